This design comes from an exercise in tuning for small area, a short achievable clock period and few clock cycles on the open sky130 flow, not from production work.
RTL that was checked went through simulation tests only; none was proved equivalent to the original.
Order is by start time. A run may have started before the one above it ended, and the first run may already hold edits.
The series may have gaps, and a smaller design here may also do less where the tests do not look.
No functional check of the RTL was part of runs 1 to 5, 9 to 11, 13, 14, 18 and 20.

===== config.mk =====
export PLATFORM = sky130hd
export DESIGN_NAME = dcache_top
export DESIGN_NICKNAME = dcache_top
export VERILOG_FILES = /design/flow/design.v
export SDC_FILE = /design/flow/constraint.sdc
export NUM_CORES = 4
export LEC_CHECK = 0
export CAP_MARGIN = 20
export CORE_MARGIN = 2
export CORE_UTILIZATION = 40
export PLACE_DENSITY = 0.6
export SLEW_MARGIN = 20

===== constraint.sdc =====
create_clock -name core_clock -period 6.5 [get_ports {clk}]
set_input_delay 1.3000 -clock core_clock [delete_from_list [all_inputs] [get_ports {clk}]]
set_output_delay 1.3000 -clock core_clock [all_outputs]
set_load 0.01 [all_outputs]

===== design.v =====
`timescale 1ns/1ps
package cache_pkg;
	localparam int ADDR_WIDTH = 32;                  
	localparam int DATA_WIDTH = 32;
	localparam int BYTE_SEL_WIDTH = $clog2(DATA_WIDTH / 8);
	localparam int TAG_MAX = 28;
	localparam int META_WIDTH = TAG_MAX + 2;
	typedef logic [DATA_WIDTH-1:0] word_t;
	typedef logic [DATA_WIDTH/8-1:0] byte_en_t;
	typedef struct packed {
		logic               valid;
		logic               dirty;
		logic [TAG_MAX-1:0] tag;
	} line_meta_t;
endpackage
`timescale 1ns/1ps
package mem_bus_pkg;
	localparam logic BUS_READ  = 1'b0;    
	localparam logic BUS_WRITE = 1'b1;    
	typedef enum logic [2:0] {
		IDLE      = 3'd0,    
		WB_BURST  = 3'd1,    
		WB_DONE   = 3'd2,    
		RF_BURST  = 3'd3,    
		RF_FINISH = 3'd4     
	} miss_state_t;
endpackage
`timescale 1ns/1ps
`timescale 1ns/1ps
`timescale 1ns/1ps
`timescale 1ns/1ps
module dcache_top #(
	parameter int NUM_WAYS     = 2,
	parameter int INDEX_WIDTH  = 2,
	parameter int OFFSET_WIDTH = 2
) (
	input  logic                             clk,
	input  logic                             rst,
	input  logic [cache_pkg::ADDR_WIDTH-1:0] cpu_addr,
	input  cache_pkg::byte_en_t              cpu_byte_en,
	input  logic                             cpu_read,
	input  logic                             cpu_write,
	input  cache_pkg::word_t                 cpu_wr_data,
	output cache_pkg::word_t                 cpu_rd_data,
	output logic                             cpu_stall,
	output logic [cache_pkg::ADDR_WIDTH-1:0] mem_addr,
	output logic                             mem_addr_valid,
	output logic                             mem_we,
	output cache_pkg::word_t                 mem_wr_data,
	output logic                             mem_wr_valid,
	output logic                             mem_wr_last,
	input  logic                             mem_addr_ready,
	input  logic                             mem_rd_valid,
	input  cache_pkg::word_t                 mem_rd_data,
	input  logic                             mem_wr_ready,
	input  logic                             mem_wr_done
);
	localparam int TW = 26;    
	logic          valid [2][4];
	logic          dirty [2][4];
	logic [TW-1:0] tag   [2][4];
	logic [31:0]   data  [2][4][4];
	logic          rr;
	logic       stall_q;         
	logic       req_missed;      
	logic       req_rf_started;  
	logic       start_q;         
	logic       miss_way;        
	logic       wr_q;            
	logic       wr_way_q;
	logic       av_q;            
	logic       wb_active;       
	logic       wb_set_hi, wb_set_lo;
	logic [1:0] wb_set;
	logic       wb_way;
	logic [1:0] wb_ld;           
	logic       wv_q;            
	logic       wl_q;            
	logic       rf_busy;         
	logic [1:0] rf_beat;
	logic [1:0] rf_set;
	logic       rf_way;
	logic [31:0] rd_q;
	logic [31:0] wd_q;
	logic [31:0] ma_q;
	logic        we_q;
	assign cpu_stall      = stall_q;
	assign cpu_rd_data    = rd_q;
	assign mem_addr       = ma_q;
	assign mem_addr_valid = av_q;
	assign mem_we         = we_q;
	assign mem_wr_data    = wd_q;
	assign mem_wr_valid   = wv_q;
	assign mem_wr_last    = wl_q;
	logic [1:0]    cset, coff;
	logic [TW-1:0] ctag;
	logic          req, look;
	logic          hit0, hit1, hit, hw;
	logic          v;              
	logic          wbneed;
	assign cset = cpu_addr[5:4];
	assign coff = cpu_addr[3:2];
	assign ctag = cpu_addr[31:6];
	assign req  = cpu_read | cpu_write;
	assign look = req & stall_q;
	assign hit0 = valid[0][cset] & (tag[0][cset] == ctag);
	assign hit1 = valid[1][cset] & (tag[1][cset] == ctag);
	assign hit  = hit0 | hit1;
	assign hw   = !hit0;
	assign v      = !valid[0][cset] ? 1'b0 : !valid[1][cset] ? 1'b1 : rr;
	assign wbneed = valid[v][cset] & dirty[v][cset];
	logic [1:0]  rsel_set, rsel_off;
	logic [31:0] rword0, rword1;
	assign rsel_set = wb_active ? wb_set : cset;
	assign rsel_off = wb_active ? wb_ld : coff;
	assign rword0   = data[0][rsel_set][rsel_off];
	assign rword1   = data[1][rsel_set][rsel_off];
	logic rf_word;       
	logic on_rf;         
	logic avail;
	logic res_rd, res_wr, res_arr, resolve, start_miss, can_start;
	logic merge;
	assign rf_word = rf_busy & mem_rd_valid & (rf_beat == coff) & (rf_set == cset);
	assign on_rf   = rf_busy & (rf_set == cset) & (rf_way == hw);
	assign avail   = !on_rf | (coff < rf_beat);
	assign res_rd  = cpu_read & hit & (avail | (on_rf & rf_word));
	assign res_wr  = cpu_write & hit & !rf_busy;
	assign res_arr = req_rf_started & rf_word;
	assign resolve = look & (req_missed ? res_arr : (res_rd | res_wr));
	assign can_start  = !av_q & !wb_active;
	assign start_miss = look & !req_missed & !hit & can_start;
	assign merge      = req_missed & req_rf_started & cpu_write & rf_word;
	logic take_a, take_w, rf_take, rf_we;
	assign take_a  = av_q & mem_addr_ready;
	assign take_w  = wv_q & mem_wr_ready;
	assign rf_take = take_a & !we_q;
	assign rf_we   = rf_busy & mem_rd_valid;
	always_ff @(posedge clk or negedge rst) begin
		if (!rst) begin
			stall_q        <= 1'b1;
			req_missed     <= 1'b0;
			req_rf_started <= 1'b0;
			start_q        <= 1'b0;
			wr_q           <= 1'b0;
			av_q           <= 1'b0;
			wb_active      <= 1'b0;
			wv_q           <= 1'b0;
			wl_q           <= 1'b0;
			rf_busy        <= 1'b0;
			rf_beat        <= 2'd0;
			rr             <= 1'b0;
		end else begin
			stall_q <= stall_q ? !resolve : 1'b1;
			wr_q    <= look & !req_missed & res_wr;
			start_q <= start_miss;
			if (start_q)
				rr <= !rr;
			if (resolve) begin
				req_missed     <= 1'b0;
				req_rf_started <= 1'b0;
			end else begin
				if (start_miss)
					req_missed <= 1'b1;
				if (rf_take)
					req_rf_started <= 1'b1;
			end
			if (start_miss)
				av_q <= 1'b1;
			else if (take_w && wl_q)
				av_q <= 1'b1;                
			else if (take_a)
				av_q <= 1'b0;
			if (start_miss && wbneed) begin
				wb_active <= 1'b1;
				wb_ld     <= 2'd0;
				wv_q      <= 1'b0;
			end else if (wb_active) begin
				if (take_a && we_q) begin
					wv_q  <= 1'b1;               
					wl_q  <= 1'b0;
					wb_ld <= 2'd1;
				end else if (take_w) begin
					if (wl_q) begin
						wb_active <= 1'b0;
						wv_q      <= 1'b0;
						wl_q      <= 1'b0;
					end else begin
						wl_q  <= (wb_ld == 2'd3);
						wb_ld <= wb_ld + 2'd1;
					end
				end
			end
			if (rf_take) begin
				rf_busy <= 1'b1;
				rf_beat <= 2'd0;
			end else if (rf_we) begin
				rf_beat <= rf_beat + 2'd1;
				if (rf_beat == 2'd3)
					rf_busy <= 1'b0;
			end
		end
	end
	always_ff @(posedge clk) begin
		rd_q     <= (rf_word & (req_missed | (rf_way == hw))) ? mem_rd_data :
		            hw ? rword1 : rword0;
		wr_way_q <= hw;
		if (start_miss) begin
			miss_way <= v;
			wb_set   <= cset;
			wb_way   <= v;
		end
		if (rf_take) begin
			rf_set <= cset;
			rf_way <= miss_way;
		end
		if (!av_q && !wb_active) begin
			ma_q <= wbneed ? {tag[v][cset], cset, 4'b0000} : {cpu_addr[31:4], 4'b0000};
			we_q <= wbneed;
		end else if (take_w && wl_q) begin
			ma_q <= {cpu_addr[31:4], 4'b0000};
			we_q <= 1'b0;
		end
		if (wb_active && (!wv_q || take_w))    
			wd_q <= wb_way ? rword1 : rword0;
	end
	always_ff @(posedge clk or negedge rst) begin
		if (!rst) begin
			for (int w = 0; w < 2; w++)
				for (int s = 0; s < 4; s++) begin
					valid[w][s] <= 1'b0;
					dirty[w][s] <= 1'b0;
				end
		end else begin
			for (int w = 0; w < 2; w++)
				for (int s = 0; s < 4; s++) begin
					if (start_q && miss_way == w[0] && cset == s[1:0]) begin
						valid[w][s] <= 1'b1;
						dirty[w][s] <= 1'b0;
					end
					if (wr_q && wr_way_q == w[0] && cset == s[1:0])
						dirty[w][s] <= 1'b1;
					if (merge && rf_way == w[0] && rf_set == s[1:0])
						dirty[w][s] <= 1'b1;
				end
		end
	end
	always_ff @(posedge clk) begin
		for (int w = 0; w < 2; w++)
			for (int s = 0; s < 4; s++)
				if (start_q && miss_way == w[0] && cset == s[1:0])
					tag[w][s] <= ctag;
	end
	logic [31:0] wdata;
	always_comb begin
		for (int b = 0; b < 4; b++)
			wdata[8*b +: 8] = (!rf_we || (merge && cpu_byte_en[b])) ?
				cpu_wr_data[8*b +: 8] : mem_rd_data[8*b +: 8];
	end
	always_ff @(posedge clk) begin
		for (int w = 0; w < 2; w++)
			for (int s = 0; s < 4; s++)
				for (int o = 0; o < 4; o++)
					for (int b = 0; b < 4; b++)
						if ((rf_we && rf_way == w[0] && rf_set == s[1:0] && rf_beat == o[1:0]) ||
							(wr_q && wr_way_q == w[0] && cset == s[1:0] && coff == o[1:0] &&
							 cpu_byte_en[b]))
							data[w][s][o][8*b +: 8] <= wdata[8*b +: 8];
	end
endmodule

===== run.sh =====
#!/bin/bash
# synth_recipe.tcl (not shown) runs the flow's synth.tcl, then flattens the netlist and writes it again
# the make line also repeats each setting of config.mk as NAME=value (left out here)
make -C /OpenROAD-flow-scripts/flow DESIGN_CONFIG=/design/flow/config.mk WORK_HOME=/design/flow/orfs CLKGATE_MAP_FILE= SYNTH_SCRIPT=/design/flow/synth_recipe.tcl finish

==> results of run 1 <==
## registers in the layout (all words and copies together) (netlist names), 8 cells and up
register / flops
dirty: 8
data: 1024
valid: 8
rd_q: 32
wd_q: 32
ma_q: 28
tag: 208
## worst max-delay path: stages
cell and delay [ns]:
buf_4 0.66, nor3b_1 0.86, o22a_4 1.01, a22oi_1 0.16, nand2_1 0.11, or4_1 0.14
o21ai_0 0.33, mux2i_1 0.39, mux2_2 0.21
## routing by layer
layer / wire, um / part of all wire, % / vias up
met3: 12470 / 7.9 / 260
met5: 42 / 0.027 / -
li1: - / - / 13220
met2: 74800 / 48 / 1437
met1: 65340 / 42 / 16170
met4: 4689 / 3.0 / 8
## cell usage after synthesis, drive strengths merged, types with 45 or more instances
library cell | instances | area [um^2]
a22oi | 370 | 2778
edfxtp | 1301 | 39070
clkbuf | 86 | 322.8
nand2 | 127 | 476.7
buf | 100 | 555.5
o21ai | 47 | 239.0
mux2i | 114 | 1141
nand3 | 51 | 255.2
mux2 | 78 | 878.3
nor2 | 104 | 390.4
mux4 | 45 | 1017
a21o | 131 | 983.4
## path summary, 6_finish.rpt
kind,to,slack (ns),depth (start not counted)
setup reg to reg,rd_q[23],2.25,9
hold / removal,valid[6],0.47,1
min in group asynchronous,rr,0.63,1
setup / recovery,rd_q[20],1.93,9
max in group asynchronous,rf_beat[1],5.38,1
hold reg to reg,valid[6],0.47,1
## per-stage QoR
step | setup WS, ns | instance area (um^2) | utilization, %
after floorplan | 2.095 | 53340 | -
after global placement | 1.239 | 57360 | 43.47
after detailed placement | 1.219 | 57410 | 43.50
after CTS | 2.011 | 61900 | 46.91
after global routing | 1.853 | 61900 | 46.91
final | 1.927 | 61900 | 46.91
## cell families after synthesis
kind of cell | after synthesis | synth area share, %
flip-flops | 1363 | 75.86
AO/OA/AOI/OAI | 781 | 11.13
AND/OR/NAND/NOR | 488 | 4.643
multiplexers | 237 | 5.694
buffers and inverters | 210 | 1.816
XOR/XNOR | 41 | 0.6874
adder cells (fa/ha/maj) | 7 | 0.1642
other | 1 | 0.007032
## layout make-up
type | instances | area, um^2 | share of cell area, %
clock inverter | 66 | 713.2 | 1.152
clock buffer | 186 | 3781 | 6.108
sequential | 1363 | 40460 | 65.35
inverter | 24 | 90.09 | 0.1455
timing repair buffer | 260 | 2522 | 4.075
tap | 1755 | 2196 | 3.547
antenna | 1 | 2.502 | 0.004043
multi-input combinational | 1558 | 12140 | 19.61
## cells in the final DEF (no fill, tap or decap), types with 44 or more instances in the layout
cell type / count
nand3_1: 51
o21ai_0: 44
nor2_1: 99
mux2_2: 66
clkbuf_16: 144
a21o_1: 131
mux4_2: 44
clkdlybuf4s50_1: 198
buf_4: 55
nand2_1: 127
edfxtp_1: 1301
a22oi_1: 370
mux2i_1: 114
==> reports/qor.yml, run 1 <==
yosys_warnings: 5
rsz0062_at_grt: "no"
wl_um: 157400
maxClockFrequency_mhz: 218.7
worst_pin_slew_ns: 1.126
io-pin-count: 209
r2r_start: "wb_active"
min_from: "valid[6]"
fin_crit_ns: 4.573
synth_seq_cells: 1363
critPathMaxFanout: 63
wire_per_inst_um: 30.18
synth_flop_cell: "edfxtp_1"
avgSynthCellArea_um2: 17.05
finalSetupTns_ns: 0
cts_buffers: 143
drv_cap: 0
die_area_um2: 136300
hold_buffers: 0
drc_errors: 0
final_cells: 5213
dp_hpwl_um: 95530
outcome: "timing/DRC/antenna clean"
grt_use_met3_pct: 3.685
async_flop_share_pct: 2.128
ant_nets: 0
area_growth_pct: 16.08
htree_levels: 4
grt_antenna_before_repair: 7
cts_tree: "built"
endpoint_kind: "register"
drtIter0Drc: 4216
finalMaxSlewViolations: 0
die_w_um: 369.1
setup_viol: 0
nFillCells: 11210
crit_start: "cpu_addr[5]"
hold_class: "reg2reg"
grt_pass1_vias: 30400
gr-total-overflow: 0
post_cts_buffers: 0
grt_usage_pct: 22.76
worstSetupPathType: "in2reg"
firstDrtPassIters: 8
worst_setup_path_start_kind: "input port"
io_buffers: 201
clkLatencyLatePin_ns: 0.76
synth.distinct_cells: 77
synth_edf_count: 1301
die_y_um: 369.1
finClkSkew_ns: 0.02564
ctsResizeCount: 0
cts-root-buf: "clkbuf_16"
via_count: 31100
gp_congestion: 0.8695
max-slew-margin-rel_pct: 24.96
syn_area_um2: 53330
hold_slack_ns: 0.4664
postSynthCellCount: 3128
clock-sinks: 1363
period_share_pct: 70.35
required_ns: 7.20
clk_pin_slew_ns: 0.06
initial_core_util_pct: 40.41
avgViaCountPerCell: 5.965
clk_path_buf_depth: 3
grt_most_used_layer: "met2"
synth.yosys.seq_area_share_pct: 75.86
row_count: 133
layout.nets: 3465
final_hold_viol_count: 0
use_met1_pct: 31.69
arrival_ns: 5.27
use_met2_pct: 36.55
drive_above_1_share_pct: 11.77
grt_first_pass_wirelength_um: 222500
dp.cells: 4960
core_um2: 132000
grt_max_degree: 64
Power of run 1 is not shown: the default activity estimate is doubtful for this run.
==> run 2: changes to the inputs <==
--- a/config.mk
+++ b/config.mk
@@ -9,4 +9,5 @@
 export CORE_MARGIN = 2
 export CORE_UTILIZATION = 40
 export PLACE_DENSITY = 0.6
+export SETUP_SLACK_MARGIN = 3.8
 export SLEW_MARGIN = 20
==> reports/qor.yml, run 2 <==
path_cells: "buf_16, mux4_2, xnor2_4, nand4_1, and4bb_1, nand4_4, xnor2_2, o21ai_4, buf_12, buf_16, mux2_2"  # was buf_4, nor3b_1, o22a_4, a22oi_1, nand2_1, or4_1, o21ai_0, mux2i_1, mux2_2
drc_errors: 0  # unchanged
synth_common_cells: "1,301 x edfxtp_1, 370 x a22oi_1, 131 x a21o_1"  # unchanged
worstSetupPathType: "in2reg"  # unchanged
clock-sinks: 1363  # unchanged
finalSetupTns_ns: 0  # unchanged
syn_area_um2: 53330  # unchanged
rsz0062_at_grt: "yes"  # was no
gp_congestion: 0.8971  # was 0.8695
synth_flop_cell: "edfxtp_1"  # unchanged
wl_um: 210100  # was 157,400 um
area_growth_pct: 33.04  # was 16.08%
finClkSkew_ns: 0.04145  # was 0.02564 ns
critPathMaxFanout: 8  # was 63
die_y_um: 369.1  # unchanged
nFillCells: 10190  # was 11,210
synth.area.top_cells: "edfxtp_1 73%, a22oi_1 5.2%, mux2i_1 2.1%, mux4_2 1.9%, a21o_1 1.8%"  # unchanged
synth_top_cell_by_area: "edfxtp_1"  # unchanged
synth_seq_cells: 1363  # unchanged
top_regs: "data: 1024 flops, tag: 208 flops"  # unchanged
cts_buffers: 144  # was 143
fin_crit_ns: 3.547  # was 4.573 ns
dp_hpwl_um: 97230  # was 95,530 um
top_register: "data"  # unchanged
ff_latch_area_um2: 40470  # was 40,460 um^2
layout.nets: 3910  # was 3,465
arrival_ns: 4.21  # was 5.27 ns
avgSynthCellArea_um2: 17.05  # unchanged
die_w_um: 369.1  # unchanged
grt_pass1_vias: 34640  # was 30,400
synth_top_area_share_pct: 73.26  # unchanged
io_buffers: 201  # unchanged
via_count: 36810  # was 31,100
htree_levels: 4  # unchanged
max-slew-margin-rel_pct: 26.99  # was 24.96%
grt_first_pass_wirelength_um: 282400  # was 222,500 um
worst_pin_slew_ns: 1.093  # was 1.126 ns
synth.distinct_cells: 77  # unchanged
die_area_um2: 136300  # unchanged
outcome: "timing/DRC/antenna clean"  # unchanged
drive_above_1_share_pct: 34.06  # was 11.77%
cts-root-buf: "clkbuf_16"  # unchanged
row_count: 133  # unchanged
core_um2: 132000  # unchanged
avgViaCountPerCell: 6.494  # was 5.965
io-pin-count: 209  # unchanged
required_ns: 7.16  # was 7.20 ns
clk_pin_slew_ns: 0.06  # about the same
final_hold_viol_count: 0  # unchanged
grt_usage_pct: 29.92  # was 22.76%
worst_setup_path_start_kind: "input port"  # unchanged
multi_input_area_um2: 17150  # was 12,140 um^2
grt_antenna_before_repair: 9  # was 7
final_cell_mix: "1,301 x edfxtp_1, 341 x a22oi_1, 190 x buf_4, 161 x clkbuf_16, 157 x mux2_4"  # was 1,301 x edfxtp_1, 370 x a22oi_1, 198 x clkdlybuf4s50_1, 144 x clkbuf_16, 131 x a21o_1
cts_tree: "built"  # unchanged
yosys_warnings: 5  # unchanged
critPathSlowestCell: "mux4_2"  # was o22a_4
firstDrtPassIters: 6  # was 8
period_share_pct: 54.57  # was 70.35%
drv_cap: 0  # unchanged
finalMaxSlewViolations: 0  # unchanged
clkLatencyLatePin_ns: 0.79  # was 0.76 ns
endpoint_kind: "register"  # unchanged
async_flop_share_pct: 2.128  # unchanged
initial_core_util_pct: 40.41  # unchanged
setup_viol: 0  # unchanged
slowest_delay_ns: 0.57  # was 1.01 ns
crit_top_cell: "buf_16"
ant_nets: 0  # unchanged
synth_edf_count: 1301  # unchanged
grt_max_degree: 37  # was 64
final_common_cell: "edfxtp_1"  # unchanged
largest_reg_flops: 1024  # unchanged
clk_path_buf_depth: 3  # unchanged
synth.yosys.seq_area_share_pct: 75.86  # unchanged
wire_per_inst_um: 37.07  # was 30.18 um
drtIter0Drc: 5818  # was 4,216
postSynthCellCount: 3128  # unchanged
post-synth-top-count-cell: "edfxtp_1"  # unchanged
maxClockFrequency_mhz: 281.9  # was 218.7 MHz
hold_class: "reg2reg"  # unchanged
gr-total-overflow: 0  # unchanged
[run 2: what timing repair did]
item | CTS | global route
setup buffers | 213 | 67
pin swaps | 89 | 56
hold buffers | 0 | 0
setup endpoints to repair | 2485 | 1685
resized for setup | 765 | 157
cloned | 156 | 14
[run 2: path summary, 6_finish.rpt]
kind                        startpoint   endpoint  slack [ns]  cells after the start
min reg2reg                   valid[7]   valid[7]        0.47                      1
max                        cpu_addr[4]   rd_q[20]        2.95                     11
max in group asynchronous          rst       wv_q        5.19                      2
min in group asynchronous          rst  wb_active        0.94                      2
min                           valid[7]   valid[7]        0.47                      1
max reg2reg                 tag[2][24]   rd_q[20]        3.29                     10
[run 2: worst max-delay path: cells and delay by family]
kind	cells	cell delay, ns
xor gates and xnor gates	2	0.48
muxes	2	0.94
buffers and inverters	3	0.51
and+or+nand+nor	3	0.73
AOI/OAI and AO/OA	1	0.20
[run 2: cell families after synthesis]
kind of cell,Yosys count,share of synthesized area [%]
flip-flops,1363,75.86
AO/OA/AOI/OAI,781,11.13
AND/OR/NAND/NOR,488,4.643
multiplexers,237,5.694
buffers and inverters,210,1.816
XOR/XNOR,41,0.6874
adder cells (fa/ha/maj),7,0.1642
other,1,0.007032
[run 2: final cells by class]
class                      count  share of cell area (%)
clock inverter                62                  0.7795
clock buffer                 194                   5.507
inverter                      24                  0.1481
multi-input combinational   1689                   24.17
antenna                        8                 0.02822
timing repair buffer         572                   9.227
timing repair inverter         1                 0.01058
sequential                  1363                   57.04
tap                         1755                   3.095
[run 2: layer usage]
metal  up-vias  global-route usage, %  part of all wire [%]
li1      14450                      -                     -
met1     18880                  38.60                    36
met2      2808                  45.96                    45
met3       658                  7.991                    12
met4         6                  16.63                   6.6
met5         -                      0                 0.018
[run 2: metrics by stage]
stage | utilization [%] | area (um^2) | worst slack (ns) | hold WS (ns) | instances
6_report | 53.76 | 70950 | 2.953 | 0.4651 | 5668
5_1_grt | 53.75 | 70930 | 2.951 | 0.4883 | 5661
4_1_cts | 52.65 | 69480 | 3.061 | 0.4692 | 5579
3_5_place_dp | 44.85 | 59180 | 1.048 | 0.4583 | 4954
3_3_place_gp | 44.85 | 59180 | 1.037 | 0.4568 | 4954
2_1_floorplan | - | 55650 | 2.618 | 0.4287 | 3131
Power of run 2 is not shown: the default activity estimate is doubtful for this run.
==> run 3: changes to the inputs <==
--- a/design.v
+++ b/design.v
@@ -70,7 +70,6 @@
 	logic       wr_way_q;
 	logic       av_q;            
 	logic       wb_active;       
-	logic       wb_set_hi, wb_set_lo;
 	logic [1:0] wb_set;
 	logic       wb_way;
 	logic [1:0] wb_ld;           
@@ -80,16 +79,15 @@
 	logic [1:0] rf_beat;
 	logic [1:0] rf_set;
 	logic       rf_way;
-	logic [31:0] rd_q;
-	logic [31:0] wd_q;
-	logic [31:0] ma_q;
+	logic [31:0] out_q;
+	logic [27:0] ma_q;
 	logic        we_q;
 	assign cpu_stall      = stall_q;
-	assign cpu_rd_data    = rd_q;
-	assign mem_addr       = ma_q;
+	assign cpu_rd_data    = out_q;
+	assign mem_addr       = {ma_q, 4'b0000};
 	assign mem_addr_valid = av_q;
 	assign mem_we         = we_q;
-	assign mem_wr_data    = wd_q;
+	assign mem_wr_data    = out_q;
 	assign mem_wr_valid   = wv_q;
 	assign mem_wr_last    = wl_q;
 	logic [1:0]    cset, coff;
@@ -103,8 +101,15 @@
 	assign ctag = cpu_addr[31:6];
 	assign req  = cpu_read | cpu_write;
 	assign look = req & stall_q;
-	assign hit0 = valid[0][cset] & (tag[0][cset] == ctag);
-	assign hit1 = valid[1][cset] & (tag[1][cset] == ctag);
+	logic [3:0] m0, m1;
+	always_comb begin
+		for (int s = 0; s < 4; s++) begin
+			m0[s] = valid[0][s] & (tag[0][s] == ctag);
+			m1[s] = valid[1][s] & (tag[1][s] == ctag);
+		end
+	end
+	assign hit0 = m0[cset];
+	assign hit1 = m1[cset];
 	assign hit  = hit0 | hit1;
 	assign hw   = !hit0;
 	assign v      = !valid[0][cset] ? 1'b0 : !valid[1][cset] ? 1'b1 : rr;
@@ -123,7 +128,7 @@
 	assign rf_word = rf_busy & mem_rd_valid & (rf_beat == coff) & (rf_set == cset);
 	assign on_rf   = rf_busy & (rf_set == cset) & (rf_way == hw);
 	assign avail   = !on_rf | (coff < rf_beat);
-	assign res_rd  = cpu_read & hit & (avail | (on_rf & rf_word));
+	assign res_rd  = cpu_read & hit & avail;
 	assign res_wr  = cpu_write & hit & !rf_busy;
 	assign res_arr = req_rf_started & rf_word;
 	assign resolve = look & (req_missed ? res_arr : (res_rd | res_wr));
@@ -201,8 +206,9 @@
 		end
 	end
 	always_ff @(posedge clk) begin
-		rd_q     <= (rf_word & (req_missed | (rf_way == hw))) ? mem_rd_data :
-		            hw ? rword1 : rword0;
+		if (!(wb_active && wv_q && !take_w))    
+			out_q <= (!wb_active && req_missed && rf_word) ? mem_rd_data :
+			         (wb_active ? wb_way : hw) ? rword1 : rword0;
 		wr_way_q <= hw;
 		if (start_miss) begin
 			miss_way <= v;
@@ -214,14 +220,12 @@
 			rf_way <= miss_way;
 		end
 		if (!av_q && !wb_active) begin
-			ma_q <= wbneed ? {tag[v][cset], cset, 4'b0000} : {cpu_addr[31:4], 4'b0000};
+			ma_q <= wbneed ? {tag[v][cset], cset} : cpu_addr[31:4];
 			we_q <= wbneed;
 		end else if (take_w && wl_q) begin
-			ma_q <= {cpu_addr[31:4], 4'b0000};
+			ma_q <= cpu_addr[31:4];
 			we_q <= 1'b0;
 		end
-		if (wb_active && (!wv_q || take_w))    
-			wd_q <= wb_way ? rword1 : rword0;
 	end
 	always_ff @(posedge clk or negedge rst) begin
 		if (!rst) begin
--- a/config.mk
+++ b/config.mk
@@ -9,5 +9,5 @@
 export CORE_MARGIN = 2
 export CORE_UTILIZATION = 40
 export PLACE_DENSITY = 0.6
-export SETUP_SLACK_MARGIN = 3.8
+export SETUP_SLACK_MARGIN = 3.7
 export SLEW_MARGIN = 20
==> reports/qor.yml, run 3 <==
clk_pin_slew_ns: 0.06  # about the same
finClkSkew_ns: 0.03259  # was 0.04145 ns
grt_pass1_vias: 36670  # was 34,640
die_w_um: 374.2  # was 369.1 um
max-slew-margin-rel_pct: 25.94  # was 26.99%
ant_nets: 0  # unchanged
gp_congestion: 1.009  # was 0.8971
clkLatencyLatePin_ns: 0.81  # was 0.79 ns
wl_met3_um: 31990  # was 24,870 um
firstDrtPassIters: 8  # was 6
final_common_cell: "edfxtp_1"  # unchanged
synth_top_cell_by_area: "edfxtp_1"  # unchanged
final_hold_viol_count: 0  # unchanged
worstSetupPathType: "in2reg"  # unchanged
maxClockFrequency_mhz: 307.5  # was 281.9 MHz
rsz0062_at_grt: "yes"  # unchanged
synthMuxAreaShare_pct: 1.718  # was 5.694%
area_growth_pct: 31.46  # was 33.04%
synth_seq_cells: 1331  # was 1,363
grt_usage_pct: 30.28  # was 29.92%
drc_errors: 0  # unchanged
wire_per_inst_um: 38.08  # was 37.07 um
period_share_pct: 50.02  # was 54.57%
row_count: 135  # was 133
post-synth-top-count-cell: "edfxtp_1"  # unchanged
wl_met1_um: 82700  # was 76,020 um
synth_compound_area_share_pct: 13.61  # was 11.13%
clk_path_buf_depth: 3  # unchanged
grt_max_degree: 39  # was 37
top_register: "data"  # unchanged
core_um2: 135800  # was 132,000 um^2
layout.nets: 4343  # was 3,910
worst_setup_path_start_kind: "input port"  # unchanged
wl_um: 233000  # was 210,100 um
drtIter0Drc: 7005  # was 5,818
wl_met2_um: 102600  # was 95,220 um
setup_viol: 0  # unchanged
post-place-ws_ns: 1.234  # was 1.048 ns
top_regs: "data: 1024 flops, tag: 208 flops, out_q: 32 flops"  # was data: 1024 flops, tag: 208 flops
via_count: 40760  # was 36,810
final_cell_mix: "1,301 x edfxtp_1, 291 x buf_4, 250 x a22oi_1, 158 x clkbuf_16, 138 x nand2_1"  # was 1,301 x edfxtp_1, 341 x a22oi_1, 190 x buf_4, 161 x clkbuf_16, 157 x mux2_4
grt_antenna_before_repair: 7  # was 9
syn_area_um2: 54830  # was 53,330 um^2
postSynthCellCount: 3578  # was 3,128
avgSynthCellArea_um2: 15.32  # was 17.05 um^2
final_cells: 6120  # was 5,668
async_flop_share_pct: 2.179  # was 2.128%
synth_flop_cell: "edfxtp_1"  # unchanged
outcome: "timing/DRC/antenna clean"  # unchanged
synth_common_cells: "1,301 x edfxtp_1, 255 x a22oi_1, 162 x nand2_1"  # was 1,301 x edfxtp_1, 370 x a22oi_1, 131 x a21o_1
hold_class: "reg2reg"  # unchanged
synth.area.top_cells: "edfxtp_1 71%, a22oi_1 3.5%, xnor2_1 2.1%, a21o_1 1.9%, o21ai_0 1.5%"  # was edfxtp_1 73%, a22oi_1 5.2%, mux2i_1 2.1%, mux4_2 1.9%, a21o_1 1.8%
drv_cap: 0  # unchanged
finalSetupTns_ns: 0  # unchanged
synth_edf_count: 1301  # unchanged
critPathMaxFanout: 14  # was 8
avgViaCountPerCell: 6.661  # was 6.494
largest_reg_flops: 1024  # unchanged
drive_above_1_share_pct: 30.24  # was 34.06%
finalMaxSlewViolations: 0  # unchanged
synth.distinct_cells: 78  # was 77
clock-sinks: 1331  # was 1,363
required_ns: 7.03  # was 7.16 ns
cts_buffers: 140  # was 144
arrival_ns: 3.78  # was 4.21 ns
synth_comb_area_leader: "compound AO/OA/AOI/OAI gates"  # unchanged
dp_hpwl_um: 130100  # was 97,230 um
fin_crit_ns: 3.252  # was 3.547 ns
synth_fa_ha_area_share_pct: 0.1597  # was 0.1642%
die_y_um: 374.2  # was 369.1 um
worst_pin_slew_ns: 1.108  # was 1.093 ns
cts_tree: "built"  # unchanged
fin_ws_ns: 3.248  # was 2.953 ns
grt_first_pass_wirelength_um: 295500  # was 282,400 um
synth_top_area_share_pct: 71.25  # was 73.26%
io_buffers: 201  # unchanged
dp.cells: 5442  # was 4,954
yosys_warnings: 5  # unchanged
synth_simple_gate_area_share_pct: 6.127  # was 4.643%
die_area_um2: 140100  # was 136,300 um^2
htree_levels: 4  # unchanged
synth.yosys.seq_area_share_pct: 72.61  # was 75.86%
io-pin-count: 209  # unchanged
gr-total-overflow: 0  # unchanged
synth_xor_area_share_pct: 3.386  # was 0.6874%
initial_core_util_pct: 40.37  # was 40.41%
top_layer: "met5"  # unchanged
hold_buffers: 0  # unchanged
cts-root-buf: "clkbuf_16"  # unchanged
endpoint_kind: "register"  # unchanged
-- run 3: changes by cell type in the layout (fill, tap and decap cells not counted), moves of 42 or more --
cell     delta
xnor2_1    +62
o22a_4     -43
a21o_2     +58
mux2i_1    -74
buf_4     +101
o21ai_0   +113
a21oi_1    +42
a21o_4     -66
xor2_1     +75
nand4_1    +42
a22oi_1    -91
-- run 3: worst max-delay path: stages --
cell,delay [ns]
buf_12,0.10
buf_4,0.11
buf_4,0.10
or2_4,0.26
o21a_2,0.41
buf_4,0.44
o21ai_0,0.21
nor4_2,0.34
nor2_1,0.16
a221o_1,0.32
-- run 3: final timing paths --
kind | endpoint | cells after the start | slack, ns | startpoint
min in group asynchronous | wv_q | 2 | 0.89 | rst
worst max register to register | out_q[30] | 7 | 3.34 | wb_active
max in group asynchronous | stall_q | 2 | 5.25 | rst
worst min-delay path | valid[7] | 1 | 0.52 | valid[7]
worst max-delay path | out_q[30] | 10 | 3.25 | cpu_addr[3]
worst min register to register | valid[7] | 1 | 0.52 | valid[7]
-- run 3: metal layers --
layer  GRT usage (%)  up-vias
met3           7.723      779
met2           46.18     3490
met5               0        -
met1           39.78    20530
li1                -    15950
met4           16.27       12
-- run 3: logic make-up after synthesis --
family | Yosys count
AO/OA/AOI/OAI | 1010
XOR/XNOR | 212
adder cells (fa/ha/maj) | 7
buffers and inverters | 269
flip-flops | 1331
multiplexers | 81
other | 1
AND/OR/NAND/NOR | 667
-- run 3: timing repair --
| action | in CTS | in global routing |
|---|---|---|
| setup endpoints to repair | 2334 | 1465 |
| setup buffers | 178 | 107 |
| gates cloned | 49 | 88 |
| resized for setup | 610 | 324 |
| pin swaps | 87 | 68 |
-- run 3: area by class of cell --
class | instances | area [um^2]
clock inverters | 68 | 599.3
flip-flops and latches | 1331 | 39820
repair buffers | 658 | 7088
inverters | 18 | 115.1
well taps | 1781 | 2228
multi-input cells | 2079 | 18430
clock buffers | 182 | 3796
diodes | 3 | 7.507
fillers | 10820 | 63720
-- run 3: through the flow --
stage	util, %	area [um^2]	hold slack, ns
after floorplan	-	56440	0.4490
after global placement	44.48	60410	0.4744
after detailed placement	44.53	60470	0.4784
after CTS	50.60	68720	0.4965
after global routing	53.07	72080	0.5322
final	53.08	72080	0.5169
Power of run 3 is not shown: the default activity estimate is doubtful for this run.
==> run 4: changes to the inputs <==
--- a/design.v
+++ b/design.v
@@ -70,7 +70,6 @@
 	logic       wr_way_q;
 	logic       av_q;            
 	logic       wb_active;       
-	logic [1:0] wb_set;
 	logic       wb_way;
 	logic [1:0] wb_ld;           
 	logic       wv_q;            
@@ -112,29 +111,38 @@
 	assign hit1 = m1[cset];
 	assign hit  = hit0 | hit1;
 	assign hw   = !hit0;
-	assign v      = !valid[0][cset] ? 1'b0 : !valid[1][cset] ? 1'b1 : rr;
-	assign wbneed = valid[v][cset] & dirty[v][cset];
-	logic [1:0]  rsel_set, rsel_off;
+	logic [3:0]    vs, wbn;
+	logic [TW-1:0] vtag [4];
+	always_comb begin
+		for (int s = 0; s < 4; s++) begin
+			vs[s]   = !valid[0][s] ? 1'b0 : !valid[1][s] ? 1'b1 : rr;
+			wbn[s]  = valid[vs[s]][s] & dirty[vs[s]][s];
+			vtag[s] = tag[vs[s]][s];
+		end
+	end
+	assign v      = vs[cset];
+	assign wbneed = wbn[cset];
+	logic [1:0]  rsel_off;
 	logic [31:0] rword0, rword1;
-	assign rsel_set = wb_active ? wb_set : cset;
 	assign rsel_off = wb_active ? wb_ld : coff;
-	assign rword0   = data[0][rsel_set][rsel_off];
-	assign rword1   = data[1][rsel_set][rsel_off];
-	logic rf_word;       
+	assign rword0   = data[0][cset][rsel_off];
+	assign rword1   = data[1][cset][rsel_off];
+	logic myword_q;      
+	logic rf_mine;       
 	logic on_rf;         
 	logic avail;
 	logic res_rd, res_wr, res_arr, resolve, start_miss, can_start;
 	logic merge;
-	assign rf_word = rf_busy & mem_rd_valid & (rf_beat == coff) & (rf_set == cset);
+	assign rf_mine = myword_q & mem_rd_valid;
 	assign on_rf   = rf_busy & (rf_set == cset) & (rf_way == hw);
 	assign avail   = !on_rf | (coff < rf_beat);
 	assign res_rd  = cpu_read & hit & avail;
 	assign res_wr  = cpu_write & hit & !rf_busy;
-	assign res_arr = req_rf_started & rf_word;
+	assign res_arr = rf_mine;
 	assign resolve = look & (req_missed ? res_arr : (res_rd | res_wr));
 	assign can_start  = !av_q & !wb_active;
 	assign start_miss = look & !req_missed & !hit & can_start;
-	assign merge      = req_missed & req_rf_started & cpu_write & rf_word;
+	assign merge      = cpu_write & rf_mine;
 	logic take_a, take_w, rf_take, rf_we;
 	assign take_a  = av_q & mem_addr_ready;
 	assign take_w  = wv_q & mem_wr_ready;
@@ -154,7 +162,11 @@
 			rf_busy        <= 1'b0;
 			rf_beat        <= 2'd0;
 			rr             <= 1'b0;
+			myword_q       <= 1'b0;
 		end else begin
+			myword_q <= ((req_rf_started && !rf_mine) || rf_take) &&
+			            (rf_take || (rf_busy && !(rf_we && rf_beat == 2'd3))) &&
+			            ((rf_take ? 2'd0 : rf_we ? rf_beat + 2'd1 : rf_beat) == coff);
 			stall_q <= stall_q ? !resolve : 1'b1;
 			wr_q    <= look & !req_missed & res_wr;
 			start_q <= start_miss;
@@ -207,12 +219,11 @@
 	end
 	always_ff @(posedge clk) begin
 		if (!(wb_active && wv_q && !take_w))    
-			out_q <= (!wb_active && req_missed && rf_word) ? mem_rd_data :
+			out_q <= rf_mine ? mem_rd_data :
 			         (wb_active ? wb_way : hw) ? rword1 : rword0;
 		wr_way_q <= hw;
 		if (start_miss) begin
 			miss_way <= v;
-			wb_set   <= cset;
 			wb_way   <= v;
 		end
 		if (rf_take) begin
@@ -220,7 +231,7 @@
 			rf_way <= miss_way;
 		end
 		if (!av_q && !wb_active) begin
-			ma_q <= wbneed ? {tag[v][cset], cset} : cpu_addr[31:4];
+			ma_q <= wbneed ? {vtag[cset], cset} : cpu_addr[31:4];
 			we_q <= wbneed;
 		end else if (take_w && wl_q) begin
 			ma_q <= cpu_addr[31:4];
--- a/config.mk
+++ b/config.mk
@@ -5,9 +5,10 @@
 export SDC_FILE = /design/flow/constraint.sdc
 export NUM_CORES = 4
 export LEC_CHECK = 0
+export ABC_CLOCK_PERIOD_IN_PS = 2000
 export CAP_MARGIN = 20
 export CORE_MARGIN = 2
 export CORE_UTILIZATION = 40
 export PLACE_DENSITY = 0.6
-export SETUP_SLACK_MARGIN = 3.7
+export SETUP_SLACK_MARGIN = 3.65
 export SLEW_MARGIN = 20
==> reports/qor.yml, run 4 <==
async_flop_share_pct: 2.256  # was 2.179%
final_cells: 6069  # was 6,120
clkLatencyLatePin_ns: 0.79  # was 0.81 ns
final_area_um2: 69010  # was 72,080 um^2
clk_pin_slew_ns: 0.06  # about the same
core_um2: 139000  # was 135,800 um^2
endpoint_kind: "register"  # unchanged
clk_path_buf_depth: 3  # unchanged
reg2reg_to: "out_q[11]"  # was out_q[30]
wl_um: 222500  # was 233,000 um
required_ns: 7.01  # was 7.03 ns
cts-root-buf: "clkbuf_16"  # unchanged
synth_seq_cells: 1330  # was 1,331
dp.cells: 5607  # was 5,442
drv_cap: 0  # unchanged
avgSynthCellArea_um2: 15.15  # was 15.32 um^2
dp_hpwl_um: 133600  # was 130,100 um
outcome: "timing/DRC/antenna clean"  # unchanged
fin_crit_ns: 3.236  # was 3.252 ns
nFillCells: 11800  # was 10,820
top_regs: "data: 1024 flops, tag: 208 flops, out_q: 32 flops"  # unchanged
io-pin-count: 209  # unchanged
cts_buffers: 142  # was 140
synth_edf_count: 1299  # was 1,301
cts_tree: "built"  # unchanged
grt_antenna_before_repair: 4  # was 7
syn_area_um2: 55880  # was 54,830 um^2
placed_area_um2: 60540  # was 60,470 um^2
firstDrtPassIters: 6  # was 8
gp_congestion: 1.009  # about the same
avgViaCountPerCell: 6.372  # was 6.661
die_y_um: 377.8  # was 374.2 um
reg2reg_slack_ns: 3.39  # was 3.34 ns
area_growth_pct: 23.49  # was 31.46%
clock-sinks: 1330  # was 1,331
final_cell_mix: "1,299 x edfxtp_1, 218 x buf_4, 199 x nand2_1, 173 x xnor2_1, 151 x a22oi_1"  # was 1,301 x edfxtp_1, 291 x buf_4, 250 x a22oi_1, 158 x clkbuf_16, 138 x nand2_1
ant_nets: 0  # unchanged
crit_end: "out_q[2]"  # was out_q[30]
wire_per_inst_um: 36.66  # was 38.08 um
rsz0062_at_grt: "yes"  # unchanged
maxClockFrequency_mhz: 309.1  # was 307.5 MHz
grt_first_pass_wirelength_um: 299700  # was 295,500 um
hold_buffers: 0  # unchanged
finClkSkew_ns: 0.03182  # was 0.03259 ns
synth_top_area_share_pct: 69.81  # was 71.25%
drc_errors: 0  # unchanged
hold_class: "reg2reg"  # unchanged
post-synth-top-count-cell: "edfxtp_1"  # unchanged
initial_core_util_pct: 40.20  # was 40.37%
postSynthCellCount: 3688  # was 3,578
io_buffers: 201  # unchanged
synth_top_cell_by_area: "edfxtp_1"  # unchanged
r2r_start: "wb_ld[0]"  # was wb_active
finalMaxSlewViolations: 0  # unchanged
period_share_pct: 49.78  # was 50.02%
arrival_ns: 3.75  # was 3.78 ns
htree_levels: 4  # unchanged
worst_setup_path_start_kind: "input port"  # unchanged
worstSetupPathType: "in2reg"  # unchanged
synth_flop_cell: "edfxtp_1"  # unchanged
synth_common_cells: "1,299 x edfxtp_1, 210 x xnor2_1, 204 x nand2_1"  # was 1,301 x edfxtp_1, 255 x a22oi_1, 162 x nand2_1
grt_usage_pct: 30.60  # was 30.28%
fin_ws_ns: 3.264  # was 3.248 ns
synth.yosys.seq_area_share_pct: 71.19  # was 72.61%
grt_pass1_vias: 36150  # was 36,670
layout.nets: 4192  # was 4,343
die_area_um2: 142700  # was 140,100 um^2
top_register: "data"  # unchanged
drtIter0Drc: 6746  # was 7,005
drive_above_1_share_pct: 23.87  # was 30.24%
final_common_cell: "edfxtp_1"  # unchanged
worst_pin_slew_ns: 1.186  # was 1.108 ns
die_w_um: 377.8  # was 374.2 um
synth.area.top_cells: "edfxtp_1 70%, xnor2_1 3.3%, mux2i_1 2.7%, a22oi_1 2.0%, a21o_1 1.9%"  # was edfxtp_1 71%, a22oi_1 3.5%, xnor2_1 2.1%, a21o_1 1.9%, o21ai_0 1.5%
yosys_warnings: 6  # was 5
post-place-ws_ns: 0.9705  # was 1.234 ns
gr-total-overflow: 0  # unchanged
reg2reg_depth: 10  # was 7
critPathMaxFanout: 5  # was 14
via_count: 38670  # was 40,760
row_count: 137  # was 135
setup_viol: 0  # unchanged
max-slew-margin-rel_pct: 20.75  # was 25.94%
crit_start: "cpu_addr[24]"  # was cpu_addr[3]
finalSetupTns_ns: 0  # unchanged
synth.distinct_cells: 84  # was 78
final_hold_viol_count: 0  # unchanged
largest_reg_flops: 1024  # unchanged
grt_max_degree: 54  # was 39
## run 4: cell count changes after synthesis, sizes merged, moves of 27 or more
| cell | change |
|---|---|
| mux2i | +117 |
| a22oi | -103 |
| xnor2 | +79 |
| xor2 | -77 |
| a21oi | +51 |
| nand2 | +46 |
| buf | +27 |
## run 4: worst max-delay path, stage by stage
cell      delay [ns]
buf_6           0.10
buf_12          0.13
xnor2_4         0.19
nand4_1         0.29
nor4_2          0.41
a21oi_2         0.12
nor4_4          0.38
inv_2           0.12
buf_6           0.14
buf_12          0.13
buf_16          0.15
mux2i_1         0.16
o211ai_1        0.12
## run 4: per-stage QoR
| step | hold WS (ns) | utilization (%) |
|---|---|---|
| global route | 0.5065 | 49.63 |
| global placement | 0.4659 | 43.55 |
| CTS | 0.4866 | 49.24 |
| finish | 0.5034 | 49.64 |
| floorplan | 0.4461 | - |
| detailed placement | 0.4744 | 43.55 |
## run 4: what timing repair did
action | in CTS | in global routing
pin swaps | 78 | 36
setup endpoints to repair | 2432 | 479
resized for setup | 671 | 81
setup buffers | 159 | 18
cloned | 19 | 5
## run 4: final cells by class
class,count,area [um^2],share of cell area [%]
antenna,4,10.01,0.01451
clock buffer,189,3824,5.541
clock inverter,66,658.1,0.9537
inverter,14,66.31,0.09610
multi-input combinational,2065,16640,24.11
sequential,1330,39780,57.65
tap,1876,2347,3.402
timing repair buffer,525,5677,8.226
## run 4: worst min-delay path by stage
stage,startpoint,end,slack [ns],cells after the start
floorplan,req_missed,wr_q,0.45,1
global placement,req_missed,wr_q,0.47,1
detailed placement,req_missed,wr_q,0.47,1
CTS,req_missed,wr_q,0.49,1
global route,start_q,rr,0.51,1
finish,req_missed,wr_q,0.50,1
## run 4: metal layers
metal,global-route usage (%),up-vias,part of all wire (%)
met5,0,-,0.0072
met2,45.72,2861,44
met3,7.526,484,13
li1,-,15460,-
met1,42.87,19860,39
met4,12.11,4,4.4
## run 4: cell families (layout without fill, tap and decap cells)
group	after synthesis	count (layout)	share of synthesized area, %
mux	226	226	4.400
buf+inv	303	794	2.689
simple gates	610	617	5.264
compound gates	998	998	12.96
flops	1330	1330	71.19
xor+xnor	214	214	3.354
fa+ha+maj	6	6	0.1343
other cells	1	8	0.006711
Power of run 4 is not shown: the default activity estimate is doubtful for this run.
==> run 5: changes to the inputs <==
--- a/config.mk
+++ b/config.mk
@@ -5,10 +5,11 @@
 export SDC_FILE = /design/flow/constraint.sdc
 export NUM_CORES = 4
 export LEC_CHECK = 0
-export ABC_CLOCK_PERIOD_IN_PS = 2000
 export CAP_MARGIN = 20
 export CORE_MARGIN = 2
 export CORE_UTILIZATION = 40
+export CTS_CLUSTER_DIAMETER = 60
+export CTS_CLUSTER_SIZE = 20
 export PLACE_DENSITY = 0.6
 export SETUP_SLACK_MARGIN = 3.65
 export SLEW_MARGIN = 20
==> reports/qor.yml, run 5 <==
required_ns: 7.01  # about the same
final_hold_viol_count: 0  # unchanged
cp.depth: 11  # was 13
synth_top_area_share_pct: 69.81  # unchanged
outcome: "timing/DRC/antenna clean"  # unchanged
firstDrtPassIters: 9  # was 6
rsz0062_at_grt: "yes"  # unchanged
drive_above_1_share_pct: 23.83  # was 23.87%
wl_um: 221100  # was 222,500 um
synth.distinct_cells: 84  # unchanged
clk_path_buf_depth: 3  # unchanged
ant_nets: 0  # unchanged
path_delay_family: "simple AND/OR/NAND/NOR gates"  # unchanged
crit_top_cell: "nand4_1"
synth_common_cells: "1,299 x edfxtp_1, 210 x xnor2_1, 204 x nand2_1"  # unchanged
io-pin-count: 209  # unchanged
synth_comb_area_leader: "compound AO/OA/AOI/OAI gates"  # unchanged
synth_top_cell_by_area: "edfxtp_1"  # unchanged
reg2reg_depth: 10  # unchanged
io_buffers: 201  # unchanged
worstSetupPathType: "in2reg"  # unchanged
maxClockFrequency_mhz: 306.9  # was 309.1 MHz
cts_tree: "built"  # unchanged
setup_viol: 0  # unchanged
drc_errors: 0  # unchanged
critPathMaxFanout: 7  # was 5
synth.area.top_cells: "edfxtp_1 70%, xnor2_1 3.3%, mux2i_1 2.7%, a22oi_1 2.0%, a21o_1 1.9%"  # unchanged
post-synth-top-count-cell: "edfxtp_1"  # unchanged
hold_class: "reg2reg"  # unchanged
grt_antenna_before_repair: 4  # unchanged
path_buf_inv: 4  # was 6
postSynthCellCount: 3688  # unchanged
grt_max_degree: 54  # unchanged
clkLatencyLatePin_ns: 0.77  # was 0.79 ns
htree_levels: 3  # was 4
hold_slack_ns: 0.5019  # was 0.5034 ns
async_flop_share_pct: 2.256  # unchanged
fin_util_pct: 48.95  # was 49.64%
die_area_um2: 142700  # unchanged
worst_setup_path_start_kind: "input port"  # unchanged
largest_reg_flops: 1024  # unchanged
clk_pin_slew_ns: 0.08  # was 0.06 ns
synth_seq_cells: 1330  # unchanged
top_regs: "data: 1024 flops, tag: 208 flops, out_q: 32 flops"  # unchanged
path_cells: "buf_6, buf_8, buf_4, buf_12, xnor2_1, nand4_1, nor4_4, nand3_1, and4_1, nand4_1, a21boi_2"  # was buf_6, buf_12, xnor2_4, nand4_1, nor4_2, a21oi_2, nor4_4, inv_2, buf_6, buf_12, buf_16, mux2i_1, o211ai_1
gp_congestion: 1.009  # unchanged
post-place-ws_ns: 0.9705  # unchanged
row_count: 137  # unchanged
worst_pin_slew_ns: 1.223  # was 1.186 ns
fin_ws_ns: 3.241  # was 3.264 ns
top_register: "data"  # unchanged
arrival_ns: 3.77  # was 3.75 ns
crit_start: "cpu_addr[21]"  # was cpu_addr[24]
synth_edf_count: 1299  # unchanged
final_common_cell: "edfxtp_1"  # unchanged
finalSetupTns_ns: 0  # unchanged
period_share_pct: 50.13  # was 49.78%
crit_end: "wb_ld[0]"  # was out_q[2]
grt_first_pass_wirelength_um: 298700  # was 299,700 um
max-slew-margin-rel_pct: 18.40  # was 20.75%
drv_cap: 0  # unchanged
avgViaCountPerCell: 6.381  # was 6.372
synth_simple_gate_area_share_pct: 5.264  # unchanged
endpoint_kind: "register"  # unchanged
yosys_warnings: 6  # unchanged
cts_buffers: 103  # was 142
grt_usage_pct: 30.47  # was 30.60%
drtIter0Drc: 6376  # was 6,746
synth_fa_ha_area_share_pct: 0.1343  # unchanged
cts-root-buf: "clkbuf_16"  # unchanged
slowest_delay_ns: 0.41  # about the same
reg2reg_to: "out_q[11]"  # unchanged
area_growth_pct: 21.79  # was 23.49%
synth_compound_area_share_pct: 12.96  # unchanged
r2r_start: "wb_ld[0]"  # unchanged
via_count: 38230  # was 38,670
synth_flop_cell: "edfxtp_1"  # unchanged
clock-sinks: 1330  # unchanged
die_w_um: 377.8  # unchanged
synth.yosys.seq_area_share_pct: 71.19  # unchanged
layout.nets: 4142  # was 4,192
syn_area_um2: 55880  # unchanged
synthMuxAreaShare_pct: 4.400  # unchanged
gr-total-overflow: 0  # unchanged
core_um2: 139000  # unchanged
final_cell_mix: "1,299 x edfxtp_1, 206 x buf_4, 198 x nand2_1, 172 x xnor2_1, 151 x a22oi_1"  # was 1,299 x edfxtp_1, 218 x buf_4, 199 x nand2_1, 173 x xnor2_1, 151 x a22oi_1
synth_xor_area_share_pct: 3.354  # unchanged
finalMaxSlewViolations: 0  # unchanged
critPathSlowestCell: "nor4_4"  # was nor4_2
die_y_um: 377.8  # unchanged
dp_hpwl_um: 133600  # unchanged
reg2reg_slack_ns: 3.35  # was 3.39 ns
fin_crit_ns: 3.259  # was 3.236 ns
finClkSkew_ns: 0.03888  # was 0.03182 ns
avgSynthCellArea_um2: 15.15  # unchanged
wire_per_inst_um: 36.91  # was 36.66 um
initial_core_util_pct: 40.20  # unchanged
grt_pass1_vias: 35670  # was 36,150
-- run 5: cell counts after synthesis --
No cell type changed its count.
-- run 5: per-stage QoR --
stage,cell area [um^2],instances
after floorplan,56670,3691
after global placement,60540,5607
after detailed placement,60540,5607
after CTS,67640,5978
after global routing,68050,5988
final,68050,5991
-- run 5: worst min-delay path by stage --
stage	start	end	slack [ns]	cells past startpoint
6_report	req_missed	wr_q	0.50	1
5_1_grt	req_missed	wr_q	0.52	1
4_1_cts	req_missed	wr_q	0.49	1
3_5_place_dp	req_missed	wr_q	0.47	1
3_3_place_gp	req_missed	wr_q	0.47	1
2_1_floorplan	req_missed	wr_q	0.45	1
-- run 5: metal layers --
metal	share of wire [%]	track usage, %	wire length (um)	vias up
met5	0.0036	0	8	-
li1	-	-	-	15340
met3	13	7.553	29150	450
met4	4.6	12.57	10190	2
met2	44	45.19	96810	2914
met1	38	42.74	84950	19520
-- run 5: worst reg2reg max path, stage by stage (launching register included) --
cell      delay (ns)
edfxtp_1        0.52
buf_4           0.22
or3b_4          0.45
buf_12          0.16
nand2_8         0.14
buf_12          0.27
a221oi_1        0.20
nor3_1          0.39
a2111o_1        0.21
mux2i_1         0.08
o211ai_1        0.30
-- run 5: repair_timing --
action	in CTS	in global routing
pin swaps	75	19
hold buffers	0	0
endpoints found under the setup margin	2433	747
setup buffers	161	5
gates cloned	21	2
gates resized for setup	669	73
-- run 5: cell families (layout without fill, tap and decap cells) --
group	Yosys count	count (layout)
simple gates	610	616
mux	226	226
other cells	1	7
flops	1330	1330
buf+inv	303	718
xor+xnor	214	214
compound gates	998	998
fa+ha+maj	6	6
-- run 5: area by class of cell --
| type | count | area, um^2 |
|---|---|---|
| inverters | 14 | 61.31 |
| diodes | 3 | 7.507 |
| flip-flops and latches | 1330 | 39780 |
| fillers | 11840 | 70960 |
| repair buffers | 515 | 5605 |
| clock inverters | 76 | 890.9 |
| clock buffers | 113 | 2645 |
| well taps | 1876 | 2347 |
| multi-input cells | 2064 | 16710 |
Power of run 5 is not shown: the default activity estimate is doubtful for this run.
==> run 6: changes to the inputs <==
--- a/design.v
+++ b/design.v
@@ -70,7 +70,6 @@
 	logic       wr_way_q;
 	logic       av_q;            
 	logic       wb_active;       
-	logic       wb_way;
 	logic [1:0] wb_ld;           
 	logic       wv_q;            
 	logic       wl_q;            
@@ -187,24 +186,21 @@
 				av_q <= 1'b1;                
 			else if (take_a)
 				av_q <= 1'b0;
-			if (start_miss && wbneed) begin
-				wb_active <= 1'b1;
+			if (!wb_active) begin
+				wb_active <= start_miss && wbneed;
 				wb_ld     <= 2'd0;
 				wv_q      <= 1'b0;
-			end else if (wb_active) begin
-				if (take_a && we_q) begin
-					wv_q  <= 1'b1;               
-					wl_q  <= 1'b0;
-					wb_ld <= 2'd1;
-				end else if (take_w) begin
-					if (wl_q) begin
-						wb_active <= 1'b0;
-						wv_q      <= 1'b0;
-						wl_q      <= 1'b0;
-					end else begin
-						wl_q  <= (wb_ld == 2'd3);
-						wb_ld <= wb_ld + 2'd1;
-					end
+				wl_q      <= 1'b0;
+			end else if (take_a && we_q) begin
+				wv_q  <= 1'b1;               
+				wb_ld <= 2'd1;
+			end else if (take_w) begin
+				if (wl_q) begin
+					wb_active <= 1'b0;
+					wv_q      <= 1'b0;
+				end else begin
+					wl_q  <= (wb_ld == 2'd3);
+					wb_ld <= wb_ld + 2'd1;
 				end
 			end
 			if (rf_take) begin
@@ -220,12 +216,10 @@
 	always_ff @(posedge clk) begin
 		if (!(wb_active && wv_q && !take_w))    
 			out_q <= rf_mine ? mem_rd_data :
-			         (wb_active ? wb_way : hw) ? rword1 : rword0;
+			         (wb_active ? miss_way : hw) ? rword1 : rword0;
 		wr_way_q <= hw;
-		if (start_miss) begin
-			miss_way <= v;
-			wb_way   <= v;
-		end
+		if (!req_missed)
+			miss_way <= v;    
 		if (rf_take) begin
 			rf_set <= cset;
 			rf_way <= miss_way;
==> config.mk (replaced) <==
export PLATFORM = sky130hd
export DESIGN_NAME = dcache_top
export DESIGN_NICKNAME = dcache_top
export VERILOG_FILES = /design/flow/design.v
export SDC_FILE = /design/flow/constraint.sdc
export NUM_CORES = 4
export LEC_CHECK = 0
export CAP_MARGIN = 20
export CORE_MARGIN = 2
export CORE_UTILIZATION = 55
export PLACE_DENSITY = 0.7
export SETUP_SLACK_MARGIN = 3.7
export SLEW_MARGIN = 20
export TNS_END_PERCENT = 5
==> reports/qor.yml, run 6 <==
critPathSlowestCell: "xnor2_1"  # was nor4_4
clkLatencyLatePin_ns: 0.77  # about the same
avgViaCountPerCell: 6.891  # was 6.381
cts-root-buf: "clkbuf_16"  # unchanged
via_count: 35890  # was 38,230
grt_max_degree: 48  # was 54
ant_nets: 0  # unchanged
synth.yosys.seq_area_share_pct: 73.03  # was 71.19%
period_share_pct: 50.42  # was 50.13%
r2r_start: "wb_active"  # was wb_ld[0]
fin_crit_ns: 3.277  # was 3.259 ns
hold_path_end: "rr"  # was wr_q
hold_class: "reg2reg"  # unchanged
top_regs: "data: 1024 flops, tag: 208 flops, out_q: 32 flops"  # unchanged
required_ns: 7.11  # was 7.01 ns
reg2reg_slack_ns: 3.35  # about the same
gp_congestion: 0.9762  # was 1.009
worst_pin_slew_ns: 1.108  # was 1.223 ns
maxClockFrequency_mhz: 305.1  # was 306.9 MHz
finalSetupTns_ns: 0  # unchanged
synth_flop_cell: "edfxtp_1"  # unchanged
synth.area.top_cells: "edfxtp_1 72%, a22oi_1 3.7%, xor2_1 1.9%, a21o_1 1.9%, mux2i_1 1.8%"  # was edfxtp_1 70%, xnor2_1 3.3%, mux2i_1 2.7%, a22oi_1 2.0%, a21o_1 1.9%
final_cell_mix: "1,299 x edfxtp_1, 270 x a22oi_1, 171 x clkdlybuf4s50_1, 167 x nand2_1, 154 x buf_4"  # was 1,299 x edfxtp_1, 206 x buf_4, 198 x nand2_1, 172 x xnor2_1, 151 x a22oi_1
finClkSkew_ns: 0.02477  # was 0.03888 ns
synth_edf_count: 1299  # unchanged
drtIter0Drc: 6557  # was 6,376
area_growth_pct: 19.58  # was 21.79%
slowest_delay_ns: 0.43  # was 0.41 ns
htree_levels: 4  # was 3
worstSetupPathType: "in2reg"  # unchanged
die_w_um: 318.7  # was 377.8 um
row_count: 115  # was 137
die_area_um2: 101600  # was 142,700 um^2
critPathMaxFanout: 6  # was 7
cts_buffers: 134  # was 103
syn_area_um2: 54470  # was 55,880 um^2
io-pin-count: 209  # unchanged
setup_viol: 0  # unchanged
largest_reg_flops: 1024  # unchanged
io_buffers: 201  # unchanged
endpoint_kind: "register"  # unchanged
crit_top_cell: "buf_12"  # was nand4_1
grt_usage_pct: 35.18  # was 30.47%
dp_hpwl_um: 105800  # was 133,600 um
layout.nets: 3931  # was 4,142
drive_above_1_share_pct: 20.44  # was 23.83%
firstDrtPassIters: 9  # unchanged
placed_area_um2: 57820  # was 60,540 um^2
async_flop_share_pct: 2.256  # unchanged
gr-total-overflow: 0  # unchanged
grt_pass1_vias: 34340  # was 35,670
final_area_um2: 65130  # was 68,050 um^2
max-slew-margin-rel_pct: 25.93  # was 18.40%
dp.cells: 4834  # was 5,607
multi_input_area_um2: 15070  # was 16,710 um^2
grt_antenna_before_repair: 7  # was 4
worst_setup_path_start_kind: "input port"  # unchanged
final_common_cell: "edfxtp_1"  # unchanged
clk_pin_slew_ns: 0.06  # was 0.08 ns
wire_per_inst_um: 34.59  # was 36.91 um
top_register: "data"  # unchanged
post-synth-top-count-cell: "edfxtp_1"  # unchanged
outcome: "timing/DRC/antenna clean"  # unchanged
synth_common_cells: "1,299 x edfxtp_1, 270 x a22oi_1, 177 x nand2_1"  # was 1,299 x edfxtp_1, 210 x xnor2_1, 204 x nand2_1
grt_first_pass_wirelength_um: 252300  # was 298,700 um
core_um2: 98280  # was 139,000 um^2
clk_path_buf_depth: 3  # unchanged
ff_latch_area_um2: 39780  # about the same
reg2reg_to: "out_q[16]"  # was out_q[11]
clock-sinks: 1330  # unchanged
yosys_warnings: 6  # unchanged
nFillCells: 6607  # was 11,840
synth_top_cell_by_area: "edfxtp_1"  # unchanged
finalMaxSlewViolations: 0  # unchanged
reg2reg_depth: 9  # was 10
synth_top_area_share_pct: 71.62  # was 69.81%
synth.distinct_cells: 83  # was 84
drv_cap: 0  # unchanged
drc_errors: 0  # unchanged
synth_seq_cells: 1330  # unchanged
initial_core_util_pct: 55.42  # was 40.20%
wl_um: 180200  # was 221,100 um
rsz0062_at_grt: "yes"  # unchanged
final_cells: 5209  # was 5,991
final_hold_viol_count: 0  # unchanged
postSynthCellCount: 3521  # was 3,688
hold_buffers: 0  # unchanged
die_y_um: 318.7  # was 377.8 um
arrival_ns: 3.89  # was 3.77 ns
min_from: "start_q"  # was req_missed
cts_tree: "built"  # unchanged
whs_path_depth: 1  # unchanged
path_cells: "buf_2, buf_12, buf_4, xnor2_1, nand4_1, nor2_1, nand4_1, nand3_4, a31oi_4, buf_8, buf_12, and2_4, buf_12, a211oi_2"  # was buf_6, buf_8, buf_4, buf_12, xnor2_1, nand4_1, nor4_4, nand3_1, and4_1, nand4_1, a21boi_2
avgSynthCellArea_um2: 15.47  # was 15.15 um^2
==> run 6: changes by cell type after synthesis, sizes merged, moves of 19 or more <==
cell    previous run  this run
xnor2            210        94
o211ai            41        13
a22oi            152       270
nand2            208       178
a21oi            127        92
nor2             119       143
o21ai            139        80
mux2i            150       100
a221oi            56        24
nor3              31        54
xor2               4       120
nor4              13        32
o221ai            23         3
==> run 6: kinds of logic after synthesis <==
logic type      after synthesis  synth area share (%)
flops                      1330                 73.03
compound gates              860                 11.55
simple gates                665                 5.934
buf+inv                     283                 2.607
xor+xnor                    214                 3.441
mux                         162                 3.285
fa+ha+maj                     6                0.1378
other cells                   1              0.006885
==> run 6: metal layers <==
| metal | track usage (%) | vias to the layer above | part of all wire (%) |
|---|---|---|---|
| met1 | 48.89 | 17900 | 37 |
| met2 | 52.58 | 2988 | 45 |
| met4 | 16.09 | 4 | 5.0 |
| met3 | 9.044 | 497 | 14 |
| li1 | - | 14510 | - |
| met5 | 0 | - | 0.013 |
==> run 6: final cells by class <==
class | count | share of cell area [%]
multi-input cells | 1916 | 23.14
flip-flops and latches | 1330 | 61.08
well taps | 1287 | 2.472
diodes | 3 | 0.01153
repair buffers | 419 | 6.774
inverters | 16 | 0.09221
clock buffers | 165 | 5.408
clock inverters | 73 | 1.026
==> run 6: worst max path at each step <==
stage | startpoint | slack, ns | endpoint
after floorplan | cpu_addr[25] | 3.12 | out_q[0]
after global placement | cpu_addr[9] | 1.46 | out_q[0]
after detailed placement | cpu_addr[11] | 1.42 | out_q[7]
after CTS | mem_rd_valid | 3.29 | data[1][29]
after global routing | cpu_addr[6] | 3.17 | out_q[18]
final | cpu_addr[26] | 3.22 | out_q[18]
==> run 6: stage by stage <==
step	setup slack (ns)	hold slack, ns	util [%]
global placement	1.457	0.4803	58.84
global route	3.169	0.5244	66.27
detailed placement	1.416	0.5041	58.84
floorplan	3.117	0.4614	-
CTS	3.288	0.5036	65.81
finish	3.223	0.4963	66.27
==> run 6: repair_timing <==
action,4_1_cts,5_1_grt
gates resized for setup,495,73
pin swaps,69,22
gates cloned,14,0
setup endpoints to repair,2335,2129
setup buffers,111,7
==> run 6: worst max-delay path: cells and delay by family <==
family	cells	cell delay [ns]
AND/OR/NAND/NOR	5	0.89
buffers and inverters	6	0.89
AO/OA/AOI/OAI	2	0.35
XOR/XNOR	1	0.43
Testbench counts for the RTL of run 6, summed over its fixed seeds: cycles 227,314.
Power of run 6 is not shown: the default activity estimate is doubtful for this run.
==> run 7: changes to the inputs <==
--- a/config.mk
+++ b/config.mk
@@ -9,6 +9,6 @@
 export CORE_MARGIN = 2
 export CORE_UTILIZATION = 55
 export PLACE_DENSITY = 0.7
-export SETUP_SLACK_MARGIN = 3.7
+export SETUP_SLACK_MARGIN = 3.9
 export SLEW_MARGIN = 20
 export TNS_END_PERCENT = 5
==> reports/qor.yml, run 7 <==
top_regs: "data: 1024 flops, tag: 208 flops, out_q: 32 flops"  # unchanged
hold_buffers: 0  # unchanged
die_area_um2: 101600  # unchanged
path_delay_family: "simple AND/OR/NAND/NOR gates"  # was buffers and inverters
io-pin-count: 209  # unchanged
gr-total-overflow: 0  # unchanged
final_common_cell: "edfxtp_1"  # unchanged
synth_fa_ha_area_share_pct: 0.1378  # unchanged
synthMuxAreaShare_pct: 3.285  # unchanged
via_count: 36270  # was 35,890
synth_xor_area_share_pct: 3.441  # unchanged
drv_cap: 0  # unchanged
wire_per_inst_um: 35.05  # was 34.59 um
worst_setup_path_start_kind: "input port"  # unchanged
drtIter0Drc: 6393  # was 6,557
maxClockFrequency_mhz: 320.7  # was 305.1 MHz
core_um2: 98280  # unchanged
r2r_start: "wb_active"  # unchanged
outcome: "timing/DRC/antenna clean"  # unchanged
final_cell_mix: "1,299 x edfxtp_1, 268 x a22oi_1, 165 x nand2_1, 153 x clkdlybuf4s50_1, 148 x buf_4"  # was 1,299 x edfxtp_1, 270 x a22oi_1, 171 x clkdlybuf4s50_1, 167 x nand2_1, 154 x buf_4
grt_pass1_vias: 34800  # was 34,340
clk_path_buf_depth: 3  # unchanged
initial_core_util_pct: 55.42  # unchanged
synth_top_cell_by_area: "edfxtp_1"  # unchanged
cts_buffers: 136  # was 134
synth_common_cells: "1,299 x edfxtp_1, 270 x a22oi_1, 177 x nand2_1"  # unchanged
setup_viol: 0  # unchanged
synth_simple_gate_area_share_pct: 5.934  # unchanged
grt_usage_pct: 35.70  # was 35.18%
post-synth-top-count-cell: "edfxtp_1"  # unchanged
yosys_warnings: 6  # unchanged
path_buf_inv: 4  # was 6
endpoint_kind: "register"  # unchanged
top_register: "data"  # unchanged
clock-sinks: 1330  # unchanged
required_ns: 7.01  # was 7.11 ns
rsz0062_at_grt: "yes"  # unchanged
critPathMaxFanout: 7  # was 6
htree_levels: 4  # unchanged
reg2reg_depth: 11  # was 9
slowest_delay_ns: 0.42  # was 0.43 ns
cts-root-buf: "clkbuf_16"  # unchanged
period_share_pct: 47.97  # was 50.42%
synth_flop_cell: "edfxtp_1"  # unchanged
avgViaCountPerCell: 6.911  # was 6.891
gp_congestion: 0.9796  # was 0.9762
cp.depth: 12  # was 14
crit_end: "out_q[25]"  # was out_q[18]
firstDrtPassIters: 6  # was 9
finClkSkew_ns: 0.03233  # was 0.02477 ns
synth.distinct_cells: 83  # unchanged
path_cells: "buf_12, buf_8, xnor2_4, nand4_1, nor4_4, nand4_1, nand3_4, a31oi_4, buf_12, buf_16, and3_1, a221o_1"  # was buf_2, buf_12, buf_4, xnor2_1, nand4_1, nor2_1, nand4_1, nand3_4, a31oi_4, buf_8, buf_12, and2_4, buf_12, a211oi_2
synth_edf_count: 1299  # unchanged
area_growth_pct: 20.88  # was 19.58%
hold_slack_ns: 0.5188  # was 0.4963 ns
dp_hpwl_um: 107800  # was 105,800 um
async_flop_share_pct: 2.256  # unchanged
final_hold_viol_count: 0  # unchanged
clkLatencyLatePin_ns: 0.76  # was 0.77 ns
finalMaxSlewViolations: 0  # unchanged
largest_reg_flops: 1024  # unchanged
reg2reg_slack_ns: 3.54  # was 3.35 ns
postSynthCellCount: 3521  # unchanged
die_w_um: 318.7  # unchanged
die_y_um: 318.7  # unchanged
worstSetupPathType: "in2reg"  # unchanged
hold_class: "reg2reg"  # unchanged
synth.area.top_cells: "edfxtp_1 72%, a22oi_1 3.7%, xor2_1 1.9%, a21o_1 1.9%, mux2i_1 1.8%"  # unchanged
synth.yosys.seq_area_share_pct: 73.03  # unchanged
wl_um: 183900  # was 180,200 um
fin_crit_ns: 3.118  # was 3.277 ns
drc_errors: 0  # unchanged
critPathSlowestCell: "nor4_4"  # was xnor2_1
drive_above_1_share_pct: 22.57  # was 20.44%
worst_pin_slew_ns: 1.135  # was 1.108 ns
crit_start: "cpu_addr[24]"  # was cpu_addr[26]
avgSynthCellArea_um2: 15.47  # unchanged
cts_tree: "built"  # unchanged
synth_seq_cells: 1330  # unchanged
synth_comb_area_leader: "compound AO/OA/AOI/OAI gates"  # unchanged
row_count: 115  # unchanged
max-slew-margin-rel_pct: 24.16  # was 25.93%
arrival_ns: 3.63  # was 3.89 ns
io_buffers: 201  # unchanged
synth_compound_area_share_pct: 11.55  # unchanged
synth_top_area_share_pct: 71.62  # unchanged
layout.nets: 3964  # was 3,931
grt_first_pass_wirelength_um: 255800  # was 252,300 um
clk_pin_slew_ns: 0.06  # about the same
nFillCells: 6570  # was 6,607
grt_max_degree: 51  # was 48
finalSetupTns_ns: 0  # unchanged
ant_nets: 0  # unchanged
reg2reg_to: "out_q[25]"  # was out_q[16]
grt_antenna_before_repair: 7  # unchanged
syn_area_um2: 54470  # unchanged
run 7: timing repair:
item,in CTS,in global routing
gates resized for setup,595,102
gates cloned,17,3
pin swaps,77,19
setup buffers,125,12
setup endpoints to repair,2420,2357
run 7: stage by stage:
stage / util [%] / cells / setup slack, ns / cell area [um^2]
2_1_floorplan: - / 3524 / 3.117 / 54700
3_3_place_gp: 58.82 / 4840 / 1.198 / 57810
3_5_place_dp: 58.82 / 4840 / 1.128 / 57810
4_1_cts: 66.28 / 5227 / 3.483 / 65140
5_1_grt: 66.99 / 5245 / 3.349 / 65830
6_report: 66.99 / 5248 / 3.382 / 65840
run 7: cells by family (layout without fill, tap and decap cells):
logic type / after synthesis / after routing
other cells: 1 / 8
flops: 1330 / 1330
mux: 162 / 162
simple gates: 665 / 671
fa+ha+maj: 6 / 6
compound gates: 860 / 861
xor+xnor: 214 / 214
buf+inv: 283 / 709
run 7: final cells by class:
| type | instances | area, um^2 | area share [%] |
|---|---|---|---|
| Antenna cell | 4 | 10.01 | 0.01520 |
| Clock buffer | 178 | 3602 | 5.471 |
| Timing Repair Buffer | 448 | 4876 | 7.406 |
| Clock inverter | 67 | 539.3 | 0.8191 |
| Sequential cell | 1330 | 39790 | 60.43 |
| Tap cell | 1287 | 1610 | 2.446 |
| Multi-Input combinational cell | 1918 | 15350 | 23.32 |
| Inverter | 16 | 60.06 | 0.09122 |
run 7: worst min-delay path by stage:
stage                        from  to  slack, ns  cells after the start
after floorplan           start_q  rr       0.46                      1
after global placement    start_q  rr       0.47                      1
after detailed placement  start_q  rr       0.50                      1
after CTS                 start_q  rr       0.51                      1
after global routing      start_q  rr       0.52                      1
final                     start_q  rr       0.52                      1
run 7: metal layers:
metal | global-route usage, % | up-vias | wire length, um | part of all wire, %
li1 | - | 14580 | - | -
met1 | 48.68 | 18010 | 65520 | 36
met2 | 53.63 | 3074 | 82430 | 45
met3 | 10.15 | 592 | 26740 | 15
met4 | 16.30 | 6 | 9210 | 5.0
met5 | 0 | - | 35 | 0.019
Power of run 7 is not shown: the default activity estimate is doubtful for this run.
==> run 8: changes to the inputs <==
--- a/design.v
+++ b/design.v
@@ -78,16 +78,22 @@
 	logic [1:0] rf_set;
 	logic       rf_way;
 	logic [31:0] out_q;
+	logic        rdy_o, av_o, wv_o, wl_o, we_o;
+	logic        av_n, wv_n, wl_n, we_n;
 	logic [27:0] ma_q;
-	logic        we_q;
-	assign cpu_stall      = stall_q;
+	logic        we_q;            
+	assign av_q = !av_n;
+	assign wv_q = !wv_n;
+	assign wl_q = !wl_n;
+	assign we_q = !we_n;
+	assign cpu_stall      = !rdy_o;
 	assign cpu_rd_data    = out_q;
 	assign mem_addr       = {ma_q, 4'b0000};
-	assign mem_addr_valid = av_q;
-	assign mem_we         = we_q;
+	assign mem_addr_valid = av_o;
+	assign mem_we         = we_o;
 	assign mem_wr_data    = out_q;
-	assign mem_wr_valid   = wv_q;
-	assign mem_wr_last    = wl_q;
+	assign mem_wr_valid   = wv_o;
+	assign mem_wr_last    = wl_o;
 	logic [1:0]    cset, coff;
 	logic [TW-1:0] ctag;
 	logic          req, look;
@@ -147,6 +153,13 @@
 	assign take_w  = wv_q & mem_wr_ready;
 	assign rf_take = take_a & !we_q;
 	assign rf_we   = rf_busy & mem_rd_valid;
+	logic stall_d, av_d, wv_d, wl_d;
+	assign stall_d = stall_q ? !resolve : 1'b1;
+	assign av_d    = start_miss ? 1'b1 : (take_w && wl_q) ? 1'b1 :    
+	                 take_a ? 1'b0 : av_q;
+	assign wv_d    = !wb_active ? 1'b0 : (take_a && we_q) ? 1'b1 :    
+	                 (take_w && wl_q) ? 1'b0 : wv_q;
+	assign wl_d    = !wb_active ? 1'b0 : (take_w && !wl_q) ? (wb_ld == 2'd3) : wl_q;
 	always_ff @(posedge clk or negedge rst) begin
 		if (!rst) begin
 			stall_q        <= 1'b1;
@@ -154,19 +167,30 @@
 			req_rf_started <= 1'b0;
 			start_q        <= 1'b0;
 			wr_q           <= 1'b0;
-			av_q           <= 1'b0;
+			av_n           <= 1'b1;
 			wb_active      <= 1'b0;
-			wv_q           <= 1'b0;
-			wl_q           <= 1'b0;
+			wv_n           <= 1'b1;
+			wl_n           <= 1'b1;
 			rf_busy        <= 1'b0;
 			rf_beat        <= 2'd0;
 			rr             <= 1'b0;
 			myword_q       <= 1'b0;
+			rdy_o          <= 1'b0;
+			av_o           <= 1'b0;
+			wv_o           <= 1'b0;
+			wl_o           <= 1'b0;
 		end else begin
+			stall_q <= stall_d;
+			rdy_o   <= !stall_d;
+			av_n    <= !av_d;
+			av_o    <= av_d;
+			wv_n    <= !wv_d;
+			wv_o    <= wv_d;
+			wl_n    <= !wl_d;
+			wl_o    <= wl_d;
 			myword_q <= ((req_rf_started && !rf_mine) || rf_take) &&
 			            (rf_take || (rf_busy && !(rf_we && rf_beat == 2'd3))) &&
 			            ((rf_take ? 2'd0 : rf_we ? rf_beat + 2'd1 : rf_beat) == coff);
-			stall_q <= stall_q ? !resolve : 1'b1;
 			wr_q    <= look & !req_missed & res_wr;
 			start_q <= start_miss;
 			if (start_q)
@@ -180,28 +204,16 @@
 				if (rf_take)
 					req_rf_started <= 1'b1;
 			end
-			if (start_miss)
-				av_q <= 1'b1;
-			else if (take_w && wl_q)
-				av_q <= 1'b1;                
-			else if (take_a)
-				av_q <= 1'b0;
 			if (!wb_active) begin
 				wb_active <= start_miss && wbneed;
 				wb_ld     <= 2'd0;
-				wv_q      <= 1'b0;
-				wl_q      <= 1'b0;
 			end else if (take_a && we_q) begin
-				wv_q  <= 1'b1;               
 				wb_ld <= 2'd1;
 			end else if (take_w) begin
-				if (wl_q) begin
+				if (wl_q)
 					wb_active <= 1'b0;
-					wv_q      <= 1'b0;
-				end else begin
-					wl_q  <= (wb_ld == 2'd3);
+				else
 					wb_ld <= wb_ld + 2'd1;
-				end
 			end
 			if (rf_take) begin
 				rf_busy <= 1'b1;
@@ -226,10 +238,12 @@
 		end
 		if (!av_q && !wb_active) begin
 			ma_q <= wbneed ? {vtag[cset], cset} : cpu_addr[31:4];
-			we_q <= wbneed;
+			we_n <= !wbneed;
+			we_o <= wbneed;
 		end else if (take_w && wl_q) begin
 			ma_q <= cpu_addr[31:4];
-			we_q <= 1'b0;
+			we_n <= 1'b1;
+			we_o <= 1'b0;
 		end
 	end
 	always_ff @(posedge clk or negedge rst) begin
--- a/config.mk
+++ b/config.mk
@@ -11,4 +11,3 @@
 export PLACE_DENSITY = 0.7
 export SETUP_SLACK_MARGIN = 3.9
 export SLEW_MARGIN = 20
-export TNS_END_PERCENT = 5
==> reports/qor.yml, run 8 <==
clock-sinks: 1335  # was 1,330
synth_simple_gate_area_share_pct: 6.409  # was 5.934%
largest_reg_flops: 1024  # unchanged
cts-root-buf: "clkbuf_16"  # unchanged
synth_compound_area_share_pct: 12.25  # was 11.55%
die_y_um: 320.6  # was 318.7 um
clk_pin_slew_ns: 0.06  # about the same
top_register: "data"  # unchanged
row_count: 116  # was 115
post-synth-top-count-cell: "edfxtp_1"  # unchanged
initial_core_util_pct: 55.29  # was 55.42%
syn_area_um2: 55130  # was 54,470 um^2
grt_usage_pct: 38.09  # was 35.70%
final_cell_mix: "1,300 x edfxtp_1, 301 x a22oi_1, 188 x nand2_1, 176 x buf_4, 172 x xor2_1"  # was 1,299 x edfxtp_1, 268 x a22oi_1, 165 x nand2_1, 153 x clkdlybuf4s50_1, 148 x buf_4
synth_edf_count: 1300  # was 1,299
grt_antenna_before_repair: 9  # was 7
period_share_pct: 46.19  # was 47.97%
postSynthCellCount: 3560  # was 3,521
outcome: "timing/DRC/antenna clean"  # unchanged
synth_common_cells: "1,300 x edfxtp_1, 311 x a22oi_1, 201 x xor2_1"  # was 1,299 x edfxtp_1, 270 x a22oi_1, 177 x nand2_1
finalMaxSlewViolations: 0  # unchanged
fin_crit_ns: 3.002  # was 3.118 ns
synth_comb_area_leader: "compound AO/OA/AOI/OAI gates"  # unchanged
die_w_um: 320.6  # was 318.7 um
final_hold_viol_count: 0  # unchanged
final_common_cell: "edfxtp_1"  # unchanged
grt_pass1_vias: 35280  # was 34,800
ant_nets: 0  # unchanged
finClkSkew_ns: 0.03327  # was 0.03233 ns
area_growth_pct: 23.96  # was 20.88%
required_ns: 7.02  # was 7.01 ns
die_area_um2: 102800  # was 101,600 um^2
synth_fa_ha_area_share_pct: 0.1362  # was 0.1378%
synth_top_area_share_pct: 70.81  # was 71.62%
worst_setup_path_start_kind: "input port"  # unchanged
synth_xor_area_share_pct: 3.415  # was 3.441%
synth.yosys.seq_area_share_pct: 72.39  # was 73.03%
drive_above_1_share_pct: 28.30  # was 22.57%
io-pin-count: 209  # unchanged
drtIter0Drc: 6933  # was 6,393
finalSetupTns_ns: 0  # unchanged
synth.distinct_cells: 84  # was 83
cts_tree: "built"  # unchanged
worst_pin_slew_ns: 1.126  # was 1.135 ns
grt_max_degree: 36  # was 51
synth.area.top_cells: "edfxtp_1 71%, a22oi_1 4.2%, xor2_1 3.2%, a21o_1 1.9%, dfrtp_1 1.4%"  # was edfxtp_1 72%, a22oi_1 3.7%, xor2_1 1.9%, a21o_1 1.9%, mux2i_1 1.8%
synthMuxAreaShare_pct: 2.283  # was 3.285%
layout.nets: 4062  # was 3,964
arrival_ns: 3.52  # was 3.63 ns
synth_flop_cell: "edfxtp_1"  # unchanged
rsz0062_at_grt: "yes"  # unchanged
clk_path_buf_depth: 3  # unchanged
gp_congestion: 1.001  # was 0.9796
max-slew-margin-rel_pct: 24.77  # was 24.16%
hold_class: "reg2reg"  # unchanged
avgViaCountPerCell: 7.086  # was 6.911
drv_cap: 0  # unchanged
drc_errors: 0  # unchanged
cts_buffers: 134  # was 136
hold_buffers: 0  # unchanged
dp_hpwl_um: 117500  # was 107,800 um
synth_top_cell_by_area: "edfxtp_1"  # unchanged
htree_levels: 4  # unchanged
wire_per_inst_um: 38.13  # was 35.05 um
grt_first_pass_wirelength_um: 270900  # was 255,800 um
worstSetupPathType: "in2reg"  # unchanged
top_regs: "data: 1024 flops, tag: 208 flops, out_q: 32 flops"  # unchanged
via_count: 37960  # was 36,270
io_buffers: 201  # unchanged
core_um2: 99710  # was 98,280 um^2
async_flop_share_pct: 2.547  # was 2.256%
synth_seq_cells: 1335  # was 1,330
avgSynthCellArea_um2: 15.49  # was 15.47 um^2
critPathMaxFanout: 6  # was 7
wl_um: 204200  # was 183,900 um
endpoint_kind: "register"  # unchanged
maxClockFrequency_mhz: 333.1  # was 320.7 MHz
firstDrtPassIters: 9  # was 6
yosys_warnings: 6  # unchanged
setup_viol: 0  # unchanged
clkLatencyLatePin_ns: 0.79  # was 0.76 ns
gr-total-overflow: 0  # unchanged
==> run 8: kinds of logic (layout without fill, tap and decap cells) <==
logic type | after synthesis | count (layout)
xor+xnor | 215 | 215
fa+ha+maj | 6 | 6
flops | 1335 | 1335
other cells | 1 | 9
compound gates | 907 | 914
simple gates | 689 | 701
mux | 116 | 122
buf+inv | 291 | 756
==> run 8: final cells by class <==
cell class	instances	area, um^2
sequential	1335	39920
clock inverter	75	832.0
timing repair buffer	491	5077
multi-input combinational	1962	17260
fill	6430	31370
inverter	24	97.59
tap	1298	1624
clock buffer	166	3526
antenna	5	12.51
==> run 8: path summary, 6_finish.rpt <==
path,slack [ns],end,cells past startpoint,from
max in group asynchronous,5.27,rr,1,rst
max,3.50,out_q[10],11,cpu_addr[3]
min,0.52,wl_n,2,wl_n
min in group asynchronous,0.62,wv_o,1,rst
min reg2reg,0.52,wl_n,2,wl_n
max reg2reg,3.53,out_q[13],10,wb_ld[0]
==> run 8: per-layer routing <==
metal | share of wire [%] | vias to the layer above | track usage, %
met5 | 0.0054 | - | 0
met4 | 5.9 | 2 | 20.49
met3 | 15 | 634 | 10.66
met2 | 44 | 3381 | 55.22
met1 | 36 | 18950 | 52.53
li1 | - | 14990 | -
==> run 8: worst max-delay path: stages <==
cell      delay, ns
buf_12         0.11
or3b_4         0.29
buf_6          0.12
a21oi_4        0.06
buf_12         0.16
buf_12         0.16
a222oi_1       0.27
nand3_1        0.12
nand4b_1       0.38
a21oi_2        0.42
nor3_2         0.11
==> run 8: through the flow <==
step | hold slack (ns) | setup WS, ns | cell area (um^2) | utilization (%) | instances
finish | 0.5162 | 3.498 | 68340 | 68.54 | 5356
global placement | 0.4971 | 1.245 | 59660 | 59.84 | 4877
detailed placement | 0.5045 | 1.300 | 59660 | 59.84 | 4877
global route | 0.5375 | 3.536 | 68340 | 68.54 | 5355
CTS | 0.5140 | 3.631 | 66730 | 66.93 | 5264
floorplan | 0.4580 | 3.443 | 57410 | - | 3563
==> run 8: repair_timing <==
action	4_1_cts	5_1_grt
pin swaps	91	57
setup endpoints to repair	2428	1789
resized for setup	843	137
setup buffers	122	63
cloned	24	24
Testbench counts for the RTL of run 8, summed over its fixed seeds: cycles 227,314.
Power of run 8 is not shown: the default activity estimate is doubtful for this run.
==> run 9: changes to the inputs <==
--- a/design.v
+++ b/design.v
@@ -68,6 +68,7 @@
 	logic       miss_way;        
 	logic       wr_q;            
 	logic       wr_way_q;
+	logic [3:0] wr_set_q, wr_off_q, wr_be_q;    
 	logic       av_q;            
 	logic       wb_active;       
 	logic [1:0] wb_ld;           
@@ -134,14 +135,13 @@
 	assign rword1   = data[1][cset][rsel_off];
 	logic myword_q;      
 	logic rf_mine;       
-	logic on_rf;         
-	logic avail;
+	logic [1:0] avail;   
 	logic res_rd, res_wr, res_arr, resolve, start_miss, can_start;
 	logic merge;
 	assign rf_mine = myword_q & mem_rd_valid;
-	assign on_rf   = rf_busy & (rf_set == cset) & (rf_way == hw);
-	assign avail   = !on_rf | (coff < rf_beat);
-	assign res_rd  = cpu_read & hit & avail;
+	assign avail[0] = !(rf_busy & (rf_set == cset) & !rf_way) | (coff < rf_beat);
+	assign avail[1] = !(rf_busy & (rf_set == cset) &  rf_way) | (coff < rf_beat);
+	assign res_rd   = cpu_read & ((hit0 & avail[0]) | (hit1 & avail[1]));
 	assign res_wr  = cpu_write & hit & !rf_busy;
 	assign res_arr = rf_mine;
 	assign resolve = look & (req_missed ? res_arr : (res_rd | res_wr));
@@ -230,6 +230,11 @@
 			out_q <= rf_mine ? mem_rd_data :
 			         (wb_active ? miss_way : hw) ? rword1 : rword0;
 		wr_way_q <= hw;
+		for (int i = 0; i < 4; i++) begin
+			wr_set_q[i] <= (cset == i[1:0]);
+			wr_off_q[i] <= (coff == i[1:0]);
+		end
+		wr_be_q  <= cpu_byte_en;
 		if (!req_missed)
 			miss_way <= v;    
 		if (rf_take) begin
@@ -260,7 +265,7 @@
 						valid[w][s] <= 1'b1;
 						dirty[w][s] <= 1'b0;
 					end
-					if (wr_q && wr_way_q == w[0] && cset == s[1:0])
+					if (wr_q && wr_way_q == w[0] && wr_set_q[s])
 						dirty[w][s] <= 1'b1;
 					if (merge && rf_way == w[0] && rf_set == s[1:0])
 						dirty[w][s] <= 1'b1;
@@ -285,8 +290,7 @@
 				for (int o = 0; o < 4; o++)
 					for (int b = 0; b < 4; b++)
 						if ((rf_we && rf_way == w[0] && rf_set == s[1:0] && rf_beat == o[1:0]) ||
-							(wr_q && wr_way_q == w[0] && cset == s[1:0] && coff == o[1:0] &&
-							 cpu_byte_en[b]))
+							(wr_q && wr_way_q == w[0] && wr_set_q[s] && wr_off_q[o] && wr_be_q[b]))
 							data[w][s][o][8*b +: 8] <= wdata[8*b +: 8];
 	end
 endmodule
==> reports/qor.yml, run 9 <==
final_common_cell: "edfxtp_1"  # unchanged
synth_seq_cells: 1347  # was 1,335
setup_viol: 0  # unchanged
drc_errors: 0  # unchanged
top_regs: "data: 1024 flops, tag: 208 flops, out_q: 32 flops"  # unchanged
synth.yosys.seq_area_share_pct: 71.93  # was 72.39%
fin_crit_ns: 3.187  # was 3.002 ns
io-pin-count: 209  # unchanged
clkLatencyLatePin_ns: 0.76  # was 0.79 ns
synth.area.top_cells: "edfxtp_1 70%, nand2_1 3.1%, mux2i_1 3.0%, xor2_1 2.9%, a22oi_1 2.6%"  # was edfxtp_1 71%, a22oi_1 4.2%, xor2_1 3.2%, a21o_1 1.9%, dfrtp_1 1.4%
outcome: "timing/DRC/antenna clean"  # unchanged
post-synth-top-count-cell: "edfxtp_1"  # unchanged
grt_first_pass_wirelength_um: 286200  # was 270,900 um
io_buffers: 201  # unchanged
yosys_warnings: 6  # unchanged
dp_hpwl_um: 126000  # was 117,500 um
async_flop_share_pct: 2.524  # was 2.547%
finClkSkew_ns: 0.02767  # was 0.03327 ns
syn_area_um2: 55820  # was 55,130 um^2
firstDrtPassIters: 9  # unchanged
synth_common_cells: "1,300 x edfxtp_1, 455 x nand2_1, 196 x a22oi_1"  # was 1,300 x edfxtp_1, 311 x a22oi_1, 201 x xor2_1
period_share_pct: 49.03  # was 46.19%
cts_buffers: 136  # was 134
avgSynthCellArea_um2: 14.86  # was 15.49 um^2
drtIter0Drc: 7513  # was 6,933
hold_class: "reg2reg"  # unchanged
top_register: "data"  # unchanged
hold_buffers: 0  # unchanged
synth_top_area_share_pct: 69.93  # was 70.81%
layout.nets: 4296  # was 4,062
drv_cap: 0  # unchanged
worstSetupPathType: "in2reg"  # unchanged
grt_antenna_before_repair: 4  # was 9
maxClockFrequency_mhz: 313.8  # was 333.1 MHz
avgViaCountPerCell: 7.011  # was 7.086
largest_reg_flops: 1024  # unchanged
cts_tree: "built"  # unchanged
synth_top_cell_by_area: "edfxtp_1"  # unchanged
drive_above_1_share_pct: 27.98  # was 28.30%
clock-sinks: 1347  # was 1,335
htree_levels: 4  # unchanged
synth_edf_count: 1300  # unchanged
final_hold_viol_count: 0  # unchanged
synth.distinct_cells: 83  # was 84
worst_setup_path_start_kind: "input port"  # unchanged
max-slew-margin-rel_pct: 25.49  # was 24.77%
die_w_um: 322.6  # was 320.6 um
worst_pin_slew_ns: 1.116  # was 1.126 ns
gp_congestion: 1.039  # was 1.001
grt_max_degree: 69  # was 36
postSynthCellCount: 3757  # was 3,560
clk_path_buf_depth: 3  # unchanged
wl_um: 215400  # was 204,200 um
area_growth_pct: 23.72  # was 23.96%
required_ns: 6.98  # was 7.02 ns
die_y_um: 322.6  # was 320.6 um
endpoint_kind: "register"  # unchanged
gr-total-overflow: 0  # unchanged
core_um2: 100300  # was 99,710 um^2
finalMaxSlewViolations: 0  # unchanged
grt_usage_pct: 40.34  # was 38.09%
finalSetupTns_ns: 0  # unchanged
wire_per_inst_um: 38.15  # was 38.13 um
die_area_um2: 104100  # was 102,800 um^2
synth_flop_cell: "edfxtp_1"  # unchanged
initial_core_util_pct: 55.66  # was 55.29%
clk_pin_slew_ns: 0.06  # about the same
via_count: 39590  # was 37,960
critPathMaxFanout: 6  # unchanged
cts-root-buf: "clkbuf_16"  # unchanged
ant_nets: 0  # unchanged
row_count: 116  # unchanged
rsz0062_at_grt: "yes"  # unchanged
final_cell_mix: "1,300 x edfxtp_1, 273 x nand2_1, 214 x buf_4, 178 x a22oi_1, 166 x mux2i_1"  # was 1,300 x edfxtp_1, 301 x a22oi_1, 188 x nand2_1, 176 x buf_4, 172 x xor2_1
grt_pass1_vias: 36740  # was 35,280
arrival_ns: 3.67  # was 3.52 ns
==> run 9: cell count changes in the layout (fill, tap and decap cells not counted), sizes merged, moves of 19 or more <==
cell	change
a21o	-133
a221oi	+30
a22oi	-118
and3	+24
buf	+56
mux2i	+103
nand2	+261
nand4	-39
nor2	+31
nor3	-37
o21ai	+43
o221ai	+26
xor2	-19
==> run 9: stage by stage <==
step	hold WS [ns]	area (um^2)	std cells	worst slack, ns	util [%]
3_3_place_gp	0.4753	59420	5133	1.341	59.25
4_1_cts	0.4998	67600	5586	3.376	67.41
2_1_floorplan	0.4440	56810	3760	3.262	-
6_report	0.5084	69070	5647	3.313	68.86
3_5_place_dp	0.4881	59440	5134	1.190	59.27
5_1_grt	0.5499	69050	5642	3.286	68.85
==> run 9: worst max-delay path, cell delays in order <==
cell and delay (ns):
buf_12 0.12, or3b_4 0.23, and2_4 0.22, buf_6 0.13, nor2_4 0.04, buf_4 0.17
buf_6 0.15, a222oi_1 0.40, o21ai_1 0.15, nor3_2 0.23, a211oi_1 0.12, a2111o_1 0.40
==> run 9: cell families (layout without fill, tap and decap cells) <==
logic type	after synthesis	count (layout)	synth area share, %
flip-flops	1347	1347	71.93
AND/OR/NAND/NOR	849	862	6.890
AO/OA/AOI/OAI	797	798	10.33
buffers and inverters	307	817	2.788
multiplexers	236	237	4.566
XOR/XNOR	214	214	3.358
adder cells (fa/ha/maj)	6	6	0.1345
other	1	9	0.006718
==> run 9: timing repair <==
item	CTS	global route
pin swaps	86	56
resized for setup	996	216
setup buffers	189	48
cloned	22	8
hold endpoints to repair	0	0
setup endpoints to repair	2425	1731
==> run 9: final cells by class <==
| class | instances | area, um^2 |
|---|---|---|
| flip-flops and latches | 1347 | 40160 |
| fillers | 6624 | 31230 |
| multi-input cells | 2121 | 17150 |
| repair buffers | 544 | 5465 |
| clock buffers | 167 | 3679 |
| well taps | 1357 | 1698 |
| clock inverters | 74 | 668.1 |
| inverters | 30 | 219.0 |
| repair inverters | 2 | 15.01 |
| diodes | 5 | 12.51 |
==> run 9: worst paths after layout <==
path                              from         end  slack (ns)  depth (start not counted)
max                        cpu_addr[3]    out_q[4]        3.31                         12
min                           dirty[4]    dirty[4]        0.51                          2
max reg2reg                  wb_active    out_q[2]        3.36                         12
min reg2reg                   dirty[4]    dirty[4]        0.51                          2
max in group asynchronous          rst   wb_active        5.17                          1
min in group asynchronous          rst  req_missed        0.68                          1
==> run 9: layer usage <==
metal | up-vias | global-route usage [%] | routed length [um]
li1 | 15490 | - | -
met1 | 19820 | 56.66 | 78190
met2 | 3637 | 56.99 | 91320
met3 | 642 | 14.11 | 35290
met4 | 6 | 17.82 | 10600
met5 | - | 0 | 40
Power of run 9 is not shown: the default activity estimate is doubtful for this run.
==> run 10: changes to the inputs <==
--- a/config.mk
+++ b/config.mk
@@ -8,6 +8,9 @@
 export CAP_MARGIN = 20
 export CORE_MARGIN = 2
 export CORE_UTILIZATION = 55
+export CTS_CLUSTER_DIAMETER = 60
+export CTS_CLUSTER_SIZE = 20
 export PLACE_DENSITY = 0.7
 export SETUP_SLACK_MARGIN = 3.9
 export SLEW_MARGIN = 20
+export TNS_END_PERCENT = 5
==> reports/qor.yml, run 10 <==
io_buffers: 201  # unchanged
synth_top_cell_by_area: "edfxtp_1"  # unchanged
area_growth_pct: 22.33  # was 23.72%
period_share_pct: 48.98  # was 49.03%
cts_tree: "built"  # unchanged
grt_antenna_before_repair: 10  # was 4
die_w_um: 322.6  # unchanged
synth_common_cells: "1,300 x edfxtp_1, 455 x nand2_1, 196 x a22oi_1"  # unchanged
drv_cap: 0  # unchanged
grt_pass1_vias: 36540  # was 36,740
largest_reg_flops: 1024  # unchanged
post-synth-top-count-cell: "edfxtp_1"  # unchanged
layout.nets: 4278  # was 4,296
final_cell_mix: "1,300 x edfxtp_1, 349 x nand2_1, 241 x buf_4, 178 x a22oi_1, 166 x mux2i_1"  # was 1,300 x edfxtp_1, 273 x nand2_1, 214 x buf_4, 178 x a22oi_1, 166 x mux2i_1
final_common_cell: "edfxtp_1"  # unchanged
finalMaxSlewViolations: 0  # unchanged
arrival_ns: 3.63  # was 3.67 ns
clock-sinks: 1347  # unchanged
yosys_warnings: 6  # unchanged
postSynthCellCount: 3757  # unchanged
top_register: "data"  # unchanged
whs_path_depth: 2  # unchanged
top_regs: "data: 1024 flops, tag: 208 flops, out_q: 32 flops"  # unchanged
hold_class: "reg2reg"  # unchanged
drive_above_1_share_pct: 24.44  # was 27.98%
setup_viol: 0  # unchanged
synth_top_area_share_pct: 69.93  # unchanged
clk_pin_slew_ns: 0.08  # was 0.06 ns
rsz0062_at_grt: "yes"  # unchanged
dp_hpwl_um: 125500  # was 126,000 um
grt_usage_pct: 40.01  # was 40.34%
async_flop_share_pct: 2.524  # unchanged
grt_first_pass_wirelength_um: 285000  # was 286,200 um
gp_congestion: 1.105  # was 1.039
final_hold_viol_count: 0  # unchanged
ant_nets: 0  # unchanged
outcome: "timing/DRC/antenna clean"  # unchanged
wl_um: 210800  # was 215,400 um
required_ns: 6.95  # was 6.98 ns
hold_buffers: 0  # unchanged
max-slew-margin-rel_pct: 25.10  # was 25.49%
worstSetupPathType: "in2reg"  # unchanged
avgSynthCellArea_um2: 14.86  # unchanged
syn_area_um2: 55820  # unchanged
synth.yosys.seq_area_share_pct: 71.93  # unchanged
finalSetupTns_ns: 0  # unchanged
io-pin-count: 209  # unchanged
cts-root-buf: "clkbuf_16"  # unchanged
firstDrtPassIters: 8  # was 9
synth_seq_cells: 1347  # unchanged
synth.area.top_cells: "edfxtp_1 70%, nand2_1 3.1%, mux2i_1 3.0%, xor2_1 2.9%, a22oi_1 2.6%"  # unchanged
reg2reg_depth: 11  # was 12
fin_crit_ns: 3.184  # was 3.187 ns
via_count: 39290  # was 39,590
die_area_um2: 104100  # unchanged
endpoint_kind: "register"  # unchanged
maxClockFrequency_mhz: 314.1  # was 313.8 MHz
synth_edf_count: 1300  # unchanged
clk_path_buf_depth: 3  # unchanged
avgViaCountPerCell: 7.001  # was 7.011
clkLatencyLatePin_ns: 0.73  # was 0.76 ns
initial_core_util_pct: 55.66  # unchanged
htree_levels: 3  # was 4
fin_ws_ns: 3.316  # was 3.313 ns
wire_per_inst_um: 37.56  # was 38.15 um
core_um2: 100300  # unchanged
post-place-ws_ns: 1.127  # was 1.190 ns
synth.distinct_cells: 83  # unchanged
row_count: 116  # unchanged
synth_flop_cell: "edfxtp_1"  # unchanged
drtIter0Drc: 7910  # was 7,513
worst_setup_path_start_kind: "input port"  # unchanged
gr-total-overflow: 0  # unchanged
die_y_um: 322.6  # unchanged
grt_max_degree: 40  # was 69
worst_pin_slew_ns: 1.122  # was 1.116 ns
critPathMaxFanout: 10  # was 6
drc_errors: 0  # unchanged
hold_slack_ns: 0.4977  # was 0.5084 ns
cts_buffers: 101  # was 136
finClkSkew_ns: 0.03123  # was 0.02767 ns
[run 10: cells by family (layout without fill, tap and decap cells)]
group | count (synthesis) | count (layout) | synth area share, %
other | 1 | 12 | 0.006718
buffers and inverters | 307 | 789 | 2.788
DFF | 1347 | 1347 | 71.93
muxes | 236 | 236 | 4.566
and+or+nand+nor | 849 | 854 | 6.890
AOI/OAI and AO/OA | 797 | 797 | 10.33
adders and majority gates | 6 | 6 | 0.1345
xor gates and xnor gates | 214 | 214 | 3.358
[run 10: per-stage QoR]
step                std cells  area (um^2)  util (%)
floorplan                3760        56050         -
global placement         5149        59230     59.06
detailed placement       5149        59230     59.06
CTS                      5563        67470     67.28
global route             5604        68270     68.07
finish                   5612        68290     68.09
[run 10: critical path: stages]
cell      delay [ns]
buf_6           0.09
buf_6           0.13
nand3b_1        0.12
buf_4           0.13
buf_6           0.14
a21oi_4         0.07
buf_4           0.23
a32oi_1         0.23
nand3_1         0.12
a221o_1         0.33
o22a_1          0.23
a222oi_1        0.33
o21ai_1         0.16
[run 10: final timing paths]
path | start | to | slack, ns
setup / recovery | cpu_addr[3] | out_q[22] | 3.32
hold / removal | wl_n | wl_n | 0.50
setup reg to reg | wb_active | out_q[22] | 3.41
hold reg to reg | wl_n | wl_n | 0.50
max in group asynchronous | rst | wb_active | 5.16
min in group asynchronous | rst | rdy_o | 0.70
[run 10: cell type report]
cell class / count / area, um^2
Antenna cell: 8 / 20.02
Clock buffer: 112 / 2653
Clock inverter: 74 / 894.6
Fill cell: 6744 / 32000
Inverter: 30 / 167.7
Multi-Input combinational cell: 2111 / 16520
Sequential cell: 1347 / 40160
Tap cell: 1357 / 1698
Timing Repair Buffer: 573 / 6182
[run 10: repair_timing]
| item | 4_1_cts | 5_1_grt |
|---|---|---|
| setup buffers | 208 | 38 |
| endpoints found under the setup margin | 2376 | 2355 |
| cloned | 20 | 2 |
| pin swaps | 146 | 87 |
| resized for setup | 665 | 106 |
[run 10: layer usage]
| metal | GRT usage (%) | share of wire (%) | vias to the layer above | wire [um] |
|---|---|---|---|---|
| met1 | 55.69 | 35 | 19520 | 74790 |
| li1 | - | - | 15440 | - |
| met2 | 57.53 | 43 | 3682 | 89940 |
| met3 | 12.36 | 16 | 641 | 33900 |
| met4 | 19.46 | 5.7 | 10 | 12060 |
| met5 | 0 | 0.035 | - | 74 |
Power of run 10 is not shown: the default activity estimate is doubtful for this run.
==> run 11: changes to the inputs <==
--- a/config.mk
+++ b/config.mk
@@ -8,9 +8,7 @@
 export CAP_MARGIN = 20
 export CORE_MARGIN = 2
 export CORE_UTILIZATION = 55
-export CTS_CLUSTER_DIAMETER = 60
-export CTS_CLUSTER_SIZE = 20
 export PLACE_DENSITY = 0.7
-export SETUP_SLACK_MARGIN = 3.9
+export SETUP_SLACK_MARGIN = 4.1
 export SLEW_MARGIN = 20
 export TNS_END_PERCENT = 5
==> reports/qor.yml, run 11 <==
final_hold_viol_count: 0  # unchanged
grt_first_pass_wirelength_um: 292400  # was 285,000 um
finClkSkew_ns: 0.02987  # was 0.03123 ns
drtIter0Drc: 8104  # was 7,910
synth_top_cell_by_area: "edfxtp_1"  # unchanged
whs_path_depth: 2  # unchanged
die_w_um: 322.6  # unchanged
core_um2: 100300  # unchanged
reg2reg_to: "out_q[4]"  # was out_q[22]
outcome: "timing/DRC/antenna clean"  # unchanged
top_regs: "data: 1024 flops, tag: 208 flops, out_q: 32 flops"  # unchanged
die_y_um: 322.6  # unchanged
grt_pass1_vias: 37320  # was 36,540
initial_core_util_pct: 55.66  # unchanged
final_common_cell: "edfxtp_1"  # unchanged
synth_flop_cell: "edfxtp_1"  # unchanged
synth.yosys.seq_area_share_pct: 71.93  # unchanged
via_count: 40330  # was 39,290
cts_buffers: 140  # was 101
layout.nets: 4348  # was 4,278
finalSetupTns_ns: 0  # unchanged
drv_cap: 0  # unchanged
largest_reg_flops: 1024  # unchanged
postSynthCellCount: 3757  # unchanged
clkLatencyLatePin_ns: 0.77  # was 0.73 ns
hold_class: "reg2reg"  # unchanged
row_count: 116  # unchanged
reg2reg_slack_ns: 3.31  # was 3.41 ns
clock-sinks: 1347  # unchanged
io-pin-count: 209  # unchanged
worstSetupPathType: "in2reg"  # unchanged
htree_levels: 4  # was 3
avgViaCountPerCell: 7.061  # was 7.001
maxClockFrequency_mhz: 304.4  # was 314.1 MHz
syn_area_um2: 55820  # unchanged
avgSynthCellArea_um2: 14.86  # unchanged
arrival_ns: 3.91  # was 3.63 ns
grt_max_degree: 43  # was 40
wire_per_inst_um: 38.07  # was 37.56 um
drive_above_1_share_pct: 25.40  # was 24.44%
grt_usage_pct: 41.19  # was 40.01%
max-slew-margin-rel_pct: 38.10  # was 25.10%
worst_setup_path_start_kind: "input port"  # unchanged
dp_hpwl_um: 124700  # was 125,500 um
yosys_warnings: 6  # unchanged
fin_crit_ns: 3.285  # was 3.184 ns
synth_top_area_share_pct: 69.93  # unchanged
cts_tree: "built"  # unchanged
area_growth_pct: 25.11  # was 22.33%
ff_latch_area_um2: 40160  # about the same
setup_viol: 0  # unchanged
synth_fa_ha_area_share_pct: 0.1345  # unchanged
top_register: "data"  # unchanged
synth_xor_area_share_pct: 3.358  # unchanged
async_flop_share_pct: 2.524  # unchanged
firstDrtPassIters: 8  # unchanged
synth_seq_cells: 1347  # unchanged
synth_comb_area_leader: "compound AO/OA/AOI/OAI gates"  # unchanged
synth_simple_gate_area_share_pct: 6.890  # unchanged
worst_pin_slew_ns: 0.9285  # was 1.122 ns
r2r_start: "wb_ld[1]"  # was wb_active
grt_antenna_before_repair: 9  # was 10
wl_um: 217400  # was 210,800 um
ant_nets: 0  # unchanged
period_share_pct: 50.54  # was 48.98%
synth.area.top_cells: "edfxtp_1 70%, nand2_1 3.1%, mux2i_1 3.0%, xor2_1 2.9%, a22oi_1 2.6%"  # unchanged
drc_errors: 0  # unchanged
clk_path_buf_depth: 3  # unchanged
synth_edf_count: 1300  # unchanged
gr-total-overflow: 0  # unchanged
endpoint_kind: "register"  # unchanged
gp_congestion: 1.027  # was 1.105
synth_common_cells: "1,300 x edfxtp_1, 455 x nand2_1, 196 x a22oi_1"  # unchanged
critPathMaxFanout: 6  # was 10
post-synth-top-count-cell: "edfxtp_1"  # unchanged
synth.distinct_cells: 83  # unchanged
required_ns: 7.13  # was 6.95 ns
min_from: "dirty[4]"  # was wl_n
clk_pin_slew_ns: 0.06  # was 0.08 ns
nFillCells: 6534  # was 6,744
rsz0062_at_grt: "yes"  # unchanged
die_area_um2: 104100  # unchanged
io_buffers: 201  # unchanged
synthMuxAreaShare_pct: 4.566  # unchanged
reg2reg_depth: 10  # was 11
multi_input_area_um2: 16800  # was 16,520 um^2
hold_path_end: "dirty[4]"  # was wl_n
final_cell_mix: "1,300 x edfxtp_1, 381 x nand2_1, 238 x buf_4, 173 x a22oi_1, 167 x mux2i_1"  # was 1,300 x edfxtp_1, 349 x nand2_1, 241 x buf_4, 178 x a22oi_1, 166 x mux2i_1
cts-root-buf: "clkbuf_16"  # unchanged
finalMaxSlewViolations: 0  # unchanged
synth_compound_area_share_pct: 10.33  # unchanged
## run 11: cell counts after synthesis
No cell type changed its count.
## run 11: critical path, cell delays in order
cell	delay (ns)
buf_6	0.09
buf_8	0.13
or3b_4	0.40
and2_4	0.17
buf_12	0.16
buf_4	0.15
nor2_4	0.26
buf_4	0.23
buf_4	0.14
nand3_1	0.06
o21ai_0	0.11
o32a_1	0.36
buf_4	0.17
mux2i_1	0.05
o21ai_1	0.11
## run 11: final cells by class
class | count | area share, %
flip-flops and latches | 1347 | 57.50
multi-input cells | 2119 | 24.05
repair buffers | 595 | 9.416
clock buffers | 178 | 5.398
well taps | 1357 | 2.431
clock inverters | 77 | 0.9352
inverters | 30 | 0.2275
diodes | 7 | 0.02508
repair inverters | 1 | 0.01254
## run 11: timing repair
item	in CTS	in global routing
endpoints found under the hold margin	0	0
cloned	27	2
pin swaps	204	77
setup endpoints to repair	2430	2404
gates resized for setup	746	103
setup buffers	238	29
hold buffers	0	0
## run 11: stage by stage
step	cells	setup slack [ns]	instance area, um^2	util, %	hold WS [ns]
finish	5711	3.215	69840	69.64	0.4905
global route	5706	3.255	69830	69.62	0.5126
CTS	5673	3.324	69130	68.93	0.4897
detailed placement	5153	1.050	59290	59.11	0.4787
global placement	5152	1.191	59270	59.09	0.4750
floorplan	3760	3.260	56060	-	0.4340
## run 11: cell families (layout without fill, tap and decap cells)
logic type,after synthesis,after routing
AND/OR/NAND/NOR,849,861
buffers and inverters,307,881
other,1,11
AO/OA/AOI/OAI,797,797
adder cells (fa/ha/maj),6,6
multiplexers,236,237
flip-flops,1347,1347
XOR/XNOR,214,214
## run 11: worst max-delay path by stage
| stage | slack [ns] | start | cells after the start | to |
|---|---|---|---|---|
| final | 3.22 | cpu_addr[2] | 15 | out_q[15] |
| after global routing | 3.25 | cpu_addr[3] | 13 | out_q[15] |
| after CTS | 3.32 | cpu_addr[3] | 13 | out_q[4] |
| after detailed placement | 1.05 | cpu_addr[2] | 11 | out_q[4] |
| after global placement | 1.19 | cpu_addr[10] | 9 | out_q[4] |
| after floorplan | 3.26 | cpu_addr[3] | 11 | out_q[4] |
## run 11: routing by layer
metal | track usage (%) | share of wire, % | vias up
met3 | 18.03 | 19 | 734
met1 | 56.68 | 35 | 19950
li1 | - | - | 15610
met4 | 19.51 | 5.7 | 2
met2 | 56.14 | 41 | 4042
met5 | 0 | 0.0069 | -
Power of run 11 is not shown: the default activity estimate is doubtful for this run.
==> run 12: changes to the inputs <==
==> design.v: back to that of run 6 <==
--- a/config.mk
+++ b/config.mk
@@ -8,7 +8,8 @@
 export CAP_MARGIN = 20
 export CORE_MARGIN = 2
 export CORE_UTILIZATION = 55
+export CTS_BUF_LIST = sky130_fd_sc_hd__clkbuf_8
 export PLACE_DENSITY = 0.7
-export SETUP_SLACK_MARGIN = 4.1
+export SETUP_SLACK_MARGIN = 3.9
 export SLEW_MARGIN = 20
 export TNS_END_PERCENT = 5
==> reports/qor.yml, run 12 <==
outcome: "timing/DRC/antenna clean"  # unchanged
synth.area.top_cells: "edfxtp_1 72%, a22oi_1 3.7%, xor2_1 1.9%, a21o_1 1.9%, mux2i_1 1.8%"  # was edfxtp_1 70%, nand2_1 3.1%, mux2i_1 3.0%, xor2_1 2.9%, a22oi_1 2.6%
synth_common_cells: "1,299 x edfxtp_1, 270 x a22oi_1, 177 x nand2_1"  # was 1,300 x edfxtp_1, 455 x nand2_1, 196 x a22oi_1
die_w_um: 318.7  # was 322.6 um
final_common_cell: "edfxtp_1"  # unchanged
synth_top_cell_by_area: "edfxtp_1"  # unchanged
io-pin-count: 209  # unchanged
clk_pin_slew_ns: 0.06  # about the same
syn_area_um2: 54470  # was 55,820 um^2
clkLatencyLatePin_ns: 0.91  # was 0.77 ns
io_buffers: 201  # unchanged
post-synth-top-count-cell: "edfxtp_1"  # unchanged
endpoint_kind: "register"  # unchanged
period_share_pct: 47.12  # was 50.54%
finClkSkew_ns: 0.04259  # was 0.02987 ns
synth.distinct_cells: 83  # unchanged
max-slew-margin-rel_pct: 20.74  # was 38.10%
die_y_um: 318.7  # was 322.6 um
cts-root-buf: "clkbuf_8"  # was clkbuf_16
critPathSlowestCell: "a21o_1"  # was or3b_4
dp_hpwl_um: 107800  # was 124,700 um
clk_path_buf_depth: 3  # unchanged
drive_above_1_share_pct: 23.88  # was 25.40%
synth_edf_count: 1299  # was 1,300
firstDrtPassIters: 8  # unchanged
required_ns: 7.01  # was 7.13 ns
final_cells: 5394  # was 5,711
largest_reg_flops: 1024  # unchanged
gr-total-overflow: 0  # unchanged
avgViaCountPerCell: 6.825  # was 7.061
grt_antenna_before_repair: 6  # was 9
synth_seq_cells: 1330  # was 1,347
avgSynthCellArea_um2: 15.47  # was 14.86 um^2
htree_levels: 4  # unchanged
async_flop_share_pct: 2.256  # was 2.524%
final_cell_mix: "1,299 x edfxtp_1, 269 x a22oi_1, 212 x clkbuf_8, 166 x nand2_1, 142 x buf_4"  # was 1,300 x edfxtp_1, 381 x nand2_1, 238 x buf_4, 173 x a22oi_1, 167 x mux2i_1
grt_pass1_vias: 35470  # was 37,320
hold_class: "reg2reg"  # unchanged
setup_viol: 0  # unchanged
synth_top_area_share_pct: 71.62  # was 69.93%
synth.yosys.seq_area_share_pct: 73.03  # was 71.93%
clock-sinks: 1330  # was 1,347
path_buf_inv: 3  # was 7
final_area_um2: 65470  # was 69,840 um^2
placed_area_um2: 57810  # was 59,290 um^2
grt_usage_pct: 36.27  # was 41.19%
fin_crit_ns: 3.063  # was 3.285 ns
cts_buffers: 205  # was 140
worst_pin_slew_ns: 1.186  # was 0.9285 ns
finalSetupTns_ns: 0  # unchanged
path_cells: "buf_16, buf_8, nor2b_2, buf_4, nand3_1, nor2_1, a21o_1"  # was buf_6, buf_8, or3b_4, and2_4, buf_12, buf_4, nor2_4, buf_4, buf_4, nand3_1, o21ai_0, o32a_1, buf_4, mux2i_1, o21ai_1
worst_setup_path_start_kind: "input port"  # unchanged
layout.nets: 4039  # was 4,348
row_count: 115  # was 116
initial_core_util_pct: 55.42  # was 55.66%
worstSetupPathType: "in2reg"  # unchanged
final_hold_viol_count: 0  # unchanged
via_count: 36810  # was 40,330
area_growth_pct: 20.19  # was 25.11%
top_regs: "data: 1024 flops, tag: 208 flops, out_q: 32 flops"  # unchanged
ant_nets: 0  # unchanged
drc_errors: 0  # unchanged
arrival_ns: 3.57  # was 3.91 ns
top_register: "data"  # unchanged
finalMaxSlewViolations: 0  # unchanged
path_delay_family: "simple AND/OR/NAND/NOR gates"  # was buffers and inverters
die_area_um2: 101600  # was 104,100 um^2
synth_flop_cell: "edfxtp_1"  # unchanged
core_um2: 98280  # was 100,300 um^2
grt_first_pass_wirelength_um: 259800  # was 292,400 um
gp_congestion: 0.9796  # was 1.027
maxClockFrequency_mhz: 326.5  # was 304.4 MHz
grt_max_degree: 51  # was 43
drtIter0Drc: 6312  # was 8,104
rsz0062_at_grt: "yes"  # unchanged
slowest_delay_ns: 0.62  # was 0.40 ns
yosys_warnings: 6  # unchanged
wl_um: 185100  # was 217,400 um
wire_per_inst_um: 34.32  # was 38.07 um
cts_tree: "built"  # unchanged
drv_cap: 0  # unchanged
dp.cells: 4840  # was 5,153
postSynthCellCount: 3521  # was 3,757
critPathMaxFanout: 19  # was 6
run 12: logic make-up (layout without fill, tap and decap cells):
family,after synthesis,in the layout,share of synthesized area (%)
adders and majority gates,6,6,0.1378
other,1,11,0.006885
xor gates and xnor gates,214,214,3.441
buffers and inverters,283,853,2.607
muxes,162,162,3.285
and+or+nand+nor,665,670,5.934
DFF,1330,1330,73.03
AOI/OAI and AO/OA,860,861,11.55
run 12: stage by stage:
| step | worst slack [ns] | util [%] | hold WS (ns) |
|---|---|---|---|
| after global routing | 3.505 | 66.60 | 0.5135 |
| after floorplan | 3.117 | - | 0.4614 |
| after CTS | 3.559 | 66.27 | 0.4996 |
| final | 3.437 | 66.61 | 0.4910 |
| after global placement | 1.198 | 58.82 | 0.4730 |
| after detailed placement | 1.128 | 58.82 | 0.5012 |
run 12: worst paths after layout:
check	start	end	slack (ns)	cells past startpoint
max in group asynchronous	rst	wb_active	5.35	2
worst max register to register	wb_active	out_q[3]	3.49	8
worst max-delay path	cpu_addr[4]	data[26][15]	3.44	7
min in group asynchronous	rst	wl_q	0.81	2
worst min register to register	start_q	rr	0.49	1
worst min-delay path	start_q	rr	0.49	1
run 12: cell type report:
type | count | area [um^2]
repair buffers | 455 | 4977
diodes | 7 | 17.52
clock inverters | 170 | 762.0
fillers | 6812 | 32810
multi-input cells | 1917 | 15330
inverters | 16 | 63.81
flip-flops and latches | 1330 | 39790
well taps | 1287 | 1610
clock buffers | 212 | 2918
run 12: layer usage:
layer / GRT usage (%) / up-vias / share of wire [%]
met2: 54.67 / 3105 / 45
met1: 49.49 / 18340 / 36
met5: 0 / - / 0.0081
met4: 17.41 / 2 / 5.2
li1: - / 14780 / -
met3: 9.520 / 581 / 14
run 12: timing repair:
item	CTS	global route
hold buffers	0	0
setup endpoints to repair	2400	2192
pin swaps	97	6
gates cloned	19	0
setup buffers	140	4
resized for setup	801	56
Testbench counts for the RTL of run 12, summed over its fixed seeds: cycles 227,314.
Power of run 12 is not shown: the default activity estimate is doubtful for this run.
==> run 13: changes to the inputs <==
--- a/design.v
+++ b/design.v
@@ -68,6 +68,7 @@
 	logic       miss_way;        
 	logic       wr_q;            
 	logic       wr_way_q;
+	logic [3:0] wr_set_q, wr_off_q, wr_be_q;    
 	logic       av_q;            
 	logic       wb_active;       
 	logic [1:0] wb_ld;           
@@ -218,6 +219,11 @@
 			out_q <= rf_mine ? mem_rd_data :
 			         (wb_active ? miss_way : hw) ? rword1 : rword0;
 		wr_way_q <= hw;
+		for (int i = 0; i < 4; i++) begin
+			wr_set_q[i] <= (cset == i[1:0]);
+			wr_off_q[i] <= (coff == i[1:0]);
+		end
+		wr_be_q  <= cpu_byte_en;
 		if (!req_missed)
 			miss_way <= v;    
 		if (rf_take) begin
@@ -246,7 +252,7 @@
 						valid[w][s] <= 1'b1;
 						dirty[w][s] <= 1'b0;
 					end
-					if (wr_q && wr_way_q == w[0] && cset == s[1:0])
+					if (wr_q && wr_way_q == w[0] && wr_set_q[s])
 						dirty[w][s] <= 1'b1;
 					if (merge && rf_way == w[0] && rf_set == s[1:0])
 						dirty[w][s] <= 1'b1;
@@ -271,8 +277,7 @@
 				for (int o = 0; o < 4; o++)
 					for (int b = 0; b < 4; b++)
 						if ((rf_we && rf_way == w[0] && rf_set == s[1:0] && rf_beat == o[1:0]) ||
-							(wr_q && wr_way_q == w[0] && cset == s[1:0] && coff == o[1:0] &&
-							 cpu_byte_en[b]))
+							(wr_q && wr_way_q == w[0] && wr_set_q[s] && wr_off_q[o] && wr_be_q[b]))
 							data[w][s][o][8*b +: 8] <= wdata[8*b +: 8];
 	end
 endmodule
==> reports/qor.yml, run 13 <==
synth_top_area_share_pct: 71.07  # was 71.62%
grt_usage_pct: 36.26  # was 36.27%
die_y_um: 319.9  # was 318.7 um
finalSetupTns_ns: 0  # unchanged
clock-sinks: 1342  # was 1,330
arrival_ns: 4.03  # was 3.57 ns
via_count: 37250  # was 36,810
async_flop_share_pct: 2.235  # was 2.256%
area_growth_pct: 17.44  # was 20.19%
cts_buffers: 205  # unchanged
nFillCells: 6992  # was 6,812
cts_tree: "built"  # unchanged
max-slew-margin-rel_pct: 18.99  # was 20.74%
avgSynthCellArea_um2: 15.10  # was 15.47 um^2
worstSetupPathType: "in2reg"  # unchanged
yosys_warnings: 6  # unchanged
drc_errors: 0  # unchanged
clkLatencyLatePin_ns: 0.92  # was 0.91 ns
drv_cap: 0  # unchanged
synth_seq_cells: 1342  # was 1,330
grt_pass1_vias: 35300  # was 35,470
cts-root-buf: "clkbuf_8"  # unchanged
required_ns: 7.28  # was 7.01 ns
clk_path_buf_depth: 3  # unchanged
hold_class: "reg2reg"  # unchanged
maxClockFrequency_mhz: 307.8  # was 326.5 MHz
largest_reg_flops: 1024  # unchanged
grt_first_pass_wirelength_um: 260000  # was 259,800 um
gp_congestion: 1.022  # was 0.9796
synth_edf_count: 1299  # unchanged
outcome: "timing/DRC/antenna clean"  # unchanged
io_buffers: 201  # unchanged
dp_hpwl_um: 115800  # was 107,800 um
final_common_cell: "edfxtp_1"  # unchanged
period_share_pct: 49.99  # was 47.12%
hold_slack_ns: 0.5006  # was 0.4910 ns
gr-total-overflow: 0  # unchanged
finClkSkew_ns: 0.04258  # was 0.04259 ns
critPathMaxFanout: 21  # was 19
worst_pin_slew_ns: 1.215  # was 1.186 ns
avgViaCountPerCell: 6.817  # was 6.825
layout.nets: 4118  # was 4,039
worst_setup_path_start_kind: "input port"  # unchanged
synth_top_cell_by_area: "edfxtp_1"  # unchanged
final_hold_viol_count: 0  # unchanged
row_count: 115  # unchanged
wl_um: 188400  # was 185,100 um
initial_core_util_pct: 55.61  # was 55.42%
clk_pin_slew_ns: 0.06  # about the same
post-synth-top-count-cell: "edfxtp_1"  # unchanged
final_cell_mix: "1,299 x edfxtp_1, 368 x nand2_1, 270 x a22oi_1, 214 x clkbuf_8, 163 x buf_4"  # was 1,299 x edfxtp_1, 269 x a22oi_1, 212 x clkbuf_8, 166 x nand2_1, 142 x buf_4
finalMaxSlewViolations: 0  # unchanged
ant_nets: 0  # unchanged
syn_area_um2: 54890  # was 54,470 um^2
wire_per_inst_um: 34.48  # was 34.32 um
postSynthCellCount: 3635  # was 3,521
die_area_um2: 102300  # was 101,600 um^2
reg2reg_depth: 11  # was 8
firstDrtPassIters: 7  # was 8
drtIter0Drc: 6459  # was 6,312
grt_max_degree: 84  # was 51
synth.distinct_cells: 87  # was 83
rsz0062_at_grt: "yes"  # unchanged
synth_flop_cell: "edfxtp_1"  # unchanged
synth.yosys.seq_area_share_pct: 72.91  # was 73.03%
drive_above_1_share_pct: 18.50  # was 23.88%
grt_antenna_before_repair: 8  # was 6
core_um2: 98710  # was 98,280 um^2
top_register: "data"  # unchanged
endpoint_kind: "register"  # unchanged
whs_path_depth: 2  # was 1
synth_common_cells: "1,299 x edfxtp_1, 423 x nand2_1, 271 x a22oi_1"  # was 1,299 x edfxtp_1, 270 x a22oi_1, 177 x nand2_1
htree_levels: 4  # unchanged
setup_viol: 0  # unchanged
synth.area.top_cells: "edfxtp_1 71%, a22oi_1 3.7%, nand2_1 2.9%, mux2i_1 2.3%, xnor2_1 2.2%"  # was edfxtp_1 72%, a22oi_1 3.7%, xor2_1 1.9%, a21o_1 1.9%, mux2i_1 1.8%
io-pin-count: 209  # unchanged
top_regs: "data: 1024 flops, tag: 208 flops, out_q: 32 flops"  # unchanged
die_w_um: 319.9  # was 318.7 um
fin_crit_ns: 3.249  # was 3.063 ns
hold_buffers: 0  # unchanged
run 13: cell count changes in the layout (fill, tap and decap cells not counted), sizes merged, moves of 28 or more:
cell | before | now
buf | 286 | 245
nor2 | 143 | 89
nand2 | 178 | 423
xnor2 | 94 | 138
a21o | 136 | 10
xor2 | 120 | 76
nor3 | 54 | 25
mux2i | 100 | 128
clkdlybuf4s50 | 74 | 116
run 13: area by class of cell:
cell class	count	area (um^2)	share of cell area, %
sequential	1342	40030	62.09
multi-input combinational	2007	14720	22.84
timing repair buffer	425	4259	6.607
clock buffer	214	2945	4.569
tap	1287	1610	2.498
clock inverter	156	755.7	1.172
inverter	23	115.1	0.1786
antenna	10	25.02	0.03882
run 13: critical path, stage by stage:
cell	delay, ns
clkdlybuf4s15_2	0.28
or3_4	0.50
buf_12	0.16
a21oi_4	0.16
buf_4	0.46
a222oi_1	0.20
o21ai_1	0.20
a211oi_1	0.10
o21ai_0	0.41
o21a_1	0.24
run 13: timing repair:
action,in CTS,in global routing
gates cloned,7,1
setup buffers,89,20
gates resized for setup,356,105
endpoints found under the setup margin,2382,2212
pin swaps,56,20
run 13: metrics by stage:
stage	area [um^2]	worst slack [ns]	utilization (%)	instances
6_report	64460	3.251	65.30	5464
5_1_grt	64440	3.320	65.28	5455
4_1_cts	63960	3.347	64.80	5433
3_5_place_dp	58590	0.8110	59.35	4967
3_3_place_gp	58590	0.8874	59.35	4967
2_1_floorplan	55260	3.062	-	3638
run 13: cell families (layout without fill, tap and decap cells):
group                      count (synthesis)  count (layout)  share of synthesized area (%)
DFF                                     1342            1342                          72.91
and+or+nand+nor                          835             840                          7.064
AOI/OAI and AO/OA                        754             754                          10.19
buffers and inverters                    294             818                          2.471
xor gates and xnor gates                 214             214                          3.428
muxes                                    189             189                          3.791
adders and majority gates                  6               6                         0.1368
other                                      1              14                       0.006832
run 13: worst paths after layout:
check / start / endpoint / slack [ns]
setup reg to reg: wb_active / out_q[0] / 3.37
setup / recovery: cpu_addr[2] / out_q[9] / 3.25
hold reg to reg: dirty[6] / dirty[6] / 0.50
hold / removal: dirty[6] / dirty[6] / 0.50
max in group asynchronous: rst / wv_q / 5.33
min in group asynchronous: rst / valid[4] / 0.81
run 13: metal layers:
metal | wire length [um] | GRT usage, %
met1 | 65830 | 47.53
met2 | 85670 | 55.90
met3 | 26060 | 10.07
met4 | 10800 | 18.41
met5 | 27 | 0
Power of run 13 is not shown: the default activity estimate is doubtful for this run.
==> run 14: changes to the inputs <==
--- a/design.v
+++ b/design.v
@@ -68,7 +68,6 @@
 	logic       miss_way;        
 	logic       wr_q;            
 	logic       wr_way_q;
-	logic [3:0] wr_set_q, wr_off_q, wr_be_q;    
 	logic       av_q;            
 	logic       wb_active;       
 	logic [1:0] wb_ld;           
@@ -78,17 +77,24 @@
 	logic [1:0] rf_beat;
 	logic [1:0] rf_set;
 	logic       rf_way;
-	logic [31:0] out_q;
+	logic [31:0] rd_q;
+	logic [31:0] wd_q;
+	logic        rdy_o, av_o, wv_o, wl_o, we_o;
+	logic        av_n, wv_n, wl_n, we_n;
 	logic [27:0] ma_q;
-	logic        we_q;
-	assign cpu_stall      = stall_q;
-	assign cpu_rd_data    = out_q;
+	logic        we_q;            
+	assign av_q = !av_n;
+	assign wv_q = !wv_n;
+	assign wl_q = !wl_n;
+	assign we_q = !we_n;
+	assign cpu_stall      = !rdy_o;
+	assign cpu_rd_data    = rd_q;
 	assign mem_addr       = {ma_q, 4'b0000};
-	assign mem_addr_valid = av_q;
-	assign mem_we         = we_q;
-	assign mem_wr_data    = out_q;
-	assign mem_wr_valid   = wv_q;
-	assign mem_wr_last    = wl_q;
+	assign mem_addr_valid = av_o;
+	assign mem_we         = we_o;
+	assign mem_wr_data    = wd_q;
+	assign mem_wr_valid   = wv_o;
+	assign mem_wr_last    = wl_o;
 	logic [1:0]    cset, coff;
 	logic [TW-1:0] ctag;
 	logic          req, look;
@@ -148,6 +154,13 @@
 	assign take_w  = wv_q & mem_wr_ready;
 	assign rf_take = take_a & !we_q;
 	assign rf_we   = rf_busy & mem_rd_valid;
+	logic stall_d, av_d, wv_d, wl_d;
+	assign stall_d = stall_q ? !resolve : 1'b1;
+	assign av_d    = start_miss ? 1'b1 : (take_w && wl_q) ? 1'b1 :    
+	                 take_a ? 1'b0 : av_q;
+	assign wv_d    = !wb_active ? 1'b0 : (take_a && we_q) ? 1'b1 :    
+	                 (take_w && wl_q) ? 1'b0 : wv_q;
+	assign wl_d    = !wb_active ? 1'b0 : (take_w && !wl_q) ? (wb_ld == 2'd3) : wl_q;
 	always_ff @(posedge clk or negedge rst) begin
 		if (!rst) begin
 			stall_q        <= 1'b1;
@@ -155,19 +168,30 @@
 			req_rf_started <= 1'b0;
 			start_q        <= 1'b0;
 			wr_q           <= 1'b0;
-			av_q           <= 1'b0;
+			av_n           <= 1'b1;
 			wb_active      <= 1'b0;
-			wv_q           <= 1'b0;
-			wl_q           <= 1'b0;
+			wv_n           <= 1'b1;
+			wl_n           <= 1'b1;
 			rf_busy        <= 1'b0;
 			rf_beat        <= 2'd0;
 			rr             <= 1'b0;
 			myword_q       <= 1'b0;
+			rdy_o          <= 1'b0;
+			av_o           <= 1'b0;
+			wv_o           <= 1'b0;
+			wl_o           <= 1'b0;
 		end else begin
+			stall_q <= stall_d;
+			rdy_o   <= !stall_d;
+			av_n    <= !av_d;
+			av_o    <= av_d;
+			wv_n    <= !wv_d;
+			wv_o    <= wv_d;
+			wl_n    <= !wl_d;
+			wl_o    <= wl_d;
 			myword_q <= ((req_rf_started && !rf_mine) || rf_take) &&
 			            (rf_take || (rf_busy && !(rf_we && rf_beat == 2'd3))) &&
 			            ((rf_take ? 2'd0 : rf_we ? rf_beat + 2'd1 : rf_beat) == coff);
-			stall_q <= stall_q ? !resolve : 1'b1;
 			wr_q    <= look & !req_missed & res_wr;
 			start_q <= start_miss;
 			if (start_q)
@@ -181,28 +205,16 @@
 				if (rf_take)
 					req_rf_started <= 1'b1;
 			end
-			if (start_miss)
-				av_q <= 1'b1;
-			else if (take_w && wl_q)
-				av_q <= 1'b1;                
-			else if (take_a)
-				av_q <= 1'b0;
 			if (!wb_active) begin
 				wb_active <= start_miss && wbneed;
 				wb_ld     <= 2'd0;
-				wv_q      <= 1'b0;
-				wl_q      <= 1'b0;
 			end else if (take_a && we_q) begin
-				wv_q  <= 1'b1;               
 				wb_ld <= 2'd1;
 			end else if (take_w) begin
-				if (wl_q) begin
+				if (wl_q)
 					wb_active <= 1'b0;
-					wv_q      <= 1'b0;
-				end else begin
-					wl_q  <= (wb_ld == 2'd3);
+				else
 					wb_ld <= wb_ld + 2'd1;
-				end
 			end
 			if (rf_take) begin
 				rf_busy <= 1'b1;
@@ -215,15 +227,10 @@
 		end
 	end
 	always_ff @(posedge clk) begin
-		if (!(wb_active && wv_q && !take_w))    
-			out_q <= rf_mine ? mem_rd_data :
-			         (wb_active ? miss_way : hw) ? rword1 : rword0;
+		rd_q <= rf_mine ? mem_rd_data : hw ? rword1 : rword0;
+		if (wb_active && (!wv_q || take_w))    
+			wd_q <= miss_way ? rword1 : rword0;
 		wr_way_q <= hw;
-		for (int i = 0; i < 4; i++) begin
-			wr_set_q[i] <= (cset == i[1:0]);
-			wr_off_q[i] <= (coff == i[1:0]);
-		end
-		wr_be_q  <= cpu_byte_en;
 		if (!req_missed)
 			miss_way <= v;    
 		if (rf_take) begin
@@ -232,10 +239,12 @@
 		end
 		if (!av_q && !wb_active) begin
 			ma_q <= wbneed ? {vtag[cset], cset} : cpu_addr[31:4];
-			we_q <= wbneed;
+			we_n <= !wbneed;
+			we_o <= wbneed;
 		end else if (take_w && wl_q) begin
 			ma_q <= cpu_addr[31:4];
-			we_q <= 1'b0;
+			we_n <= 1'b1;
+			we_o <= 1'b0;
 		end
 	end
 	always_ff @(posedge clk or negedge rst) begin
@@ -252,7 +261,7 @@
 						valid[w][s] <= 1'b1;
 						dirty[w][s] <= 1'b0;
 					end
-					if (wr_q && wr_way_q == w[0] && wr_set_q[s])
+					if (wr_q && wr_way_q == w[0] && cset == s[1:0])
 						dirty[w][s] <= 1'b1;
 					if (merge && rf_way == w[0] && rf_set == s[1:0])
 						dirty[w][s] <= 1'b1;
@@ -277,7 +286,8 @@
 				for (int o = 0; o < 4; o++)
 					for (int b = 0; b < 4; b++)
 						if ((rf_we && rf_way == w[0] && rf_set == s[1:0] && rf_beat == o[1:0]) ||
-							(wr_q && wr_way_q == w[0] && wr_set_q[s] && wr_off_q[o] && wr_be_q[b]))
+							(wr_q && wr_way_q == w[0] && cset == s[1:0] && coff == o[1:0] &&
+							 cpu_byte_en[b]))
 							data[w][s][o][8*b +: 8] <= wdata[8*b +: 8];
 	end
 endmodule
--- a/config.mk
+++ b/config.mk
@@ -12,4 +12,3 @@
 export PLACE_DENSITY = 0.7
 export SETUP_SLACK_MARGIN = 3.9
 export SLEW_MARGIN = 20
-export TNS_END_PERCENT = 5
==> reports/qor.yml, run 14 <==
endpoint_kind: "register"  # unchanged
cts-root-buf: "clkbuf_8"  # unchanged
finalSetupTns_ns: 0  # unchanged
synth_top_area_share_pct: 68.39  # was 71.07%
worstSetupPathType: "reg2reg"  # was in2reg
grt_max_degree: 55  # was 84
die_area_um2: 106400  # was 102,300 um^2
period_share_pct: 43.56  # was 49.99%
final_common_cell: "edfxtp_1"  # unchanged
maxClockFrequency_mhz: 353.1  # was 307.8 MHz
post-place-ws_ns: 1.287  # was 0.8110 ns
synth_top_cell_by_area: "edfxtp_1"  # unchanged
initial_core_util_pct: 55.31  # was 55.61%
synth_seq_cells: 1367  # was 1,342
setup_viol: 0  # unchanged
die_w_um: 326.1  # was 319.9 um
postSynthCellCount: 3796  # was 3,635
arrival_ns: 3.51  # was 4.03 ns
fin_ws_ns: 3.668  # was 3.251 ns
synth.area.top_cells: "edfxtp_1 68%, mux2i_1 2.2%, a22oi_1 2.2%, nand2_1 1.8%, a21o_1 1.8%"  # was edfxtp_1 71%, a22oi_1 3.7%, nand2_1 2.9%, mux2i_1 2.3%, xnor2_1 2.2%
synth_common_cells: "1,300 x edfxtp_1, 277 x nand2_1, 165 x a22oi_1"  # was 1,299 x edfxtp_1, 423 x nand2_1, 271 x a22oi_1
worst_setup_path_start_kind: "register"  # was input port
synth_flop_cell: "edfxtp_1"  # unchanged
grt_antenna_before_repair: 13  # was 8
final_cell_mix: "1,300 x edfxtp_1, 263 x buf_4, 261 x nand2_1, 226 x clkbuf_8, 151 x a22oi_1"  # was 1,299 x edfxtp_1, 368 x nand2_1, 270 x a22oi_1, 214 x clkbuf_8, 163 x buf_4
required_ns: 7.18  # was 7.28 ns
drive_above_1_share_pct: 31.26  # was 18.50%
post-synth-top-count-cell: "edfxtp_1"  # unchanged
final_cells: 5974  # was 5,464
via_count: 41290  # was 37,250
row_count: 118  # was 115
drv_cap: 0  # unchanged
finalMaxSlewViolations: 0  # unchanged
synth_edf_count: 1300  # was 1,299
area_growth_pct: 26.26  # was 17.44%
avgViaCountPerCell: 6.912  # was 6.817
max-slew-margin-rel_pct: 26.12  # was 18.99%
nFillCells: 6610  # was 6,992
wire_per_inst_um: 36.54  # was 34.48 um
grt_first_pass_wirelength_um: 290100  # was 260,000 um
clkLatencyLatePin_ns: 0.95  # was 0.92 ns
core_um2: 103200  # was 98,710 um^2
reg2reg_depth: 10  # was 11
gp_congestion: 0.9928  # was 1.022
layout.nets: 4521  # was 4,118
gr-total-overflow: 0  # unchanged
clk_path_buf_depth: 3  # unchanged
cts_buffers: 214  # was 205
io-pin-count: 209  # unchanged
final_hold_viol_count: 0  # unchanged
io_buffers: 201  # unchanged
cts_tree: "built"  # unchanged
synth.yosys.seq_area_share_pct: 71.05  # was 72.91%
grt_pass1_vias: 38060  # was 35,300
async_flop_share_pct: 2.487  # was 2.235%
synth.distinct_cells: 93  # was 87
drc_errors: 0  # unchanged
hold_class: "in2async"  # was reg2reg
die_y_um: 326.1  # was 319.9 um
worst_pin_slew_ns: 1.108  # was 1.215 ns
syn_area_um2: 57080  # was 54,890 um^2
top_regs: "data: 1024 flops, tag: 208 flops"  # was data: 1024 flops, tag: 208 flops, out_q: 32 flops
drtIter0Drc: 7821  # was 6,459
clk_pin_slew_ns: 0.06  # about the same
outcome: "timing/DRC/antenna clean"  # unchanged
largest_reg_flops: 1024  # unchanged
finClkSkew_ns: 0.06917  # was 0.04258 ns
dp_hpwl_um: 127700  # was 115,800 um
rsz0062_at_grt: "yes"  # unchanged
critPathMaxFanout: 7  # was 21
firstDrtPassIters: 8  # was 7
yosys_warnings: 6  # unchanged
avgSynthCellArea_um2: 15.04  # was 15.10 um^2
clock-sinks: 1367  # was 1,342
top_register: "data"  # unchanged
grt_usage_pct: 39.25  # was 36.26%
htree_levels: 4  # unchanged
wl_um: 218300  # was 188,400 um
dp.cells: 5231  # was 4,967
fin_crit_ns: 2.832  # was 3.249 ns
ant_nets: 0  # unchanged
## run 14: changes by cell type in the layout (fill, tap and decap cells not counted), moves of 55 or more
cell and delta:
a21o_4 +128, a22oi_1 -119, nand2_1 -107, buf_4 +100, buf_2 +79, buf_6 +58, a21oi_1 +55
## run 14: final timing paths
| kind | from | end | slack [ns] |
|---|---|---|---|
| setup / recovery | wb_active | wd_q[13] | 3.67 |
| hold / removal | rst | wl_o | 0.43 |
| setup reg to reg | wb_active | wd_q[13] | 3.67 |
| hold reg to reg | start_q | rr | 0.52 |
| max in group asynchronous | rst | valid[0] | 5.65 |
| min in group core_clock | start_q | rr | 0.52 |
## run 14: layout make-up
cell class / instances / area [um^2] / share of cell area [%]
Sequential cell: 1367 / 40580 / 56.30
Timing Repair Buffer: 631 / 6678 / 9.266
Tap cell: 1380 / 1727 / 2.396
Antenna cell: 13 / 32.53 / 0.04514
Inverter: 24 / 97.59 / 0.1354
Multi-Input combinational cell: 2169 / 19070 / 26.46
Clock inverter: 166 / 800.8 / 1.111
Clock buffer: 224 / 3083 / 4.278
## run 14: layer usage
| layer | GRT usage, % | wire (um) | vias to the layer above |
|---|---|---|---|
| li1 | - | - | 16280 |
| met1 | 55.41 | 77710 | 20290 |
| met2 | 53.46 | 90550 | 3960 |
| met3 | 14.79 | 37670 | 744 |
| met4 | 19.18 | 12210 | 16 |
| met5 | 0.5768 | 182 | - |
## run 14: cell families (layout without fill, tap and decap cells)
logic type,Yosys count,count (layout),share of synthesized area [%]
muxes,236,236,4.777
other,1,17,0.006570
AOI/OAI and AO/OA,891,891,11.35
and+or+nand+nor,806,818,7.054
DFF,1367,1367,71.05
buffers and inverters,275,1045,2.343
xor gates and xnor gates,214,214,3.284
adders and majority gates,6,6,0.1315
## run 14: worst max-delay path, cell delays in order (launching register included)
cell	delay, ns
dfrtp_2	0.47
buf_12	0.17
buf_12	0.12
nand3b_4	0.18
buf_6	0.16
a211oi_4	0.08
buf_12	0.15
a222oi_1	0.35
nand3_1	0.19
nand4b_1	0.38
mux2_4	0.35
## run 14: stage by stage
step                      hold slack, ns  util [%]  area (um^2)
after global routing              0.4508     69.80        72040
final                             0.4322     69.83        72070
after floorplan                   0.4244         -        59560
after CTS                         0.4168     67.46        69620
after global placement            0.4696     60.33        62260
after detailed placement          0.4852     60.36        62290
## run 14: timing repair
action / 4_1_cts / 5_1_grt
setup buffers: 184 / 120
hold endpoints to repair: 0 / 0
hold buffers: 0 / 0
gates cloned: 25 / 11
pin swaps: 100 / 142
resized for setup: 884 / 242
endpoints found under the setup margin: 2438 / 641
Power of run 14 is not shown: the default activity estimate is doubtful for this run.
==> run 15: changes to the inputs <==
--- a/design.v
+++ b/design.v
@@ -77,8 +77,7 @@
 	logic [1:0] rf_beat;
 	logic [1:0] rf_set;
 	logic       rf_way;
-	logic [31:0] rd_q;
-	logic [31:0] wd_q;
+	logic [31:0] out_q;
 	logic        rdy_o, av_o, wv_o, wl_o, we_o;
 	logic        av_n, wv_n, wl_n, we_n;
 	logic [27:0] ma_q;
@@ -88,11 +87,11 @@
 	assign wl_q = !wl_n;
 	assign we_q = !we_n;
 	assign cpu_stall      = !rdy_o;
-	assign cpu_rd_data    = rd_q;
+	assign cpu_rd_data    = out_q;
 	assign mem_addr       = {ma_q, 4'b0000};
 	assign mem_addr_valid = av_o;
 	assign mem_we         = we_o;
-	assign mem_wr_data    = wd_q;
+	assign mem_wr_data    = out_q;
 	assign mem_wr_valid   = wv_o;
 	assign mem_wr_last    = wl_o;
 	logic [1:0]    cset, coff;
@@ -227,9 +226,9 @@
 		end
 	end
 	always_ff @(posedge clk) begin
-		rd_q <= rf_mine ? mem_rd_data : hw ? rword1 : rword0;
-		if (wb_active && (!wv_q || take_w))    
-			wd_q <= miss_way ? rword1 : rword0;
+		if (!(wb_active && wv_q && !take_w))    
+			out_q <= rf_mine ? mem_rd_data :
+			         (wb_active ? miss_way : hw) ? rword1 : rword0;
 		wr_way_q <= hw;
 		if (!req_missed)
 			miss_way <= v;    
==> reports/qor.yml, run 15 <==
outcome: "timing/DRC/antenna clean"  # unchanged
final_hold_viol_count: 0  # unchanged
required_ns: 5.20  # was 7.18 ns
syn_area_um2: 55130  # was 57,080 um^2
synth_common_cells: "1,300 x edfxtp_1, 311 x a22oi_1, 201 x xor2_1"  # was 1,300 x edfxtp_1, 277 x nand2_1, 165 x a22oi_1
via_count: 38580  # was 41,290
grt_usage_pct: 38.64  # was 39.25%
die_y_um: 320.6  # was 326.1 um
die_area_um2: 102800  # was 106,400 um^2
synth_flop_cell: "edfxtp_1"  # unchanged
final_cells: 5519  # was 5,974
synth.distinct_cells: 84  # was 93
firstDrtPassIters: 8  # unchanged
worstSetupPathType: "reg2out"  # was reg2reg
gp_congestion: 1.001  # was 0.9928
post-place-ws_ns: 1.300  # was 1.287 ns
yosys_warnings: 6  # unchanged
io_buffers: 201  # unchanged
rsz0062_at_grt: "yes"  # unchanged
reg2reg_depth: 11  # was 10
avgSynthCellArea_um2: 15.49  # was 15.04 um^2
clkLatencyLatePin_ns: 0.91  # was 0.95 ns
area_growth_pct: 24.19  # was 26.26%
period_share_pct: 45.04  # was 43.56%
postSynthCellCount: 3560  # was 3,796
gr-total-overflow: 0  # unchanged
hold_buffers: 0  # unchanged
r2r_start: "wb_active"  # unchanged
endpoint_kind: "output port"  # was register
max-slew-margin-rel_pct: 23.35  # was 26.12%
nFillCells: 6473  # was 6,610
cts-root-buf: "clkbuf_8"  # unchanged
core_um2: 99710  # was 103,200 um^2
initial_core_util_pct: 55.29  # was 55.31%
fin_crit_ns: 2.928  # was 2.832 ns
finalSetupTns_ns: 0  # unchanged
grt_max_degree: 36  # was 55
hold_class: "in2async"  # unchanged
critPathMaxFanout: 2  # was 7
drv_cap: 0  # unchanged
post-synth-top-count-cell: "edfxtp_1"  # unchanged
finClkSkew_ns: 0.05741  # was 0.06917 ns
final_common_cell: "edfxtp_1"  # unchanged
cts_tree: "built"  # unchanged
synth_seq_cells: 1335  # was 1,367
reg2reg_slack_ns: 3.66  # was 3.67 ns
placed_area_um2: 59660  # was 62,290 um^2
avgViaCountPerCell: 6.990  # was 6.912
worst_pin_slew_ns: 1.147  # was 1.108 ns
htree_levels: 4  # unchanged
drtIter0Drc: 6565  # was 7,821
drc_errors: 0  # unchanged
die_w_um: 320.6  # was 326.1 um
clk_pin_slew_ns: 0.07  # was 0.06 ns
maxClockFrequency_mhz: 341.6  # was 353.1 MHz
final_area_um2: 68470  # was 72,070 um^2
io-pin-count: 209  # unchanged
finalMaxSlewViolations: 0  # unchanged
grt_antenna_before_repair: 8  # was 13
grt_first_pass_wirelength_um: 274800  # was 290,100 um
dp.cells: 4877  # was 5,231
multi_input_area_um2: 17340  # was 19,070 um^2
drive_above_1_share_pct: 30.43  # was 31.26%
wire_per_inst_um: 36.85  # was 36.54 um
row_count: 116  # was 118
layout.nets: 4177  # was 4,521
synth.yosys.seq_area_share_pct: 72.39  # was 71.05%
synth_top_cell_by_area: "edfxtp_1"  # unchanged
clock-sinks: 1335  # was 1,367
top_register: "data"  # unchanged
largest_reg_flops: 1024  # unchanged
worst_setup_path_start_kind: "register"  # unchanged
synth.area.top_cells: "edfxtp_1 71%, a22oi_1 4.2%, xor2_1 3.2%, a21o_1 1.9%, dfrtp_1 1.4%"  # was edfxtp_1 68%, mux2i_1 2.2%, a22oi_1 2.2%, nand2_1 1.8%, a21o_1 1.8%
fin_ws_ns: 3.572  # was 3.668 ns
ff_latch_area_um2: 39920  # was 40,580 um^2
synth_edf_count: 1300  # unchanged
synth_top_area_share_pct: 70.81  # was 68.39%
arrival_ns: 1.63  # was 3.51 ns
cts_buffers: 203  # was 214
top_regs: "data: 1024 flops, tag: 208 flops, out_q: 32 flops"  # was data: 1024 flops, tag: 208 flops
async_flop_share_pct: 2.547  # was 2.487%
setup_viol: 0  # unchanged
wl_um: 203400  # was 218,300 um
dp_hpwl_um: 117500  # was 127,700 um
reg2reg_to: "out_q[14]"  # was wd_q[13]
grt_pass1_vias: 36080  # was 38,060
ant_nets: 0  # unchanged
final_cell_mix: "1,300 x edfxtp_1, 292 x a22oi_1, 212 x clkbuf_8, 200 x buf_4, 187 x nand2_1"  # was 1,300 x edfxtp_1, 263 x buf_4, 261 x nand2_1, 226 x clkbuf_8, 151 x a22oi_1
clk_path_buf_depth: 3  # unchanged
## run 15: changes by cell type after synthesis, moves of 32 or more
| cell | change |
|---|---|
| nor2_1 | -52 |
| mux2i_1 | -60 |
| mux2_2 | -43 |
| buf_4 | +53 |
| nand2_1 | -77 |
| nor3_1 | +34 |
| xor2_1 | +88 |
| o22ai_1 | +35 |
| o21ai_0 | -44 |
| a22oi_1 | +146 |
| dfxtp_1 | -32 |
| xnor2_1 | -87 |
## run 15: routing by layer
| metal | vias up | wire, um | GRT usage, % |
|---|---|---|---|
| met4 | 0 | 12670 | 22.00 |
| met5 | - | 0 | 0 |
| met1 | 19300 | 72280 | 52.73 |
| met3 | 636 | 29620 | 11.26 |
| met2 | 3407 | 88800 | 55.72 |
| li1 | 15240 | - | - |
## run 15: worst max path at each step
stage                                  to        start  slack [ns]  depth (start not counted)
after floorplan                 out_q[12]  cpu_addr[3]        3.44                         10
after global placement          out_q[10]  cpu_addr[3]        1.24                          9
after detailed placement        out_q[10]  cpu_addr[3]        1.30                          9
after CTS                 mem_wr_data[30]    out_q[30]        3.57                          2
after global routing      mem_wr_data[30]    out_q[30]        3.57                          2
final                     mem_wr_data[26]    out_q[26]        3.57                          2
## run 15: area by class of cell
type	instances	share of cell area [%]
Sequential cell	1335	58.30
Multi-Input combinational cell	1949	25.33
Timing Repair Buffer	550	8.623
Clock buffer	212	4.261
Tap cell	1298	2.372
Clock inverter	143	0.9374
Inverter	24	0.1535
Antenna cell	8	0.02924
## run 15: through the flow
| step | util, % | hold slack [ns] |
|---|---|---|
| final | 68.67 | 0.5145 |
| after global routing | 68.66 | 0.5373 |
| after CTS | 67.40 | 0.4818 |
| after detailed placement | 59.84 | 0.5045 |
| after global placement | 59.84 | 0.4971 |
| after floorplan | - | 0.4580 |
## run 15: worst max-delay path, stage by stage, from the launching register on
cell and delay [ns]:
edfxtp_1 0.42, buf_12 0.17, buf_6 0.12
## run 15: logic make-up (layout without fill, tap and decap cells)
logic type / after synthesis / in the layout / synth area share (%)
other: 1 / 12 / 0.006802
flip-flops: 1335 / 1335 / 72.39
adder cells (fa/ha/maj): 6 / 6 / 0.1362
XOR/XNOR: 215 / 215 / 3.415
AND/OR/NAND/NOR: 689 / 697 / 6.409
buffers and inverters: 291 / 929 / 3.102
AO/OA/AOI/OAI: 907 / 911 / 12.25
multiplexers: 116 / 116 / 2.283
## run 15: what timing repair did
action	4_1_cts	5_1_grt
setup buffers	197	46
cloned	30	6
setup endpoints to repair	2321	1710
pin swaps	139	94
gates resized for setup	925	149
Testbench counts for the RTL of run 15, summed over its fixed seeds: cycles 227,314.
Power of run 15 is not shown: the default activity estimate is doubtful for this run.
==> run 16: changes to the inputs <==
--- a/config.mk
+++ b/config.mk
@@ -10,5 +10,5 @@
 export CORE_UTILIZATION = 55
 export CTS_BUF_LIST = sky130_fd_sc_hd__clkbuf_8
 export PLACE_DENSITY = 0.7
-export SETUP_SLACK_MARGIN = 3.9
+export SETUP_SLACK_MARGIN = 3.75
 export SLEW_MARGIN = 20
==> reports/qor.yml, run 16 <==
outcome: "timing/DRC/antenna clean"  # unchanged
wire_per_inst_um: 35.11  # was 36.85 um
dp_hpwl_um: 112200  # was 117,500 um
synth_top_area_share_pct: 70.81  # unchanged
synthMuxAreaShare_pct: 2.283  # unchanged
required_ns: 7.14  # was 5.20 ns
final_common_cell: "edfxtp_1"  # unchanged
worstSetupPathType: "in2reg"  # was reg2out
grt_antenna_before_repair: 9  # was 8
wl_um: 192000  # was 203,400 um
max-slew-margin-rel_pct: 22.90  # was 23.35%
gp_congestion: 0.9914  # was 1.001
row_count: 116  # unchanged
path_cells: "clkdlybuf4s15_2, buf_6, xor2_1, nor4_2, nand4_1, o22ai_4, buf_6, a32oi_4, nand2_8, buf_12, buf_16, a211oi_2"  # was buf_12, buf_6
synth_common_cells: "1,300 x edfxtp_1, 311 x a22oi_1, 201 x xor2_1"  # unchanged
synth_seq_cells: 1335  # unchanged
hold_slack_ns: 0.4952  # was 0.5145 ns
finalMaxSlewViolations: 0  # unchanged
cts_tree: "built"  # unchanged
final_cell_mix: "1,300 x edfxtp_1, 296 x a22oi_1, 208 x clkbuf_8, 190 x nand2_1, 186 x xor2_1"  # was 1,300 x edfxtp_1, 292 x a22oi_1, 212 x clkbuf_8, 200 x buf_4, 187 x nand2_1
drc_errors: 0  # unchanged
synth_compound_area_share_pct: 12.25  # unchanged
avgViaCountPerCell: 6.832  # was 6.990
ant_nets: 0  # unchanged
arrival_ns: 3.58  # was 1.63 ns
io_buffers: 201  # unchanged
drv_cap: 0  # unchanged
top_register: "data"  # unchanged
r2r_start: "wb_active"  # unchanged
reg2reg_slack_ns: 3.56  # was 3.66 ns
rsz0062_at_grt: "yes"  # unchanged
grt_first_pass_wirelength_um: 262400  # was 274,800 um
finalSetupTns_ns: 0  # unchanged
clock-sinks: 1335  # unchanged
core_um2: 99710  # unchanged
post-place-ws_ns: 1.282  # was 1.300 ns
fin_crit_ns: 2.947  # was 2.928 ns
htree_levels: 4  # unchanged
critPathSlowestCell: "nor4_2"  # was edfxtp_1
nFillCells: 6560  # was 6,473
synth_flop_cell: "edfxtp_1"  # unchanged
firstDrtPassIters: 9  # was 8
slowest_delay_ns: 0.39  # was 0.42 ns
worst_pin_slew_ns: 1.154  # was 1.147 ns
cts_buffers: 204  # was 203
die_area_um2: 102800  # unchanged
fin_ws_ns: 3.553  # was 3.572 ns
top_regs: "data: 1024 flops, tag: 208 flops, out_q: 32 flops"  # unchanged
via_count: 37370  # was 38,580
largest_reg_flops: 1024  # unchanged
synth_comb_area_leader: "compound AO/OA/AOI/OAI gates"  # unchanged
gr-total-overflow: 0  # unchanged
final_hold_viol_count: 0  # unchanged
clk_path_buf_depth: 3  # unchanged
area_growth_pct: 21.35  # was 24.19%
critPathMaxFanout: 6  # was 2
drive_above_1_share_pct: 27.81  # was 30.43%
drtIter0Drc: 6089  # was 6,565
synth_simple_gate_area_share_pct: 6.409  # unchanged
synth_xor_area_share_pct: 3.415  # unchanged
hold_class: "in2async"  # unchanged
synth.area.top_cells: "edfxtp_1 71%, a22oi_1 4.2%, xor2_1 3.2%, a21o_1 1.9%, dfrtp_1 1.4%"  # unchanged
maxClockFrequency_mhz: 339.4  # was 341.6 MHz
post-synth-top-count-cell: "edfxtp_1"  # unchanged
ff_latch_area_um2: 39920  # unchanged
io-pin-count: 209  # unchanged
die_w_um: 320.6  # unchanged
synth.yosys.seq_area_share_pct: 72.39  # unchanged
grt_usage_pct: 36.38  # was 38.64%
setup_viol: 0  # unchanged
syn_area_um2: 55130  # unchanged
layout.nets: 4113  # was 4,177
endpoint_kind: "register"  # was output port
hold_buffers: 0  # unchanged
grt_max_degree: 39  # was 36
die_y_um: 320.6  # unchanged
finClkSkew_ns: 0.03425  # was 0.05741 ns
period_share_pct: 45.34  # was 45.04%
clkLatencyLatePin_ns: 0.92  # was 0.91 ns
multi_input_area_um2: 16440  # was 17,340 um^2
grt_pass1_vias: 35700  # was 36,080
initial_core_util_pct: 55.29  # unchanged
crit_start: "cpu_addr[7]"  # was out_q[26]
synth.distinct_cells: 84  # unchanged
postSynthCellCount: 3560  # unchanged
worst_setup_path_start_kind: "input port"  # was register
crit_top_cell: "buf_6"
async_flop_share_pct: 2.547  # unchanged
avgSynthCellArea_um2: 15.49  # unchanged
clk_pin_slew_ns: 0.06  # was 0.07 ns
synth_top_cell_by_area: "edfxtp_1"  # unchanged
synth_edf_count: 1300  # unchanged
cts-root-buf: "clkbuf_8"  # unchanged
synth_fa_ha_area_share_pct: 0.1362  # unchanged
yosys_warnings: 6  # unchanged
## run 16: cell count changes in the layout (fill, tap and decap cells not counted), sizes merged, moves of 2 or more
| cell | previous run | this run |
|---|---|---|
| buf | 466 | 394 |
| bufbuf | 7 | 9 |
| clkbuf | 221 | 216 |
| clkdlybuf4s15 | 0 | 8 |
| clkdlybuf4s50 | 68 | 73 |
| clkinv | 67 | 83 |
| clkinvlp | 8 | 5 |
| inv | 90 | 96 |
| nor2 | 86 | 82 |
## run 16: worst paths after layout
path / end / cells after the start
hold reg to reg: wl_n / 2
setup / recovery: out_q[6] / 12
min in group core_clock: wl_n / 2
hold / removal: rdy_o / 1
max in group asynchronous: rr / 1
setup reg to reg: out_q[21] / 11
## run 16: timing repair
| action | in CTS | in global routing |
|---|---|---|
| endpoints found under the setup margin | 2218 | 877 |
| setup buffers | 127 | 53 |
| pin swaps | 85 | 74 |
| gates resized for setup | 817 | 159 |
| cloned | 21 | 7 |
## run 16: kinds of logic (layout without fill, tap and decap cells)
| family | count (synthesis) | after routing |
|---|---|---|
| AOI/OAI and AO/OA | 907 | 909 |
| xor gates and xnor gates | 215 | 215 |
| adders and majority gates | 6 | 6 |
| buffers and inverters | 291 | 888 |
| DFF | 1335 | 1335 |
| muxes | 116 | 116 |
| other | 1 | 11 |
| and+or+nand+nor | 689 | 691 |
## run 16: worst max-delay path: cells and delay by family
family          cells  cell delay, ns
compound gates      3            0.46
xor+xnor            1            0.15
buf+inv             5            0.77
simple gates        3            0.88
## run 16: layout make-up
type / instances / share of cell area (%)
well taps: 1298 / 2.427
inverters: 24 / 0.1346
multi-input cells: 1941 / 24.57
repair buffers: 493 / 7.729
diodes: 7 / 0.02618
flip-flops and latches: 1335 / 59.66
clock buffers: 208 / 4.279
clock inverters: 163 / 1.176
## run 16: through the flow
step | std cells | cell area [um^2] | utilization, %
6_report | 5469 | 66910 | 67.10
5_1_grt | 5463 | 66890 | 67.08
4_1_cts | 5402 | 65530 | 65.72
3_5_place_dp | 4883 | 59210 | 59.38
3_3_place_gp | 4883 | 59210 | 59.38
2_1_floorplan | 3563 | 56760 | -
## run 16: layer usage
metal	up-vias	track usage, %	share of wire (%)
met3	613	9.497	13
met5	-	0	0.052
met4	8	18.33	5.9
met1	18710	48.76	36
li1	15070	-	-
met2	2964	55.38	45
Power of run 16 is not shown: the default activity estimate is doubtful for this run.
==> run 17: changes to the inputs <==
--- a/config.mk
+++ b/config.mk
@@ -10,5 +10,5 @@
 export CORE_UTILIZATION = 55
 export CTS_BUF_LIST = sky130_fd_sc_hd__clkbuf_8
 export PLACE_DENSITY = 0.7
-export SETUP_SLACK_MARGIN = 3.75
+export SETUP_SLACK_MARGIN = 3.45
 export SLEW_MARGIN = 20
==> reports/qor.yml, run 17 <==
reg2reg_slack_ns: 3.42  # was 3.56 ns
clkLatencyLatePin_ns: 0.93  # was 0.92 ns
hold_class: "in2async"  # unchanged
core_um2: 99710  # unchanged
period_share_pct: 48.57  # was 45.34%
final_common_cell: "edfxtp_1"  # unchanged
largest_reg_flops: 1024  # unchanged
dp_hpwl_um: 112500  # was 112,200 um
area_growth_pct: 15.42  # was 21.35%
finClkSkew_ns: 0.05096  # was 0.03425 ns
drtIter0Drc: 6786  # was 6,089
die_y_um: 320.6  # unchanged
wl_met2_um: 81050  # was 86,660 um
die_w_um: 320.6  # unchanged
reg2reg_to: "out_q[0]"  # was out_q[21]
die_area_um2: 102800  # unchanged
grt_pass1_vias: 35160  # was 35,700
cts-root-buf: "clkbuf_8"  # unchanged
rsz0062_at_grt: "yes"  # unchanged
max-slew-margin-rel_pct: 20.80  # was 22.90%
worstSetupPathType: "in2reg"  # unchanged
outcome: "timing/DRC/antenna clean"  # unchanged
endpoint_kind: "register"  # unchanged
setup_viol: 0  # unchanged
wl_met3_um: 25740  # was 25,140 um
firstDrtPassIters: 8  # was 9
row_count: 116  # unchanged
initial_core_util_pct: 55.29  # unchanged
clock-sinks: 1335  # unchanged
grt_antenna_before_repair: 6  # was 9
layout.nets: 4011  # was 4,113
post-synth-top-count-cell: "edfxtp_1"  # unchanged
wl_met1_um: 68110  # was 68,790 um
gp_congestion: 0.9881  # was 0.9914
wire_per_inst_um: 34.54  # was 35.11 um
reg2reg_depth: 9  # was 11
cts_tree: "built"  # unchanged
required_ns: 7.15  # was 7.14 ns
wl_um: 185100  # was 192,000 um
synth_common_cells: "1,300 x edfxtp_1, 311 x a22oi_1, 201 x xor2_1"  # unchanged
crit_end: "out_q[0]"  # was out_q[6]
critPathMaxFanout: 24  # was 6
synth_top_cell_by_area: "edfxtp_1"  # unchanged
synth.distinct_cells: 84  # unchanged
grt_first_pass_wirelength_um: 255900  # was 262,400 um
final_hold_viol_count: 0  # unchanged
via_count: 36820  # was 37,370
avgSynthCellArea_um2: 15.49  # unchanged
maxClockFrequency_mhz: 316.8  # was 339.4 MHz
syn_area_um2: 55130  # unchanged
postSynthCellCount: 3560  # unchanged
ant_nets: 0  # unchanged
avgViaCountPerCell: 6.870  # was 6.832
worst_setup_path_start_kind: "input port"  # unchanged
worst_pin_slew_ns: 1.185  # was 1.154 ns
grt_usage_pct: 35.40  # was 36.38%
gr-total-overflow: 0  # unchanged
synth.area.top_cells: "edfxtp_1 71%, a22oi_1 4.2%, xor2_1 3.2%, a21o_1 1.9%, dfrtp_1 1.4%"  # unchanged
synth_edf_count: 1300  # unchanged
drv_cap: 0  # unchanged
yosys_warnings: 6  # unchanged
synth_flop_cell: "edfxtp_1"  # unchanged
synth_seq_cells: 1335  # unchanged
drc_errors: 0  # unchanged
io-pin-count: 209  # unchanged
final_cell_mix: "1,300 x edfxtp_1, 311 x a22oi_1, 207 x clkbuf_8, 199 x xor2_1, 194 x nand2_1"  # was 1,300 x edfxtp_1, 296 x a22oi_1, 208 x clkbuf_8, 190 x nand2_1, 186 x xor2_1
clk_path_buf_depth: 3  # unchanged
finalSetupTns_ns: 0  # unchanged
cts_buffers: 205  # was 204
crit_start: "cpu_addr[4]"  # was cpu_addr[7]
clk_pin_slew_ns: 0.07  # was 0.06 ns
synth_top_area_share_pct: 70.81  # unchanged
top_register: "data"  # unchanged
htree_levels: 4  # unchanged
grt_max_degree: 39  # unchanged
async_flop_share_pct: 2.547  # unchanged
arrival_ns: 3.81  # was 3.58 ns
top_regs: "data: 1024 flops, tag: 208 flops, out_q: 32 flops"  # unchanged
finalMaxSlewViolations: 0  # unchanged
synth.yosys.seq_area_share_pct: 72.39  # unchanged
top_layer: "met5"  # unchanged
fin_crit_ns: 3.157  # was 2.947 ns
io_buffers: 201  # unchanged
drive_above_1_share_pct: 16.93  # was 27.81%
r2r_start: "wb_active"  # unchanged
[run 17: cell counts after synthesis]
No cell type changed its count.
[run 17: routing by layer]
layer  vias up  track usage (%)
li1      14880                -
met1     18290            48.90
met2      3081            52.32
met3       564            9.149
met4         6            17.85
met5         -                0
[run 17: logic make-up (layout without fill, tap and decap cells)]
group | after synthesis | count (layout) | share of synthesized area [%]
XOR/XNOR | 215 | 215 | 3.415
adder cells (fa/ha/maj) | 6 | 6 | 0.1362
AND/OR/NAND/NOR | 689 | 690 | 6.409
flip-flops | 1335 | 1335 | 72.39
other | 1 | 6 | 0.006802
AO/OA/AOI/OAI | 907 | 909 | 12.25
multiplexers | 116 | 116 | 2.283
buffers and inverters | 291 | 784 | 3.102
[run 17: area by class of cell]
cell class | instances | area (um^2)
clock buffer | 206 | 2835
timing repair buffer | 391 | 3913
multi-input combinational | 1940 | 14380
antenna | 2 | 5.005
sequential | 1335 | 39920
fill | 7195 | 36080
tap | 1298 | 1624
inverter | 24 | 93.84
clock inverter | 163 | 868.3
[run 17: per-stage QoR]
stage	hold WS, ns	util [%]	setup WS [ns]	std cells	cell area, um^2
CTS	0.4893	63.32	3.433	5335	63140
detailed placement	0.4892	58.44	1.099	4892	58270
global route	0.5250	63.82	3.401	5359	63630
finish	0.4980	63.82	3.343	5359	63630
floorplan	0.4580	-	3.385	3563	55300
global placement	0.4811	58.37	1.180	4889	58200
[run 17: how the worst min path moves through the flow]
stage / cells past startpoint / from / slack, ns / endpoint
2_1_floorplan: 1 / valid[5] / 0.46 / valid[5]
3_3_place_gp: 2 / wl_n / 0.48 / wl_n
3_5_place_dp: 2 / wl_n / 0.49 / wl_n
4_1_cts: 1 / rst / 0.49 / rf_beat[1]
5_1_grt: 1 / start_q / 0.53 / rr
6_report: 1 / rst / 0.50 / rf_beat[1]
[run 17: worst max-delay path: stages]
cell       delay (ns)
buf_8            0.30
buf_16           0.25
nor2b_2          0.13
buf_4            0.24
o21ai_1          0.31
o2111ai_1        0.17
nor3_1           0.21
nand4_1          0.39
o22ai_1          0.34
a21oi_1          0.07
[run 17: repair_timing]
| action | in CTS | in global routing |
|---|---|---|
| endpoints found under the setup margin | 1290 | 606 |
| pin swaps | 37 | 26 |
| resized for setup | 316 | 75 |
| setup buffers | 68 | 14 |
| hold buffers | 0 | 0 |
| gates cloned | 6 | 6 |
Power of run 17 is not shown: the default activity estimate is doubtful for this run.
==> run 18: changes to the inputs <==
--- a/design.v
+++ b/design.v
@@ -276,17 +276,15 @@
 	logic [31:0] wdata;
 	always_comb begin
 		for (int b = 0; b < 4; b++)
-			wdata[8*b +: 8] = (!rf_we || (merge && cpu_byte_en[b])) ?
-				cpu_wr_data[8*b +: 8] : mem_rd_data[8*b +: 8];
+			wdata[8*b +: 8] = (rf_we ? merge : 1'b1) && cpu_byte_en[b] ? cpu_wr_data[8*b +: 8] :
+			                  rf_we ? mem_rd_data[8*b +: 8] : out_q[8*b +: 8];
 	end
 	always_ff @(posedge clk) begin
 		for (int w = 0; w < 2; w++)
 			for (int s = 0; s < 4; s++)
 				for (int o = 0; o < 4; o++)
-					for (int b = 0; b < 4; b++)
-						if ((rf_we && rf_way == w[0] && rf_set == s[1:0] && rf_beat == o[1:0]) ||
-							(wr_q && wr_way_q == w[0] && cset == s[1:0] && coff == o[1:0] &&
-							 cpu_byte_en[b]))
-							data[w][s][o][8*b +: 8] <= wdata[8*b +: 8];
+					if ((rf_we && rf_way == w[0] && rf_set == s[1:0] && rf_beat == o[1:0]) ||
+						(wr_q && wr_way_q == w[0] && cset == s[1:0] && coff == o[1:0]))
+						data[w][s][o] <= wdata;
 	end
 endmodule
--- a/config.mk
+++ b/config.mk
@@ -10,5 +10,5 @@
 export CORE_UTILIZATION = 55
 export CTS_BUF_LIST = sky130_fd_sc_hd__clkbuf_8
 export PLACE_DENSITY = 0.7
-export SETUP_SLACK_MARGIN = 3.45
+export SETUP_SLACK_MARGIN = 3.6
 export SLEW_MARGIN = 20
==> reports/qor.yml, run 18 <==
synth_top_area_share_pct: 72.36  # was 70.81%
drtIter0Drc: 6567  # was 6,786
final_cells: 5438  # was 5,359
synth_flop_cell: "edfxtp_1"  # unchanged
required_ns: 5.20  # was 7.15 ns
slowest_delay_ns: 0.45  # was 0.39 ns
grt_usage_pct: 37.94  # was 35.40%
clk_path_buf_depth: 3  # unchanged
grt_first_pass_wirelength_um: 264600  # was 255,900 um
critPathSlowestCell: "edfxtp_1"  # was nand4_1
drc_errors: 0  # unchanged
final_cell_mix: "1,300 x edfxtp_1, 360 x a22oi_1, 284 x nand2_1, 212 x clkbuf_8, 196 x xor2_1"  # was 1,300 x edfxtp_1, 311 x a22oi_1, 207 x clkbuf_8, 199 x xor2_1, 194 x nand2_1
path_cells: "buf_4, buf_6, buf_6"  # was buf_8, buf_16, nor2b_2, buf_4, o21ai_1, o2111ai_1, nor3_1, nand4_1, o22ai_1, a21oi_1
hold_slack_ns: 0.4864  # was 0.4980 ns
clk_pin_slew_ns: 0.07  # about the same
dp.cells: 4815  # was 4,892
postSynthCellCount: 3500  # was 3,560
yosys_warnings: 6  # unchanged
die_w_um: 317.2  # was 320.6 um
synth.area.top_cells: "edfxtp_1 72%, a22oi_1 5.0%, xor2_1 3.3%, mux2i_1 2.4%, nand2_1 2.0%"  # was edfxtp_1 71%, a22oi_1 4.2%, xor2_1 3.2%, a21o_1 1.9%, dfrtp_1 1.4%
cts_tree: "built"  # unchanged
arrival_ns: 1.77  # was 3.81 ns
io-pin-count: 209  # unchanged
top_regs: "data: 1024 flops, tag: 208 flops, out_q: 32 flops"  # unchanged
critPathMaxFanout: 2  # was 24
finClkSkew_ns: 0.04889  # was 0.05096 ns
gp_congestion: 0.9361  # was 0.9881
final_common_cell: "edfxtp_1"  # unchanged
synth_seq_cells: 1335  # unchanged
top_register: "data"  # unchanged
synth_top_cell_by_area: "edfxtp_1"  # unchanged
path_buf_inv: 3  # unchanged
grt_pass1_vias: 35450  # was 35,160
rsz0062_at_grt: "yes"  # unchanged
area_growth_pct: 21.52  # was 15.42%
io_buffers: 201  # unchanged
worst_pin_slew_ns: 1.191  # was 1.185 ns
grt_max_degree: 56  # was 39
post-synth-top-count-cell: "edfxtp_1"  # unchanged
cts-root-buf: "clkbuf_8"  # unchanged
finalSetupTns_ns: 0  # unchanged
synth_edf_count: 1300  # unchanged
hold_class: "in2async"  # unchanged
gr-total-overflow: 0  # unchanged
synth.distinct_cells: 79  # was 84
syn_area_um2: 53950  # was 55,130 um^2
htree_levels: 4  # unchanged
largest_reg_flops: 1024  # unchanged
grt_antenna_before_repair: 5  # was 6
wl_um: 192600  # was 185,100 um
clkLatencyLatePin_ns: 0.93  # about the same
clock-sinks: 1335  # unchanged
crit_top_cell: "buf_6"
setup_viol: 0  # unchanged
core_um2: 96990  # was 99,710 um^2
endpoint_kind: "output port"  # was register
via_count: 37550  # was 36,820
worst_setup_path_start_kind: "register"  # was input port
ant_nets: 0  # unchanged
final_hold_viol_count: 0  # unchanged
synth.yosys.seq_area_share_pct: 73.98  # was 72.39%
initial_core_util_pct: 55.62  # was 55.29%
drive_above_1_share_pct: 23.20  # was 16.93%
outcome: "timing/DRC/antenna clean"  # unchanged
dp_hpwl_um: 97950  # was 112,500 um
layout.nets: 4109  # was 4,011
fin_crit_ns: 3.067  # was 3.157 ns
die_area_um2: 100600  # was 102,800 um^2
avgViaCountPerCell: 6.904  # was 6.870
die_y_um: 317.2  # was 320.6 um
cts_buffers: 207  # was 205
maxClockFrequency_mhz: 326.1  # was 316.8 MHz
drv_cap: 0  # unchanged
avgSynthCellArea_um2: 15.41  # was 15.49 um^2
firstDrtPassIters: 6  # was 8
max-slew-margin-rel_pct: 20.10  # was 20.80%
wire_per_inst_um: 35.41  # was 34.54 um
finalMaxSlewViolations: 0  # unchanged
path_delay_family: "flip-flops"  # was compound AO/OA/AOI/OAI gates
synth_common_cells: "1,300 x edfxtp_1, 361 x a22oi_1, 294 x nand2_1"  # was 1,300 x edfxtp_1, 311 x a22oi_1, 201 x xor2_1
row_count: 114  # was 116
async_flop_share_pct: 2.547  # unchanged
worstSetupPathType: "reg2out"  # was in2reg
period_share_pct: 47.18  # was 48.57%
fin_util_pct: 67.59  # was 63.82%
hold_buffers: 0  # unchanged
run 18: changes by cell type in the layout (fill, tap and decap cells not counted), moves of 40 or more:
cell / before / now
o22ai_1: 71 / 31
a21oi_4: 16 / 76
a22oi_1: 311 / 360
a22o_4: 1 / 46
buf_4: 129 / 188
buf_6: 20 / 66
nand2_1: 194 / 284
nand3_1: 86 / 35
dlygate4sd2_1: 98 / 29
a21o_1: 108 / 6
mux2i_1: 65 / 111
buf_2: 9 / 49
run 18: stage by stage:
stage	worst slack, ns	area (um^2)
after floorplan	3.275	55080
after global placement	1.327	58020
after detailed placement	1.283	58020
after CTS	3.424	64780
after global routing	3.428	65550
final	3.433	65560
run 18: final cells by class:
type | count | area [um^2]
Sequential cell | 1335 | 39920
Fill cell | 6486 | 31440
Multi-Input combinational cell | 1941 | 15350
Timing Repair Buffer | 481 | 4666
Clock buffer | 212 | 2918
Tap cell | 1276 | 1597
Clock inverter | 161 | 984.7
Inverter | 29 | 118.9
Antenna cell | 3 | 7.507
run 18: what timing repair did:
item,in CTS,in global routing
setup endpoints to repair,2283,1525
pin swaps,55,25
cloned,49,5
gates resized for setup,650,114
setup buffers,157,36
run 18: cell families (layout without fill, tap and decap cells):
family	Yosys count	after routing	share of synthesized area (%)
AO/OA/AOI/OAI	812	859	10.67
XOR/XNOR	214	214	3.474
adder cells (fa/ha/maj)	6	6	0.1391
buffers and inverters	274	883	2.533
flip-flops	1335	1335	73.98
multiplexers	152	152	2.945
other	1	7	0.006951
AND/OR/NAND/NOR	706	706	6.246
run 18: per-layer routing:
layer / global-route usage, % / vias to the layer above / part of all wire [%]
li1: - / 14940 / -
met1: 51.01 / 18700 / 35
met2: 56.33 / 3233 / 44
met3: 10.60 / 666 / 14
met4: 21.01 / 6 / 6.3
met5: 0 / - / 0.021
run 18: worst reg2reg max path: stages (launching register included):
cell	delay, ns
dfrtp_2	0.43
buf_12	0.16
or3b_4	0.50
buf_4	0.19
a21oi_1	0.45
buf_4	0.26
a22o_1	0.14
a211oi_1	0.05
nor4bb_1	0.16
buf_4	0.16
a2bb2oi_1	0.14
mux2i_1	0.17
run 18: worst paths after layout:
check / startpoint / to / slack [ns] / cells after the start
min in group core_clock: wl_n / wl_n / 0.49 / 2
max in group asynchronous: rst / rr / 5.42 / 1
worst min register to register: wl_n / wl_n / 0.49 / 2
worst max-delay path: out_q[9] / mem_wr_data[9] / 3.43 / 3
worst max register to register: wb_active / out_q[4] / 3.56 / 11
worst min-delay path: rst / dirty[0] / 0.49 / 1
Power of run 18 is not shown: the default activity estimate is doubtful for this run.
==> run 19: changes to the inputs <==
--- a/design.v
+++ b/design.v
@@ -276,15 +276,17 @@
 	logic [31:0] wdata;
 	always_comb begin
 		for (int b = 0; b < 4; b++)
-			wdata[8*b +: 8] = (rf_we ? merge : 1'b1) && cpu_byte_en[b] ? cpu_wr_data[8*b +: 8] :
-			                  rf_we ? mem_rd_data[8*b +: 8] : out_q[8*b +: 8];
+			wdata[8*b +: 8] = (!rf_we || (merge && cpu_byte_en[b])) ?
+				cpu_wr_data[8*b +: 8] : mem_rd_data[8*b +: 8];
 	end
 	always_ff @(posedge clk) begin
 		for (int w = 0; w < 2; w++)
 			for (int s = 0; s < 4; s++)
 				for (int o = 0; o < 4; o++)
-					if ((rf_we && rf_way == w[0] && rf_set == s[1:0] && rf_beat == o[1:0]) ||
-						(wr_q && wr_way_q == w[0] && cset == s[1:0] && coff == o[1:0]))
-						data[w][s][o] <= wdata;
+					for (int b = 0; b < 4; b++)
+						if ((rf_we && rf_way == w[0] && rf_set == s[1:0] && rf_beat == o[1:0]) ||
+							(wr_q && wr_way_q == w[0] && cset == s[1:0] && coff == o[1:0] &&
+							 cpu_byte_en[b]))
+							data[w][s][o][8*b +: 8] <= wdata[8*b +: 8];
 	end
 endmodule
==> reports/qor.yml, run 19 <==
period_share_pct: 46.15  # was 47.18%
drc_errors: 0  # unchanged
cts-root-buf: "clkbuf_8"  # unchanged
finClkSkew_ns: 0.06242  # was 0.04889 ns
gr-total-overflow: 0  # unchanged
area_growth_pct: 16.72  # was 21.52%
core_um2: 99710  # was 96,990 um^2
hold_class: "reg2reg"  # was in2async
post-place-ws_ns: 1.107  # was 1.283 ns
fin_ws_ns: 3.501  # was 3.433 ns
row_count: 116  # was 114
grt_first_pass_wirelength_um: 255000  # was 264,600 um
layout.nets: 4013  # was 4,109
synth.distinct_cells: 84  # was 79
synth_top_area_share_pct: 70.81  # was 72.36%
initial_core_util_pct: 55.29  # was 55.62%
top_register: "data"  # unchanged
synth_flop_cell: "edfxtp_1"  # unchanged
outcome: "timing/DRC/antenna clean"  # unchanged
critPathMaxFanout: 8  # was 2
cts_buffers: 205  # was 207
final_common_cell: "edfxtp_1"  # unchanged
synth_seq_cells: 1335  # unchanged
io_buffers: 201  # unchanged
avgSynthCellArea_um2: 15.49  # was 15.41 um^2
hold_buffers: 0  # unchanged
grt_pass1_vias: 34920  # was 35,450
worst_setup_path_start_kind: "input port"  # was register
clk_path_buf_depth: 3  # unchanged
endpoint_kind: "register"  # was output port
postSynthCellCount: 3560  # was 3,500
dp_hpwl_um: 113100  # was 97,950 um
ant_nets: 0  # unchanged
cts_tree: "built"  # unchanged
avgViaCountPerCell: 6.845  # was 6.904
syn_area_um2: 55130  # was 53,950 um^2
finalMaxSlewViolations: 0  # unchanged
io-pin-count: 209  # unchanged
rsz0062_at_grt: "yes"  # unchanged
maxClockFrequency_mhz: 333.4  # was 326.1 MHz
synth_edf_count: 1300  # unchanged
top_regs: "data: 1024 flops, tag: 208 flops, out_q: 32 flops"  # unchanged
die_area_um2: 102800  # was 100,600 um^2
largest_reg_flops: 1024  # unchanged
grt_antenna_before_repair: 6  # was 5
die_y_um: 320.6  # was 317.2 um
arrival_ns: 3.50  # was 1.77 ns
drv_cap: 0  # unchanged
post-synth-top-count-cell: "edfxtp_1"  # unchanged
clkLatencyLatePin_ns: 0.89  # was 0.93 ns
die_w_um: 320.6  # was 317.2 um
synth.yosys.seq_area_share_pct: 72.39  # was 73.98%
wire_per_inst_um: 34.91  # was 35.41 um
gp_congestion: 0.9966  # was 0.9361
grt_usage_pct: 35.28  # was 37.94%
nFillCells: 7017  # was 6,486
clock-sinks: 1335  # unchanged
htree_levels: 4  # unchanged
grt_max_degree: 56  # unchanged
yosys_warnings: 6  # unchanged
synth_top_cell_by_area: "edfxtp_1"  # unchanged
finalSetupTns_ns: 0  # unchanged
synth_common_cells: "1,300 x edfxtp_1, 311 x a22oi_1, 201 x xor2_1"  # was 1,300 x edfxtp_1, 361 x a22oi_1, 294 x nand2_1
drive_above_1_share_pct: 20.46  # was 23.20%
firstDrtPassIters: 8  # was 6
wl_um: 187100  # was 192,600 um
async_flop_share_pct: 2.547  # unchanged
drtIter0Drc: 6082  # was 6,567
worst_pin_slew_ns: 1.145  # was 1.191 ns
final_hold_viol_count: 0  # unchanged
via_count: 36690  # was 37,550
setup_viol: 0  # unchanged
worstSetupPathType: "in2reg"  # was reg2out
synth.area.top_cells: "edfxtp_1 71%, a22oi_1 4.2%, xor2_1 3.2%, a21o_1 1.9%, dfrtp_1 1.4%"  # was edfxtp_1 72%, a22oi_1 5.0%, xor2_1 3.3%, mux2i_1 2.4%, nand2_1 2.0%
final_cell_mix: "1,300 x edfxtp_1, 307 x a22oi_1, 209 x clkbuf_8, 194 x xor2_1, 192 x nand2_1"  # was 1,300 x edfxtp_1, 360 x a22oi_1, 284 x nand2_1, 212 x clkbuf_8, 196 x xor2_1
max-slew-margin-rel_pct: 23.52  # was 20.10%
clk_pin_slew_ns: 0.06  # was 0.07 ns
required_ns: 7.00  # was 5.20 ns
fin_crit_ns: 2.999  # was 3.067 ns
==> run 19: cell types whose count changed in the layout (fill, tap and decap cells not counted), moves of 47 or more <==
| cell | change |
|---|---|
| nand3_1 | +48 |
| a22oi_1 | -53 |
| a21o_1 | +53 |
| a21oi_4 | -60 |
| a21o_2 | +69 |
| mux2i_1 | -47 |
| nand2_1 | -92 |
| buf_4 | -57 |
==> run 19: metal layers <==
| layer | global-route usage, % | vias up | routed length [um] |
|---|---|---|---|
| met5 | 0 | - | 13 |
| met4 | 16.60 | 2 | 10080 |
| met3 | 8.682 | 532 | 25040 |
| met2 | 52.67 | 2987 | 82740 |
| met1 | 49.05 | 18310 | 69250 |
| li1 | - | 14860 | - |
==> run 19: cells by family (layout without fill, tap and decap cells) <==
group                    after synthesis  after routing  share of synthesized area (%)
buffers and inverters                291            786                          3.102
AND/OR/NAND/NOR                      689            692                          6.409
AO/OA/AOI/OAI                        907            907                          12.25
XOR/XNOR                             215            215                          3.415
flip-flops                          1335           1335                          72.39
multiplexers                         116            116                          2.283
adder cells (fa/ha/maj)                6              6                         0.1362
other                                  1              5                       0.006802
==> run 19: worst paths after layout <==
| kind | from | to | slack (ns) | depth (start not counted) |
|---|---|---|---|---|
| hold reg to reg | wl_n | wl_n | 0.49 | 2 |
| setup reg to reg | wb_ld[0] | out_q[31] | 3.57 | 10 |
| hold / removal | wl_n | wl_n | 0.49 | 2 |
| setup / recovery | cpu_addr[2] | data[16][14] | 3.50 | 7 |
| min in group asynchronous | rst | rdy_o | 0.51 | 1 |
| max in group asynchronous | rst | rr | 5.38 | 1 |
==> run 19: worst max-delay path, stage by stage <==
cell and delay (ns):
buf_2 0.14, buf_4 0.18, buf_4 0.15, buf_4 0.14
or2_2 0.41, nor2_1 0.53, a21o_1 0.63
==> run 19: per-stage QoR <==
stage / hold slack, ns / util [%] / area, um^2 / instances
floorplan: 0.4580 / - / 55970 / 3563
global route: 0.5045 / 64.54 / 64350 / 5360
finish: 0.4913 / 64.54 / 64350 / 5360
detailed placement: 0.4876 / 58.70 / 58530 / 4883
CTS: 0.4779 / 63.64 / 63450 / 5323
global placement: 0.4793 / 58.70 / 58530 / 4883
==> run 19: timing repair <==
item | CTS | global route
pin swaps | 43 | 36
setup buffers | 66 | 26
gates resized for setup | 581 | 123
cloned | 5 | 9
endpoints found under the setup margin | 1863 | 1147
==> run 19: cell type report <==
| class | instances | area (um^2) | area share [%] |
|---|---|---|---|
| Multi-Input combinational cell | 1940 | 14970 | 23.27 |
| Sequential cell | 1335 | 39920 | 62.03 |
| Clock buffer | 209 | 2877 | 4.470 |
| Antenna cell | 1 | 2.502 | 0.003889 |
| Inverter | 24 | 90.09 | 0.1400 |
| Clock inverter | 160 | 863.3 | 1.342 |
| Timing Repair Buffer | 393 | 4008 | 6.228 |
| Tap cell | 1298 | 1624 | 2.524 |
Testbench counts for the RTL of run 19, summed over its fixed seeds: cycles 227,314.
Power of run 19 is not shown: the default activity estimate is doubtful for this run.
==> run 20: changes to the inputs <==
--- a/design.v
+++ b/design.v
@@ -68,6 +68,7 @@
 	logic       miss_way;        
 	logic       wr_q;            
 	logic       wr_way_q;
+	logic [3:0] wr_set_q, wr_off_q;    
 	logic       av_q;            
 	logic       wb_active;       
 	logic [1:0] wb_ld;           
@@ -230,6 +231,10 @@
 			out_q <= rf_mine ? mem_rd_data :
 			         (wb_active ? miss_way : hw) ? rword1 : rword0;
 		wr_way_q <= hw;
+		for (int i = 0; i < 4; i++) begin
+			wr_set_q[i] <= (cset == i[1:0]);    
+			wr_off_q[i] <= (coff == i[1:0]);
+		end
 		if (!req_missed)
 			miss_way <= v;    
 		if (rf_take) begin
@@ -260,7 +265,7 @@
 						valid[w][s] <= 1'b1;
 						dirty[w][s] <= 1'b0;
 					end
-					if (wr_q && wr_way_q == w[0] && cset == s[1:0])
+					if (wr_q && wr_way_q == w[0] && wr_set_q[s])
 						dirty[w][s] <= 1'b1;
 					if (merge && rf_way == w[0] && rf_set == s[1:0])
 						dirty[w][s] <= 1'b1;
@@ -276,17 +281,15 @@
 	logic [31:0] wdata;
 	always_comb begin
 		for (int b = 0; b < 4; b++)
-			wdata[8*b +: 8] = (!rf_we || (merge && cpu_byte_en[b])) ?
-				cpu_wr_data[8*b +: 8] : mem_rd_data[8*b +: 8];
+			wdata[8*b +: 8] = (rf_we ? merge : 1'b1) && cpu_byte_en[b] ? cpu_wr_data[8*b +: 8] :
+			                  rf_we ? mem_rd_data[8*b +: 8] : out_q[8*b +: 8];
 	end
 	always_ff @(posedge clk) begin
 		for (int w = 0; w < 2; w++)
 			for (int s = 0; s < 4; s++)
 				for (int o = 0; o < 4; o++)
-					for (int b = 0; b < 4; b++)
-						if ((rf_we && rf_way == w[0] && rf_set == s[1:0] && rf_beat == o[1:0]) ||
-							(wr_q && wr_way_q == w[0] && cset == s[1:0] && coff == o[1:0] &&
-							 cpu_byte_en[b]))
-							data[w][s][o][8*b +: 8] <= wdata[8*b +: 8];
+					if ((rf_we && rf_way == w[0] && rf_set == s[1:0] && rf_beat == o[1:0]) ||
+						(wr_q && wr_way_q == w[0] && wr_set_q[s] && wr_off_q[o]))
+						data[w][s][o] <= wdata;
 	end
 endmodule
==> reports/qor.yml, run 20 <==
outcome: "timing/DRC/antenna clean"  # unchanged
synth_common_cells: "1,300 x edfxtp_1, 246 x a22oi_1, 173 x mux2i_1"  # was 1,300 x edfxtp_1, 311 x a22oi_1, 201 x xor2_1
synthMuxAreaShare_pct: 3.926  # was 2.283%
final_cell_mix: "1,300 x edfxtp_1, 254 x buf_4, 246 x a22oi_1, 208 x clkbuf_8, 167 x mux2i_1"  # was 1,300 x edfxtp_1, 307 x a22oi_1, 209 x clkbuf_8, 194 x xor2_1, 192 x nand2_1
die_w_um: 317.8  # was 320.6 um
worstSetupPathType: "in2reg"  # unchanged
post-synth-top-count-cell: "edfxtp_1"  # unchanged
r2r_start: "wb_active"  # was wb_ld[0]
finClkSkew_ns: 0.05768  # was 0.06242 ns
dp_hpwl_um: 105700  # was 113,100 um
maxClockFrequency_mhz: 294.8  # was 333.4 MHz
cts_buffers: 203  # was 205
worst_pin_slew_ns: 1.029  # was 1.145 ns
grt_antenna_before_repair: 4  # was 6
io_buffers: 201  # unchanged
worst_setup_path_start_kind: "input port"  # unchanged
firstDrtPassIters: 10  # was 8
max-slew-margin-rel_pct: 31.40  # was 23.52%
path_cells: "clkdlybuf4s15_2, or3_4, nand2_2, buf_4, nand2_1, a21oi_1, o32ai_4, o211ai_1, o221a_2"  # was buf_2, buf_4, buf_4, buf_4, or2_2, nor2_1, a21o_1
hold_class: "reg2reg"  # unchanged
yosys_warnings: 6  # unchanged
critPathSlowestCell: "buf_4"  # was a21o_1
reg2reg_slack_ns: 3.20  # was 3.57 ns
endpoint_kind: "register"  # unchanged
avgViaCountPerCell: 7.089  # was 6.845
crit_start: "cpu_addr[2]"  # unchanged
drtIter0Drc: 7007  # was 6,082
via_count: 38190  # was 36,690
grt_most_used_layer: "met2"  # unchanged
wire_per_inst_um: 37.53  # was 34.91 um
use_met2_pct: 57.52  # was 52.67%
critPathMaxFanout: 33  # was 8
drv_cap: 0  # unchanged
top_regs: "data: 1024 flops, tag: 208 flops, out_q: 32 flops"  # unchanged
async_flop_share_pct: 2.532  # was 2.547%
gp_congestion: 0.9366  # was 0.9966
syn_area_um2: 54140  # was 55,130 um^2
grt_pass1_vias: 36280  # was 34,920
clkLatencyLatePin_ns: 0.90  # was 0.89 ns
grt_usage_pct: 38.01  # was 35.28%
synth_comb_area_leader: "compound AO/OA/AOI/OAI gates"  # unchanged
synth_flop_cell: "edfxtp_1"  # unchanged
gr-total-overflow: 0  # unchanged
final_common_cell: "edfxtp_1"  # unchanged
arrival_ns: 4.14  # was 3.50 ns
synth_simple_gate_area_share_pct: 4.740  # was 6.409%
drive_above_1_share_pct: 24.71  # was 20.46%
nFillCells: 6465  # was 7,017
cts-root-buf: "clkbuf_8"  # unchanged
synth.area.top_cells: "edfxtp_1 72%, a22oi_1 3.4%, mux2i_1 3.2%, xnor2_1 2.5%, dfrtp_1 1.4%"  # was edfxtp_1 71%, a22oi_1 4.2%, xor2_1 3.2%, a21o_1 1.9%, dfrtp_1 1.4%
postSynthCellCount: 3403  # was 3,560
drc_errors: 0  # unchanged
die_area_um2: 101000  # was 102,800 um^2
grt_max_degree: 41  # was 56
finalMaxSlewViolations: 0  # unchanged
finalSetupTns_ns: 0  # unchanged
required_ns: 7.25  # was 7.00 ns
reg2reg_to: "out_q[10]"  # was out_q[31]
reg2reg_depth: 9  # was 10
slowest_delay_ns: 0.56  # was 0.63 ns
grt_use_met3_pct: 12.69  # was 8.682%
path_delay_family: "simple AND/OR/NAND/NOR gates"  # unchanged
period_share_pct: 52.18  # was 46.15%
synth_fa_ha_area_share_pct: 0.1387  # was 0.1362%
top_register: "data"  # unchanged
synth_xor_area_share_pct: 3.462  # was 3.415%
synth_edf_count: 1300  # unchanged
path_buf_inv: 2  # was 4
avgSynthCellArea_um2: 15.91  # was 15.49 um^2
cp.depth: 9  # was 7
crit_end: "out_q[10]"  # was data[16][14]
synth.distinct_cells: 84  # unchanged
synth_top_cell_by_area: "edfxtp_1"  # unchanged
fin_crit_ns: 3.392  # was 2.999 ns
clock-sinks: 1343  # was 1,335
initial_core_util_pct: 55.26  # was 55.29%
grt_first_pass_wirelength_um: 269600  # was 255,000 um
wl_um: 202200  # was 187,100 um
synth.yosys.seq_area_share_pct: 74.01  # was 72.39%
synth_seq_cells: 1343  # was 1,335
cts_tree: "built"  # unchanged
clk_path_buf_depth: 3  # unchanged
rsz0062_at_grt: "yes"  # unchanged
htree_levels: 4  # unchanged
die_y_um: 317.8  # was 320.6 um
ant_nets: 0  # unchanged
area_growth_pct: 21.76  # was 16.72%
clk_pin_slew_ns: 0.07  # was 0.06 ns
largest_reg_flops: 1024  # unchanged
row_count: 115  # was 116
setup_viol: 0  # unchanged
use_met1_pct: 47.38  # was 49.05%
hold_slack_ns: 0.4903  # was 0.4913 ns
synth_compound_area_share_pct: 11.30  # was 12.25%
synth_top_area_share_pct: 72.10  # was 70.81%
core_um2: 97990  # was 99,710 um^2
final_hold_viol_count: 0  # unchanged
layout.nets: 4058  # was 4,013
io-pin-count: 209  # unchanged
-- run 20: cell count changes after synthesis, moves of 35 or more --
cell      before  now
buf_4         75   37
nand2_1      200  137
nor4_1        64   17
xnor2_1       14  157
a22oi_1      311  246
xor2_1       201   57
clkbuf_1      69  150
a21o_1       139    4
buf_2         83   29
mux2i_1       65  173
nor2_1        82  117
-- run 20: cell type report --
class                           instances  area [um^2]  share of cell area (%)
Sequential cell                      1343        40070                   60.79
Multi-Input combinational cell       1804        15120                   22.93
Timing Repair Buffer                  561         5454                   8.273
Clock buffer                          207         2849                   4.322
Tap cell                             1287         1610                   2.443
Clock inverter                        149        650.6                  0.9869
Inverter                               31        157.7                  0.2391
Antenna cell                            5        12.51                 0.01898
-- run 20: worst min-delay path by stage --
| stage | slack [ns] | startpoint | depth (start not counted) | to |
|---|---|---|---|---|
| global route | 0.52 | wl_n | 2 | wl_n |
| CTS | 0.49 | rst | 1 | rdy_o |
| detailed placement | 0.48 | wl_n | 2 | wl_n |
| floorplan | 0.46 | valid[5] | 2 | valid[5] |
| global placement | 0.48 | dirty[0] | 2 | dirty[0] |
| finish | 0.49 | wl_n | 2 | wl_n |
-- run 20: kinds of logic after synthesis --
logic type      count (synthesis)
flops                        1343
compound gates                828
simple gates                  520
buf+inv                       293
xor+xnor                      214
mux                           198
fa+ha+maj                       6
other cells                     1
-- run 20: metal layers --
metal	vias to the layer above	routed length, um
met5	-	341
met4	9	16630
met3	977	32140
met2	3794	88530
met1	18590	64520
li1	14820	-
-- run 20: worst reg2reg max path, stage by stage (launching register included) --
cell	delay (ns)
dfrtp_1	0.34
buf_4	0.30
or3b_4	0.56
nand2_2	0.13
buf_4	0.56
nand2_1	0.34
a21oi_1	0.35
o32ai_4	0.16
o211ai_1	0.19
o221a_2	0.24
-- run 20: repair_timing --
item                        CTS  global route
hold buffers                  0             0
pin swaps                    56            37
gates cloned                 24            17
setup buffers               159            78
gates resized for setup     561           137
setup endpoints to repair  2048           945
-- run 20: through the flow --
| step | setup slack [ns] | util [%] | cells | cell area [um^2] |
|---|---|---|---|---|
| after floorplan | 3.016 | - | 3406 | 54840 |
| after global placement | 1.201 | 59.60 | 4748 | 58400 |
| after detailed placement | 1.108 | 59.60 | 4748 | 58400 |
| after CTS | 3.209 | 65.85 | 5287 | 64530 |
| after global routing | 3.166 | 67.27 | 5383 | 65920 |
| final | 3.108 | 67.28 | 5387 | 65930 |
Power of run 20 is not shown: the default activity estimate is doubtful for this run.
==> run 21: changes to the inputs <==
--- a/design.v
+++ b/design.v
@@ -68,7 +68,6 @@
 	logic       miss_way;        
 	logic       wr_q;            
 	logic       wr_way_q;
-	logic [3:0] wr_set_q, wr_off_q;    
 	logic       av_q;            
 	logic       wb_active;       
 	logic [1:0] wb_ld;           
@@ -231,10 +230,6 @@
 			out_q <= rf_mine ? mem_rd_data :
 			         (wb_active ? miss_way : hw) ? rword1 : rword0;
 		wr_way_q <= hw;
-		for (int i = 0; i < 4; i++) begin
-			wr_set_q[i] <= (cset == i[1:0]);    
-			wr_off_q[i] <= (coff == i[1:0]);
-		end
 		if (!req_missed)
 			miss_way <= v;    
 		if (rf_take) begin
@@ -265,7 +260,7 @@
 						valid[w][s] <= 1'b1;
 						dirty[w][s] <= 1'b0;
 					end
-					if (wr_q && wr_way_q == w[0] && wr_set_q[s])
+					if (wr_q && wr_way_q == w[0] && cset == s[1:0])
 						dirty[w][s] <= 1'b1;
 					if (merge && rf_way == w[0] && rf_set == s[1:0])
 						dirty[w][s] <= 1'b1;
@@ -281,15 +276,17 @@
 	logic [31:0] wdata;
 	always_comb begin
 		for (int b = 0; b < 4; b++)
-			wdata[8*b +: 8] = (rf_we ? merge : 1'b1) && cpu_byte_en[b] ? cpu_wr_data[8*b +: 8] :
-			                  rf_we ? mem_rd_data[8*b +: 8] : out_q[8*b +: 8];
+			wdata[8*b +: 8] = (!rf_we || (merge && cpu_byte_en[b])) ?
+				cpu_wr_data[8*b +: 8] : mem_rd_data[8*b +: 8];
 	end
 	always_ff @(posedge clk) begin
 		for (int w = 0; w < 2; w++)
 			for (int s = 0; s < 4; s++)
 				for (int o = 0; o < 4; o++)
-					if ((rf_we && rf_way == w[0] && rf_set == s[1:0] && rf_beat == o[1:0]) ||
-						(wr_q && wr_way_q == w[0] && wr_set_q[s] && wr_off_q[o]))
-						data[w][s][o] <= wdata;
+					for (int b = 0; b < 4; b++)
+						if ((rf_we && rf_way == w[0] && rf_set == s[1:0] && rf_beat == o[1:0]) ||
+							(wr_q && wr_way_q == w[0] && cset == s[1:0] && coff == o[1:0] &&
+							 cpu_byte_en[b]))
+							data[w][s][o][8*b +: 8] <= wdata[8*b +: 8];
 	end
 endmodule
--- a/config.mk
+++ b/config.mk
@@ -9,6 +9,8 @@
 export CORE_MARGIN = 2
 export CORE_UTILIZATION = 55
 export CTS_BUF_LIST = sky130_fd_sc_hd__clkbuf_8
+export CTS_CLUSTER_DIAMETER = 60
+export CTS_CLUSTER_SIZE = 20
 export PLACE_DENSITY = 0.7
 export SETUP_SLACK_MARGIN = 3.6
 export SLEW_MARGIN = 20
==> reports/qor.yml, run 21 <==
ant_nets: 0  # unchanged
final_hold_viol_count: 0  # unchanged
final_cell_mix: "1,300 x edfxtp_1, 306 x a22oi_1, 192 x nand2_1, 166 x xor2_1, 143 x buf_4"  # was 1,300 x edfxtp_1, 254 x buf_4, 246 x a22oi_1, 208 x clkbuf_8, 167 x mux2i_1
core_um2: 99710  # was 97,990 um^2
nFillCells: 7019  # was 6,465
worstSetupPathType: "in2reg"  # unchanged
synth_edf_count: 1300  # unchanged
synth.distinct_cells: 84  # unchanged
period_share_pct: 46.37  # was 52.18%
synth_top_area_share_pct: 70.81  # was 72.10%
async_flop_share_pct: 2.547  # was 2.532%
rsz0062_at_grt: "yes"  # unchanged
setup_viol: 0  # unchanged
fin_crit_ns: 3.014  # was 3.392 ns
outcome: "timing/DRC/antenna clean"  # unchanged
maxClockFrequency_mhz: 331.8  # was 294.8 MHz
gp_congestion: 0.9966  # was 0.9366
hold_class: "reg2reg"  # unchanged
layout.nets: 3948  # was 4,058
syn_area_um2: 55130  # was 54,140 um^2
finalMaxSlewViolations: 0  # unchanged
required_ns: 7.12  # was 7.25 ns
dp_hpwl_um: 113100  # was 105,700 um
worst_setup_path_start_kind: "input port"  # unchanged
synth_flop_cell: "edfxtp_1"  # unchanged
synth_common_cells: "1,300 x edfxtp_1, 311 x a22oi_1, 201 x xor2_1"  # was 1,300 x edfxtp_1, 246 x a22oi_1, 173 x mux2i_1
grt_first_pass_wirelength_um: 257300  # was 269,600 um
avgViaCountPerCell: 7.006  # was 7.089
synth_top_cell_by_area: "edfxtp_1"  # unchanged
clk_path_buf_depth: 3  # unchanged
drtIter0Drc: 6412  # was 7,007
gr-total-overflow: 0  # unchanged
cts-root-buf: "clkbuf_8"  # unchanged
avgSynthCellArea_um2: 15.49  # was 15.91 um^2
fin_ws_ns: 3.486  # was 3.108 ns
die_area_um2: 102800  # was 101,000 um^2
grt_pass1_vias: 34090  # was 36,280
grt_antenna_before_repair: 5  # was 4
firstDrtPassIters: 6  # was 10
post-synth-top-count-cell: "edfxtp_1"  # unchanged
via_count: 36450  # was 38,190
fin_util_pct: 64.10  # was 67.28%
area_growth_pct: 15.93  # was 21.76%
synth_seq_cells: 1335  # was 1,343
finClkSkew_ns: 0.05029  # was 0.05768 ns
top_register: "data"  # unchanged
cts_tree: "built"  # unchanged
initial_core_util_pct: 55.29  # was 55.26%
grt_max_degree: 56  # was 41
cts_buffers: 93  # was 203
die_y_um: 320.6  # was 317.8 um
clk_pin_slew_ns: 0.12  # was 0.07 ns
drive_above_1_share_pct: 20.15  # was 24.71%
synth.yosys.seq_area_share_pct: 72.39  # was 74.01%
endpoint_kind: "register"  # unchanged
max-slew-margin-rel_pct: 22.79  # was 31.40%
yosys_warnings: 6  # unchanged
synth.area.top_cells: "edfxtp_1 71%, a22oi_1 4.2%, xor2_1 3.2%, a21o_1 1.9%, dfrtp_1 1.4%"  # was edfxtp_1 72%, a22oi_1 3.4%, mux2i_1 3.2%, xnor2_1 2.5%, dfrtp_1 1.4%
row_count: 116  # was 115
critPathMaxFanout: 17  # was 33
postSynthCellCount: 3560  # was 3,403
worst_pin_slew_ns: 1.155  # was 1.029 ns
arrival_ns: 3.63  # was 4.14 ns
final_common_cell: "edfxtp_1"  # unchanged
post-place-ws_ns: 1.107  # was 1.108 ns
htree_levels: 3  # was 4
finalSetupTns_ns: 0  # unchanged
io-pin-count: 209  # unchanged
clock-sinks: 1335  # was 1,343
drv_cap: 0  # unchanged
die_w_um: 320.6  # was 317.8 um
clkLatencyLatePin_ns: 0.83  # was 0.90 ns
largest_reg_flops: 1024  # unchanged
drc_errors: 0  # unchanged
top_regs: "data: 1024 flops, tag: 208 flops, out_q: 32 flops"  # unchanged
wl_um: 188300  # was 202,200 um
grt_usage_pct: 35.80  # was 38.01%
wire_per_inst_um: 36.21  # was 37.53 um
io_buffers: 201  # unchanged
==> run 21: changes by cell type after synthesis, sizes merged, moves of 46 or more <==
| cell | change |
|---|---|
| nor4 | +46 |
| xnor2 | -143 |
| mux2i | -108 |
| a22oi | +67 |
| xor2 | +144 |
| buf | +86 |
| nand2 | +64 |
| clkbuf | -81 |
| a21o | +135 |
==> run 21: critical path, cell delays in order <==
cell,delay (ns)
buf_4,0.25
xor2_1,0.38
nor4_2,0.14
nand3_2,0.15
o22ai_4,0.12
a32oi_4,0.46
nand2_8,0.12
buf_12,0.16
buf_12,0.13
buf_12,0.12
a21oi_4,0.27
==> run 21: timing repair <==
item | CTS | global route
endpoints found under the setup margin | 2360 | 552
hold buffers | 0 | 0
pin swaps | 50 | 55
gates cloned | 16 | 6
gates resized for setup | 495 | 185
setup buffers | 71 | 59
==> run 21: cells by family (layout without fill, tap and decap cells) <==
| kind of cell | after synthesis | in the layout | synth area share, % |
|---|---|---|---|
| buf+inv | 291 | 625 | 3.102 |
| mux | 116 | 116 | 2.283 |
| fa+ha+maj | 6 | 6 | 0.1362 |
| simple gates | 689 | 693 | 6.409 |
| compound gates | 907 | 907 | 12.25 |
| other cells | 1 | 7 | 0.006802 |
| xor+xnor | 215 | 215 | 3.415 |
| flops | 1335 | 1335 | 72.39 |
==> run 21: routing by layer <==
| layer | GRT usage [%] | vias to the layer above | routed length [um] |
|---|---|---|---|
| met5 | 0.04728 | - | 20 |
| met4 | 16.93 | 2 | 10460 |
| met1 | 50.07 | 18220 | 69040 |
| met2 | 53.08 | 3042 | 83340 |
| li1 | - | 14620 | - |
| met3 | 8.853 | 569 | 25470 |
==> run 21: final cells by class <==
type | count | area (um^2) | area share [%]
Tap cell | 1298 | 1624 | 2.541
Multi-Input combinational cell | 1941 | 15390 | 24.07
Clock buffer | 97 | 1335 | 2.089
Inverter | 24 | 90.09 | 0.1409
Antenna cell | 3 | 7.507 | 0.01175
Sequential cell | 1335 | 39920 | 62.45
Timing Repair Buffer | 439 | 4885 | 7.642
Clock inverter | 65 | 673.1 | 1.053
==> run 21: path summary, 6_finish.rpt <==
check                             to  cells after the start  slack, ns    startpoint
max                        out_q[31]                     11       3.49  cpu_addr[25]
min                             wl_n                      2       0.50          wl_n
max reg2reg                out_q[16]                     10       3.60     wb_active
min reg2reg                     wl_n                      2       0.50          wl_n
max in group asynchronous         rr                      1       5.31           rst
min in group asynchronous      rdy_o                      1       0.58           rst
==> run 21: through the flow <==
step,cell area (um^2),std cells,hold slack [ns]
after global placement,58530,4883,0.4793
final,63920,5202,0.4957
after detailed placement,58530,4883,0.4876
after floorplan,55970,3563,0.4580
after CTS,62280,5132,0.5006
after global routing,63910,5201,0.5111
Testbench counts for the RTL of run 21, summed over its fixed seeds: cycles 227,314.
Power of run 21 is not shown: the default activity estimate is doubtful for this run.
==> run 22: changes to the inputs <==
--- a/config.mk
+++ b/config.mk
@@ -7,10 +7,8 @@
 export LEC_CHECK = 0
 export CAP_MARGIN = 20
 export CORE_MARGIN = 2
-export CORE_UTILIZATION = 55
+export CORE_UTILIZATION = 50
 export CTS_BUF_LIST = sky130_fd_sc_hd__clkbuf_8
-export CTS_CLUSTER_DIAMETER = 60
-export CTS_CLUSTER_SIZE = 20
-export PLACE_DENSITY = 0.7
+export PLACE_DENSITY = 0.65
 export SETUP_SLACK_MARGIN = 3.6
 export SLEW_MARGIN = 20
==> reports/qor.yml, run 22 <==
cts_buffers: 210  # was 93
worst_setup_path_start_kind: "input port"  # unchanged
synth_seq_cells: 1335  # unchanged
core_um2: 109200  # was 99,710 um^2
via_count: 36790  # was 36,450
wire_per_inst_um: 34.05  # was 36.21 um
clk_path_buf_depth: 3  # unchanged
clk_pin_slew_ns: 0.06  # was 0.12 ns
finalMaxSlewViolations: 0  # unchanged
final_hold_viol_count: 0  # unchanged
drc_errors: 0  # unchanged
yosys_warnings: 6  # unchanged
synth_top_cell_by_area: "edfxtp_1"  # unchanged
grt_usage_pct: 33.38  # was 35.80%
gr-total-overflow: 0  # unchanged
synth.distinct_cells: 84  # unchanged
avgSynthCellArea_um2: 15.49  # unchanged
firstDrtPassIters: 7  # was 6
ant_nets: 0  # unchanged
maxClockFrequency_mhz: 331.7  # was 331.8 MHz
wl_um: 191400  # was 188,300 um
synth_flop_cell: "edfxtp_1"  # unchanged
row_count: 121  # was 116
grt_pass1_vias: 35070  # was 34,090
rsz0062_at_grt: "yes"  # unchanged
die_y_um: 336.1  # was 320.6 um
grt_max_degree: 36  # was 56
syn_area_um2: 55130  # unchanged
crit_start: "mem_rd_valid"  # was cpu_addr[25]
max-slew-margin-rel_pct: 22.63  # was 22.79%
async_flop_share_pct: 2.547  # unchanged
synth_edf_count: 1300  # unchanged
hold_class: "in2async"  # was reg2reg
die_w_um: 336.1  # was 320.6 um
multi_input_area_um2: 15390  # about the same
avgViaCountPerCell: 6.545  # was 7.006
finClkSkew_ns: 0.03774  # was 0.05029 ns
synth.yosys.seq_area_share_pct: 72.39  # unchanged
placed_area_um2: 58830  # was 58,530 um^2
synth_common_cells: "1,300 x edfxtp_1, 311 x a22oi_1, 201 x xor2_1"  # unchanged
final_cell_mix: "1,300 x edfxtp_1, 306 x a22oi_1, 215 x clkbuf_8, 193 x nand2_1, 174 x xor2_1"  # was 1,300 x edfxtp_1, 306 x a22oi_1, 192 x nand2_1, 166 x xor2_1, 143 x buf_4
outcome: "timing/DRC/antenna clean"  # unchanged
finalSetupTns_ns: 0  # unchanged
initial_core_util_pct: 50.51  # was 55.29%
die_area_um2: 112900  # was 102,800 um^2
path_cells: "clkdlybuf4s50_1, nand2_2, o21ai_4, buf_4, or3_4, o22a_1, a21boi_1, buf_4"  # was buf_4, xor2_1, nor4_2, nand3_2, o22ai_4, a32oi_4, nand2_8, buf_12, buf_12, buf_12, a21oi_4
grt_antenna_before_repair: 4  # was 5
drive_above_1_share_pct: 23.51  # was 20.15%
fin_util_pct: 60.09  # was 64.10%
cts-root-buf: "clkbuf_8"  # unchanged
slowest_delay_ns: 0.55  # was 0.46 ns
top_regs: "data: 1024 flops, tag: 208 flops, out_q: 32 flops"  # unchanged
final_cells: 5621  # was 5,202
drtIter0Drc: 6168  # was 6,412
largest_reg_flops: 1024  # unchanged
final_area_um2: 65590  # was 63,920 um^2
worstSetupPathType: "in2reg"  # unchanged
r2r_start: "wb_active"  # unchanged
hold_buffers: 0  # unchanged
area_growth_pct: 18.96  # was 15.93%
clock-sinks: 1335  # unchanged
setup_viol: 0  # unchanged
io_buffers: 201  # unchanged
postSynthCellCount: 3560  # unchanged
period_share_pct: 46.38  # was 46.37%
critPathMaxFanout: 16  # was 17
fin_crit_ns: 3.014  # about the same
nFillCells: 8262  # was 7,019
gp_congestion: 0.9685  # was 0.9966
endpoint_kind: "register"  # unchanged
synth.area.top_cells: "edfxtp_1 71%, a22oi_1 4.2%, xor2_1 3.2%, a21o_1 1.9%, dfrtp_1 1.4%"  # unchanged
clkLatencyLatePin_ns: 0.91  # was 0.83 ns
arrival_ns: 3.67  # was 3.63 ns
cts_tree: "built"  # unchanged
final_common_cell: "edfxtp_1"  # unchanged
crit_top_cell: "buf_4"  # was buf_12
synth_top_area_share_pct: 70.81  # unchanged
layout.nets: 4081  # was 3,948
io-pin-count: 209  # unchanged
ff_latch_area_um2: 39920  # unchanged
htree_levels: 4  # was 3
drv_cap: 0  # unchanged
post-synth-top-count-cell: "edfxtp_1"  # unchanged
dp_hpwl_um: 116800  # was 113,100 um
worst_pin_slew_ns: 1.161  # was 1.155 ns
dp.cells: 5074  # was 4,883
top_register: "data"  # unchanged
grt_first_pass_wirelength_um: 262700  # was 257,300 um
critPathSlowestCell: "clkdlybuf4s50_1"  # was a32oi_4
required_ns: 7.15  # was 7.12 ns
[run 22: cell counts after synthesis]
Identical to the previous run, type by type.
[run 22: cells by family (layout without fill, tap and decap cells)]
| kind of cell | Yosys count | after routing | synth area share (%) |
|---|---|---|---|
| DFF | 1335 | 1335 | 72.39 |
| AOI/OAI and AO/OA | 907 | 908 | 12.25 |
| and+or+nand+nor | 689 | 693 | 6.409 |
| buffers and inverters | 291 | 861 | 3.102 |
| xor gates and xnor gates | 215 | 215 | 3.415 |
| muxes | 116 | 116 | 2.283 |
| adders and majority gates | 6 | 6 | 0.1362 |
| other | 1 | 11 | 0.006802 |
[run 22: critical path, delay by kind of cell]
| kind | cells | cell delay (ns) |
|---|---|---|
| buf+inv | 3 | 1.05 |
| compound gates | 3 | 0.56 |
| simple gates | 2 | 0.74 |
[run 22: through the flow]
step | hold WS (ns) | setup slack [ns]
2_1_floorplan | 0.4580 | 3.440
3_3_place_gp | 0.4822 | 1.224
3_5_place_dp | 0.4917 | 1.158
4_1_cts | 0.4511 | 3.489
5_1_grt | 0.5182 | 3.473
6_report | 0.4982 | 3.486
[run 22: cell type report]
type | count | share of cell area (%)
clock buffer | 215 | 4.512
antenna | 7 | 0.02671
timing repair buffer | 454 | 6.799
inverter | 24 | 0.1374
clock inverter | 168 | 1.385
multi-input combinational | 1942 | 23.46
tap | 1476 | 2.816
sequential | 1335 | 60.86
[run 22: final timing paths]
path                       cells past startpoint   endpoint  slack [ns]
max reg2reg                                    9  out_q[20]        3.59
max in group asynchronous                      1         rr        5.40
min reg2reg                                    2       wl_n        0.50
min                                            1       wl_o        0.50
max                                            8  out_q[26]        3.49
min in group core_clock                        2       wl_n        0.50
[run 22: timing repair]
item,CTS,global route
setup endpoints to repair,1531,728
gates cloned,10,3
pin swaps,53,46
setup buffers,114,30
resized for setup,594,196
[run 22: metal layers]
metal,wire length (um),global-route usage [%],up-vias
met2,85980,50.16,2739
met4,7939,14.05,0
met1,74530,46.99,18630
met3,22960,7.780,440
li1,-,-,14990
met5,0,0,-
Power of run 22 is not shown: the default activity estimate is doubtful for this run.

-- what the ideal ports hide --
How much do the figures lean on ideal ports? The routed layouts below were timed once more, with nothing changed but the port constraints.
Step 1 (the two cells are an assumption about what drives the block):
set clk [get_ports {clk}]
set_driving_cell -lib_cell sky130_fd_sc_hd__clkbuf_16 $clk
set_driving_cell -lib_cell sky130_fd_sc_hd__buf_2 [delete_from_list [all_inputs] $clk]
Step 2 adds t to the input delays and takes it off the output delays; t is the mean of the earliest and latest rising clock arrival at the registers after step 1. Input paths then give back, and output paths get back, about the clock's delay inside the block.
a / b / c = no drivers / after step 1 / after step 2; a / b = the first two.
run | shift t [ns] | setup slack, ns | worst slew at a driven data input, ns
run 1 | 0.830 | 1.927 / 1.982 / 1.152 | 0.10
run 2 | 0.849 | 2.953 / 2.743 / 1.894 | 0.32
run 3 | 0.876 | 3.248 / 3.161 / 2.285 | 0.27
run 4 | 0.863 | 3.264 / 3.199 / 2.336 | 0.27
run 5 | 0.832 | 3.241 / 3.156 / 2.324 | 0.32
run 6 | 0.833 | 3.223 / 3.235 / 2.402 | 0.17
run 7 | 0.825 | 3.382 / 3.376 / 2.551 | 0.17
run 8 | 0.850 | 3.498 / 3.341 / 2.491 | 0.27
run 9 | 0.827 | 3.313 / 3.266 / 2.439 | 0.22
run 10 | 0.792 | 3.316 / 3.161 / 2.369 | 0.29
run 11 | 0.834 | 3.215 / 3.093 / 2.259 | 0.32
run 12 | 0.965 | 3.437 / 3.414 / 2.449 | 0.15
run 13 | 0.979 | 3.251 / 3.226 / 2.247 | 0.17
run 14 | 0.999 | 3.668 / 3.417 / 2.418 | 0.38
run 15 | 0.958 | 3.572 / 3.485 / 2.527 | 0.28
run 16 | 0.966 | 3.553 / 3.447 / 2.481 | 0.23
run 17 | 0.970 | 3.343 / 3.360 / 2.391 | 0.09
run 18 | 0.981 | 3.433 / 3.359 / 2.517 | 0.14
run 19 | 0.954 | 3.501 / 3.459 / 2.505 | 0.31
run 20 | 0.941 | 3.108 / 3.158 / 2.217 | 0.06
run 21 | 0.885 | 3.486 / 3.380 / 2.495 | 0.27
run 22 | 0.960 | 3.486 / 3.499 / 2.545 | 0.13
After both steps setup and hold are still met in every run listed. The setup slack of run 14, which loses most, moves by -0.251 ns with the drivers and by -1.250 ns with both steps.
